Source: an optimization exercise on an open RTL-to-GDS flow (aim: small area, a short achievable clock period and few clock cycles). Production flows keep margins and buffers that such runs may drop.
At most, simulation tests tie the RTL to the original design; equivalence was not proved.
Runs are listed by start time; runs that overlapped did not see each other's results, and the first one shown may already differ from the original design.
The series may have gaps, and a smaller design here may also do less where the tests do not look.
No functional check of the RTL was part of runs 5 and 6.
Power and IR drop assume default switching activity.

`flow/design.v`:
```
`default_nettype none
package nnBusPkg;
	typedef enum logic [2:0] {
		SEL_INPUT = 3'd0,
		SEL_HIDDEN_WEIGHT = 3'd1,
		SEL_OUTPUT_INPUT = 3'd2,
		SEL_OUTPUT_WEIGHT = 3'd3,
		SEL_HIDDEN_RESULT = 3'd4,
		SEL_OUTPUT_RESULT = 3'd5,
		SEL_STATUS = 3'd6
	} regSelect;
	typedef logic [8-1:0] busAddr;
	typedef logic [1:0] neuronIndex;
	typedef logic [32-1:0] busWord;
endpackage
`default_nettype wire
`default_nettype none
package nnMathPkg;
	typedef logic signed [16-1:0] operandWord;
	typedef logic signed [32-1:0] accumWord;
	localparam logic LAYER_HIDDEN = 1'b0;
	localparam logic LAYER_OUTPUT = 1'b1;
	localparam logic FETCH_IDLE = 1'b0;
	localparam logic FETCH_RUN = 1'b1;
endpackage
`default_nettype wire
`default_nettype none
module macArray (
	input  logic [23:0] dig,
	input  logic [15:0] w,
	output logic [31:0] ps,
	output logic [31:0] pc
);
	logic t0;
	logic t1;
	logic t2;
	logic t3;
	logic t4;
	logic t5;
	logic t6;
	logic t7;
	logic t8;
	logic t9;
	logic t10;
	logic t11;
	logic t12;
	logic t13;
	logic t14;
	logic t15;
	logic t16;
	logic t17;
	logic t18;
	logic t19;
	logic t20;
	logic t21;
	logic t22;
	logic t23;
	logic t24;
	logic t25;
	logic t26;
	logic t27;
	logic t28;
	logic t29;
	logic t30;
	logic t31;
	logic t32;
	logic t33;
	logic t34;
	logic t35;
	logic t36;
	logic t37;
	logic t38;
	logic t39;
	logic t40;
	logic t41;
	logic t42;
	logic t43;
	logic t44;
	logic t45;
	logic t46;
	logic t47;
	logic t48;
	logic t49;
	logic t50;
	logic t51;
	logic t52;
	logic t53;
	logic t54;
	logic t55;
	logic t56;
	logic t57;
	logic t58;
	logic t59;
	logic t60;
	logic t61;
	logic t62;
	logic t63;
	logic t64;
	logic t65;
	logic t66;
	logic t67;
	logic t68;
	logic t69;
	logic t70;
	logic t71;
	logic t72;
	logic t73;
	logic t74;
	logic t75;
	logic t76;
	logic t77;
	logic t78;
	logic t79;
	logic t80;
	logic t81;
	logic t82;
	logic t83;
	logic t84;
	logic t85;
	logic t86;
	logic t87;
	logic t88;
	logic t89;
	logic t90;
	logic t91;
	logic t92;
	logic t93;
	logic t94;
	logic t95;
	logic t96;
	logic t97;
	logic t98;
	logic t99;
	logic t100;
	logic t101;
	logic t102;
	logic t103;
	logic t104;
	logic t105;
	logic t106;
	logic t107;
	logic t108;
	logic t109;
	logic t110;
	logic t111;
	logic t112;
	logic t113;
	logic t114;
	logic t115;
	logic t116;
	logic t117;
	logic t118;
	logic t119;
	logic t120;
	logic t121;
	logic t122;
	logic t123;
	logic t124;
	logic t125;
	logic t126;
	logic t127;
	logic t128;
	logic t129;
	logic t130;
	logic t131;
	logic t132;
	logic t133;
	logic t134;
	logic t135;
	logic t136;
	logic t137;
	logic t138;
	logic t139;
	logic t140;
	logic t141;
	logic t142;
	logic t143;
	logic t144;
	logic t145;
	logic t146;
	logic t147;
	logic t148;
	logic t149;
	logic t150;
	logic t151;
	logic t152;
	logic t153;
	logic t154;
	logic t155;
	logic t156;
	logic t157;
	logic t158;
	logic t159;
	logic t160;
	logic t161;
	logic t162;
	logic t163;
	logic t164;
	logic t165;
	logic t166;
	logic t167;
	logic t168;
	logic t169;
	logic t170;
	logic t171;
	logic t172;
	logic t173;
	logic t174;
	logic t175;
	logic t176;
	logic t177;
	logic t178;
	logic t179;
	logic t180;
	logic t181;
	logic t182;
	logic t183;
	logic t184;
	logic t185;
	logic t186;
	logic t187;
	logic t188;
	logic t189;
	logic t190;
	logic t191;
	logic t192;
	logic t193;
	logic t194;
	logic t195;
	logic t196;
	logic t197;
	logic t198;
	logic t199;
	logic t200;
	logic t201;
	logic t202;
	logic t203;
	logic t204;
	logic t205;
	logic t206;
	logic t207;
	logic t208;
	logic t209;
	logic t210;
	logic t211;
	logic t212;
	logic t213;
	logic t214;
	logic t215;
	logic t216;
	logic t217;
	logic t218;
	logic t219;
	logic t220;
	logic t221;
	logic t222;
	logic t223;
	logic t224;
	logic t225;
	logic t226;
	logic t227;
	logic t228;
	logic t229;
	logic t230;
	logic t231;
	logic t232;
	logic t233;
	logic t234;
	logic t235;
	logic t236;
	logic t237;
	logic t238;
	logic t239;
	logic t240;
	logic t241;
	logic t242;
	logic t243;
	logic t244;
	logic t245;
	logic t246;
	logic t247;
	logic t248;
	logic t249;
	logic t250;
	logic t251;
	logic t252;
	logic t253;
	logic t254;
	logic t255;
	logic t256;
	logic t257;
	logic t258;
	logic t259;
	logic t260;
	logic t261;
	logic t262;
	logic t263;
	logic t264;
	logic t265;
	logic t266;
	logic t267;
	logic t268;
	logic t269;
	logic t270;
	logic t271;
	logic t272;
	logic t273;
	logic t274;
	logic t275;
	logic t276;
	logic t277;
	logic t278;
	logic t279;
	logic t280;
	logic t281;
	logic t282;
	logic t283;
	logic t284;
	logic t285;
	logic t286;
	logic t287;
	logic t288;
	logic t289;
	logic t290;
	logic t291;
	logic t292;
	logic t293;
	logic t294;
	logic t295;
	logic t296;
	logic t297;
	logic t298;
	logic t299;
	logic t300;
	logic t301;
	logic t302;
	logic t303;
	logic t304;
	logic t305;
	logic t306;
	logic t307;
	logic t308;
	logic t309;
	logic t310;
	logic t311;
	logic t312;
	logic t313;
	logic t314;
	logic t315;
	logic t316;
	logic t317;
	logic t318;
	logic t319;
	logic t320;
	logic t321;
	logic t322;
	logic t323;
	logic t324;
	logic t325;
	logic t326;
	logic t327;
	logic t328;
	logic t329;
	logic t330;
	logic t331;
	logic t332;
	logic t333;
	logic t334;
	logic t335;
	logic t336;
	logic t337;
	logic t338;
	logic t339;
	logic t340;
	logic t341;
	logic t342;
	logic t343;
	logic t344;
	logic t345;
	logic t346;
	logic t347;
	logic t348;
	logic t349;
	logic t350;
	logic t351;
	logic t352;
	logic t353;
	logic t354;
	logic t355;
	logic t356;
	logic t357;
	logic t358;
	logic t359;
	assign t0 = (dig[0] & w[0]) ^ dig[2];
	assign t1 = ((dig[0] & w[1]) | (dig[1] & w[0])) ^ dig[2];
	assign t2 = ((dig[0] & w[2]) | (dig[1] & w[1])) ^ dig[2];
	assign t3 = ((dig[0] & w[3]) | (dig[1] & w[2])) ^ dig[2];
	assign t4 = ((dig[0] & w[4]) | (dig[1] & w[3])) ^ dig[2];
	assign t5 = ((dig[0] & w[5]) | (dig[1] & w[4])) ^ dig[2];
	assign t6 = ((dig[0] & w[6]) | (dig[1] & w[5])) ^ dig[2];
	assign t7 = ((dig[0] & w[7]) | (dig[1] & w[6])) ^ dig[2];
	assign t8 = ((dig[0] & w[8]) | (dig[1] & w[7])) ^ dig[2];
	assign t9 = ((dig[0] & w[9]) | (dig[1] & w[8])) ^ dig[2];
	assign t10 = ((dig[0] & w[10]) | (dig[1] & w[9])) ^ dig[2];
	assign t11 = ((dig[0] & w[11]) | (dig[1] & w[10])) ^ dig[2];
	assign t12 = ((dig[0] & w[12]) | (dig[1] & w[11])) ^ dig[2];
	assign t13 = ((dig[0] & w[13]) | (dig[1] & w[12])) ^ dig[2];
	assign t14 = ((dig[0] & w[14]) | (dig[1] & w[13])) ^ dig[2];
	assign t15 = ((dig[0] & w[15]) | (dig[1] & w[14])) ^ dig[2];
	assign t16 = ~(((dig[0] & w[15]) | (dig[1] & w[15])) ^ dig[2]);
	assign t17 = (dig[3] & w[0]) ^ dig[5];
	assign t18 = ((dig[3] & w[1]) | (dig[4] & w[0])) ^ dig[5];
	assign t19 = ((dig[3] & w[2]) | (dig[4] & w[1])) ^ dig[5];
	assign t20 = ((dig[3] & w[3]) | (dig[4] & w[2])) ^ dig[5];
	assign t21 = ((dig[3] & w[4]) | (dig[4] & w[3])) ^ dig[5];
	assign t22 = ((dig[3] & w[5]) | (dig[4] & w[4])) ^ dig[5];
	assign t23 = ((dig[3] & w[6]) | (dig[4] & w[5])) ^ dig[5];
	assign t24 = ((dig[3] & w[7]) | (dig[4] & w[6])) ^ dig[5];
	assign t25 = ((dig[3] & w[8]) | (dig[4] & w[7])) ^ dig[5];
	assign t26 = ((dig[3] & w[9]) | (dig[4] & w[8])) ^ dig[5];
	assign t27 = ((dig[3] & w[10]) | (dig[4] & w[9])) ^ dig[5];
	assign t28 = ((dig[3] & w[11]) | (dig[4] & w[10])) ^ dig[5];
	assign t29 = ((dig[3] & w[12]) | (dig[4] & w[11])) ^ dig[5];
	assign t30 = ((dig[3] & w[13]) | (dig[4] & w[12])) ^ dig[5];
	assign t31 = ((dig[3] & w[14]) | (dig[4] & w[13])) ^ dig[5];
	assign t32 = ((dig[3] & w[15]) | (dig[4] & w[14])) ^ dig[5];
	assign t33 = ~(((dig[3] & w[15]) | (dig[4] & w[15])) ^ dig[5]);
	assign t34 = (dig[6] & w[0]) ^ dig[8];
	assign t35 = ((dig[6] & w[1]) | (dig[7] & w[0])) ^ dig[8];
	assign t36 = ((dig[6] & w[2]) | (dig[7] & w[1])) ^ dig[8];
	assign t37 = ((dig[6] & w[3]) | (dig[7] & w[2])) ^ dig[8];
	assign t38 = ((dig[6] & w[4]) | (dig[7] & w[3])) ^ dig[8];
	assign t39 = ((dig[6] & w[5]) | (dig[7] & w[4])) ^ dig[8];
	assign t40 = ((dig[6] & w[6]) | (dig[7] & w[5])) ^ dig[8];
	assign t41 = ((dig[6] & w[7]) | (dig[7] & w[6])) ^ dig[8];
	assign t42 = ((dig[6] & w[8]) | (dig[7] & w[7])) ^ dig[8];
	assign t43 = ((dig[6] & w[9]) | (dig[7] & w[8])) ^ dig[8];
	assign t44 = ((dig[6] & w[10]) | (dig[7] & w[9])) ^ dig[8];
	assign t45 = ((dig[6] & w[11]) | (dig[7] & w[10])) ^ dig[8];
	assign t46 = ((dig[6] & w[12]) | (dig[7] & w[11])) ^ dig[8];
	assign t47 = ((dig[6] & w[13]) | (dig[7] & w[12])) ^ dig[8];
	assign t48 = ((dig[6] & w[14]) | (dig[7] & w[13])) ^ dig[8];
	assign t49 = ((dig[6] & w[15]) | (dig[7] & w[14])) ^ dig[8];
	assign t50 = ~(((dig[6] & w[15]) | (dig[7] & w[15])) ^ dig[8]);
	assign t51 = (dig[9] & w[0]) ^ dig[11];
	assign t52 = ((dig[9] & w[1]) | (dig[10] & w[0])) ^ dig[11];
	assign t53 = ((dig[9] & w[2]) | (dig[10] & w[1])) ^ dig[11];
	assign t54 = ((dig[9] & w[3]) | (dig[10] & w[2])) ^ dig[11];
	assign t55 = ((dig[9] & w[4]) | (dig[10] & w[3])) ^ dig[11];
	assign t56 = ((dig[9] & w[5]) | (dig[10] & w[4])) ^ dig[11];
	assign t57 = ((dig[9] & w[6]) | (dig[10] & w[5])) ^ dig[11];
	assign t58 = ((dig[9] & w[7]) | (dig[10] & w[6])) ^ dig[11];
	assign t59 = ((dig[9] & w[8]) | (dig[10] & w[7])) ^ dig[11];
	assign t60 = ((dig[9] & w[9]) | (dig[10] & w[8])) ^ dig[11];
	assign t61 = ((dig[9] & w[10]) | (dig[10] & w[9])) ^ dig[11];
	assign t62 = ((dig[9] & w[11]) | (dig[10] & w[10])) ^ dig[11];
	assign t63 = ((dig[9] & w[12]) | (dig[10] & w[11])) ^ dig[11];
	assign t64 = ((dig[9] & w[13]) | (dig[10] & w[12])) ^ dig[11];
	assign t65 = ((dig[9] & w[14]) | (dig[10] & w[13])) ^ dig[11];
	assign t66 = ((dig[9] & w[15]) | (dig[10] & w[14])) ^ dig[11];
	assign t67 = ~(((dig[9] & w[15]) | (dig[10] & w[15])) ^ dig[11]);
	assign t68 = (dig[12] & w[0]) ^ dig[14];
	assign t69 = ((dig[12] & w[1]) | (dig[13] & w[0])) ^ dig[14];
	assign t70 = ((dig[12] & w[2]) | (dig[13] & w[1])) ^ dig[14];
	assign t71 = ((dig[12] & w[3]) | (dig[13] & w[2])) ^ dig[14];
	assign t72 = ((dig[12] & w[4]) | (dig[13] & w[3])) ^ dig[14];
	assign t73 = ((dig[12] & w[5]) | (dig[13] & w[4])) ^ dig[14];
	assign t74 = ((dig[12] & w[6]) | (dig[13] & w[5])) ^ dig[14];
	assign t75 = ((dig[12] & w[7]) | (dig[13] & w[6])) ^ dig[14];
	assign t76 = ((dig[12] & w[8]) | (dig[13] & w[7])) ^ dig[14];
	assign t77 = ((dig[12] & w[9]) | (dig[13] & w[8])) ^ dig[14];
	assign t78 = ((dig[12] & w[10]) | (dig[13] & w[9])) ^ dig[14];
	assign t79 = ((dig[12] & w[11]) | (dig[13] & w[10])) ^ dig[14];
	assign t80 = ((dig[12] & w[12]) | (dig[13] & w[11])) ^ dig[14];
	assign t81 = ((dig[12] & w[13]) | (dig[13] & w[12])) ^ dig[14];
	assign t82 = ((dig[12] & w[14]) | (dig[13] & w[13])) ^ dig[14];
	assign t83 = ((dig[12] & w[15]) | (dig[13] & w[14])) ^ dig[14];
	assign t84 = ~(((dig[12] & w[15]) | (dig[13] & w[15])) ^ dig[14]);
	assign t85 = (dig[15] & w[0]) ^ dig[17];
	assign t86 = ((dig[15] & w[1]) | (dig[16] & w[0])) ^ dig[17];
	assign t87 = ((dig[15] & w[2]) | (dig[16] & w[1])) ^ dig[17];
	assign t88 = ((dig[15] & w[3]) | (dig[16] & w[2])) ^ dig[17];
	assign t89 = ((dig[15] & w[4]) | (dig[16] & w[3])) ^ dig[17];
	assign t90 = ((dig[15] & w[5]) | (dig[16] & w[4])) ^ dig[17];
	assign t91 = ((dig[15] & w[6]) | (dig[16] & w[5])) ^ dig[17];
	assign t92 = ((dig[15] & w[7]) | (dig[16] & w[6])) ^ dig[17];
	assign t93 = ((dig[15] & w[8]) | (dig[16] & w[7])) ^ dig[17];
	assign t94 = ((dig[15] & w[9]) | (dig[16] & w[8])) ^ dig[17];
	assign t95 = ((dig[15] & w[10]) | (dig[16] & w[9])) ^ dig[17];
	assign t96 = ((dig[15] & w[11]) | (dig[16] & w[10])) ^ dig[17];
	assign t97 = ((dig[15] & w[12]) | (dig[16] & w[11])) ^ dig[17];
	assign t98 = ((dig[15] & w[13]) | (dig[16] & w[12])) ^ dig[17];
	assign t99 = ((dig[15] & w[14]) | (dig[16] & w[13])) ^ dig[17];
	assign t100 = ((dig[15] & w[15]) | (dig[16] & w[14])) ^ dig[17];
	assign t101 = ~(((dig[15] & w[15]) | (dig[16] & w[15])) ^ dig[17]);
	assign t102 = (dig[18] & w[0]) ^ dig[20];
	assign t103 = ((dig[18] & w[1]) | (dig[19] & w[0])) ^ dig[20];
	assign t104 = ((dig[18] & w[2]) | (dig[19] & w[1])) ^ dig[20];
	assign t105 = ((dig[18] & w[3]) | (dig[19] & w[2])) ^ dig[20];
	assign t106 = ((dig[18] & w[4]) | (dig[19] & w[3])) ^ dig[20];
	assign t107 = ((dig[18] & w[5]) | (dig[19] & w[4])) ^ dig[20];
	assign t108 = ((dig[18] & w[6]) | (dig[19] & w[5])) ^ dig[20];
	assign t109 = ((dig[18] & w[7]) | (dig[19] & w[6])) ^ dig[20];
	assign t110 = ((dig[18] & w[8]) | (dig[19] & w[7])) ^ dig[20];
	assign t111 = ((dig[18] & w[9]) | (dig[19] & w[8])) ^ dig[20];
	assign t112 = ((dig[18] & w[10]) | (dig[19] & w[9])) ^ dig[20];
	assign t113 = ((dig[18] & w[11]) | (dig[19] & w[10])) ^ dig[20];
	assign t114 = ((dig[18] & w[12]) | (dig[19] & w[11])) ^ dig[20];
	assign t115 = ((dig[18] & w[13]) | (dig[19] & w[12])) ^ dig[20];
	assign t116 = ((dig[18] & w[14]) | (dig[19] & w[13])) ^ dig[20];
	assign t117 = ((dig[18] & w[15]) | (dig[19] & w[14])) ^ dig[20];
	assign t118 = ~(((dig[18] & w[15]) | (dig[19] & w[15])) ^ dig[20]);
	assign t119 = (dig[21] & w[0]) ^ dig[23];
	assign t120 = ((dig[21] & w[1]) | (dig[22] & w[0])) ^ dig[23];
	assign t121 = ((dig[21] & w[2]) | (dig[22] & w[1])) ^ dig[23];
	assign t122 = ((dig[21] & w[3]) | (dig[22] & w[2])) ^ dig[23];
	assign t123 = ((dig[21] & w[4]) | (dig[22] & w[3])) ^ dig[23];
	assign t124 = ((dig[21] & w[5]) | (dig[22] & w[4])) ^ dig[23];
	assign t125 = ((dig[21] & w[6]) | (dig[22] & w[5])) ^ dig[23];
	assign t126 = ((dig[21] & w[7]) | (dig[22] & w[6])) ^ dig[23];
	assign t127 = ((dig[21] & w[8]) | (dig[22] & w[7])) ^ dig[23];
	assign t128 = ((dig[21] & w[9]) | (dig[22] & w[8])) ^ dig[23];
	assign t129 = ((dig[21] & w[10]) | (dig[22] & w[9])) ^ dig[23];
	assign t130 = ((dig[21] & w[11]) | (dig[22] & w[10])) ^ dig[23];
	assign t131 = ((dig[21] & w[12]) | (dig[22] & w[11])) ^ dig[23];
	assign t132 = ((dig[21] & w[13]) | (dig[22] & w[12])) ^ dig[23];
	assign t133 = ((dig[21] & w[14]) | (dig[22] & w[13])) ^ dig[23];
	assign t134 = ((dig[21] & w[15]) | (dig[22] & w[14])) ^ dig[23];
	assign t135 = ~(((dig[21] & w[15]) | (dig[22] & w[15])) ^ dig[23]);
	assign t136 = dig[17] ^ t10;
	assign t137 = dig[17] & t10;
	assign t138 = t11 ^ t26;
	assign t139 = t11 & t26;
	assign t140 = dig[20] ^ t12 ^ t27;
	assign t141 = (dig[20] & t12) | (dig[20] & t27) | (t12 & t27);
	assign t142 = t42 ^ t57;
	assign t143 = t42 & t57;
	assign t144 = t13 ^ t28 ^ t43;
	assign t145 = (t13 & t28) | (t13 & t43) | (t28 & t43);
	assign t146 = t58 ^ t73;
	assign t147 = t58 & t73;
	assign t148 = dig[23] ^ t14 ^ t29;
	assign t149 = (dig[23] & t14) | (dig[23] & t29) | (t14 & t29);
	assign t150 = t44 ^ t59 ^ t74;
	assign t151 = (t44 & t59) | (t44 & t74) | (t59 & t74);
	assign t152 = t89 ^ t104;
	assign t153 = t89 & t104;
	assign t154 = t15 ^ t30 ^ t45;
	assign t155 = (t15 & t30) | (t15 & t45) | (t30 & t45);
	assign t156 = t60 ^ t75 ^ t90;
	assign t157 = (t60 & t75) | (t60 & t90) | (t75 & t90);
	assign t158 = t105 ^ t120;
	assign t159 = t105 & t120;
	assign t160 = 1'b1 ^ t16 ^ t31;
	assign t161 = (1'b1 & t16) | (1'b1 & t31) | (t16 & t31);
	assign t162 = t46 ^ t61 ^ t76;
	assign t163 = (t46 & t61) | (t46 & t76) | (t61 & t76);
	assign t164 = t91 ^ t106 ^ t121;
	assign t165 = (t91 & t106) | (t91 & t121) | (t106 & t121);
	assign t166 = 1'b1 ^ t32 ^ t47;
	assign t167 = (1'b1 & t32) | (1'b1 & t47) | (t32 & t47);
	assign t168 = t62 ^ t77 ^ t92;
	assign t169 = (t62 & t77) | (t62 & t92) | (t77 & t92);
	assign t170 = t107 ^ t122;
	assign t171 = t107 & t122;
	assign t172 = t33 ^ t48 ^ t63;
	assign t173 = (t33 & t48) | (t33 & t63) | (t48 & t63);
	assign t174 = t78 ^ t93 ^ t108;
	assign t175 = (t78 & t93) | (t78 & t108) | (t93 & t108);
	assign t176 = 1'b1 ^ t49 ^ t64;
	assign t177 = (1'b1 & t49) | (1'b1 & t64) | (t49 & t64);
	assign t178 = t79 ^ t94;
	assign t179 = t79 & t94;
	assign t180 = t50 ^ t65 ^ t80;
	assign t181 = (t50 & t65) | (t50 & t80) | (t65 & t80);
	assign t182 = 1'b1 ^ t66;
	assign t183 = 1'b1 & t66;
	assign t184 = dig[11] ^ t6;
	assign t185 = dig[11] & t6;
	assign t186 = t7 ^ t22;
	assign t187 = t7 & t22;
	assign t188 = dig[14] ^ t8 ^ t23;
	assign t189 = (dig[14] & t8) | (dig[14] & t23) | (t8 & t23);
	assign t190 = t38 ^ t53;
	assign t191 = t38 & t53;
	assign t192 = t9 ^ t24 ^ t39;
	assign t193 = (t9 & t24) | (t9 & t39) | (t24 & t39);
	assign t194 = t54 ^ t69;
	assign t195 = t54 & t69;
	assign t196 = t25 ^ t40 ^ t55;
	assign t197 = (t25 & t40) | (t25 & t55) | (t40 & t55);
	assign t198 = t70 ^ t85 ^ t136;
	assign t199 = (t70 & t85) | (t70 & t136) | (t85 & t136);
	assign t200 = t41 ^ t56 ^ t71;
	assign t201 = (t41 & t56) | (t41 & t71) | (t56 & t71);
	assign t202 = t86 ^ t137 ^ t138;
	assign t203 = (t86 & t137) | (t86 & t138) | (t137 & t138);
	assign t204 = t72 ^ t87 ^ t102;
	assign t205 = (t72 & t87) | (t72 & t102) | (t87 & t102);
	assign t206 = t139 ^ t142 ^ t140;
	assign t207 = (t139 & t142) | (t139 & t140) | (t142 & t140);
	assign t208 = t88 ^ t103 ^ t141;
	assign t209 = (t88 & t103) | (t88 & t141) | (t103 & t141);
	assign t210 = t143 ^ t146 ^ t144;
	assign t211 = (t143 & t146) | (t143 & t144) | (t146 & t144);
	assign t212 = t119 ^ t145 ^ t147;
	assign t213 = (t119 & t145) | (t119 & t147) | (t145 & t147);
	assign t214 = t152 ^ t148 ^ t150;
	assign t215 = (t152 & t148) | (t152 & t150) | (t148 & t150);
	assign t216 = t149 ^ t151 ^ t153;
	assign t217 = (t149 & t151) | (t149 & t153) | (t151 & t153);
	assign t218 = t158 ^ t154 ^ t156;
	assign t219 = (t158 & t154) | (t158 & t156) | (t154 & t156);
	assign t220 = t155 ^ t157 ^ t159;
	assign t221 = (t155 & t157) | (t155 & t159) | (t157 & t159);
	assign t222 = t160 ^ t162 ^ t164;
	assign t223 = (t160 & t162) | (t160 & t164) | (t162 & t164);
	assign t224 = t161 ^ t163 ^ t165;
	assign t225 = (t161 & t163) | (t161 & t165) | (t163 & t165);
	assign t226 = t170 ^ t166 ^ t168;
	assign t227 = (t170 & t166) | (t170 & t168) | (t166 & t168);
	assign t228 = t123 ^ t167 ^ t169;
	assign t229 = (t123 & t167) | (t123 & t169) | (t167 & t169);
	assign t230 = t171 ^ t172 ^ t174;
	assign t231 = (t171 & t172) | (t171 & t174) | (t172 & t174);
	assign t232 = t109 ^ t124 ^ t173;
	assign t233 = (t109 & t124) | (t109 & t173) | (t124 & t173);
	assign t234 = t175 ^ t178 ^ t176;
	assign t235 = (t175 & t178) | (t175 & t176) | (t178 & t176);
	assign t236 = t95 ^ t110 ^ t125;
	assign t237 = (t95 & t110) | (t95 & t125) | (t110 & t125);
	assign t238 = t177 ^ t179 ^ t180;
	assign t239 = (t177 & t179) | (t177 & t180) | (t179 & t180);
	assign t240 = t81 ^ t96 ^ t111;
	assign t241 = (t81 & t96) | (t81 & t111) | (t96 & t111);
	assign t242 = t126 ^ t181 ^ t182;
	assign t243 = (t126 & t181) | (t126 & t182) | (t181 & t182);
	assign t244 = t67 ^ t82 ^ t97;
	assign t245 = (t67 & t82) | (t67 & t97) | (t82 & t97);
	assign t246 = t112 ^ t127 ^ t183;
	assign t247 = (t112 & t127) | (t112 & t183) | (t127 & t183);
	assign t248 = 1'b1 ^ t83 ^ t98;
	assign t249 = (1'b1 & t83) | (1'b1 & t98) | (t83 & t98);
	assign t250 = t113 ^ t128;
	assign t251 = t113 & t128;
	assign t252 = t84 ^ t99 ^ t114;
	assign t253 = (t84 & t99) | (t84 & t114) | (t99 & t114);
	assign t254 = 1'b1 ^ t100;
	assign t255 = 1'b1 & t100;
	assign t256 = dig[8] ^ t4;
	assign t257 = dig[8] & t4;
	assign t258 = t5 ^ t20;
	assign t259 = t5 & t20;
	assign t260 = t21 ^ t36 ^ t51;
	assign t261 = (t21 & t36) | (t21 & t51) | (t36 & t51);
	assign t262 = t37 ^ t52 ^ t185;
	assign t263 = (t37 & t52) | (t37 & t185) | (t52 & t185);
	assign t264 = t68 ^ t187 ^ t190;
	assign t265 = (t68 & t187) | (t68 & t190) | (t187 & t190);
	assign t266 = t189 ^ t191 ^ t194;
	assign t267 = (t189 & t191) | (t189 & t194) | (t191 & t194);
	assign t268 = t193 ^ t195 ^ t196;
	assign t269 = (t193 & t195) | (t193 & t196) | (t195 & t196);
	assign t270 = t197 ^ t200 ^ t199;
	assign t271 = (t197 & t200) | (t197 & t199) | (t200 & t199);
	assign t272 = t201 ^ t204 ^ t203;
	assign t273 = (t201 & t204) | (t201 & t203) | (t204 & t203);
	assign t274 = t205 ^ t207 ^ t208;
	assign t275 = (t205 & t207) | (t205 & t208) | (t207 & t208);
	assign t276 = t209 ^ t211 ^ t212;
	assign t277 = (t209 & t211) | (t209 & t212) | (t211 & t212);
	assign t278 = t213 ^ t215 ^ t216;
	assign t279 = (t213 & t215) | (t213 & t216) | (t215 & t216);
	assign t280 = t217 ^ t219 ^ t220;
	assign t281 = (t217 & t219) | (t217 & t220) | (t219 & t220);
	assign t282 = t221 ^ t223 ^ t224;
	assign t283 = (t221 & t223) | (t221 & t224) | (t223 & t224);
	assign t284 = t225 ^ t227 ^ t228;
	assign t285 = (t225 & t227) | (t225 & t228) | (t227 & t228);
	assign t286 = t229 ^ t231 ^ t232;
	assign t287 = (t229 & t231) | (t229 & t232) | (t231 & t232);
	assign t288 = t236 ^ t233 ^ t235;
	assign t289 = (t236 & t233) | (t236 & t235) | (t233 & t235);
	assign t290 = t237 ^ t240 ^ t239;
	assign t291 = (t237 & t240) | (t237 & t239) | (t240 & t239);
	assign t292 = t241 ^ t244 ^ t243;
	assign t293 = (t241 & t244) | (t241 & t243) | (t244 & t243);
	assign t294 = t245 ^ t250 ^ t248;
	assign t295 = (t245 & t250) | (t245 & t248) | (t250 & t248);
	assign t296 = t129 ^ t249 ^ t251;
	assign t297 = (t129 & t249) | (t129 & t251) | (t249 & t251);
	assign t298 = t115 ^ t130 ^ t253;
	assign t299 = (t115 & t130) | (t115 & t253) | (t130 & t253);
	assign t300 = t101 ^ t116 ^ t131;
	assign t301 = (t101 & t116) | (t101 & t131) | (t116 & t131);
	assign t302 = 1'b1 ^ t117;
	assign t303 = 1'b1 & t117;
	assign t304 = dig[5] ^ t2;
	assign t305 = dig[5] & t2;
	assign t306 = t3 ^ t18;
	assign t307 = t3 & t18;
	assign t308 = t19 ^ t34 ^ t256;
	assign t309 = (t19 & t34) | (t19 & t256) | (t34 & t256);
	assign t310 = t35 ^ t257 ^ t258;
	assign t311 = (t35 & t257) | (t35 & t258) | (t257 & t258);
	assign t312 = t259 ^ t184 ^ t260;
	assign t313 = (t259 & t184) | (t259 & t260) | (t184 & t260);
	assign t314 = t261 ^ t186 ^ t262;
	assign t315 = (t261 & t186) | (t261 & t262) | (t186 & t262);
	assign t316 = t188 ^ t263 ^ t264;
	assign t317 = (t188 & t263) | (t188 & t264) | (t263 & t264);
	assign t318 = t192 ^ t265 ^ t266;
	assign t319 = (t192 & t265) | (t192 & t266) | (t265 & t266);
	assign t320 = t267 ^ t198 ^ t268;
	assign t321 = (t267 & t198) | (t267 & t268) | (t198 & t268);
	assign t322 = t269 ^ t202 ^ t270;
	assign t323 = (t269 & t202) | (t269 & t270) | (t202 & t270);
	assign t324 = t206 ^ t271 ^ t272;
	assign t325 = (t206 & t271) | (t206 & t272) | (t271 & t272);
	assign t326 = t210 ^ t273 ^ t274;
	assign t327 = (t210 & t273) | (t210 & t274) | (t273 & t274);
	assign t328 = t214 ^ t275 ^ t276;
	assign t329 = (t214 & t275) | (t214 & t276) | (t275 & t276);
	assign t330 = t218 ^ t277 ^ t278;
	assign t331 = (t218 & t277) | (t218 & t278) | (t277 & t278);
	assign t332 = t222 ^ t279 ^ t280;
	assign t333 = (t222 & t279) | (t222 & t280) | (t279 & t280);
	assign t334 = t226 ^ t281 ^ t282;
	assign t335 = (t226 & t281) | (t226 & t282) | (t281 & t282);
	assign t336 = t230 ^ t283 ^ t284;
	assign t337 = (t230 & t283) | (t230 & t284) | (t283 & t284);
	assign t338 = t234 ^ t285 ^ t286;
	assign t339 = (t234 & t285) | (t234 & t286) | (t285 & t286);
	assign t340 = t238 ^ t287 ^ t288;
	assign t341 = (t238 & t287) | (t238 & t288) | (t287 & t288);
	assign t342 = t242 ^ t289 ^ t290;
	assign t343 = (t242 & t289) | (t242 & t290) | (t289 & t290);
	assign t344 = t246 ^ t291 ^ t292;
	assign t345 = (t246 & t291) | (t246 & t292) | (t291 & t292);
	assign t346 = t247 ^ t294 ^ t293;
	assign t347 = (t247 & t294) | (t247 & t293) | (t294 & t293);
	assign t348 = t252 ^ t295 ^ t296;
	assign t349 = (t252 & t295) | (t252 & t296) | (t295 & t296);
	assign t350 = t254 ^ t297 ^ t298;
	assign t351 = (t254 & t297) | (t254 & t298) | (t297 & t298);
	assign t352 = t255 ^ t300 ^ t299;
	assign t353 = (t255 & t300) | (t255 & t299) | (t300 & t299);
	assign t354 = t132 ^ t301 ^ t302;
	assign t355 = (t132 & t301) | (t132 & t302) | (t301 & t302);
	assign t356 = t118 ^ t133 ^ t303;
	assign t357 = (t118 & t133) | (t118 & t303) | (t133 & t303);
	assign t358 = 1'b1 ^ t134;
	assign t359 = 1'b1 & t134;
	assign ps[0] = dig[2];
	assign pc[0] = t0;
	assign ps[1] = t1;
	assign pc[1] = 1'b0;
	assign ps[2] = t17;
	assign pc[2] = t304;
	assign ps[3] = t305;
	assign pc[3] = t306;
	assign ps[4] = t307;
	assign pc[4] = t308;
	assign ps[5] = t309;
	assign pc[5] = t310;
	assign ps[6] = t311;
	assign pc[6] = t312;
	assign ps[7] = t313;
	assign pc[7] = t314;
	assign ps[8] = t315;
	assign pc[8] = t316;
	assign ps[9] = t317;
	assign pc[9] = t318;
	assign ps[10] = t319;
	assign pc[10] = t320;
	assign ps[11] = t321;
	assign pc[11] = t322;
	assign ps[12] = t323;
	assign pc[12] = t324;
	assign ps[13] = t325;
	assign pc[13] = t326;
	assign ps[14] = t327;
	assign pc[14] = t328;
	assign ps[15] = t329;
	assign pc[15] = t330;
	assign ps[16] = t331;
	assign pc[16] = t332;
	assign ps[17] = t333;
	assign pc[17] = t334;
	assign ps[18] = t335;
	assign pc[18] = t336;
	assign ps[19] = t337;
	assign pc[19] = t338;
	assign ps[20] = t339;
	assign pc[20] = t340;
	assign ps[21] = t341;
	assign pc[21] = t342;
	assign ps[22] = t343;
	assign pc[22] = t344;
	assign ps[23] = t345;
	assign pc[23] = t346;
	assign ps[24] = t348;
	assign pc[24] = t347;
	assign ps[25] = t349;
	assign pc[25] = t350;
	assign ps[26] = t351;
	assign pc[26] = t352;
	assign ps[27] = t354;
	assign pc[27] = t353;
	assign ps[28] = t355;
	assign pc[28] = t356;
	assign ps[29] = t358;
	assign pc[29] = t357;
	assign ps[30] = t135;
	assign pc[30] = t359;
	assign ps[31] = 1'b1;
	assign pc[31] = 1'b0;
endmodule
`default_nettype wire
`default_nettype none
module nnAccelerator (
	input  logic                 CLOCK1_50,
	input  logic                 resetHidden,
	input  logic                 busWrite,
	input  logic [2:0]           busSel,
	input  logic [1:0]           busNeuron,
	input  logic [8-1:0]   busAddr,
	input  logic [32-1:0]  busWriteData,
	output logic [32-1:0]  busReadData
);
	logic [15:0] xMem [16];
	logic [15:0] w1Mem [64];
	logic [15:0] hMem [4];
	logic [15:0] w2Mem [12];
	logic [15:0] wd;
	logic inRange16;
	logic inRange4;
	logic wrX;
	logic wrW1;
	logic wrH;
	logic wrW2;
	assign wd = busWriteData[15:0];
	assign inRange16 = busAddr < 8'd16;
	assign inRange4 = busAddr < 8'd4;
	assign wrX = busWrite && busSel == 3'd0 && inRange16;
	assign wrW1 = busWrite && busSel == 3'd1 && inRange16;
	assign wrH = busWrite && busSel == 3'd2 && inRange4;
	assign wrW2 = busWrite && busSel == 3'd3 && inRange4 && busNeuron != 2'd3;
	always_ff @(posedge CLOCK1_50) begin
		for (int k = 0; k < 16; k++)
			if (wrX && busAddr[3:0] == 4'(k))
				xMem[k] <= wd;
		for (int k = 0; k < 64; k++)
			if (wrW1 && {busNeuron, busAddr[3:0]} == 6'(k))
				w1Mem[k] <= wd;
		for (int k = 0; k < 4; k++)
			if (wrH && busAddr[1:0] == 2'(k))
				hMem[k] <= wd;
		for (int k = 0; k < 12; k++)
			if (wrW2 && {busNeuron, busAddr[1:0]} == 4'(k))
				w2Mem[k] <= wd;
	end
	logic clrH;
	logic stH;
	logic clrO;
	logic stO;
	assign clrH = wrX && busAddr[3:0] == 4'd0;
	assign stH = wrX && busAddr[3:0] == 4'd15;
	assign clrO = wrH && busAddr[1:0] == 2'd0;
	assign stO = wrH && busAddr[1:0] == 2'd3;
	logic colH;
	logic cleanH;
	logic [14:1] seenH;
	logic colO;
	logic cleanO;
	logic [2:1] seenO;
	logic fastH;
	logic fastO;
	assign fastH = colH && cleanH && &seenH;
	assign fastO = colO && cleanO && &seenO;
	always_ff @(posedge CLOCK1_50) begin
		if (resetHidden) begin
			colH <= 1'b0;
			colO <= 1'b0;
		end else begin
			if (clrH) begin
				colH <= 1'b1;
				cleanH <= 1'b1;
				seenH <= '0;
			end else if (stH) begin
				colH <= 1'b0;
			end else if (wrX) begin
				for (int k = 1; k < 15; k++)
					if (busAddr[3:0] == 4'(k)) begin
						seenH[k] <= 1'b1;
						if (seenH[k])
							cleanH <= 1'b0;
					end
			end else if (wrW1) begin
				cleanH <= 1'b0;
			end
			if (clrO) begin
				colO <= 1'b1;
				cleanO <= 1'b1;
				seenO <= '0;
			end else if (stO) begin
				colO <= 1'b0;
			end else if (wrH) begin
				for (int k = 1; k < 3; k++)
					if (busAddr[1:0] == 2'(k)) begin
						seenO[k] <= 1'b1;
						if (seenO[k])
							cleanO <= 1'b0;
					end
			end else if (wrW2) begin
				cleanO <= 1'b0;
			end
		end
	end
	logic fbAct;
	logic fbLay;
	logic [3:0] fbCnt;
	logic fbLast;
	assign fbLast = fbLay ? fbCnt == 4'd3 : fbCnt == 4'd15;
	always_ff @(posedge CLOCK1_50) begin
		if (resetHidden) begin
			fbAct <= 1'b0;
		end else if (fbAct) begin
			fbCnt <= fbCnt + 4'd1;
			if (fbLast)
				fbAct <= 1'b0;
		end else if ((stH && !fastH) || (stO && !fastO)) begin
			fbAct <= 1'b1;
			fbLay <= stO;
			fbCnt <= 4'd0;
		end
	end
	logic doneH;
	logic doneO;
	always_ff @(posedge CLOCK1_50) begin
		if (resetHidden) begin
			doneH <= 1'b0;
			doneO <= 1'b0;
		end else begin
			if (clrH)
				doneH <= 1'b0;
			else if ((stH && fastH) || (fbAct && fbLast && !fbLay))
				doneH <= 1'b1;
			if (clrO)
				doneO <= 1'b0;
			else if ((stO && fastO) || (fbAct && fbLast && fbLay))
				doneO <= 1'b1;
		end
	end
	logic itemV;
	logic itemLay;
	logic itemFirst;
	logic [3:0] itemIdx;
	logic [15:0] itemX;
	logic [23:0] itemDig;
	always_comb begin
		if (fbAct) begin
			itemV = 1'b1;
			itemLay = fbLay;
			itemFirst = fbCnt == 4'd0;
			itemIdx = fbCnt;
			itemX = fbLay ? hMem[fbCnt[1:0]] : xMem[fbCnt];
		end else begin
			itemV = (wrX && (colH || clrH)) || (wrH && (colO || clrO));
			itemLay = busSel[1];
			itemFirst = busAddr[3:0] == 4'd0;
			itemIdx = busAddr[3:0];
			itemX = wd;
		end
	end
	logic [16:0] xExt;
	assign xExt = {itemX, 1'b0};
	for (genvar j = 0; j < 8; j++) begin : gBooth
		assign itemDig[3*j] = xExt[2*j+1] ^ xExt[2*j];
		assign itemDig[3*j+1] = (xExt[2*j+2] && !xExt[2*j+1] && !xExt[2*j]) ||
			(!xExt[2*j+2] && xExt[2*j+1] && xExt[2*j]);
		assign itemDig[3*j+2] = xExt[2*j+2];
	end
	logic r0V;
	logic r0Lay;
	logic r0First;
	logic [23:0] r0Dig;
	logic [3:0][15:0] r0W;
	always_ff @(posedge CLOCK1_50) begin
		if (resetHidden)
			r0V <= 1'b0;
		else
			r0V <= itemV;
		r0Lay <= itemLay;
		r0First <= itemFirst;
		r0Dig <= itemDig;
		for (int n = 0; n < 4; n++) begin
			if (n < 3)
				r0W[n] <= itemLay ? w2Mem[n*4 + int'(itemIdx[1:0])] : w1Mem[n*16 + int'(itemIdx)];
			else
				r0W[n] <= w1Mem[n*16 + int'(itemIdx)];
		end
	end
	logic [3:0][31:0] prodS;
	logic [3:0][31:0] prodC;
	for (genvar n = 0; n < 4; n++) begin : gLane
		macArray lane (.dig(r0Dig), .w(r0W[n]), .ps(prodS[n]), .pc(prodC[n]));
	end
	logic r1V;
	logic r1Lay;
	logic r1First;
	logic [3:0][31:0] r1S;
	logic [3:0][31:0] r1C;
	always_ff @(posedge CLOCK1_50) begin
		if (resetHidden)
			r1V <= 1'b0;
		else
			r1V <= r0V;
		r1Lay <= r0Lay;
		r1First <= r0First;
		r1S <= prodS;
		r1C <= prodC;
	end
	logic [3:0][31:0] accH;
	logic [2:0][31:0] accO;
	logic [3:0][31:0] laneSum;
	logic [3:0][31:0] nextH;
	logic [2:0][31:0] nextO;
	for (genvar n = 0; n < 4; n++) begin : gSum
		logic [31:0] base;
		logic [31:0] s3;
		logic [31:0] c3;
		if (n < 3) begin : gShared
			assign base = r1First ? 32'd0 : (r1Lay ? accO[n] : accH[n]);
			assign nextO[n] = (r1V && r1Lay) ? laneSum[n] : accO[n];
		end else begin : gHiddenOnly
			assign base = r1First ? 32'd0 : accH[n];
		end
		assign s3 = base ^ r1S[n] ^ r1C[n];
		assign c3 = (base & r1S[n]) | (base & r1C[n]) | (r1S[n] & r1C[n]);
		assign laneSum[n] = s3 + {c3[30:0], 1'b0};
		assign nextH[n] = (r1V && !r1Lay) ? laneSum[n] : accH[n];
	end
	always_ff @(posedge CLOCK1_50) begin
		for (int n = 0; n < 4; n++)
			if (r1V && !r1Lay)
				accH[n] <= laneSum[n];
		for (int n = 0; n < 3; n++)
			if (r1V && r1Lay)
				accO[n] <= laneSum[n];
	end
	logic [31:0] rd;
	always_comb begin
		rd = 32'd0;
		case (busSel)
			3'd0:
				if (inRange16)
					rd = {{16{xMem[busAddr[3:0]][15]}}, xMem[busAddr[3:0]]};
			3'd2:
				if (inRange4)
					rd = {{16{hMem[busAddr[1:0]][15]}}, hMem[busAddr[1:0]]};
			3'd4:
				if (inRange4 && doneH)
					rd = nextH[busAddr[1:0]];
			3'd5:
				if (busAddr < 8'd3 && doneO)
					rd = nextO[busAddr[1:0]];
			3'd6:
				rd = {30'd0, doneO, doneH};
			default: ;
		endcase
	end
	always_ff @(posedge CLOCK1_50)
		busReadData <= rd;
endmodule
`default_nettype wire
```
`flow/run.sh`:
```
#!/bin/bash
# synth_recipe.tcl (not shown) runs the flow's synth.tcl, then flattens the netlist and writes it again
# the make line also repeats each setting of config.mk as NAME=value (left out here)
make -C /OpenROAD-flow-scripts/flow DESIGN_CONFIG=/design/flow/config.mk WORK_HOME=/design/flow/orfs CLKGATE_MAP_FILE= SYNTH_SCRIPT=/design/flow/synth_recipe.tcl finish
```
`flow/config.mk`:
```
export PLATFORM = sky130hd
export DESIGN_NAME = nnAccelerator
export DESIGN_NICKNAME = nnAccelerator
export VERILOG_FILES = /design/flow/design.v
export SDC_FILE = /design/flow/constraint.sdc
export NUM_CORES = 4
export LEC_CHECK = 0
export CAP_MARGIN = 20
export CORE_MARGIN = 2
export CORE_UTILIZATION = 40
export SLEW_MARGIN = 20
```
`flow/constraint.sdc`:
```
create_clock -name core_clock -period 10.0 [get_ports {CLOCK1_50}]
set_input_delay 2.0000 -clock core_clock [delete_from_list [all_inputs] [get_ports {CLOCK1_50}]]
set_output_delay 2.0000 -clock core_clock [all_outputs]
set_load 0.01 [all_outputs]
```
==> results.toml, run 1 <==
[layout]
final_cells = 12400
multi_input_area_um2 = 43600
final_layout_size_suffix_gt1_share_pct = 10.8
fill_cells = 24100
final_nets = 9403
post-route-cell-area_um2 = 120000
finish.utilization_pct = 44.9
syn2layout_area_growth_pct = 11.9
seq_area_um2 = 58800

[logic_synthesis]
synth_largest_area_cell = "edfxtp_1"
netlist_instances = 8789
async_flop_share_pct = 0
synth_compound_area_share_pct = 15.1
ys_ff_latch = 2155
synth.area.mux_share_pct = 1.91
synthFlopType = "edfxtp_1"
synth_nets = 9522
ys_warn_count = 5
synth.avg_cell_area_um2 = 12.2
synthSimpleGateAreaFrac_pct = 6.53
synth_comb_area_leader = "compound AO/OA/AOI/OAI gates"
netlist-cell-type-count = 95
synth_xor_area_share_pct = 5.45
synth_adder_area_share_pct = 11.3
synth_enable_flop_cells = 1559
synth_area_leaders = "edfxtp_1 (44%), dfxtp_1 (11%), fa_1 (8.8%), a22oi_1 (5.7%), xnor2_1 (3.1%)"
synth_top_cell_area_share_pct = 43.7
synth_common_cells = "edfxtp_1 (1559), a22oi_1 (818), inv_1 (713)"
seq_area_frac_synth_pct = 54.8
synth_area_um2 = 107000
yosysMostFrequentCell = "edfxtp_1"

[floorplan]
start_util_pct = 40.1
dieArea_um2 = 272000
rows = 190
core_um2 = 267000
die_w_um = 522
ios = 80
die-height_um = 522

[pwr]
p_leak_nw = 43.8
ir_drop_v = 0.000201
total_power_mw = 32.3
power_density_nw_per_um2 = 269

[clock_network]
numCtsBuffers = 220
htreeDepth = 4
clockRootBuffer = "clkbuf_16"
cts_setup_buffers = 0
tritoncts = "built"
clk_latency_ps = 930
clockBufferDepth = 3
cts.reportedPaths.clkPinSlew_ps = 60
clkSinkCount = 2155
ctsHoldBuffers = 0
ctsResizeCount = 0

[sta]
tightest_slew_ps = 1240
relSlewSlack_pct = 16.5
period_minus_slack_ps = 5950
hold_violations = 0
finalClockSkew_ps = 113
slew_violations = 0
tns_ps = 0
final-setup-viol-count = 0
rsz0062_at_grt = "no"
fmax_ghz = 0.168
finalCritPeriodShare_pct = 59.5

[worst_setup_path]
arrival_ps = 6700
slowest_stage = "nor2_1"
cp-end-kind = "flop"
timing.rr.start = "r1First"
cp_max_fo = 27
critPathRequiredTime_ps = 10740
crit_path_frequent_cell = "buf_4"
crit_type = "input port to flop"
worst_path_largest_cell_delay_ps = 900
cp-start-kind = "input port"
crit_start = "busAddr[1]"
crit_chain = "buf_4 -> inv_1 -> nor2_1 -> buf_4 -> a21boi_2 -> nor2_4 -> buf_4 -> buf_4 -> a222oi_1 -> and3_1 -> a31oi_1"

[routing]
num_vias = 75600
drc = 0
wl_um = 365000
drt-pass1-iter-count = 9
vias_per_cell = 6.09
drt-wirelength-per-cell_um = 29.3
drtIter0Drc = 11300
detail-route-antenna-nets = 0

[worst_hold_path]
hold_path_startpoint = "r0Lay"
hp-class = "flop to flop"

[global_route]
grt_pass1_vias = 74500
grt_overflow = 0
grt_util_all_layers_pct = 26.2
antenna_found_initial = 17
grt_max_degree = 132
grt_pass1_wl_um = 523000

[run_status]
status = "finished clean"

[placement]
port_buffers = 63
dp_hpwl_um = 231000
dpl_cell_area_um2 = 112000
place.gp.congestion = 0.930
dp_cells = 12000

[flow_run]
maxCapViolations = 0
[power breakdown]
part | switching [mW] | internal (mW) | leakage, nW
combinational | 8.01 | 4.79 | 21.1
clock | 3.68 | 5.05 | 3.71
sequential | 0.489 | 10.3 | 19.0
[critical path: cells and delay by family]
kind / cells / cell delay (ps)
AO/OA/AOI/OAI: 3 / 820
buffers and inverters: 5 / 1890
AND/OR/NAND/NOR: 3 / 1930
[cell usage in the layout, fill, tap and decap left out, drive strengths merged, types with 29 or more instances in the layout]
master and instances:
fa 472, o221ai 40, inv 719, a221o 42
nor2 289, o211ai 41, nand2 645, and3 29
edfxtp 1559, a22o 157, nor2b 54, o22a 30
mux2i 123, xor2 282, xnor2 384, ha 213
nand3 139, dfxtp 596, nand2b 34, clkdlybuf4s50 45
nor3 31, a31oi 31, a21oi 255, clkinv 77
a22oi 818, buf 293, a221oi 178, a211oi 30
bufinv 31, nand4 122, o21ai 301, a222oi 68
a21o 60, clkbuf 282, or2 100
[sequential cells by signal, summed over array words and instances (netlist names), 2 cells and up]
register / flops
r1C: 120
w1Mem: 1024
r1S: 121
accO: 96
r0Dig: 24
r0W: 64
xMem: 256
seenH: 14
fbCnt: 4
w2Mem: 192
accH: 128
hMem: 64
busReadData: 32
seenO: 2
[routing by layer]
metal	track usage (%)	up-vias	wire [µm]	part of all wire, %
li1	-	31900	-	-
met1	35.7	38300	146000	40
met2	40.9	4635	166000	45
met3	5.17	855	37400	10
met4	10.7	4	15700	4.3
met5	0	-	23	0.0063
[cells by family (layout without fill, tap and decap cells)]
group / Yosys count / after routing
compound gates: 2211 / 2211
other cells: 0 / 10
buf+inv: 1393 / 1466
flops: 2155 / 2155
fa+ha+maj: 685 / 685
mux: 171 / 171
xor+xnor: 666 / 666
simple gates: 1508 / 1508
[final cells by class]
| class | instances | share of cell area [%] |
|---|---|---|
| inverter | 714 | 2.23 |
| clock buffer | 282 | 4.97 |
| timing repair buffer | 338 | 2.23 |
| sequential | 2155 | 49.0 |
| clock inverter | 132 | 1.49 |
| tap | 3552 | 3.70 |
| multi-input combinational | 5241 | 36.3 |
| antenna | 10 | 0.0209 |
[through the flow]
stage | setup WS, ps | hold WS [ps]
floorplan | 5070 | 310
global placement | 3410 | 312
detailed placement | 3320 | 312
CTS | 4100 | 325
global route | 3880 | 334
finish | 4050 | 324
[final timing paths]
path,to,slack [ps],cells after the start
setup / recovery,r0W[17],4050,11
hold / removal,r1Lay,320,0
setup reg to reg,busReadData[27],4060,16
hold reg to reg,r1Lay,320,0
Testbench counts, summed over its fixed seeds: cycles 1,856.
==> run 2, diff against run 1 <==
--- a/flow/config.mk
+++ b/flow/config.mk
@@ -5,7 +5,9 @@
 export SDC_FILE = /design/flow/constraint.sdc
 export NUM_CORES = 4
 export LEC_CHECK = 0
+export ABC_CLOCK_PERIOD_IN_PS = 3500
 export CAP_MARGIN = 20
 export CORE_MARGIN = 2
 export CORE_UTILIZATION = 40
+export SETUP_SLACK_MARGIN = 5
 export SLEW_MARGIN = 20
==> run 2 against run 1 <==
Compared with the run above: via count rose by 0.60%; critical path depth fell by 2; still clean; routed wire length rose by 1.2%; critical endpoint is now busReadData[10]; highest routed layer unchanged; final cell count rose by 0.24%; sequential share of layout area fell by 0.34 points.
==> results.toml, run 2 <==
[pwr]
power_switching_mw = 12.3
total_power_mw = 32.6
ir_drop_v = 0.000201
pwr-share-clk_pct = 26.8
switching_share_pct = 37.8
p_leak_nw = 44.1
p_comb_share_pct = 40.1
p_int_mw = 20.2
power_density_nw_per_um2 = 269
seqPwrFrac_pct = 33.1

[logic_synthesis]
yosysMostFrequentCell = "edfxtp_1"
ys_warn_count = 5
synth_xor_area_share_pct = 5.45
synth.area.mux_share_pct = 1.91
seq_area_frac_synth_pct = 54.8
netlist_instances = 8789
synth_nets = 9522
async_flop_share_pct = 0
synth.avg_cell_area_um2 = 12.2
ys_ff_latch = 2155
synthSimpleGateAreaFrac_pct = 6.53
synth_area_um2 = 107000
synthFlopType = "edfxtp_1"
synth_comb_area_leader = "compound AO/OA/AOI/OAI gates"
synth_adder_area_share_pct = 11.3
synth_top_cell_area_share_pct = 43.7
synth_compound_area_share_pct = 15.1
synth_enable_flop_cells = 1559
synth_largest_area_cell = "edfxtp_1"
netlist-cell-type-count = 95
synth_area_leaders = "edfxtp_1 (44%), dfxtp_1 (11%), fa_1 (8.8%), a22oi_1 (5.7%), xnor2_1 (3.1%)"
synth_common_cells = "edfxtp_1 (1559), a22oi_1 (818), inv_1 (713)"

[run_status]
status = "finished clean"

[floorplan]
rows = 190
core_um2 = 267000
ios = 80
start_util_pct = 40.1
die-height_um = 522
dieArea_um2 = 272000
die_w_um = 522

[sta]
period_minus_slack_ps = 5060
finalClockSkew_ps = 117
tightest_slew_ps = 1220
hold_violations = 0
final-setup-viol-count = 0
fin_ws_ps = 4940
rsz0062_at_grt = "yes"
finalCritPeriodShare_pct = 50.6
tns_ps = 0
slew_violations = 0
fmax_ghz = 0.198
relSlewSlack_pct = 17.7

[global_route]
grt_util_all_layers_pct = 26.4
grt_max_degree = 132
grt_pass1_vias = 74700
grt_pass1_wl_um = 527000
grt_overflow = 0
antenna_found_initial = 18

[clock_network]
numCtsBuffers = 220
tritoncts = "built"
htreeDepth = 4
clockRootBuffer = "clkbuf_16"
clkSinkCount = 2155
clk_latency_ps = 930
clockBufferDepth = 3
cts.reportedPaths.clkPinSlew_ps = 60

[layout]
largest_register_ffs = 1024
final_layout_size_suffix_gt1_share_pct = 11.8
largest_registers = "w1Mem: 1024 flops, xMem: 256 flops, w2Mem: 192 flops"
syn2layout_area_growth_pct = 12.7
final_nets = 9436
fill_cells = 24000
final_cell_mix = "edfxtp_1 (1559), a22oi_1 (817), inv_1 (713)"
top_register = "w1Mem"
final_common_cell = "edfxtp_1"

[worst_setup_path]
critPathRequiredTime_ps = 10730
cp-end-kind = "flop"
crit_type = "input port to flop"
cp-start-kind = "input port"
cp_max_fo = 21
arrival_ps = 5790

[routing]
drtIter0Drc = 11200
drc = 0
detail-route-antenna-nets = 0
wl_um = 369000
num_vias = 76100
drt-pass1-iter-count = 10
vias_per_cell = 6.11
drt-wirelength-per-cell_um = 29.6

[worst_hold_path]
hp-class = "flop to flop"

[placement]
dp_hpwl_um = 231000
place.gp.congestion = 0.930
port_buffers = 63
post-place-ws_ps = 3320

[flow_run]
maxCapViolations = 0
[run 2: cell counts after synthesis]
No cell type changed its count.
[run 2: critical path, cell delays in order]
cell and delay, ps:
clkdlybuf4s50_1 410, buf_4 230, nor2_4 370, nand3_1 240, or4b_2 900, nor2_1 900
o21a_1 210, o21ai_0 150, o211ai_1 350
[run 2: layout make-up]
type	instances	area, µm²	area share, %
antenna	7	17.5	0.0145
clock buffer	282	5960	4.93
clock inverter	132	1790	1.48
inverter	714	2680	2.22
multi-input combinational	5243	44000	36.4
sequential	2155	58800	48.7
tap	3552	4440	3.68
timing repair buffer	369	3140	2.59
[run 2: worst paths after layout]
kind / startpoint / end / slack (ps) / cells past startpoint
max: busAddr[3] / busReadData[10] / 4940 / 9
min: r0Lay / r1Lay / 320 / 0
max reg2reg: r1Lay / busReadData[16] / 5010 / 17
min reg2reg: r0Lay / r1Lay / 320 / 0
[run 2: metal layers]
layer  up-vias  GRT usage [%]  share of wire [%]
met5         -              0             0.0062
met2      4773           41.2                 45
met4         4           10.9                4.3
met1     38500           36.0                 40
met3       854           5.05                 10
li1      31900              -                  -
[run 2: power groups by stage]
stage	logic, mW	clock network [mW]	registers (mW)
2_1_floorplan	9.01	0	10.7
3_3_place_gp	12.6	0	11.0
3_5_place_dp	12.7	0	11.0
4_1_cts	12.9	8.80	10.8
5_1_grt	14.4	9.16	10.8
6_report	13.0	8.72	10.8
[run 2: what timing repair did]
action                                 in CTS  in global routing
resized for setup                          47                 54
pin swaps                                   7                  7
setup buffers                              13                 13
cloned                                      5                  2
endpoints found under the hold margin       0                  0
setup endpoints to repair                 624                580
hold buffers                                0                  0
[run 2: through the flow]
stage | hold slack, ps | utilization (%) | instances | cell area, µm²
2_1_floorplan | 310 | - | 8789 | 107000
5_1_grt | 334 | 45.2 | 12500 | 121000
4_1_cts | 325 | 45.1 | 12400 | 120000
3_5_place_dp | 312 | 42.0 | 12000 | 112000
6_report | 324 | 45.2 | 12500 | 121000
3_3_place_gp | 312 | 42.0 | 12000 | 112000
[run 2: cell families (layout without fill, tap and decap cells)]
family	Yosys count	count (layout)
AO/OA/AOI/OAI	2211	2211
XOR/XNOR	666	666
adder cells (fa/ha/maj)	685	685
buffers and inverters	1393	1497
flip-flops	2155	2155
multiplexers	171	171
other	0	7
AND/OR/NAND/NOR	1508	1510
==> run 3, diff against run 2 <==
--- a/flow/config.mk
+++ b/flow/config.mk
@@ -5,7 +5,6 @@
 export SDC_FILE = /design/flow/constraint.sdc
 export NUM_CORES = 4
 export LEC_CHECK = 0
-export ABC_CLOCK_PERIOD_IN_PS = 3500
 export CAP_MARGIN = 20
 export CORE_MARGIN = 2
 export CORE_UTILIZATION = 40
==> run 3 against run 2 <==
Compared with the run above: final cell count did not move; worst setup slack did not move; fmax did not move; non-clock buffer count did not move; first-iteration DRC count did not move; largest power group unchanged.
==> results.toml, run 3 <==
[layout]
top_register = "w1Mem"
post-route-cell-area_um2 = 121000
largest_register_ffs = 1024
final_nets = 9436
final_cell_mix = "edfxtp_1 (1559), a22oi_1 (817), inv_1 (713)"
final_cells = 12500
largest_registers = "w1Mem: 1024 flops, xMem: 256 flops, w2Mem: 192 flops"
final_common_cell = "edfxtp_1"
final_layout_size_suffix_gt1_share_pct = 11.8
syn2layout_area_growth_pct = 12.7

[floorplan]
ios = 80
die_w_um = 522
core_um2 = 267000
start_util_pct = 40.1
rows = 190
die-height_um = 522
dieArea_um2 = 272000

[routing]
drc = 0
detail-route-antenna-nets = 0
vias_per_cell = 6.11
drt-wirelength-per-cell_um = 29.6
wl_um = 369000
drtIter0Drc = 11200
drt-pass1-iter-count = 10
num_vias = 76100

[pwr]
p_leak_nw = 44.1
ir_drop_v = 0.000201
power_density_nw_per_um2 = 269

[clock_network]
clockBufferDepth = 3
htreeDepth = 4
numCtsBuffers = 220
clk_latency_ps = 930
ctsHoldBuffers = 0
cts.reportedPaths.clkPinSlew_ps = 60
tritoncts = "built"
clockRootBuffer = "clkbuf_16"
clkSinkCount = 2155

[logic_synthesis]
yosysMostFrequentCell = "edfxtp_1"
netlist-cell-type-count = 95
synthFlopType = "edfxtp_1"
synth_area_um2 = 107000
synth_largest_area_cell = "edfxtp_1"
synth.avg_cell_area_um2 = 12.2
synth_nets = 9522
netlist_instances = 8789
synth_enable_flop_cells = 1559
seq_area_frac_synth_pct = 54.8
ys_ff_latch = 2155
synth_top_cell_area_share_pct = 43.7
async_flop_share_pct = 0
ys_warn_count = 5
synth_area_leaders = "edfxtp_1 (44%), dfxtp_1 (11%), fa_1 (8.8%), a22oi_1 (5.7%), xnor2_1 (3.1%)"
synth_common_cells = "edfxtp_1 (1559), a22oi_1 (818), inv_1 (713)"

[global_route]
grt_max_degree = 132
grt_overflow = 0
grt_util_all_layers_pct = 26.4
antenna_found_initial = 18
grt_pass1_vias = 74700
grt_pass1_wl_um = 527000

[sta]
period_minus_slack_ps = 5060
slew_violations = 0
final-setup-viol-count = 0
tns_ps = 0
hold_violations = 0
relSlewSlack_pct = 17.7
fmax_ghz = 0.198
finalCritPeriodShare_pct = 50.6
tightest_slew_ps = 1220
finalClockSkew_ps = 117
rsz0062_at_grt = "yes"

[worst_setup_path]
crit_chain = "clkdlybuf4s50_1 -> buf_4 -> nor2_4 -> nand3_1 -> or4b_2 -> nor2_1 -> o21a_1 -> o21ai_0 -> o211ai_1"
cp_top_family = "simple AND/OR/NAND/NOR gates"
crit_type = "input port to flop"
cp-start-kind = "input port"
critPathRequiredTime_ps = 10730
cp-end-kind = "flop"
cp_max_fo = 21
slowest_stage = "or4b_2"
arrival_ps = 5790
path_buf_inv = 2
worst_path_largest_cell_delay_ps = 900

[placement]
dp_hpwl_um = 231000
dp_cells = 12000
port_buffers = 63
dpl_cell_area_um2 = 112000
place.gp.congestion = 0.930

[worst_hold_path]
hp-class = "flop to flop"

[run_status]
status = "finished clean"

[flow_run]
maxCapViolations = 0
-- run 3: cell counts in the layout (fill, tap and decap cells not counted) --
Identical to the previous run, type by type.
-- run 3: per-stage QoR --
stage | util (%) | total power, mW | setup WS, ps | hold slack [ps]
2_1_floorplan | - | 19.7 | 5070 | 310
3_3_place_gp | 42.0 | 23.5 | 3410 | 312
3_5_place_dp | 42.0 | 23.7 | 3320 | 312
4_1_cts | 45.1 | 32.4 | 4740 | 325
5_1_grt | 45.2 | 34.4 | 4960 | 334
6_report | 45.2 | 32.6 | 4940 | 324
-- run 3: area by class of cell --
type                       instances  area [µm²]
multi-input combinational       5243       44000
tap                             3552        4440
antenna                            7        17.5
clock buffer                     282        5960
inverter                         714        2680
sequential                      2155       58800
clock inverter                   132        1790
fill                           24000      146000
timing repair buffer             369        3140
-- run 3: final timing paths --
path / startpoint / to / slack [ps] / cells past startpoint
worst max-delay path: busAddr[3] / busReadData[10] / 4940 / 9
worst min-delay path: r0Lay / r1Lay / 320 / 0
worst max register to register: r1Lay / busReadData[16] / 5010 / 17
worst min register to register: r0Lay / r1Lay / 320 / 0
-- run 3: logic make-up (layout without fill, tap and decap cells) --
logic type | count (synthesis) | after routing | share of synthesized area, %
compound gates | 2211 | 2211 | 15.1
flops | 2155 | 2155 | 54.8
simple gates | 1508 | 1510 | 6.53
buf+inv | 1393 | 1497 | 4.93
fa+ha+maj | 685 | 685 | 11.3
xor+xnor | 666 | 666 | 5.45
mux | 171 | 171 | 1.91
other cells | 0 | 7 | 0
-- run 3: repair_timing --
action                                  4_1_cts  5_1_grt
cloned                                        5        2
setup buffers                                13       13
pin swaps                                     7        7
endpoints found under the setup margin      624      580
gates resized for setup                      47       54
-- run 3: layer usage --
metal	vias up	GRT usage (%)	routed length, µm
li1	31900	-	-
met1	38500	36.0	147000
met2	4773	41.2	168000
met3	854	5.05	38600
met4	4	10.9	15800
met5	-	0	23
-- run 3: where the power goes --
part | leakage, nW | switching (mW) | total [mW] | internal, mW
logic | 21.4 | 8.15 | 13.0 | 4.90
clock network | 3.71 | 3.67 | 8.72 | 5.05
registers | 19.0 | 0.492 | 10.8 | 10.3
==> run 4, diff against run 3 <==
==> flow/flow/run.sh (new file) <==
#!/bin/bash
# Standard layout, with timing repair aiming below the clock period by
# SETUP_SLACK_MARGIN (the clock period and constraints are unchanged).
set -euo pipefail
bash standard.sh SETUP_SLACK_MARGIN=6.3 finish > make_finish.log 2>&1
==> flow/standard.sh (new file) <==
#!/bin/bash
# synth_recipe.tcl (not shown) runs the flow's synth.tcl, then flattens the netlist and writes it again
# the make line also repeats each setting of config.mk as NAME=value (left out here)
make -C /OpenROAD-flow-scripts/flow DESIGN_CONFIG=/design/flow/config.mk WORK_HOME=/design/flow/orfs CLKGATE_MAP_FILE= SYNTH_SCRIPT=/design/flow/synth_recipe.tcl "${@:-finish}"
--- a/flow/config.mk
+++ b/flow/config.mk
@@ -8,5 +8,4 @@
 export CAP_MARGIN = 20
 export CORE_MARGIN = 2
 export CORE_UTILIZATION = 40
-export SETUP_SLACK_MARGIN = 5
 export SLEW_MARGIN = 20
removed: flow/run.sh
==> run 4 against run 3 <==
Compared with the run above: still clean on timing, DRC and antenna; clock power decreased by 2%; utilization increased by 4.6 points; combinational power increased by 33%; die area unchanged; first-iteration DRC count increased by 9.9%; critical path depth increased by 9; sequential cell count unchanged; largest cell class unchanged.
==> results.toml, run 4 <==
[global_route]
grt_max_degree = 134
grt_overflow = 0
grt_util_all_layers_pct = 28.1
grt_pass1_wl_um = 557000
grt_pass1_vias = 77400
antenna_found_initial = 24

[flow_run]
maxCapViolations = 0

[worst_setup_path]
r2r_cells = 18
cp-end-kind = "flop"
path_buf_inv = 4
cp_top_family = "compound AO/OA/AOI/OAI gates"
reg2reg_to = "busReadData[28]"
ff2ff_setup_slack_ps = 5410
crit_start = "r1Lay"
cp.depth = 18
cp-start-kind = "flop"
slowest_stage = "fa_1"
arrival_ps = 5280
crit_chain = "buf_12 -> buf_16 -> buf_12 -> mux2i_4 -> or2_4 -> fa_1 -> inv_2 -> ha_4 -> nand2_4 -> or3_4 -> a2111oi_4 -> nor3_4 -> o31ai_2 -> xor2_1 -> mux2_4 -> a22o_1 -> a211oi_2 -> o211ai_1"
critPathRequiredTime_ps = 10700
cp_max_fo = 9
timing.rr.start = "r1Lay"
crit_path_frequent_cell = "buf_12"
crit_type = "flop to flop"
worst_path_largest_cell_delay_ps = 520

[clock_network]
clockRootBuffer = "clkbuf_16"
numCtsBuffers = 226
clockBufferDepth = 4
htreeDepth = 4
cts.reportedPaths.clkPinSlew_ps = 60
clkSinkCount = 2155
clk_latency_ps = 930
tritoncts = "built"

[run_status]
status = "finished clean"

[sta]
period_minus_slack_ps = 4590
relSlewSlack_pct = 28.2
rsz0062_at_grt = "yes"
finalCritPeriodShare_pct = 45.9
hold_violations = 0
slew_violations = 0
tns_ps = 0
fmax_ghz = 0.218
finalClockSkew_ps = 111
final-setup-viol-count = 0
tightest_slew_ps = 1070

[layout]
final_common_cell = "edfxtp_1"
top_register = "w1Mem"
fill_cells = 22700
final_layout_size_suffix_gt1_share_pct = 23.1
post-route-cell-area_um2 = 133000
final_cell_mix = "edfxtp_1 (1559), a22oi_1 (807), inv_1 (700)"
largest_registers = "w1Mem: 1024 flops, xMem: 256 flops, w2Mem: 192 flops"
largest_register_ffs = 1024
syn2layout_area_growth_pct = 24.2
final_nets = 9949

[routing]
vias_per_cell = 6.21
detail-route-antenna-nets = 0
num_vias = 80500
wl_um = 406000
drt-pass1-iter-count = 11
drt-wirelength-per-cell_um = 31.4
drtIter0Drc = 12300
drc = 0

[placement]
dp_hpwl_um = 230000
port_buffers = 63
dpl_cell_area_um2 = 113000
place.gp.congestion = 0.943

[worst_hold_path]
min_to = "r1Lay"
hold_path_startpoint = "r0Lay"
worstHoldPathCells = 0
hp-class = "flop to flop"

[floorplan]
start_util_pct = 40.1
rows = 190
die-height_um = 522
dieArea_um2 = 272000
core_um2 = 267000
ios = 80
die_w_um = 522

[logic_synthesis]
netlist_instances = 8789
seq_area_frac_synth_pct = 54.8
synth_common_cells = "edfxtp_1 (1559), a22oi_1 (818), inv_1 (713)"
synth_largest_area_cell = "edfxtp_1"
yosysMostFrequentCell = "edfxtp_1"
netlist-cell-type-count = 95
synth_area_leaders = "edfxtp_1 (44%), dfxtp_1 (11%), fa_1 (8.8%), a22oi_1 (5.7%), xnor2_1 (3.1%)"
synth_enable_flop_cells = 1559
synthFlopType = "edfxtp_1"
synth_nets = 9522
ys_ff_latch = 2155
synth_area_um2 = 107000
async_flop_share_pct = 0
synth_top_cell_area_share_pct = 43.7
ys_warn_count = 5
synth.avg_cell_area_um2 = 12.2

[pwr]
total_power_mw = 36.7
ir_drop_v = 0.000273
power_density_nw_per_um2 = 275
p_leak_nw = 48.8
-- run 4: cell count changes in the layout (fill, tap and decap cells not counted), sizes merged, moves of 2 or more --
cell / previous run / this run
clkbuf: 284 / 323
bufbuf: 1 / 13
clkdlybuf4s50: 45 / 5
dlygate4sd2: 0 / 33
clkinvlp: 19 / 10
clkinv: 77 / 72
buf: 321 / 799
bufinv: 31 / 22
nor2: 291 / 293
-- run 4: logic make-up (layout without fill, tap and decap cells) --
kind of cell	after synthesis	count (layout)	share of synthesized area (%)
compound gates	2211	2211	15.1
fa+ha+maj	685	685	11.3
mux	171	171	1.91
other cells	0	6	0
buf+inv	1393	1996	4.93
flops	2155	2155	54.8
simple gates	1508	1513	6.53
xor+xnor	666	666	5.45
-- run 4: report_power, final --
group	leakage [nW]	total (mW)	internal (mW)	switching [mW]
combinational	26.2	17.3	7.42	9.93
clock	3.63	8.56	4.93	3.62
sequential	19.0	10.8	10.3	0.466
total	48.8	36.7	22.6	14.0
-- run 4: area by class of cell --
type,instances,area [µm²],share of cell area (%)
antenna,6,15.0,0.0113
clock buffer,301,6230,4.68
clock inverter,108,1180,0.887
inverter,714,2690,2.02
multi-input combinational,5246,48800,36.7
sequential,2155,58900,44.2
tap,3552,4440,3.34
timing repair buffer,873,10800,8.14
-- run 4: metal layers --
layer	global-route usage, %	routed length, µm
met5	0	132
met4	12.7	23700
met3	6.68	48600
met2	43.7	182000
met1	37.1	152000
-- run 4: how the worst max path moves through the flow --
stage	endpoint
floorplan	busReadData[24]
global placement	r0W[17]
detailed placement	r0W[17]
CTS	busReadData[24]
global route	busReadData[28]
finish	busReadData[28]
-- run 4: worst register-to-register path: cells and delay by family (launching register included) --
family | cells | cell delay (ps)
compound gates | 5 | 1160
flops | 1 | 350
xor+xnor | 1 | 160
simple gates | 4 | 880
buf+inv | 4 | 540
fa+ha+maj | 2 | 810
mux | 2 | 530
-- run 4: repair_timing --
item                       in CTS  in global routing
setup endpoints to repair    2004                356
setup buffers                 377                206
hold buffers                    0                  0
pin swaps                     262                259
gates cloned                   31                 21
resized for setup             764                464
-- run 4: through the flow --
step	hold slack, ps	utilization (%)	setup WS, ps	cells
floorplan	310	-	5880	8789
global placement	316	42.2	3860	11900
detailed placement	313	42.2	3850	11900
CTS	325	48.1	5490	12700
global route	334	49.8	5330	13000
finish	325	49.8	5410	13000
==> run 5, diff against run 4 <==
--- a/flow/design.v
+++ b/flow/design.v
@@ -981,6 +981,23 @@
 			(!xExt[2*j+2] && xExt[2*j+1] && xExt[2*j]);
 		assign itemDig[3*j+2] = xExt[2*j+2];
 	end
+	logic [15:0] selW1;
+	logic [3:0] selW2;
+	logic [3:0][15:0] itemW;
+	always_comb begin
+		for (int k = 0; k < 16; k++)
+			selW1[k] = !itemLay && itemIdx == 4'(k);
+		for (int k = 0; k < 4; k++)
+			selW2[k] = itemLay && itemIdx[1:0] == 2'(k);
+		for (int n = 0; n < 4; n++) begin
+			itemW[n] = '0;
+			for (int k = 0; k < 16; k++)
+				itemW[n] = itemW[n] | ({16{selW1[k]}} & w1Mem[n*16 + k]);
+			if (n < 3)
+				for (int k = 0; k < 4; k++)
+					itemW[n] = itemW[n] | ({16{selW2[k]}} & w2Mem[n*4 + k]);
+		end
+	end
 	logic r0V;
 	logic r0Lay;
 	logic r0First;
@@ -994,12 +1011,7 @@
 		r0Lay <= itemLay;
 		r0First <= itemFirst;
 		r0Dig <= itemDig;
-		for (int n = 0; n < 4; n++) begin
-			if (n < 3)
-				r0W[n] <= itemLay ? w2Mem[n*4 + int'(itemIdx[1:0])] : w1Mem[n*16 + int'(itemIdx)];
-			else
-				r0W[n] <= w1Mem[n*16 + int'(itemIdx)];
-		end
+		r0W <= itemW;
 	end
 	logic [3:0][31:0] prodS;
 	logic [3:0][31:0] prodC;
@@ -1008,7 +1020,8 @@
 	end
 	logic r1V;
 	logic r1Lay;
-	logic r1First;
+	logic r1AddH;
+	logic r1AddO;
 	logic [3:0][31:0] r1S;
 	logic [3:0][31:0] r1C;
 	always_ff @(posedge CLOCK1_50) begin
@@ -1017,29 +1030,26 @@
 		else
 			r1V <= r0V;
 		r1Lay <= r0Lay;
-		r1First <= r0First;
+		r1AddH <= !r0First && !r0Lay;
+		r1AddO <= !r0First && r0Lay;
 		r1S <= prodS;
 		r1C <= prodC;
 	end
 	logic [3:0][31:0] accH;
 	logic [2:0][31:0] accO;
 	logic [3:0][31:0] laneSum;
-	logic [3:0][31:0] nextH;
-	logic [2:0][31:0] nextO;
 	for (genvar n = 0; n < 4; n++) begin : gSum
 		logic [31:0] base;
 		logic [31:0] s3;
 		logic [31:0] c3;
 		if (n < 3) begin : gShared
-			assign base = r1First ? 32'd0 : (r1Lay ? accO[n] : accH[n]);
-			assign nextO[n] = (r1V && r1Lay) ? laneSum[n] : accO[n];
+			assign base = ({32{r1AddH}} & accH[n]) | ({32{r1AddO}} & accO[n]);
 		end else begin : gHiddenOnly
-			assign base = r1First ? 32'd0 : accH[n];
+			assign base = {32{r1AddH}} & accH[n];
 		end
 		assign s3 = base ^ r1S[n] ^ r1C[n];
 		assign c3 = (base & r1S[n]) | (base & r1C[n]) | (r1S[n] & r1C[n]);
 		assign laneSum[n] = s3 + {c3[30:0], 1'b0};
-		assign nextH[n] = (r1V && !r1Lay) ? laneSum[n] : accH[n];
 	end
 	always_ff @(posedge CLOCK1_50) begin
 		for (int n = 0; n < 4; n++)
@@ -1049,27 +1059,33 @@
 			if (r1V && r1Lay)
 				accO[n] <= laneSum[n];
 	end
+	logic [31:0] rdEarly;
 	logic [31:0] rd;
+	logic readSum;
 	always_comb begin
-		rd = 32'd0;
+		rdEarly = 32'd0;
 		case (busSel)
 			3'd0:
 				if (inRange16)
-					rd = {{16{xMem[busAddr[3:0]][15]}}, xMem[busAddr[3:0]]};
+					rdEarly = {{16{xMem[busAddr[3:0]][15]}}, xMem[busAddr[3:0]]};
 			3'd2:
 				if (inRange4)
-					rd = {{16{hMem[busAddr[1:0]][15]}}, hMem[busAddr[1:0]]};
+					rdEarly = {{16{hMem[busAddr[1:0]][15]}}, hMem[busAddr[1:0]]};
 			3'd4:
 				if (inRange4 && doneH)
-					rd = nextH[busAddr[1:0]];
+					rdEarly = accH[busAddr[1:0]];
 			3'd5:
 				if (busAddr < 8'd3 && doneO)
-					rd = nextO[busAddr[1:0]];
+					rdEarly = accO[busAddr[1:0]];
 			3'd6:
-				rd = {30'd0, doneO, doneH};
+				rdEarly = {30'd0, doneO, doneH};
 			default: ;
 		endcase
 	end
+	assign readSum = r1V && (r1Lay ?
+		busSel == 3'd5 && busAddr < 8'd3 && doneO :
+		busSel == 3'd4 && inRange4 && doneH);
+	assign rd = readSum ? laneSum[busAddr[1:0]] : rdEarly;
 	always_ff @(posedge CLOCK1_50)
 		busReadData <= rd;
 endmodule
==> run 5 against run 4 <==
Compared with the run above: critical endpoint is now busReadData[26]; routed wire length down 5.6%; sequential power up 6%; synthesized cell count down 9.1%; hold slack better by 91 ps; combinational power about the same; register-to-register slack better by 96 ps; via count down 6.9%; non-clock buffer count down 182.
==> results.toml, run 5 <==
[placement]
dp_hpwl_um = 227000
place.gp.congestion = 0.930
port_buffers = 63
dp_cells = 11200

[logic_synthesis]
synth.avg_cell_area_um2 = 13.3
netlist_instances = 7993
synth_enable_flop_cells = 1783
synthFlopType = "edfxtp_1"
synth_top_cell_area_share_pct = 50.3
synth_largest_area_cell = "edfxtp_1"
ys_warn_count = 5
synth_area_leaders = "edfxtp_1 (50%), fa_1 (8.9%), dfxtp_1 (7.0%), a22oi_1 (6.4%), xnor2_1 (3.1%)"
synth_common_cells = "edfxtp_1 (1783), a22oi_1 (909), inv_1 (699)"
ys_ff_latch = 2156
yosysMostFrequentCell = "edfxtp_1"
synth_area_um2 = 106000
async_flop_share_pct = 0
netlist-cell-type-count = 88
seq_area_frac_synth_pct = 57.4
synth_nets = 8726

[layout]
final_common_cell = "edfxtp_1"
largest_registers = "w1Mem: 1024 flops, xMem: 256 flops, w2Mem: 192 flops"
seq_area_um2 = 61100
fill_cells = 22500
syn2layout_area_growth_pct = 21.1
final_layout_size_suffix_gt1_share_pct = 20.7
final_cell_mix = "edfxtp_1 (1783), a22oi_1 (868), inv_1 (684)"
multi_input_area_um2 = 44900
final_cells = 12000
final_nets = 9036
top_register = "w1Mem"
largest_register_ffs = 1024

[pwr]
power_density_nw_per_um2 = 290
total_power_mw = 37.3
p_int_mw = 23.2
seqPwrFrac_pct = 30.9
ir_drop_v = 0.000232
p_leak_nw = 45.8
p_comb_share_pct = 46.2
switching_share_pct = 38.0
power_switching_mw = 14.2
pwr-share-clk_pct = 22.9

[worst_setup_path]
arrival_ps = 5220
slowest_stage = "mux4_2"
crit_chain = "buf_12 -> buf_4 -> a22oi_2 -> fa_1 -> inv_2 -> ha_4 -> and4_4 -> and3_4 -> a221o_1 -> or3_4 -> o211ai_4 -> nand2_2 -> xor2_2 -> mux4_2 -> o2bb2ai_4"
cp_max_fo = 7
cp_top_family = "compound AO/OA/AOI/OAI gates"
cp-end-kind = "flop"
critPathRequiredTime_ps = 10730
worst_path_largest_cell_delay_ps = 520
path_buf_inv = 3
crit_type = "flop to flop"
cp-start-kind = "flop"

[global_route]
met1_usage_pct = 36.7
grt_pass1_vias = 73200
antenna_found_initial = 16
grt_util_all_layers_pct = 27.2
use_met3_pct = 7.19
grt_overflow = 0
grt_max_degree = 118
grt_util_met2_pct = 41.6
grt_busiest_layer = "met2"
grt_pass1_wl_um = 534000

[clock_network]
cts.reportedPaths.clkPinSlew_ps = 70
ctsHoldBuffers = 0
clk_latency_ps = 940
clockBufferDepth = 3
numCtsBuffers = 221
clockRootBuffer = "clkbuf_16"
tritoncts = "built"
htreeDepth = 4
clkSinkCount = 2156

[routing]
detail-route-antenna-nets = 0
wl_um = 384000
num_vias = 74900
drt-wirelength-per-cell_um = 31.9
drtIter0Drc = 11900
vias_per_cell = 6.22
drt-pass1-iter-count = 7
drc = 0

[sta]
hold_violations = 0
tightest_slew_ps = 1170
slew_violations = 0
finalClockSkew_ps = 105
period_minus_slack_ps = 4490
finalCritPeriodShare_pct = 44.9
relSlewSlack_pct = 22.3
fmax_ghz = 0.223
rsz0062_at_grt = "yes"
final-setup-viol-count = 0
tns_ps = 0

[run_status]
status = "finished clean"

[floorplan]
start_util_pct = 40.2
dieArea_um2 = 270000
ios = 80
core_um2 = 265000
die_w_um = 520
rows = 189
die-height_um = 520

[worst_hold_path]
hp-class = "flop to flop"

[flow_run]
maxCapViolations = 0
-- run 5: changes by cell type after synthesis, sizes merged, moves of 91 or more --
cell,change
a21oi,-110
a22oi,+91
dfxtp,-223
edfxtp,+224
nand2,-357
o21ai,-123
-- run 5: cell type report --
cell class / count / area share, %
timing repair buffer: 691 / 6.39
sequential: 2156 / 47.5
tap: 3533 / 3.43
clock inverter: 135 / 1.23
inverter: 702 / 2.06
clock buffer: 285 / 4.59
multi-input combinational: 4531 / 34.8
antenna: 3 / 0.00583
-- run 5: kinds of logic (layout without fill, tap and decap cells) --
group | count (synthesis) | in the layout | synth area share, %
flops | 2156 | 2156 | 57.4
mux | 163 | 163 | 2.28
simple gates | 1010 | 1013 | 4.58
fa+ha+maj | 685 | 685 | 11.4
xor+xnor | 656 | 656 | 5.40
other cells | 0 | 3 | 0
compound gates | 2014 | 2014 | 14.3
buf+inv | 1309 | 1813 | 4.68
-- run 5: worst min-delay path, stage by stage (launching register included) --
cell	delay [ps]
edfxtp_1	320
a222oi_1	60
nand2_1	60
-- run 5: per-stage QoR --
| step | utilization, % | hold WS, ps | setup WS (ps) | cell area [µm²] |
|---|---|---|---|---|
| 2_1_floorplan | - | 329 | 5710 | 108000 |
| 3_3_place_gp | 42.2 | 438 | 3700 | 112000 |
| 3_5_place_dp | 42.3 | 436 | 3690 | 112000 |
| 4_1_cts | 47.6 | 412 | 5530 | 126000 |
| 5_1_grt | 48.6 | 425 | 5500 | 129000 |
| 6_report | 48.6 | 415 | 5510 | 129000 |
-- run 5: final timing paths --
check / startpoint / to / slack, ps / cells past startpoint
worst max register to register: r1AddO / busReadData[26] / 5510 / 15
worst min register to register: w1Mem[34][7] / r0W[39] / 420 / 2
worst min-delay path: w1Mem[34][7] / r0W[39] / 420 / 2
worst max-delay path: r1AddO / busReadData[26] / 5510 / 15
-- run 5: timing repair --
action / CTS / global route
setup buffers: 298 / 126
gates cloned: 21 / 7
gates resized for setup: 608 / 321
endpoints found under the hold margin: 0 / 0
pin swaps: 188 / 135
endpoints found under the setup margin: 1959 / 774
-- run 5: power by group through the flow --
stage / clock, mW / combinational, mW / sequential [mW]
2_1_floorplan: 0 / 8.79 / 11.4
3_3_place_gp: 0 / 12.6 / 11.7
3_5_place_dp: 0 / 12.9 / 11.7
4_1_cts: 8.59 / 15.0 / 11.5
5_1_grt: 8.95 / 18.4 / 11.6
6_report: 8.54 / 17.3 / 11.5
-- run 5: layer usage --
metal  vias up  wire length [µm]
li1      30500                 -
met1     38100            146000
met2      5314            171000
met3      1022             48300
met4         8             17600
met5         -                58
==> run 6, diff against run 5 <==
==> flow/run.sh (new file) <==
#!/bin/bash
# synth_recipe.tcl (not shown) runs the flow's synth.tcl, then flattens the netlist and writes it again
# the make line also repeats each setting of config.mk as NAME=value (left out here)
make -C /OpenROAD-flow-scripts/flow DESIGN_CONFIG=/design/flow/config.mk WORK_HOME=/design/flow/orfs CLKGATE_MAP_FILE= SYNTH_SCRIPT=/design/flow/synth_recipe.tcl finish
--- a/flow/config.mk
+++ b/flow/config.mk
@@ -8,4 +8,5 @@
 export CAP_MARGIN = 20
 export CORE_MARGIN = 2
 export CORE_UTILIZATION = 40
+export SETUP_SLACK_MARGIN = 5
 export SLEW_MARGIN = 20
removed: flow/flow/run.sh
removed: flow/standard.sh
==> run 6 against run 5 <==
Compared with the run above: hold slack better by 3.7 ps; via count down 3.0%; critical path depth shrank 8; still clean; sequential cell count unchanged.
==> results.toml, run 6 <==
[run_status]
status = "finished clean"

[logic_synthesis]
netlist-cell-type-count = 88
seq_area_frac_synth_pct = 57.4
ys_warn_count = 5
synth.avg_cell_area_um2 = 13.3
synth_top_cell_area_share_pct = 50.3
synth_nets = 8726
synth_area_leaders = "edfxtp_1 (50%), fa_1 (8.9%), dfxtp_1 (7.0%), a22oi_1 (6.4%), xnor2_1 (3.1%)"
synth_largest_area_cell = "edfxtp_1"
ys_ff_latch = 2156
synth_common_cells = "edfxtp_1 (1783), a22oi_1 (909), inv_1 (699)"
yosysMostFrequentCell = "edfxtp_1"
synth_area_um2 = 106000
async_flop_share_pct = 0
synth_enable_flop_cells = 1783
synthFlopType = "edfxtp_1"
netlist_instances = 7993

[routing]
drc = 0
drt-wirelength-per-cell_um = 31.4
wl_um = 366000
drt-pass1-iter-count = 7
num_vias = 72700
drtIter0Drc = 11900
detail-route-antenna-nets = 0
vias_per_cell = 6.22

[clock_network]
htreeDepth = 4
numCtsBuffers = 216
clockRootBuffer = "clkbuf_16"
clkSinkCount = 2156
cts.reportedPaths.clkPinSlew_ps = 60
ctsHoldBuffers = 0
tritoncts = "built"
clockBufferDepth = 3
clk_latency_ps = 920

[layout]
final_layout_size_suffix_gt1_share_pct = 10.7
top_register = "w1Mem"
fill_cells = 23600
final_nets = 8689
finish.utilization_pct = 45.1
post-route-cell-area_um2 = 119000
seq_area_um2 = 61100
final_common_cell = "edfxtp_1"
largest_registers = "w1Mem: 1024 flops, xMem: 256 flops, w2Mem: 192 flops"
final_cell_mix = "edfxtp_1 (1783), a22oi_1 (907), inv_1 (698)"
syn2layout_area_growth_pct = 12.2
multi_input_area_um2 = 41000
largest_register_ffs = 1024
final_cells = 11700

[global_route]
grt_max_degree = 96
grt_busiest_layer = "met2"
grt_overflow = 0
grt_util_all_layers_pct = 26.3
grt_pass1_wl_um = 518000
antenna_found_initial = 20
use_met3_pct = 6.14
met1_usage_pct = 36.4
grt_util_met2_pct = 40.3
grt_pass1_vias = 71400

[worst_setup_path]
reg2reg_to = "busReadData[31]"
crit_type = "input port to flop"
crit_start = "busAddr[0]"
cp_max_fo = 28
cp-start-kind = "input port"
arrival_ps = 5700
timing.rr.start = "r1AddH"
r2r_cells = 14
ff2ff_setup_slack_ps = 5050
cp-end-kind = "flop"
critPathRequiredTime_ps = 10550

[flow_run]
maxCapViolations = 0

[placement]
dp_hpwl_um = 226000
place.gp.congestion = 0.909
port_buffers = 63
dpl_cell_area_um2 = 112000
dp_cells = 11300

[pwr]
ir_drop_v = 0.000197
p_leak_nw = 42.2
total_power_mw = 33.4
power_density_nw_per_um2 = 280

[floorplan]
die_w_um = 520
ios = 80
rows = 189
start_util_pct = 40.2
core_um2 = 265000
die-height_um = 520
dieArea_um2 = 270000

[worst_hold_path]
worstHoldPathCells = 1
hp-class = "flop to flop"
hold_path_startpoint = "r0First"
min_to = "r1AddO"

[sta]
tightest_slew_ps = 1260
tns_ps = 0
fmax_ghz = 0.194
final-setup-viol-count = 0
relSlewSlack_pct = 16.1
hold_violations = 0
finalClockSkew_ps = 88.0
finalCritPeriodShare_pct = 51.4
slew_violations = 0
period_minus_slack_ps = 5140
rsz0062_at_grt = "yes"
[run 6: cell counts after synthesis]
Identical to the previous run, type by type.
[run 6: worst max-delay path, stage by stage]
cell,delay [ps]
buf_6,290
inv_1,380
nor2_4,640
buf_4,500
nand3_1,620
nor2_1,700
buf_4,410
[run 6: how the worst max path moves through the flow]
stage,slack [ps],to
2_1_floorplan,5190,seenH[10]
3_3_place_gp,3550,busReadData[15]
3_5_place_dp,3570,busReadData[15]
4_1_cts,4970,busReadData[29]
5_1_grt,4950,busReadData[29]
6_report,4860,w1Mem[45][11]
[run 6: cells by family (layout without fill, tap and decap cells)]
kind of cell / after synthesis / after routing / synth area share, %
fa+ha+maj: 685 / 685 / 11.4
flops: 2156 / 2156 / 57.4
buf+inv: 1309 / 1459 / 4.68
simple gates: 1010 / 1012 / 4.58
xor+xnor: 656 / 656 / 5.40
other cells: 0 / 6 / 0
mux: 163 / 163 / 2.28
compound gates: 2014 / 2014 / 14.3
[run 6: per-layer routing]
layer  wire length, µm  vias up
li1                  -    29800
met1            144000    37100
met2            163000     4957
met3             44100      884
met4             14900        2
met5                13        -
[run 6: what timing repair did]
item	CTS	global route
resized for setup	26	14
setup buffers	7	7
pin swaps	6	5
setup endpoints to repair	112	63
cloned	2	2
[run 6: power breakdown]
group | internal (mW) | switching (mW) | total (mW) | leakage, nW
Clock | 4.65 | 3.66 | 8.31 | 3.49
Combinational | 4.97 | 8.54 | 13.5 | 19.5
Sequential | 11.1 | 0.474 | 11.6 | 19.2
Total | 20.7 | 12.7 | 33.4 | 42.2
[run 6: area by class of cell]
| class | instances | share of cell area (%) |
|---|---|---|
| sequential | 2156 | 51.2 |
| multi-input combinational | 4530 | 34.3 |
| clock buffer | 290 | 4.89 |
| tap | 3533 | 3.70 |
| timing repair buffer | 350 | 2.50 |
| inverter | 702 | 2.21 |
| clock inverter | 117 | 1.18 |
| antenna | 6 | 0.0126 |
[run 6: metrics by stage]
stage,hold slack (ps),setup WS [ps]
after detailed placement,400,3570
after floorplan,329,5190
final,419,4860
after CTS,411,4970
after global routing,440,4950
after global placement,398,3550
==> run 7, diff against run 6 <==
--- a/flow/design.v
+++ b/flow/design.v
@@ -1020,35 +1020,42 @@
 	end
 	logic r1V;
 	logic r1Lay;
-	logic r1AddH;
-	logic r1AddO;
 	logic [3:0][31:0] r1S;
 	logic [3:0][31:0] r1C;
+	logic [3:0][31:0] r1Base;
+	logic [3:0][31:0] accH;
+	logic [2:0][31:0] accO;
+	logic [3:0][31:0] laneSum;
+	logic addH;
+	logic addO;
+	logic fwdH;
+	logic fwdO;
+	assign addH = !r0First && !r0Lay;
+	assign addO = !r0First && r0Lay;
+	assign fwdH = addH && r1V && !r1Lay;
+	assign fwdO = addO && r1V && r1Lay;
 	always_ff @(posedge CLOCK1_50) begin
 		if (resetHidden)
 			r1V <= 1'b0;
 		else
 			r1V <= r0V;
 		r1Lay <= r0Lay;
-		r1AddH <= !r0First && !r0Lay;
-		r1AddO <= !r0First && r0Lay;
 		r1S <= prodS;
 		r1C <= prodC;
+		for (int n = 0; n < 4; n++) begin
+			if (fwdH || fwdO)
+				r1Base[n] <= laneSum[n];
+			else if (n < 3)
+				r1Base[n] <= ({32{addH}} & accH[n]) | ({32{addO}} & accO[n]);
+			else
+				r1Base[n] <= {32{addH}} & accH[n];
+		end
 	end
-	logic [3:0][31:0] accH;
-	logic [2:0][31:0] accO;
-	logic [3:0][31:0] laneSum;
 	for (genvar n = 0; n < 4; n++) begin : gSum
-		logic [31:0] base;
 		logic [31:0] s3;
 		logic [31:0] c3;
-		if (n < 3) begin : gShared
-			assign base = ({32{r1AddH}} & accH[n]) | ({32{r1AddO}} & accO[n]);
-		end else begin : gHiddenOnly
-			assign base = {32{r1AddH}} & accH[n];
-		end
-		assign s3 = base ^ r1S[n] ^ r1C[n];
-		assign c3 = (base & r1S[n]) | (base & r1C[n]) | (r1S[n] & r1C[n]);
+		assign s3 = r1Base[n] ^ r1S[n] ^ r1C[n];
+		assign c3 = (r1Base[n] & r1S[n]) | (r1Base[n] & r1C[n]) | (r1S[n] & r1C[n]);
 		assign laneSum[n] = s3 + {c3[30:0], 1'b0};
 	end
 	always_ff @(posedge CLOCK1_50) begin
@@ -1062,29 +1069,30 @@
 	logic [31:0] rdEarly;
 	logic [31:0] rd;
 	logic readSum;
-	always_comb begin
-		rdEarly = 32'd0;
-		case (busSel)
-			3'd0:
-				if (inRange16)
-					rdEarly = {{16{xMem[busAddr[3:0]][15]}}, xMem[busAddr[3:0]]};
-			3'd2:
-				if (inRange4)
-					rdEarly = {{16{hMem[busAddr[1:0]][15]}}, hMem[busAddr[1:0]]};
-			3'd4:
-				if (inRange4 && doneH)
-					rdEarly = accH[busAddr[1:0]];
-			3'd5:
-				if (busAddr < 8'd3 && doneO)
-					rdEarly = accO[busAddr[1:0]];
-			3'd6:
-				rdEarly = {30'd0, doneO, doneH};
-			default: ;
-		endcase
-	end
-	assign readSum = r1V && (r1Lay ?
-		busSel == 3'd5 && busAddr < 8'd3 && doneO :
-		busSel == 3'd4 && inRange4 && doneH);
+	logic qX;
+	logic qH;
+	logic qY1;
+	logic qY2;
+	logic qSt;
+	logic [15:0] xRd;
+	logic [15:0] hRd;
+	logic [31:0] y1Rd;
+	logic [31:0] y2Rd;
+	assign qX = busSel == 3'd0 && inRange16;
+	assign qH = busSel == 3'd2 && inRange4;
+	assign qY1 = busSel == 3'd4 && inRange4 && doneH;
+	assign qY2 = busSel == 3'd5 && busAddr < 8'd3 && doneO;
+	assign qSt = busSel == 3'd6;
+	assign xRd = xMem[busAddr[3:0]];
+	assign hRd = hMem[busAddr[1:0]];
+	assign y1Rd = accH[busAddr[1:0]];
+	assign y2Rd = busAddr[1] ? accO[2] : accO[busAddr[0]];
+	assign rdEarly = ({32{qX}} & {{16{xRd[15]}}, xRd}) |
+		({32{qH}} & {{16{hRd[15]}}, hRd}) |
+		({32{qY1}} & y1Rd) |
+		({32{qY2}} & y2Rd) |
+		{30'd0, qSt && doneO, qSt && doneH};
+	assign readSum = r1V && (r1Lay ? qY2 : qY1);
 	assign rd = readSum ? laneSum[busAddr[1:0]] : rdEarly;
 	always_ff @(posedge CLOCK1_50)
 		busReadData <= rd;
==> flow/flow/run.sh (new file) <==
#!/bin/bash
# Standard layout, with timing repair aiming below the clock period by
# SETUP_SLACK_MARGIN (the clock period and constraints are unchanged).
set -euo pipefail
bash standard.sh SETUP_SLACK_MARGIN=6.3 finish > make_finish.log 2>&1
==> flow/standard.sh (new file) <==
#!/bin/bash
# synth_recipe.tcl (not shown) runs the flow's synth.tcl, then flattens the netlist and writes it again
# the make line also repeats each setting of config.mk as NAME=value (left out here)
make -C /OpenROAD-flow-scripts/flow DESIGN_CONFIG=/design/flow/config.mk WORK_HOME=/design/flow/orfs CLKGATE_MAP_FILE= SYNTH_SCRIPT=/design/flow/synth_recipe.tcl "${@:-finish}"
--- a/flow/config.mk
+++ b/flow/config.mk
@@ -8,5 +8,4 @@
 export CAP_MARGIN = 20
 export CORE_MARGIN = 2
 export CORE_UTILIZATION = 40
-export SETUP_SLACK_MARGIN = 5
 export SLEW_MARGIN = 20
removed: flow/run.sh
==> run 7 against run 6 <==
Compared with the run above: routed wire length rose by 5.9%; total power grew 11%; die area rose by 3.2%; first-iteration DRC count fell by 3.5%; utilization increased by 1.7 points; sequential share of layout area shrank 1.4 points; combinational power up 16%; largest power group unchanged; cell area grew 7.2%; largest cell class unchanged; hold slack gained 47 ps; fmax increased by 34%; critical endpoint is now r0W[20]; worst setup slack improved by 1300 ps.
==> results.toml, run 7 <==
[placement]
dp_cells = 11300
port_buffers = 63
dp_hpwl_um = 235000
place.gp.congestion = 0.952
post-place-ws_ps = 3470
dpl_cell_area_um2 = 115000

[sta]
slew_violations = 0
tns_ps = 0
fin_ws_ps = 6160
hold_ws_ps = 466
finalCritPeriodShare_pct = 38.4
hold_violations = 0
rsz0062_at_grt = "yes"
finalClockSkew_ps = 124
final-setup-viol-count = 0
relSlewSlack_pct = 23.0
fmax_ghz = 0.260
tightest_slew_ps = 1150
period_minus_slack_ps = 3840

[logic_synthesis]
synth_comb_area_leader = "compound AO/OA/AOI/OAI gates"
synth_common_cells = "edfxtp_1 (1783), a22oi_1 (717), dfxtp_1 (499)"
synthSimpleGateAreaFrac_pct = 4.56
synth_xor_area_share_pct = 5.24
netlist-cell-type-count = 98
ys_ff_latch = 2282
synth_largest_area_cell = "edfxtp_1"
netlist_instances = 8112
async_flop_share_pct = 0
synth_area_leaders = "edfxtp_1 (49%), dfxtp_1 (9.1%), fa_1 (8.6%), a22oi_1 (4.9%), xnor2_1 (3.1%)"
ys_warn_count = 5
yosysMostFrequentCell = "edfxtp_1"
synth_top_cell_area_share_pct = 48.8
synth_adder_area_share_pct = 11.0
synth_nets = 8845
synth.avg_cell_area_um2 = 13.5
synth_enable_flop_cells = 1783
seq_area_frac_synth_pct = 57.9
synth_compound_area_share_pct = 14.7
synth.area.mux_share_pct = 2.92
synthFlopType = "edfxtp_1"
synth_area_um2 = 110000

[worst_setup_path]
cp_max_fo = 11
critPathRequiredTime_ps = 10490
cp_top_family = "simple AND/OR/NAND/NOR gates"
worst_path_largest_cell_delay_ps = 630
path_buf_inv = 2
crit_chain = "buf_4 -> nor2_1 -> a22o_2 -> nand2_1 -> buf_6 -> nor2_4 -> a221oi_2 -> o2111a_1 -> nand4_1"
cp-end-kind = "flop"
cp-start-kind = "input port"
crit_type = "input port to flop"
slowest_stage = "nand4_1"
arrival_ps = 4330

[routing]
num_vias = 76300
vias_per_cell = 6.36
drt-pass1-iter-count = 8
drt-wirelength-per-cell_um = 32.3
wl_um = 388000
drtIter0Drc = 11500
drc = 0
detail-route-antenna-nets = 0

[pwr]
p_int_mw = 22.7
pwr-share-clk_pct = 24.4
switching_share_pct = 38.7
p_leak_nw = 44.7
power_switching_mw = 14.3
ir_drop_v = 0.000228
p_comb_share_pct = 42.5
seqPwrFrac_pct = 33.1
power_density_nw_per_um2 = 289
total_power_mw = 37.0

[layout]
final_layout_size_suffix_gt1_share_pct = 16.1
final_cell_mix = "edfxtp_1 (1783), a22oi_1 (715), fa_1 (466)"
final_cells = 12000
final_common_cell = "edfxtp_1"
post-route-cell-area_um2 = 128000
final_nets = 8923
largest_registers = "w1Mem: 1024 flops, xMem: 256 flops, w2Mem: 192 flops"
finish.utilization_pct = 46.8
top_register = "w1Mem"
largest_register_ffs = 1024
syn2layout_area_growth_pct = 16.5

[clock_network]
tritoncts = "built"
clkSinkCount = 2282
numCtsBuffers = 229
cts.reportedPaths.clkPinSlew_ps = 60
clockRootBuffer = "clkbuf_16"
clockBufferDepth = 3
htreeDepth = 4
clk_latency_ps = 960

[global_route]
grt_busiest_layer = "met2"
antenna_found_initial = 24
use_met3_pct = 6.15
grt_overflow = 0
grt_pass1_vias = 75000
met1_usage_pct = 36.4
grt_util_all_layers_pct = 27.0
grt_util_met2_pct = 42.0
grt_pass1_wl_um = 546000
grt_max_degree = 155

[worst_hold_path]
hp-class = "flop to flop"

[floorplan]
die-height_um = 528
rows = 192
die_w_um = 528
dieArea_um2 = 279000
ios = 80
core_um2 = 273000
start_util_pct = 40.2

[run_status]
status = "finished clean"

[flow_run]
maxCapViolations = 0
## run 7: cell count changes in the layout (fill, tap and decap cells not counted), moves of 46 or more
cell and change:
inv_1 -305, a22oi_1 -192, nand2_1 +101, dfxtp_1 +95, o31ai_1 +88, buf_12 +77, mux2i_1 +69, nor2_4 +60
a21oi_1 +58, nor2_1 -51, nand3_1 -48, a22o_1 +46
## run 7: logic make-up (layout without fill, tap and decap cells)
logic type / after synthesis / in the layout
and+or+nand+nor: 1069 / 1070
other: 0 / 11
buffers and inverters: 1046 / 1329
adders and majority gates: 685 / 685
AOI/OAI and AO/OA: 2130 / 2130
muxes: 243 / 243
xor gates and xnor gates: 657 / 657
DFF: 2282 / 2282
## run 7: tightest hold or removal path, cell delays in order, from the launching register on
cell	delay [ps]
edfxtp_1	320
a21oi_1	50
nand3_1	60
## run 7: final timing paths
kind,startpoint,end,slack [ps],depth (start not counted)
max,busSel[1],r0W[20],6160,9
min,w1Mem[31][13],r0W[29],470,2
max reg2reg,r1Base[12],busReadData[20],6320,11
min reg2reg,w1Mem[31][13],r0W[29],470,2
## run 7: cell type report
type                    instances  area, µm²
fillers                     23600     145000
flip-flops and latches       2282      63700
multi-input cells            4785      44600
clock buffers                 309       6550
repair buffers                495       5610
well taps                    3589       4490
inverters                     397       1500
clock inverters               128       1490
diodes                         11       27.5
## run 7: metal layers
metal	share of wire, %	wire, µm	vias to the layer above
li1	-	-	31000
met1	38	148000	38900
met2	45	175000	5421
met3	12	46100	1001
met4	4.7	18200	8
met5	0.014	55	-
## run 7: power by group through the flow
stage	sequential [mW]	clock [mW]	combinational, mW
after floorplan	12.1	0	9.23
after global placement	12.4	0	13.5
after detailed placement	12.4	0	13.8
after CTS	12.2	9.13	14.9
after global routing	12.3	9.50	16.9
final	12.2	9.03	15.7
## run 7: repair_timing
action	CTS	global route
resized for setup	435	159
endpoints found under the setup margin	1936	868
setup buffers	152	39
pin swaps	88	57
cloned	12	4
hold buffers	0	0
Testbench counts for the RTL of run 7, summed over its fixed seeds: cycles 1,856.
==> run 8, diff against run 7 <==
--- a/flow/config.mk
+++ b/flow/config.mk
@@ -7,5 +7,5 @@
 export LEC_CHECK = 0
 export CAP_MARGIN = 20
 export CORE_MARGIN = 2
-export CORE_UTILIZATION = 40
+export CORE_UTILIZATION = 60
 export SLEW_MARGIN = 20
==> run 8 against run 7 <==
Compared with the run above: sequential cell count unchanged; clock skew decreased by 54 ps; still clean on timing, DRC and antenna; critical path type is now flop to flop; hold slack worse by 30 ps; fmax is 2.7% higher.
==> results.toml, run 8 <==
[run_status]
status = "finished clean"

[logic_synthesis]
synth.avg_cell_area_um2 = 13.5
synth_nets = 8845
synth_enable_flop_cells = 1783
synth_top_cell_area_share_pct = 48.8
seq_area_frac_synth_pct = 57.9
ys_ff_latch = 2282
synth_largest_area_cell = "edfxtp_1"
synthFlopType = "edfxtp_1"
yosysMostFrequentCell = "edfxtp_1"
synth_common_cells = "edfxtp_1 (1783), a22oi_1 (717), dfxtp_1 (499)"
synth_area_um2 = 110000
async_flop_share_pct = 0
ys_warn_count = 5
synth_area_leaders = "edfxtp_1 (49%), dfxtp_1 (9.1%), fa_1 (8.6%), a22oi_1 (4.9%), xnor2_1 (3.1%)"
netlist_instances = 8112
netlist-cell-type-count = 98

[layout]
final_common_cell = "edfxtp_1"
largest_registers = "w1Mem: 1024 flops, xMem: 256 flops, w2Mem: 192 flops"
final_cell_mix = "edfxtp_1 (1783), a22oi_1 (716), fa_1 (467)"
multi_input_area_um2 = 44500
post-route-cell-area_um2 = 126000
final_layout_size_suffix_gt1_share_pct = 15.3
final_nets = 8936
top_register = "w1Mem"
seq_area_um2 = 63700
syn2layout_area_growth_pct = 14.5
fill_cells = 12500
largest_register_ffs = 1024

[floorplan]
rows = 156
ios = 80
die-height_um = 432
core_um2 = 181000
dieArea_um2 = 186000
start_util_pct = 60.5
die_w_um = 432

[routing]
drtIter0Drc = 11800
drt-wirelength-per-cell_um = 35.6
drc = 0
drt-pass1-iter-count = 7
wl_um = 383000
num_vias = 76400
detail-route-antenna-nets = 0
vias_per_cell = 7.09

[sta]
rsz0062_at_grt = "yes"
final-setup-viol-count = 0
hold_ws_ps = 436
tns_ps = 0
hold_violations = 0
fmax_ghz = 0.267
finalCritPeriodShare_pct = 37.4
tightest_slew_ps = 1200
slew_violations = 0
finalClockSkew_ps = 69.5
period_minus_slack_ps = 3740
relSlewSlack_pct = 19.7

[pwr]
ir_drop_v = 0.000302
p_int_mw = 22.3
switching_share_pct = 39.2
p_leak_nw = 44.4
power_switching_mw = 14.3
seqPwrFrac_pct = 33.1
p_comb_share_pct = 43.6
power_density_nw_per_um2 = 291
pwr-share-clk_pct = 23.3

[worst_setup_path]
crit_type = "flop to flop"
ff2ff_setup_slack_ps = 6260
critPathRequiredTime_ps = 10800
arrival_ps = 4550
crit_chain = "fa_1 -> ha_4 -> a2111oi_4 -> o21ai_4 -> buf_4 -> a311oi_1 -> a2bb2oi_1 -> mux4_2 -> o21a_1"
timing.rr.start = "r1Base[5]"
cp_max_fo = 5
cp-end-kind = "flop"
worst_path_largest_cell_delay_ps = 680
slowest_stage = "a2bb2oi_1"
crit_start = "r1Base[5]"
cp-start-kind = "flop"

[clock_network]
htreeDepth = 4
clkSinkCount = 2282
cts.reportedPaths.clkPinSlew_ps = 60
numCtsBuffers = 226
tritoncts = "built"
clockBufferDepth = 3
clk_latency_ps = 900
clockRootBuffer = "clkbuf_16"

[worst_hold_path]
hold_path_startpoint = "r0V"
hp-class = "flop to flop"

[global_route]
grt_overflow = 0
grt_util_all_layers_pct = 40.7
grt_max_degree = 130
grt_pass1_vias = 74400
grt_pass1_wl_um = 540000
antenna_found_initial = 14

[placement]
dp_hpwl_um = 232000
dpl_cell_area_um2 = 113000
place.gp.congestion = 0.949
port_buffers = 63

[flow_run]
maxCapViolations = 0
## run 8: kinds of logic after synthesis
group / synth area share, %
compound gates: 14.7
simple gates: 4.56
fa+ha+maj: 11.0
xor+xnor: 5.24
flops: 57.9
buf+inv: 3.69
mux: 2.92
## run 8: cell type report
| cell class | count | area share, % |
|---|---|---|
| inverter | 397 | 1.19 |
| clock inverter | 108 | 0.967 |
| multi-input combinational | 4791 | 35.4 |
| sequential | 2282 | 50.6 |
| antenna | 10 | 0.0199 |
| timing repair buffer | 505 | 4.45 |
| clock buffer | 317 | 4.94 |
| tap | 2370 | 2.36 |
## run 8: path summary, 6_finish.rpt
check | cells past startpoint | to
setup / recovery | 9 | busReadData[10]
hold / removal | 1 | r1V
setup reg to reg | 9 | busReadData[10]
hold reg to reg | 1 | r1V
## run 8: critical path: cells and delay by family, from the launching register on
family | cells | cell delay, ps
adder cells (fa/ha/maj) | 2 | 820
flip-flops | 1 | 340
AO/OA/AOI/OAI | 5 | 1910
buffers and inverters | 1 | 190
multiplexers | 1 | 380
## run 8: through the flow
step / worst slack, ps / util (%) / instances / total power, mW
final: 6260 / 69.3 / 10800 / 36.6
after global routing: 6240 / 69.3 / 10800 / 38.1
after CTS: 6230 / 68.7 / 10700 / 35.7
after detailed placement: 3540 / 62.6 / 10100 / 26.4
after global placement: 3630 / 62.5 / 10100 / 26.2
after floorplan: 5660 / - / 8112 / 21.3
## run 8: metal layers
metal  up-vias  routed length [µm]  GRT usage [%]  part of all wire (%)
li1      31000                   -              -                     -
met1     38600              139000           54.4                    36
met2      5643              171000           60.9                    45
met3      1141               47700           10.1                    12
met4         2               25900           23.6                   6.8
met5         -                  13              0                0.0034
## run 8: power groups by stage
stage	Clock, mW	Combinational, mW	Sequential (mW)
2_1_floorplan	0	9.23	12.1
3_3_place_gp	0	13.8	12.4
3_5_place_dp	0	14.1	12.4
4_1_cts	8.55	15.0	12.2
5_1_grt	8.92	17.0	12.2
6_report	8.52	16.0	12.1
## run 8: timing repair
item / 4_1_cts / 5_1_grt
gates cloned: 12 / 2
endpoints found under the setup margin: 1933 / 496
gates resized for setup: 379 / 142
setup buffers: 168 / 42
pin swaps: 91 / 41
hold buffers: 0 / 0
==> run 9, diff against run 8 <==
==> flow/flow/run.sh (replaced) <==
#!/bin/bash
# Standard layout, with timing repair aiming below the clock period by
# SETUP_SLACK_MARGIN (the clock period and constraints are unchanged).
set -euo pipefail
bash standard.sh SETUP_SLACK_MARGIN=6.6 finish > make_finish.log 2>&1
==> run 9 against run 8 <==
Compared with the run above: clock power rose by 3.1%; clock skew is 8.4 ps lower; global-route usage is 1.7 points higher; non-clock buffer count up 284; die area is the same; routed wire length increased by 7.3%; sequential power about the same; total power is 8.0% higher; hold slack improved by 24 ps; first-iteration DRC count increased by 11%; clock-buffer cell count fell by 2; final cell count grew 2.8%.
==> results.toml, run 9 <==
[placement]
dpl_cell_area_um2 = 113000
place.gp.congestion = 0.988
dp_cells = 10100
dp_hpwl_um = 230000
post-place-ws_ps = 3720
port_buffers = 63

[logic_synthesis]
synth_area_um2 = 110000
seq_area_frac_synth_pct = 57.9
netlist_instances = 8112
synthFlopType = "edfxtp_1"
synth.avg_cell_area_um2 = 13.5
synth_top_cell_area_share_pct = 48.8
ys_warn_count = 5
ys_ff_latch = 2282
synth_area_leaders = "edfxtp_1 (49%), dfxtp_1 (9.1%), fa_1 (8.6%), a22oi_1 (4.9%), xnor2_1 (3.1%)"
synth_common_cells = "edfxtp_1 (1783), a22oi_1 (717), dfxtp_1 (499)"
synth_enable_flop_cells = 1783
yosysMostFrequentCell = "edfxtp_1"
async_flop_share_pct = 0
synth_nets = 8845
netlist-cell-type-count = 98
synth_largest_area_cell = "edfxtp_1"

[routing]
wl_um = 411000
vias_per_cell = 7.15
drtIter0Drc = 13100
drt-pass1-iter-count = 10
num_vias = 79300
drc = 0
detail-route-antenna-nets = 0
drt-wirelength-per-cell_um = 37.1

[pwr]
p_comb_share_pct = 47.2
p_leak_nw = 47.0
power_density_nw_per_um2 = 299
ir_drop_v = 0.000378
switching_share_pct = 39.0
pwr-share-clk_pct = 22.2
seqPwrFrac_pct = 30.6
total_power_mw = 39.5
power_switching_mw = 15.4
p_int_mw = 24.1

[worst_setup_path]
cp_max_fo = 3
critPathRequiredTime_ps = 10760
cp-start-kind = "flop"
cp-end-kind = "flop"
arrival_ps = 4580
crit_type = "flop to flop"

[sta]
final-setup-viol-count = 0
finalClockSkew_ps = 61.1
period_minus_slack_ps = 3820
fin_ws_ps = 6180
hold_ws_ps = 460
rsz0062_at_grt = "yes"
relSlewSlack_pct = 25.0
hold_violations = 0
tightest_slew_ps = 1120
fmax_ghz = 0.262
tns_ps = 0
finalCritPeriodShare_pct = 38.2
slew_violations = 0

[layout]
post-route-cell-area_um2 = 132000
top_register = "w1Mem"
final_nets = 9220
final_common_cell = "edfxtp_1"
seq_area_um2 = 63700
multi_input_area_um2 = 46600
final_cells = 11100
finish.utilization_pct = 73.0
largest_register_ffs = 1024
fill_cells = 11700
largest_registers = "w1Mem: 1024 flops, xMem: 256 flops, w2Mem: 192 flops"
final_layout_size_suffix_gt1_share_pct = 22.2
syn2layout_area_growth_pct = 20.7
final_cell_mix = "edfxtp_1 (1783), a22oi_1 (711), fa_1 (463)"

[run_status]
status = "finished clean"

[clock_network]
clk_latency_ps = 910
clkSinkCount = 2282
cts.reportedPaths.clkPinSlew_ps = 60
htreeDepth = 4
clockBufferDepth = 3
tritoncts = "built"
numCtsBuffers = 227
clockRootBuffer = "clkbuf_16"

[global_route]
grt_pass1_vias = 76400
antenna_found_initial = 19
grt_pass1_wl_um = 559000
grt_max_degree = 137
grt_util_all_layers_pct = 42.4
grt_overflow = 0

[floorplan]
ios = 80
dieArea_um2 = 186000
core_um2 = 181000
die-height_um = 432
die_w_um = 432
start_util_pct = 60.5
rows = 156

[worst_hold_path]
hp-class = "flop to flop"

[flow_run]
maxCapViolations = 0
run 9: cell counts after synthesis:
No cell type changed its count.
run 9: repair_timing:
action,CTS,global route
setup buffers,352,151
gates cloned,31,22
endpoints found under the setup margin,2046,735
hold buffers,0,0
gates resized for setup,865,303
pin swaps,214,156
run 9: worst paths after layout:
path                            slack, ps    startpoint  cells past startpoint    endpoint
worst max-delay path                 6180       r1S[34]                     12  r1Base[63]
worst min-delay path                  460  w1Mem[15][4]                      2      r0W[4]
worst max register to register       6180       r1S[34]                     12  r1Base[63]
worst min register to register        460  w1Mem[15][4]                      2      r0W[4]
run 9: area by class of cell:
| type | count | area share [%] |
|---|---|---|
| sequential | 2282 | 48.1 |
| multi-input combinational | 4790 | 35.2 |
| timing repair buffer | 789 | 7.44 |
| clock buffer | 315 | 4.84 |
| tap | 2370 | 2.24 |
| inverter | 397 | 1.13 |
| clock inverter | 121 | 1.00 |
| antenna | 14 | 0.0265 |
run 9: per-layer routing:
layer  track usage [%]  vias up  routed length, µm  share of wire (%)
li1                  -    31600                  -                  -
met5                 0        -                345              0.084
met3              12.1     1479              57500                 14
met2              61.6     6572             176000                 43
met1              56.6    39600             145000                 35
met4              26.3       16              32400                7.9
run 9: power by group through the flow:
| stage | clock network (mW) | logic (mW) | registers [mW] |
|---|---|---|---|
| finish | 8.78 | 18.6 | 12.1 |
| global route | 9.18 | 19.8 | 12.2 |
| CTS | 8.80 | 16.8 | 12.1 |
| detailed placement | 0 | 13.9 | 12.4 |
| global placement | 0 | 13.7 | 12.4 |
| floorplan | 0 | 9.24 | 12.1 |
run 9: kinds of logic (layout without fill, tap and decap cells):
family                   after synthesis  in the layout  share of synthesized area, %
XOR/XNOR                             657            657                          5.24
adder cells (fa/ha/maj)              685            685                          11.0
AND/OR/NAND/NOR                     1069           1075                          4.56
AO/OA/AOI/OAI                       2130           2130                          14.7
flip-flops                          2282           2282                          57.9
multiplexers                         243            243                          2.92
buffers and inverters               1046           1622                          3.69
other                                  0             14                             0
run 9: critical path, stage by stage (launching register included):
cell and delay, ps:
dfxtp_2 320, fa_1 530, fa_2 410, a21oi_4 190
o211a_1 220, nor2_4 70, o41ai_4 340, buf_6 180
a31oi_4 110, a31oi_4 240, xnor2_4 120, a222oi_1 840
inv_1 100
==> run 10, diff against run 9 <==
==> flow/flow/run.sh (replaced) <==
#!/bin/bash
# Standard layout, with timing repair aiming below the clock period by
# SETUP_SLACK_MARGIN (the clock period and constraints are unchanged).
set -euo pipefail
bash standard.sh SETUP_SLACK_MARGIN=6.3 finish > make_finish.log 2>&1
--- a/flow/config.mk
+++ b/flow/config.mk
@@ -8,4 +8,6 @@
 export CAP_MARGIN = 20
 export CORE_MARGIN = 2
 export CORE_UTILIZATION = 60
+export CTS_BUF_LIST = sky130_fd_sc_hd__clkbuf_8
+export CTS_CLUSTER_SIZE = 16
 export SLEW_MARGIN = 20
==> run 10 against run 9 <==
Compared with the run above: critical path depth fell by 3; cell area is 5.5% lower; register-to-register slack gained 20 ps; first-iteration DRC count fell by 9.1%; clock-buffer cell count grew 110; die area did not move; sequential power about the same; via count down 2.8%; non-clock buffer count shrank 318; largest cell class unchanged.
==> results.toml, run 10 <==
[placement]
dp_hpwl_um = 232000
port_buffers = 63
place.gp.congestion = 0.949

[worst_setup_path]
cp-start-kind = "flop"
r2r_cells = 9
cp-end-kind = "flop"
crit_chain = "fa_1 -> ha_1 -> a211oi_2 -> o21ai_4 -> buf_4 -> a311oi_1 -> a2bb2oi_1 -> mux4_2 -> o21a_1"
critPathRequiredTime_ps = 10990
crit_type = "flop to flop"
cp_max_fo = 4
arrival_ps = 4790
worst_path_largest_cell_delay_ps = 690
reg2reg_to = "busReadData[10]"
slowest_stage = "a2bb2oi_1"
ff2ff_setup_slack_ps = 6200
timing.rr.start = "r1Base[2]"

[clock_network]
clk_latency_ps = 1120
clockBufferDepth = 4
clockRootBuffer = "clkbuf_8"
clkSinkCount = 2282
tritoncts = "built"
cts.reportedPaths.clkPinSlew_ps = 60
htreeDepth = 5
ctsHoldBuffers = 0
numCtsBuffers = 379

[worst_hold_path]
hp-class = "flop to flop"
worstHoldPathCells = 2
hold_path_startpoint = "w1Mem[44][13]"
min_to = "r0W[45]"

[layout]
final_cell_mix = "edfxtp_1 (1783), a22oi_1 (717), inv_1 (539)"
final_layout_size_suffix_gt1_share_pct = 16.7
final_nets = 9055
top_register = "w1Mem"
final_common_cell = "edfxtp_1"
largest_register_ffs = 1024
largest_registers = "w1Mem: 1024 flops, xMem: 256 flops, w2Mem: 192 flops"
syn2layout_area_growth_pct = 14.0

[sta]
hold_ws_ps = 443
rsz0062_at_grt = "yes"
tightest_slew_ps = 1320
tns_ps = 0
finalClockSkew_ps = 101
final-setup-viol-count = 0
slew_violations = 0
hold_violations = 0
relSlewSlack_pct = 11.0
fmax_ghz = 0.263
finalCritPeriodShare_pct = 38.0
period_minus_slack_ps = 3800

[logic_synthesis]
ys_warn_count = 5
netlist_instances = 8112
yosysMostFrequentCell = "edfxtp_1"
synth_top_cell_area_share_pct = 48.8
netlist-cell-type-count = 98
synth_area_leaders = "edfxtp_1 (49%), dfxtp_1 (9.1%), fa_1 (8.6%), a22oi_1 (4.9%), xnor2_1 (3.1%)"
synth_area_um2 = 110000
synth_xor_area_share_pct = 5.24
synth_enable_flop_cells = 1783
synthFlopType = "edfxtp_1"
ys_ff_latch = 2282
synth.avg_cell_area_um2 = 13.5
synth_largest_area_cell = "edfxtp_1"
synth_common_cells = "edfxtp_1 (1783), a22oi_1 (717), dfxtp_1 (499)"
synth.area.mux_share_pct = 2.92
synth_compound_area_share_pct = 14.7
async_flop_share_pct = 0
synth_nets = 8845
synth_comb_area_leader = "compound AO/OA/AOI/OAI gates"
synth_adder_area_share_pct = 11.0
synthSimpleGateAreaFrac_pct = 4.56
seq_area_frac_synth_pct = 57.9

[routing]
drtIter0Drc = 11900
num_vias = 77100
drc = 0
wl_um = 386000
drt-pass1-iter-count = 9
vias_per_cell = 7.00
drt-wirelength-per-cell_um = 35.1
detail-route-antenna-nets = 0

[pwr]
p_comb_share_pct = 44.2
p_leak_nw = 44.7
pwr-share-clk_pct = 22.1
seqPwrFrac_pct = 33.7
power_density_nw_per_um2 = 288
ir_drop_v = 0.000323
switching_share_pct = 39.9
p_int_mw = 21.7
power_switching_mw = 14.4

[floorplan]
start_util_pct = 60.5
rows = 156
die-height_um = 432
core_um2 = 181000
ios = 80
die_w_um = 432
dieArea_um2 = 186000

[global_route]
grt_pass1_vias = 75200
antenna_found_initial = 19
grt_overflow = 0
grt_util_all_layers_pct = 40.6
grt_pass1_wl_um = 540000
grt_max_degree = 130

[flow_run]
maxCapViolations = 0

[run_status]
status = "finished clean"
[run 10: cell type report]
type | count | area, µm²
Inverter | 397 | 1500
Antenna cell | 10 | 25.0
Fill cell | 12800 | 56200
Clock buffer | 425 | 5850
Sequential cell | 2282 | 63700
Tap cell | 2370 | 2970
Timing Repair Buffer | 471 | 5230
Clock inverter | 262 | 1380
Multi-Input combinational cell | 4791 | 44500
[run 10: kinds of logic after synthesis]
family,count (synthesis)
AO/OA/AOI/OAI,2130
adder cells (fa/ha/maj),685
buffers and inverters,1046
AND/OR/NAND/NOR,1069
multiplexers,243
XOR/XNOR,657
flip-flops,2282
[run 10: worst max-delay path by stage]
stage	startpoint	to	slack, ps
2_1_floorplan	busAddr[7]	xMem[10][0]	5660
3_3_place_gp	busAddr[7]	w1Mem[20][13]	3630
3_5_place_dp	busAddr[7]	w1Mem[53][1]	3540
4_1_cts	r1S[96]	busReadData[27]	6240
5_1_grt	r1Base[2]	busReadData[12]	6200
6_report	r1Base[2]	busReadData[10]	6200
[run 10: power groups by stage]
stage / sequential [mW] / combinational [mW] / clock, mW
floorplan: 12.1 / 9.23 / 0
global placement: 12.4 / 13.8 / 0
detailed placement: 12.4 / 14.1 / 0
CTS: 12.2 / 15.1 / 8.01
global route: 12.2 / 17.0 / 8.42
finish: 12.1 / 15.9 / 7.98
[run 10: what timing repair did]
action,in CTS,in global routing
setup endpoints to repair,1877,466
pin swaps,74,53
setup buffers,118,59
gates cloned,8,5
endpoints found under the hold margin,0,0
gates resized for setup,416,146
[run 10: through the flow]
stage,setup slack [ps],instances,utilization [%],total power [mW],instance area (µm²)
after floorplan,5660,8112,-,21.3,111000
after global placement,3630,10100,62.5,26.2,113000
after detailed placement,3540,10100,62.6,26.4,113000
after CTS,6240,10900,68.2,35.3,124000
after global routing,6200,11000,69.0,37.6,125000
final,6200,11000,69.0,36.1,125000
[run 10: routing by layer]
layer	GRT usage, %	vias to the layer above	part of all wire, %
met3	10.1	1268	13
met2	60.6	5790	44
met1	54.3	38700	36
met4	23.9	10	6.9
li1	-	31300	-
met5	0	-	0.052
[run 10: critical path, delay by kind of cell (launching register included)]
family          cells  cell delay [ps]
compound gates      5             1830
flops               1              400
fa+ha+maj           2              850
mux                 1              380
buf+inv             1              190
==> run 11, diff against run 10 <==
--- a/flow/config.mk
+++ b/flow/config.mk
@@ -7,7 +7,5 @@
 export LEC_CHECK = 0
 export CAP_MARGIN = 20
 export CORE_MARGIN = 2
-export CORE_UTILIZATION = 60
-export CTS_BUF_LIST = sky130_fd_sc_hd__clkbuf_8
-export CTS_CLUSTER_SIZE = 16
+export CORE_UTILIZATION = 70
 export SLEW_MARGIN = 20
==> run 11 against run 10 <==
Compared with the run above: still clean; global-route usage increased by 5.5 points; first-iteration DRC count increased by 17%; clock-buffer cell count is 126 lower; via count up 1.5%; clock skew increased by 3.7 ps; sequential power hardly changed; routed wire length down 3.0%; area after synthesis stayed put; hold slack better by 13 ps; worst setup slack got worse by 3.1 ps; critical path depth up 4; critical path type is now input port to flop.
==> results.toml, run 11 <==
[run_status]
status = "finished clean"

[routing]
vias_per_cell = 7.47
dr_wl_met3_um = 57500
drc = 0
drt-pass1-iter-count = 13
detail-route-antenna-nets = 0
drtIter0Drc = 13900
drt-wirelength-per-cell_um = 35.8
num_vias = 78300
dr_wl_met2_um = 163000
highest_layer = "met5"
wl_um = 375000
wirelength_met1_um = 123000

[layout]
final_cell_mix = "edfxtp_1 (1783), a22oi_1 (715), fa_1 (464)"
syn2layout_area_growth_pct = 14.4
final_layout_size_suffix_gt1_share_pct = 16.2
top_register = "w1Mem"
final_common_cell = "edfxtp_1"
largest_registers = "w1Mem: 1024 flops, xMem: 256 flops, w2Mem: 192 flops"
final_nets = 8953
largest_register_ffs = 1024

[clock_network]
clk_latency_ps = 920
htreeDepth = 4
clockRootBuffer = "clkbuf_16"
cts.reportedPaths.clkPinSlew_ps = 60
clkSinkCount = 2282
ctsHoldBuffers = 0
numCtsBuffers = 217
clockBufferDepth = 3
tritoncts = "built"

[global_route]
grt_pass1_vias = 76000
grt_overflow = 0
grt_max_degree = 166
grt_pass1_wl_um = 526000
grt_util_all_layers_pct = 46.1
antenna_found_initial = 10

[logic_synthesis]
synth_compound_area_share_pct = 14.7
synth_xor_area_share_pct = 5.24
ys_ff_latch = 2282
synth_comb_area_leader = "compound AO/OA/AOI/OAI gates"
synthSimpleGateAreaFrac_pct = 4.56
netlist-cell-type-count = 98
netlist_instances = 8112
synth_adder_area_share_pct = 11.0
synth_enable_flop_cells = 1783
ys_warn_count = 5
synth.area.mux_share_pct = 2.92
async_flop_share_pct = 0
synth_top_cell_area_share_pct = 48.8
synthFlopType = "edfxtp_1"
synth_area_um2 = 110000
synth_common_cells = "edfxtp_1 (1783), a22oi_1 (717), dfxtp_1 (499)"
yosysMostFrequentCell = "edfxtp_1"
synth_area_leaders = "edfxtp_1 (49%), dfxtp_1 (9.1%), fa_1 (8.6%), a22oi_1 (4.9%), xnor2_1 (3.1%)"
synth_nets = 8845
seq_area_frac_synth_pct = 57.9
synth_largest_area_cell = "edfxtp_1"
synth.avg_cell_area_um2 = 13.5

[floorplan]
die-height_um = 400
rows = 145
ios = 80
start_util_pct = 70.4
core_um2 = 156000
dieArea_um2 = 160000
die_w_um = 400

[worst_setup_path]
critPathRequiredTime_ps = 10700
cp-end-kind = "flop"
crit_type = "input port to flop"
r2r_cells = 10
cp_max_fo = 16
cp_top_family = "compound AO/OA/AOI/OAI gates"
arrival_ps = 4500
ff2ff_setup_slack_ps = 6220
timing.rr.start = "fbCnt[0]"
path_buf_inv = 5
cp-start-kind = "input port"
slowest_stage = "a211oi_2"
cp.depth = 13
crit_chain = "buf_6 -> or2_4 -> nor2_2 -> buf_4 -> a22oi_1 -> nand4_1 -> a211oi_2 -> o21ai_2 -> buf_12 -> buf_4 -> buf_4 -> a221o_1 -> o21a_4"
reg2reg_to = "r0Dig[13]"
crit_path_frequent_cell = "buf_4"
worst_path_largest_cell_delay_ps = 350

[placement]
port_buffers = 63
place.gp.congestion = 0.974
dp_hpwl_um = 220000

[sta]
tightest_slew_ps = 1340
tns_ps = 0
rsz0062_at_grt = "yes"
hold_violations = 0
final-setup-viol-count = 0
period_minus_slack_ps = 3800
fmax_ghz = 0.263
finalClockSkew_ps = 105
relSlewSlack_pct = 9.74
slew_violations = 0
finalCritPeriodShare_pct = 38.0

[pwr]
ir_drop_v = 0.000409
power_density_nw_per_um2 = 295
p_leak_nw = 44.6
total_power_mw = 37.1

[worst_hold_path]
worstHoldPathCells = 1
hp-class = "flop to flop"
hold_path_startpoint = "r0V"
min_to = "r1V"

[flow_run]
maxCapViolations = 0
-- run 11: cell counts after synthesis --
No cell type changed its count.
-- run 11: layout make-up --
| class | count | area [µm²] |
|---|---|---|
| Antenna cell | 3 | 7.51 |
| Clock buffer | 299 | 6020 |
| Clock inverter | 113 | 1470 |
| Fill cell | 8560 | 30500 |
| Inverter | 397 | 1500 |
| Multi-Input combinational cell | 4787 | 44600 |
| Sequential cell | 2282 | 63700 |
| Tap cell | 2058 | 2570 |
| Timing Repair Buffer | 535 | 5710 |
-- run 11: stage by stage --
stage               setup WS (ps)  hold WS, ps  utilization (%)  cells  instance area [µm²]
floorplan                    5660          329                -   8112               111000
global placement             3760          437             72.3   9796               113000
detailed placement           3640          446             72.3   9796               113000
CTS                          6210          462             79.6  10400               124000
global route                 6110          474             80.5  10500               126000
finish                       6200          457             80.5  10500               126000
-- run 11: worst reg2reg max path, cell delays in order (launching register included) --
cell	delay, ps
edfxtp_1	510
inv_1	170
ha_1	300
and3b_1	970
a221oi_1	190
and4_1	320
a211oi_2	430
a21oi_1	120
a21oi_2	390
nand2b_1	190
mux2i_1	90
-- run 11: logic make-up after synthesis --
family	after synthesis
AOI/OAI and AO/OA	2130
xor gates and xnor gates	657
adders and majority gates	685
buffers and inverters	1046
DFF	2282
muxes	243
and+or+nand+nor	1069
-- run 11: where the power goes --
part	switching [mW]	internal [mW]
registers	0.491	11.6
clock network	3.73	4.87
logic	10.3	6.06
-- run 11: how the worst max path moves through the flow --
stage          slack [ps]        from         endpoint
6_report             6200  busAddr[2]  busReadData[31]
5_1_grt              6110     r1S[53]  busReadData[26]
4_1_cts              6210     r1S[96]  busReadData[17]
3_5_place_dp         3640  busAddr[3]  busReadData[17]
3_3_place_gp         3760  busAddr[3]  busReadData[17]
2_1_floorplan        5660  busAddr[7]      xMem[10][0]
-- run 11: metal layers --
metal	track usage [%]	vias up
met3	14.4	1678
met1	59.0	38300
met2	67.9	7312
li1	-	31000
met5	0	-
met4	31.2	12
-- run 11: what timing repair did --
action,in CTS,in global routing
setup buffers,177,74
resized for setup,423,162
pin swaps,108,73
endpoints found under the setup margin,1952,1042
gates cloned,6,6
==> run 12, diff against run 11 <==
==> flow/flow/run.sh (replaced) <==
#!/bin/bash
# Standard layout, with timing repair aiming below the clock period by
# SETUP_SLACK_MARGIN (the clock period and constraints are unchanged).
set -euo pipefail
bash standard.sh SETUP_SLACK_MARGIN=6.0 finish > make_finish.log 2>&1
--- a/flow/config.mk
+++ b/flow/config.mk
@@ -7,5 +7,5 @@
 export LEC_CHECK = 0
 export CAP_MARGIN = 20
 export CORE_MARGIN = 2
-export CORE_UTILIZATION = 70
+export CORE_UTILIZATION = 60
 export SLEW_MARGIN = 20
==> run 12 against run 11 <==
Compared with the run above: still clean on timing, DRC and antenna; total power decreased by 1.7%; die area increased by 16%; clock skew decreased by 4.8 ps; critical endpoint is now busReadData[30]; highest routed layer unchanged.
==> results.toml, run 12 <==
[sta]
fmax_ghz = 0.245
final-setup-viol-count = 0
period_minus_slack_ps = 4070
fin_ws_ps = 5930
finalClockSkew_ps = 99.8
tightest_slew_ps = 1230
slew_violations = 0
tns_ps = 0
hold_violations = 0
relSlewSlack_pct = 18.2
finalCritPeriodShare_pct = 40.7
hold_ws_ps = 412
rsz0062_at_grt = "yes"

[layout]
final_cells = 10700
post-route-cell-area_um2 = 124000
finish.utilization_pct = 68.2
top_register = "w1Mem"
final_common_cell = "edfxtp_1"
final_nets = 8850
final_cell_mix = "edfxtp_1 (1783), a22oi_1 (717), dfxtp_1 (468)"
syn2layout_area_growth_pct = 12.6
largest_register_ffs = 1024
largest_registers = "w1Mem: 1024 flops, xMem: 256 flops, w2Mem: 192 flops"
final_layout_size_suffix_gt1_share_pct = 13.5

[global_route]
antenna_found_initial = 14
grt_pass1_vias = 72900
grt_util_all_layers_pct = 39.2
grt_overflow = 0
grt_max_degree = 156
grt_pass1_wl_um = 523000

[placement]
dp_hpwl_um = 229000
dpl_cell_area_um2 = 113000
port_buffers = 63
place.gp.congestion = 0.952
dp_cells = 10200
post-place-ws_ps = 3490

[logic_synthesis]
synth.avg_cell_area_um2 = 13.5
synth_largest_area_cell = "edfxtp_1"
synth_area_leaders = "edfxtp_1 (49%), dfxtp_1 (9.1%), fa_1 (8.6%), a22oi_1 (4.9%), xnor2_1 (3.1%)"
ys_warn_count = 5
netlist-cell-type-count = 98
synth_top_cell_area_share_pct = 48.8
yosysMostFrequentCell = "edfxtp_1"
synth_common_cells = "edfxtp_1 (1783), a22oi_1 (717), dfxtp_1 (499)"
synthFlopType = "edfxtp_1"
async_flop_share_pct = 0
ys_ff_latch = 2282
synth_nets = 8845
seq_area_frac_synth_pct = 57.9
netlist_instances = 8112
synth_enable_flop_cells = 1783
synth_area_um2 = 110000

[clock_network]
clkSinkCount = 2282
numCtsBuffers = 226
clockRootBuffer = "clkbuf_16"
htreeDepth = 4
cts.reportedPaths.clkPinSlew_ps = 70
ctsHoldBuffers = 0
clk_latency_ps = 910
tritoncts = "built"
clockBufferDepth = 3

[pwr]
power_switching_mw = 14.2
power_density_nw_per_um2 = 295
switching_share_pct = 39.0
pwr-share-clk_pct = 24.0
seqPwrFrac_pct = 33.2
total_power_mw = 36.5
p_comb_share_pct = 42.8
ir_drop_v = 0.000480
p_int_mw = 22.2
p_leak_nw = 43.5

[worst_setup_path]
ff2ff_setup_slack_ps = 5930
cp-start-kind = "flop"
timing.rr.start = "r1S[34]"
cp_max_fo = 4
r2r_cells = 12
crit_type = "flop to flop"
arrival_ps = 4820
reg2reg_to = "busReadData[30]"
critPathRequiredTime_ps = 10750
cp-end-kind = "flop"

[floorplan]
start_util_pct = 60.5
core_um2 = 181000
dieArea_um2 = 186000
rows = 156
ios = 80
die-height_um = 432
die_w_um = 432

[worst_hold_path]
hp-class = "flop to flop"
hold_path_startpoint = "w1Mem[22][6]"
min_to = "r0W[22]"
worstHoldPathCells = 1

[routing]
num_vias = 74900
drt-pass1-iter-count = 10
drt-wirelength-per-cell_um = 34.6
vias_per_cell = 7.00
wl_um = 370000
detail-route-antenna-nets = 0
drtIter0Drc = 10900
drc = 0

[flow_run]
maxCapViolations = 0

[run_status]
status = "finished clean"
run 12: cell counts after synthesis:
No cell type changed its count.
run 12: area by class of cell:
| type | instances | area [µm²] |
|---|---|---|
| Sequential cell | 2282 | 63600 |
| Clock buffer | 327 | 6410 |
| Clock inverter | 104 | 1310 |
| Tap cell | 2370 | 2970 |
| Inverter | 397 | 1490 |
| Multi-Input combinational cell | 4788 | 43800 |
| Fill cell | 12800 | 57700 |
| Timing Repair Buffer | 422 | 4050 |
| Antenna cell | 2 | 5.00 |
run 12: cell families after synthesis:
| kind of cell | count (synthesis) | synth area share (%) |
|---|---|---|
| xor+xnor | 657 | 5.24 |
| flops | 2282 | 57.9 |
| mux | 243 | 2.92 |
| simple gates | 1069 | 4.56 |
| buf+inv | 1046 | 3.69 |
| compound gates | 2130 | 14.7 |
| fa+ha+maj | 685 | 11.0 |
run 12: timing repair:
item                        CTS  global route
setup endpoints to repair  1717           493
setup buffers                46            52
pin swaps                    39            39
gates cloned                  4             1
resized for setup           231           100
run 12: power by group through the flow:
| stage | combinational [mW] | clock, mW | sequential (mW) |
|---|---|---|---|
| global route | 16.7 | 9.16 | 12.2 |
| global placement | 14.3 | 0 | 12.3 |
| detailed placement | 14.4 | 0 | 12.3 |
| CTS | 15.1 | 8.80 | 12.1 |
| floorplan | 9.22 | 0 | 12.1 |
| finish | 15.6 | 8.75 | 12.1 |
run 12: layer usage:
layer | wire (µm) | track usage, %
met5 | 68 | 0
met2 | 168000 | 60.0
met4 | 26000 | 23.9
met1 | 134000 | 51.5
met3 | 42700 | 8.88
run 12: worst max-delay path by stage:
stage                     startpoint               to  cells after the start
after CTS                 busAddr[4]     w1Mem[60][6]                      8
after floorplan           busAddr[1]     w1Mem[21][0]                      7
after detailed placement  busAddr[7]    w1Mem[59][15]                      7
final                        r1S[34]  busReadData[30]                     12
after global routing         r1S[34]  busReadData[30]                     12
after global placement    busAddr[7]     w1Mem[20][8]                      7
run 12: worst max-delay path, stage by stage (launching register included):
cell      delay (ps)
dfxtp_1          320
fa_1             530
ha_1             320
a21o_1           220
and4_1           280
o21ai_0          390
a31oi_2          290
a221oi_1         580
o221ai_1         280
xor2_2           220
buf_4            180
a211oi_1         240
nor3_1            80
==> run 13, diff against run 12 <==
==> flow/flow/run.sh (replaced) <==
#!/bin/bash
# Standard layout, with timing repair aiming below the clock period by
# SETUP_SLACK_MARGIN (the clock period and constraints are unchanged).
set -euo pipefail
bash standard.sh SETUP_SLACK_MARGIN=6.3 finish > make_finish.log 2>&1
--- a/flow/config.mk
+++ b/flow/config.mk
@@ -9,3 +9,4 @@
 export CORE_MARGIN = 2
 export CORE_UTILIZATION = 60
 export SLEW_MARGIN = 20
+export TNS_END_PERCENT = 0
==> run 13 against run 12 <==
Compared with the run above: critical endpoint is now r0Dig[22]; clock-buffer cell count down 32; sequential power hardly changed; global-route usage up 0.12 points; die area unchanged; largest power group unchanged; sequential share of layout area fell by 0.12 points; utilization grew 0.16 points.
==> results.toml, run 13 <==
[worst_setup_path]
cp_max_fo = 13
crit_type = "flop to flop"
arrival_ps = 4740
cp-end-kind = "flop"
cp-start-kind = "flop"
critPathRequiredTime_ps = 10780

[clock_network]
ctsHoldBuffers = 0
clockRootBuffer = "clkbuf_16"
cts.reportedPaths.clkPinSlew_ps = 60
clk_latency_ps = 900
tritoncts = "built"
numCtsBuffers = 224
clockBufferDepth = 3
htreeDepth = 4
clkSinkCount = 2282

[floorplan]
die_w_um = 432
start_util_pct = 60.5
die-height_um = 432
dieArea_um2 = 186000
core_um2 = 181000
rows = 156
ios = 80

[layout]
multi_input_area_um2 = 43800
largest_register_ffs = 1024
top_register = "w1Mem"
final_common_cell = "edfxtp_1"
finish.utilization_pct = 68.3
final_cell_mix = "edfxtp_1 (1783), a22oi_1 (717), dfxtp_1 (470)"
post-route-cell-area_um2 = 124000
largest_registers = "w1Mem: 1024 flops, xMem: 256 flops, w2Mem: 192 flops"
final_nets = 8854
final_layout_size_suffix_gt1_share_pct = 13.5
syn2layout_area_growth_pct = 12.9
fill_cells = 12800
seq_area_um2 = 63600

[logic_synthesis]
synth_nets = 8845
synth_enable_flop_cells = 1783
synth_area_um2 = 110000
ys_ff_latch = 2282
netlist-cell-type-count = 98
yosysMostFrequentCell = "edfxtp_1"
seq_area_frac_synth_pct = 57.9
synth_top_cell_area_share_pct = 48.8
netlist_instances = 8112
synth.avg_cell_area_um2 = 13.5
ys_warn_count = 5
async_flop_share_pct = 0
synth_area_leaders = "edfxtp_1 (49%), dfxtp_1 (9.1%), fa_1 (8.6%), a22oi_1 (4.9%), xnor2_1 (3.1%)"
synthFlopType = "edfxtp_1"
synth_largest_area_cell = "edfxtp_1"
synth_common_cells = "edfxtp_1 (1783), a22oi_1 (717), dfxtp_1 (499)"

[routing]
drt-pass1-iter-count = 13
drt-wirelength-per-cell_um = 35.0
dr_wl_met3_um = 46800
num_vias = 76000
dr_wl_met2_um = 166000
drc = 0
wl_um = 374000
drtIter0Drc = 11900
highest_layer = "met5"
vias_per_cell = 7.11
detail-route-antenna-nets = 0
wirelength_met1_um = 138000

[global_route]
grt_overflow = 0
grt_pass1_wl_um = 526000
antenna_found_initial = 19
grt_max_degree = 101
grt_pass1_vias = 73700
grt_util_all_layers_pct = 39.4

[placement]
dpl_cell_area_um2 = 113000
port_buffers = 63
place.gp.congestion = 0.987
dp_hpwl_um = 231000

[sta]
tns_ps = 0
hold_violations = 0
period_minus_slack_ps = 3960
relSlewSlack_pct = 21.4
finalCritPeriodShare_pct = 39.6
fmax_ghz = 0.252
slew_violations = 0
rsz0062_at_grt = "yes"
tightest_slew_ps = 1180
final-setup-viol-count = 0
hold_ws_ps = 439
finalClockSkew_ps = 87.3

[pwr]
ir_drop_v = 0.000345
power_density_nw_per_um2 = 292
p_leak_nw = 43.6
total_power_mw = 36.1

[worst_hold_path]
hp-class = "flop to flop"

[flow_run]
maxCapViolations = 0

[run_status]
status = "finished clean"
-- run 13: cell types whose count changed in the layout (fill, tap and decap cells not counted), sizes merged, moves of 3 or more --
| cell | previous run | this run |
|---|---|---|
| nor2 | 257 | 254 |
| inv | 400 | 403 |
| diode | 2 | 8 |
| bufinv | 21 | 25 |
| buf | 376 | 380 |
| clkinv | 76 | 91 |
| clkbuf | 331 | 302 |
-- run 13: per-stage QoR --
step	worst slack [ps]	std cells
2_1_floorplan	5160	8112
3_3_place_gp	3870	10200
3_5_place_dp	3840	10200
4_1_cts	6010	10600
5_1_grt	5960	10700
6_report	6040	10700
-- run 13: final cells by class --
| type | instances | area share (%) |
|---|---|---|
| repair buffers | 431 | 3.50 |
| inverters | 397 | 1.21 |
| clock buffers | 295 | 4.97 |
| flip-flops and latches | 2282 | 51.3 |
| clock inverters | 125 | 1.23 |
| multi-input cells | 4785 | 35.3 |
| diodes | 8 | 0.0162 |
| well taps | 2370 | 2.39 |
-- run 13: timing repair --
item	in CTS	in global routing
gates cloned	2	5
pin swaps	43	37
setup buffers	53	53
hold endpoints to repair	0	0
gates resized for setup	217	179
setup endpoints to repair	1960	1677
-- run 13: kinds of logic after synthesis --
logic type      Yosys count  share of synthesized area (%)
compound gates         2130                           14.7
xor+xnor                657                           5.24
fa+ha+maj               685                           11.0
buf+inv                1046                           3.69
flops                  2282                           57.9
mux                     243                           2.92
simple gates           1069                           4.56
-- run 13: final timing paths --
path	end	slack, ps	cells after the start	startpoint
worst max-delay path	r0Dig[22]	6040	9	fbCnt[1]
worst min-delay path	r0W[4]	440	2	w1Mem[15][4]
worst max register to register	r0Dig[22]	6040	9	fbCnt[1]
worst min register to register	r0W[4]	440	2	w1Mem[15][4]
-- run 13: report_power, final --
group,internal (mW),leakage (nW),switching [mW]
clock,5.01,3.76,3.75
combinational,5.45,19.6,9.78
sequential,11.6,20.3,0.529
-- run 13: per-layer routing --
metal,global-route usage (%),up-vias
li1,-,30800
met1,53.9,38400
met2,59.2,5632
met3,9.12,1099
met4,20.4,8
met5,0,-
-- run 13: worst max-delay path, stage by stage, from the launching register on --
cell,delay (ps)
edfxtp_1,520
inv_1,220
ha_1,540
and3_2,660
a22oi_1,170
and3_1,240
a311oi_1,860
a21oi_1,80
a21oi_1,340
mux2i_1,220
==> run 14, diff against run 13 <==
--- a/flow/config.mk
+++ b/flow/config.mk
@@ -8,5 +8,6 @@
 export CAP_MARGIN = 20
 export CORE_MARGIN = 2
 export CORE_UTILIZATION = 60
+export CTS_CLUSTER_DIAMETER = 100
+export CTS_CLUSTER_SIZE = 24
 export SLEW_MARGIN = 20
-export TNS_END_PERCENT = 0
==> run 14 against run 13 <==
Compared with the run above: cell area down 1.9%; critical path depth up 3; final cell count down 1.4%; synthesized cell count unchanged; non-clock buffer count up 71; critical path type unchanged; highest routed layer unchanged.
==> results.toml, run 14 <==
[global_route]
grt_overflow = 0
grt_util_met2_pct = 60.6
grt_pass1_wl_um = 533000
grt_busiest_layer = "met2"
met1_usage_pct = 54.5
use_met3_pct = 8.76
grt_pass1_vias = 72700
grt_max_degree = 130
antenna_found_initial = 23
grt_util_all_layers_pct = 40.2

[logic_synthesis]
synthFlopType = "edfxtp_1"
synth_nets = 8845
synth_area_leaders = "edfxtp_1 (49%), dfxtp_1 (9.1%), fa_1 (8.6%), a22oi_1 (4.9%), xnor2_1 (3.1%)"
synth_top_cell_area_share_pct = 48.8
async_flop_share_pct = 0
netlist-cell-type-count = 98
synth_common_cells = "edfxtp_1 (1783), a22oi_1 (717), dfxtp_1 (499)"
seq_area_frac_synth_pct = 57.9
ys_warn_count = 5
netlist_instances = 8112
yosysMostFrequentCell = "edfxtp_1"
synth_largest_area_cell = "edfxtp_1"
synth_area_um2 = 110000
ys_ff_latch = 2282
synth.avg_cell_area_um2 = 13.5
synth_enable_flop_cells = 1783

[layout]
final_cell_mix = "edfxtp_1 (1783), a22oi_1 (713), fa_1 (465)"
top_register = "w1Mem"
final_cells = 10500
largest_register_ffs = 1024
multi_input_area_um2 = 44600
final_nets = 8813
syn2layout_area_growth_pct = 10.8
largest_registers = "w1Mem: 1024 flops, xMem: 256 flops, w2Mem: 192 flops"
final_layout_size_suffix_gt1_share_pct = 13.6
seq_area_um2 = 63700
fill_cells = 13000
final_common_cell = "edfxtp_1"

[worst_setup_path]
cp-end-kind = "flop"
slowest_stage = "fa_1"
crit_chain = "fa_1 -> ha_1 -> a21oi_1 -> o21ai_0 -> a221o_1 -> a22o_1 -> a311oi_2 -> o21ai_1 -> xor2_2 -> buf_4 -> o311ai_4 -> nor3_1"
reg2reg_to = "busReadData[30]"
cp_max_fo = 6
timing.rr.start = "r1S[113]"
worst_path_largest_cell_delay_ps = 480
cp-start-kind = "flop"
crit_type = "flop to flop"
arrival_ps = 4410
r2r_cells = 12
ff2ff_setup_slack_ps = 6260
endpoint = "busReadData[30]"
crit_start = "r1S[113]"
critPathRequiredTime_ps = 10670

[sta]
period_minus_slack_ps = 3740
hold_violations = 0
fmax_ghz = 0.267
finalClockSkew_ps = 76.2
final-setup-viol-count = 0
relSlewSlack_pct = 12.6
fin_ws_ps = 6260
finalCritPeriodShare_pct = 37.4
slew_violations = 0
tightest_slew_ps = 1300
tns_ps = 0
rsz0062_at_grt = "yes"

[clock_network]
clk_latency_ps = 850
clockBufferDepth = 3
tritoncts = "built"
htreeDepth = 3
clockRootBuffer = "clkbuf_16"
clkSinkCount = 2282
numCtsBuffers = 106
cts.reportedPaths.clkPinSlew_ps = 100

[routing]
wl_um = 382000
detail-route-antenna-nets = 0
drt-pass1-iter-count = 7
drc = 0
drtIter0Drc = 12000
vias_per_cell = 7.15
drt-wirelength-per-cell_um = 36.2
num_vias = 75500

[worst_hold_path]
hp-class = "flop to flop"
hold_path_startpoint = "w1Mem[51][8]"

[floorplan]
die_w_um = 432
rows = 156
core_um2 = 181000
start_util_pct = 60.5
die-height_um = 432
dieArea_um2 = 186000
ios = 80

[placement]
place.gp.congestion = 0.949
dp_hpwl_um = 232000
port_buffers = 63
dp_cells = 10100
post-place-ws_ps = 3540

[pwr]
ir_drop_v = 0.000319
total_power_mw = 33.1
p_leak_nw = 42.3
power_density_nw_per_um2 = 272

[run_status]
status = "finished clean"

[flow_run]
maxCapViolations = 0
## run 14: cell counts after synthesis
No cell type changed its count.
## run 14: stage by stage
stage | hold slack, ps | util (%) | instance area [µm²]
2_1_floorplan | 329 | - | 111000
6_report | 466 | 67.0 | 122000
3_3_place_gp | 431 | 62.5 | 113000
4_1_cts | 454 | 66.4 | 120000
5_1_grt | 482 | 67.0 | 122000
3_5_place_dp | 425 | 62.6 | 113000
## run 14: layout make-up
cell class                 instances  area share (%)
sequential                      2282            52.4
multi-input combinational       4791            36.7
timing repair buffer             502            4.67
tap                             2370            2.44
clock buffer                     182            2.42
inverter                         397            1.24
clock inverter                    14           0.195
antenna                            8          0.0165
## run 14: critical path, delay by kind of cell, from the launching register on
family / cells / cell delay, ps
flops: 1 / 340
fa+ha+maj: 2 / 900
buf+inv: 1 / 170
simple gates: 1 / 100
compound gates: 7 / 1910
xor+xnor: 1 / 180
## run 14: repair_timing
item	CTS	global route
resized for setup	372	180
setup buffers	166	39
hold buffers	0	0
setup endpoints to repair	1921	250
cloned	13	3
pin swaps	90	57
## run 14: metal layers
metal | routed length [µm] | up-vias
met1 | 138000 | 38200
met2 | 170000 | 5594
met4 | 25400 | 12
met5 | 80 | -
met3 | 48200 | 1071
li1 | - | 30600
## run 14: worst min-delay path by stage
stage | cells past startpoint | to
detailed placement | 1 | r1V
floorplan | 0 | r1Lay
global placement | 1 | r1V
CTS | 2 | r0W[56]
finish | 2 | r0W[56]
global route | 1 | r0W[9]
## run 14: cell families after synthesis
logic type               after synthesis  share of synthesized area [%]
AO/OA/AOI/OAI                       2130                           14.7
XOR/XNOR                             657                           5.24
adder cells (fa/ha/maj)              685                           11.0
buffers and inverters               1046                           3.69
flip-flops                          2282                           57.9
multiplexers                         243                           2.92
AND/OR/NAND/NOR                     1069                           4.56
## run 14: power by group
group	internal [mW]	switching, mW
registers	11.6	0.523
clock network	2.08	3.05
logic	5.81	10.0
total	19.5	13.6
==> run 15, diff against run 14 <==
--- a/flow/config.mk
+++ b/flow/config.mk
@@ -5,9 +5,9 @@
 export SDC_FILE = /design/flow/constraint.sdc
 export NUM_CORES = 4
 export LEC_CHECK = 0
-export CAP_MARGIN = 20
+export CAP_MARGIN = 10
 export CORE_MARGIN = 2
 export CORE_UTILIZATION = 60
 export CTS_CLUSTER_DIAMETER = 100
 export CTS_CLUSTER_SIZE = 24
-export SLEW_MARGIN = 20
+export SLEW_MARGIN = 10
==> run 15 against run 14 <==
Compared with the run above: die area is the same; worst setup slack better by 20 ps; clock-buffer cell count is 6 higher; synthesized cell count did not move; fmax grew 0.53%; register-to-register slack improved by 50 ps; non-clock buffer count is 72 higher; via count rose by 0.33%; hold slack worse by 12 ps; combinational power grew 3%; critical path type is now input port to flop; largest cell class unchanged.
==> results.toml, run 15 <==
[global_route]
grt_max_degree = 130
grt_util_all_layers_pct = 40.3
grt_overflow = 0
grt_pass1_wl_um = 534000
grt_pass1_vias = 72900
antenna_found_initial = 17

[logic_synthesis]
synth_top_cell_area_share_pct = 48.8
synth_area_um2 = 110000
yosysMostFrequentCell = "edfxtp_1"
synth_area_leaders = "edfxtp_1 (49%), dfxtp_1 (9.1%), fa_1 (8.6%), a22oi_1 (4.9%), xnor2_1 (3.1%)"
synth_enable_flop_cells = 1783
ys_warn_count = 5
netlist_instances = 8112
synth_largest_area_cell = "edfxtp_1"
seq_area_frac_synth_pct = 57.9
async_flop_share_pct = 0
ys_ff_latch = 2282
synthFlopType = "edfxtp_1"
netlist-cell-type-count = 98
synth_common_cells = "edfxtp_1 (1783), a22oi_1 (717), dfxtp_1 (499)"
synth.avg_cell_area_um2 = 13.5
synth_nets = 8845

[floorplan]
core_um2 = 181000
rows = 156
ios = 80
dieArea_um2 = 186000
die-height_um = 432
die_w_um = 432
start_util_pct = 60.5

[clock_network]
clockRootBuffer = "clkbuf_16"
tritoncts = "built"
clk_latency_ps = 840
clockBufferDepth = 3
numCtsBuffers = 106
htreeDepth = 3
clkSinkCount = 2282
cts.reportedPaths.clkPinSlew_ps = 110

[sta]
relSlewSlack_pct = 9.69
fmax_ghz = 0.269
rsz0062_at_grt = "yes"
hold_violations = 0
tns_ps = 0
slew_violations = 0
fin_ws_ps = 6280
finalClockSkew_ps = 51.6
finalCritPeriodShare_pct = 37.2
tightest_slew_ps = 1340
period_minus_slack_ps = 3720
final-setup-viol-count = 0

[layout]
largest_register_ffs = 1024
final_layout_size_suffix_gt1_share_pct = 14.3
largest_registers = "w1Mem: 1024 flops, xMem: 256 flops, w2Mem: 192 flops"
top_register = "w1Mem"
post-route-cell-area_um2 = 122000
syn2layout_area_growth_pct = 11.5
final_cell_mix = "edfxtp_1 (1783), a22oi_1 (714), fa_1 (465)"
final_nets = 8885
finish.utilization_pct = 67.5
final_cells = 10600
final_common_cell = "edfxtp_1"

[routing]
drc = 0
num_vias = 75700
vias_per_cell = 7.13
detail-route-antenna-nets = 0
wl_um = 384000
drt-wirelength-per-cell_um = 36.2
drtIter0Drc = 12300
drt-pass1-iter-count = 9

[worst_setup_path]
cp-end-kind = "flop"
crit_path_frequent_cell = "buf_4"
crit_type = "input port to flop"
cp_max_fo = 16
cp-start-kind = "input port"
worst_path_largest_cell_delay_ps = 480
arrival_ps = 4380
slowest_stage = "o221ai_4"
critPathRequiredTime_ps = 10660
ff2ff_setup_slack_ps = 6310
crit_chain = "clkbuf_16 -> nand2b_4 -> buf_4 -> nor2_2 -> buf_4 -> a22o_1 -> a221oi_1 -> nand4_1 -> o221ai_4 -> nand3_1 -> o21ai_0 -> a21oi_2"

[pwr]
pwr-share-clk_pct = 15.3
power_density_nw_per_um2 = 273
switching_share_pct = 41.0
p_int_mw = 19.7
p_leak_nw = 42.8
p_comb_share_pct = 48.4
seqPwrFrac_pct = 36.3
ir_drop_v = 0.000345
power_switching_mw = 13.7

[placement]
port_buffers = 63
dp_hpwl_um = 231000
place.gp.congestion = 0.949
post-place-ws_ps = 3550
dpl_cell_area_um2 = 113000
dp_cells = 10100

[worst_hold_path]
hp-class = "flop to flop"

[run_status]
status = "finished clean"

[flow_run]
maxCapViolations = 0
-- run 15: cell counts after synthesis --
No cell type changed its count.
-- run 15: worst max-delay path: cells and delay by family --
family,cells,cell delay [ps]
AOI/OAI and AO/OA,5,1230
buffers and inverters,3,560
and+or+nand+nor,4,560
-- run 15: area by class of cell --
| type | instances | area (µm²) |
|---|---|---|
| multi-input combinational | 4791 | 44700 |
| timing repair buffer | 574 | 6420 |
| tap | 2370 | 2970 |
| sequential | 2282 | 63700 |
| antenna | 8 | 20.0 |
| inverter | 397 | 1500 |
| clock inverter | 12 | 189 |
| clock buffer | 188 | 2980 |
| fill | 12900 | 58900 |
-- run 15: power by group through the flow --
stage | clock [mW] | combinational (mW) | sequential [mW]
floorplan | 0 | 9.23 | 12.1
global placement | 0 | 13.8 | 12.4
detailed placement | 0 | 14.1 | 12.4
CTS | 5.15 | 15.2 | 12.1
global route | 5.44 | 17.2 | 12.2
finish | 5.12 | 16.2 | 12.1
-- run 15: kinds of logic after synthesis --
logic type | share of synthesized area, %
flops | 57.9
compound gates | 14.7
simple gates | 4.56
buf+inv | 3.69
fa+ha+maj | 11.0
xor+xnor | 5.24
mux | 2.92
-- run 15: metal layers --
layer / vias up / share of wire [%] / global-route usage [%] / wire (µm)
li1: 30700 / - / - / -
met1: 38300 / 36 / 54.1 / 140000
met2: 5507 / 44 / 60.6 / 170000
met3: 1170 / 12 / 9.80 / 47300
met4: 10 / 6.9 / 22.7 / 26400
met5: - / 0.018 / 0 / 68
-- run 15: worst paths after layout --
path                     end        from  depth (start not counted)
min reg2reg              r1V         r0V                          1
max reg2reg  busReadData[14]     r1C[34]                         10
max          busReadData[13]  busAddr[0]                         12
min                      r1V         r0V                          1
-- run 15: timing repair --
action | 4_1_cts | 5_1_grt
resized for setup | 415 | 156
pin swaps | 101 | 63
setup endpoints to repair | 1924 | 604
cloned | 13 | 7
setup buffers | 193 | 82
hold buffers | 0 | 0
-- run 15: per-stage QoR --
stage	total power [mW]	hold slack, ps
after floorplan	21.3	329
after global placement	26.2	431
after detailed placement	26.4	425
after CTS	32.5	453
after global routing	34.9	473
final	33.4	454
==> run 16, diff against run 15 <==
--- a/flow/config.mk
+++ b/flow/config.mk
@@ -5,9 +5,10 @@
 export SDC_FILE = /design/flow/constraint.sdc
 export NUM_CORES = 4
 export LEC_CHECK = 0
-export CAP_MARGIN = 10
+export ABC_AREA = 1
+export CAP_MARGIN = 20
 export CORE_MARGIN = 2
 export CORE_UTILIZATION = 60
 export CTS_CLUSTER_DIAMETER = 100
 export CTS_CLUSTER_SIZE = 24
-export SLEW_MARGIN = 10
+export SLEW_MARGIN = 20
==> run 16 against run 15 <==
Compared with the run above: still clean on timing, DRC and antenna; utilization increased by 0.46 points; final cell count increased by 25%; area after synthesis increased by 2.8%; non-clock buffer count increased by 17; hold slack got worse by 31 ps; combinational power increased by 8%; sequential share of layout area decreased by 2.0 points; cell area increased by 3.9%; synthesized cell count increased by 29%; critical path type unchanged; critical endpoint is now busReadData[0]; largest power group unchanged.
==> results.toml, run 16 <==
[logic_synthesis]
synth_nets = 11200
synth.avg_cell_area_um2 = 10.8
ys_warn_count = 5
synth_area_um2 = 113000
netlist_instances = 10400
async_flop_share_pct = 0
synthFlopType = "edfxtp_1"
synth_largest_area_cell = "edfxtp_1"
ys_ff_latch = 2282
synth_top_cell_area_share_pct = 47.5
netlist-cell-type-count = 57
synth_common_cells = "nand2_1 (2296), edfxtp_1 (1783), inv_1 (1070)"
synth_enable_flop_cells = 1783
seq_area_frac_synth_pct = 56.3
synth_area_leaders = "edfxtp_1 (47%), dfxtp_1 (8.9%), fa_1 (8.4%), nand2_1 (7.6%), xor2_1 (4.6%)"
yosysMostFrequentCell = "nand2_1"

[sta]
hold_violations = 0
fin_ws_ps = 6220
final-setup-viol-count = 0
slew_violations = 0
tightest_slew_ps = 1250
period_minus_slack_ps = 3780
finalCritPeriodShare_pct = 37.8
fmax_ghz = 0.264
finalClockSkew_ps = 90.5
relSlewSlack_pct = 16.3
rsz0062_at_grt = "yes"
tns_ps = 0

[routing]
wl_um = 421000
drc = 0
drtIter0Drc = 12500
detail-route-antenna-nets = 0
drt-wirelength-per-cell_um = 31.7
vias_per_cell = 6.47
num_vias = 85800
drt-pass1-iter-count = 8

[layout]
final_cell_mix = "nand2_1 (2244), edfxtp_1 (1783), inv_1 (1007)"
fill_cells = 13900
largest_registers = "w1Mem: 1024 flops, xMem: 256 flops, w2Mem: 192 flops"
final_common_cell = "nand2_1"
final_layout_size_suffix_gt1_share_pct = 11.3
final_nets = 11400
finish.utilization_pct = 68.0
largest_register_ffs = 1024
syn2layout_area_growth_pct = 12.8
top_register = "w1Mem"

[clock_network]
clockRootBuffer = "clkbuf_16"
numCtsBuffers = 109
ctsHoldBuffers = 0
htreeDepth = 3
clk_latency_ps = 840
cts.reportedPaths.clkPinSlew_ps = 100
clockBufferDepth = 3
tritoncts = "built"
clkSinkCount = 2282

[pwr]
seqPwrFrac_pct = 34.6
p_leak_nw = 49.3
ir_drop_v = 0.000431
pwr-share-clk_pct = 15.0
p_comb_share_pct = 50.4
switching_share_pct = 45.2
power_switching_mw = 15.7
p_int_mw = 19.0
power_density_nw_per_um2 = 272

[floorplan]
die-height_um = 438
start_util_pct = 60.3
rows = 159
core_um2 = 187000
die_w_um = 438
ios = 80
dieArea_um2 = 191000

[worst_setup_path]
crit_chain = "dlygate4sd2_1 -> nand2_1 -> clkinvlp_4 -> nand2_8 -> clkinvlp_2 -> nand2_1 -> o21ai_0 -> nor2_1 -> nand4_1 -> o21ai_4 -> a21oi_2"
crit_type = "input port to flop"
cp_max_fo = 8
cp-end-kind = "flop"
crit_path_frequent_cell = "nand2_1"
slowest_stage = "dlygate4sd2_1"
arrival_ps = 4510
cp-start-kind = "input port"
critPathRequiredTime_ps = 10720
worst_path_largest_cell_delay_ps = 370

[placement]
port_buffers = 63
place.gp.congestion = 1.04
dp_hpwl_um = 272000
post-place-ws_ps = 3740

[global_route]
grt_max_degree = 132
grt_overflow = 0
grt_pass1_wl_um = 582000
grt_util_all_layers_pct = 42.8
met1_usage_pct = 52.9
grt_util_met2_pct = 65.1
grt_busiest_layer = "met2"
grt_pass1_vias = 81500
antenna_found_initial = 26
use_met3_pct = 11.1

[worst_hold_path]
hp-class = "flop to flop"

[run_status]
status = "finished clean"

[flow_run]
maxCapViolations = 0
-- run 16: power by group through the flow --
| stage | sequential, mW | clock, mW | combinational [mW] |
|---|---|---|---|
| 2_1_floorplan | 12.0 | 0 | 9.47 |
| 3_3_place_gp | 12.2 | 0 | 15.9 |
| 3_5_place_dp | 12.2 | 0 | 16.1 |
| 4_1_cts | 12.0 | 5.21 | 16.6 |
| 5_1_grt | 12.0 | 5.51 | 18.5 |
| 6_report | 12.0 | 5.21 | 17.5 |
-- run 16: kinds of logic after synthesis --
family | Yosys count | synth area share, %
buffers and inverters | 1617 | 5.50
AO/OA/AOI/OAI | 1570 | 9.17
AND/OR/NAND/NOR | 3670 | 13.5
flip-flops | 2282 | 56.3
XOR/XNOR | 610 | 4.74
adder cells (fa/ha/maj) | 685 | 10.7
-- run 16: final timing paths --
path	slack [ps]	cells after the start	start	endpoint
setup / recovery	6220	11	busAddr[2]	busReadData[0]
hold / removal	420	0	r0Lay	r1Lay
setup reg to reg	6220	11	r1Base[42]	r1Base[46]
hold reg to reg	420	0	r0Lay	r1Lay
-- run 16: stage by stage --
stage	hold WS (ps)	instance area, µm²	total power [mW]	std cells
final	423	127000	34.6	13300
after global routing	447	127000	36.0	13200
after CTS	429	126000	33.8	13100
after detailed placement	421	116000	28.2	12700
after global placement	418	116000	28.1	12700
after floorplan	351	113000	21.5	10400
-- run 16: what timing repair did --
action,4_1_cts,5_1_grt
pin swaps,113,23
endpoints found under the setup margin,1884,601
setup buffers,264,86
resized for setup,579,168
gates cloned,23,11
-- run 16: worst max-delay path, delay by kind of cell --
family                 cells  cell delay, ps
AO/OA/AOI/OAI              3             520
buffers and inverters      3             910
AND/OR/NAND/NOR            5            1060
-- run 16: per-layer routing --
layer	vias up	wire [µm]
li1	36200	-
met1	41700	143000
met2	6386	186000
met3	1547	51900
met4	12	40100
met5	-	71
-- run 16: area by class of cell --
cell class	instances	area (µm²)	area share [%]
Timing Repair inverter	6	43.8	0.0344
Antenna cell	28	70.1	0.0551
Clock buffer	179	3040	2.39
Multi-Input combinational cell	6542	45400	35.7
Clock inverter	17	273	0.214
Sequential cell	2282	63600	50.0
Tap cell	2495	3120	2.45
Timing Repair Buffer	591	7020	5.52
Inverter	1122	4630	3.64
==> run 17, diff against run 16 <==
--- a/flow/config.mk
+++ b/flow/config.mk
@@ -5,10 +5,9 @@
 export SDC_FILE = /design/flow/constraint.sdc
 export NUM_CORES = 4
 export LEC_CHECK = 0
-export ABC_AREA = 1
 export CAP_MARGIN = 20
 export CORE_MARGIN = 2
 export CORE_UTILIZATION = 60
-export CTS_CLUSTER_DIAMETER = 100
+export CTS_CLUSTER_DIAMETER = 150
 export CTS_CLUSTER_SIZE = 24
 export SLEW_MARGIN = 20
==> run 17 against run 16 <==
Compared with the run above: hold slack better by 35 ps; total power is 4.3% lower; first-iteration DRC count decreased by 1.4%; sequential cell count unchanged; highest routed layer unchanged; sequential share of layout area rose by 2.4 points; final cell count shrank 20%; combinational power fell by 9%; clock skew shrank 54 ps; global-route usage is 2.5 points lower; sequential power is essentially flat.
==> results.toml, run 17 <==
[placement]
port_buffers = 63
dp_hpwl_um = 232000
place.gp.congestion = 0.949
dpl_cell_area_um2 = 113000

[worst_setup_path]
crit_start = "busSel[1]"
crit_chain = "clkbuf_4 -> nor3_1 -> a21o_2 -> nand2_4 -> nor2_4 -> buf_12 -> buf_4 -> buf_4 -> a22o_1 -> a221oi_1 -> nand4_1 -> a211o_1"
cp-start-kind = "input port"
cp_max_fo = 6
r2r_cells = 11
endpoint = "r0W[30]"
critPathRequiredTime_ps = 10710
cp-end-kind = "flop"
reg2reg_to = "r1Base[31]"
crit_type = "input port to flop"
arrival_ps = 4420
crit_path_frequent_cell = "buf_4"
worst_path_largest_cell_delay_ps = 350
ff2ff_setup_slack_ps = 6300
timing.rr.start = "r1C[6]"
slowest_stage = "nand4_1"

[run_status]
status = "finished clean"

[floorplan]
core_um2 = 181000
dieArea_um2 = 186000
start_util_pct = 60.5
ios = 80
die_w_um = 432
rows = 156
die-height_um = 432

[logic_synthesis]
netlist_instances = 8112
ys_ff_latch = 2282
synth_largest_area_cell = "edfxtp_1"
ys_warn_count = 5
synthSimpleGateAreaFrac_pct = 4.56
yosysMostFrequentCell = "edfxtp_1"
synth.area.mux_share_pct = 2.92
synth_comb_area_leader = "compound AO/OA/AOI/OAI gates"
synthFlopType = "edfxtp_1"
netlist-cell-type-count = 98
synth_compound_area_share_pct = 14.7
synth_top_cell_area_share_pct = 48.8
synth_xor_area_share_pct = 5.24
seq_area_frac_synth_pct = 57.9
synth_common_cells = "edfxtp_1 (1783), a22oi_1 (717), dfxtp_1 (499)"
synth_area_leaders = "edfxtp_1 (49%), dfxtp_1 (9.1%), fa_1 (8.6%), a22oi_1 (4.9%), xnor2_1 (3.1%)"
synth.avg_cell_area_um2 = 13.5
synth_adder_area_share_pct = 11.0
synth_area_um2 = 110000
async_flop_share_pct = 0
synth_enable_flop_cells = 1783
synth_nets = 8845

[sta]
fmax_ghz = 0.269
finalCritPeriodShare_pct = 37.2
slew_violations = 0
hold_violations = 0
period_minus_slack_ps = 3720
rsz0062_at_grt = "yes"
final-setup-viol-count = 0
relSlewSlack_pct = 14.5
tns_ps = 0
tightest_slew_ps = 1270
finalClockSkew_ps = 36.8

[global_route]
grt_pass1_wl_um = 534000
grt_overflow = 0
grt_pass1_vias = 72900
grt_util_all_layers_pct = 40.3
antenna_found_initial = 20
grt_max_degree = 130

[worst_hold_path]
hp-class = "flop to flop"

[flow_run]
maxCapViolations = 0

[routing]
wl_um = 382000
drtIter0Drc = 12300
detail-route-antenna-nets = 0
vias_per_cell = 7.16
num_vias = 75600
drt-wirelength-per-cell_um = 36.2
drc = 0
drt-pass1-iter-count = 9

[layout]
final_nets = 8820
final_cell_mix = "edfxtp_1 (1783), a22oi_1 (717), fa_1 (466)"
final_layout_size_suffix_gt1_share_pct = 13.4
largest_register_ffs = 1024
post-route-cell-area_um2 = 122000
syn2layout_area_growth_pct = 10.8
largest_registers = "w1Mem: 1024 flops, xMem: 256 flops, w2Mem: 192 flops"
top_register = "w1Mem"
fill_cells = 13000
final_common_cell = "edfxtp_1"

[clock_network]
clk_latency_ps = 830
cts.reportedPaths.clkPinSlew_ps = 110
htreeDepth = 3
tritoncts = "built"
clkSinkCount = 2282
clockRootBuffer = "clkbuf_16"
numCtsBuffers = 105
clockBufferDepth = 3

[pwr]
power_density_nw_per_um2 = 273
ir_drop_v = 0.000354
p_leak_nw = 42.3
## run 17: cell count changes after synthesis, sizes merged, moves of 148 or more
cell and change:
nand3 -243, nor2 -361, a22oi +654, o22ai -545
a221oi +148, xnor2 +374, xor2 -327, inv -702
nand2 -1896, mux2i +167
## run 17: where the power goes
group	total (mW)	switching (mW)	internal, mW
Clock	5.05	3.02	2.04
Sequential	12.1	0.515	11.6
Combinational	16.0	10.1	5.88
## run 17: worst max-delay path, delay by kind of cell
family | cells | cell delay [ps]
compound gates | 4 | 1090
simple gates | 4 | 560
buf+inv | 4 | 750
## run 17: what timing repair did
| action | 4_1_cts | 5_1_grt |
|---|---|---|
| gates resized for setup | 399 | 147 |
| setup buffers | 175 | 39 |
| hold buffers | 0 | 0 |
| endpoints found under the setup margin | 1929 | 503 |
| pin swaps | 97 | 44 |
| cloned | 11 | 5 |
## run 17: worst min path at each step
stage	start	end	slack [ps]	cells after the start
after floorplan	r0Lay	r1Lay	330	0
after global placement	r0V	r1V	430	1
after detailed placement	r0V	r1V	420	1
after CTS	r0V	r1V	460	1
after global routing	w1Mem[22][6]	r0W[22]	480	1
final	r0V	r1V	460	1
## run 17: stage by stage
stage                     total power [mW]  hold slack, ps  worst slack, ps  std cells  util, %
final                                 33.2             457             6280      10600     67.1
after CTS                             32.3             458             6200      10500     66.4
after detailed placement              26.4             425             3540      10100     62.6
after global routing                  34.6             480             6250      10600     67.1
after global placement                26.2             431             3630      10100     62.5
after floorplan                       21.3             329             5660       8112        -
## run 17: cell type report
class,instances,area [µm²],area share (%)
sequential,2282,63600,52.3
clock buffer,190,2950,2.42
multi-input combinational,4791,44600,36.7
antenna,10,25.0,0.0206
clock inverter,8,160,0.132
inverter,397,1500,1.23
timing repair buffer,510,5720,4.71
tap,2370,2970,2.44
## run 17: layer usage
layer | track usage [%] | vias up | routed length (µm)
met3 | 9.21 | 1130 | 46800
met5 | 0 | - | 45
met1 | 54.4 | 38300 | 139000
met4 | 22.1 | 6 | 25900
met2 | 61.0 | 5547 | 170000
li1 | - | 30600 | -
## run 17: cell families after synthesis
| group | Yosys count |
|---|---|
| muxes | 243 |
| AOI/OAI and AO/OA | 2130 |
| adders and majority gates | 685 |
| DFF | 2282 |
| xor gates and xnor gates | 657 |
| and+or+nand+nor | 1069 |
| buffers and inverters | 1046 |
==> run 18, diff against run 17 <==
==> flow/run.sh (new file) <==
#!/bin/bash
# synth_recipe.tcl (not shown) runs the flow's synth.tcl, then flattens the netlist and writes it again
# the make line also repeats each setting of config.mk as NAME=value (left out here)
make -C /OpenROAD-flow-scripts/flow DESIGN_CONFIG=/design/flow/config.mk WORK_HOME=/design/flow/orfs CLKGATE_MAP_FILE= SYNTH_SCRIPT=/design/flow/synth_recipe.tcl finish
--- a/flow/config.mk
+++ b/flow/config.mk
@@ -8,6 +8,7 @@
 export CAP_MARGIN = 20
 export CORE_MARGIN = 2
 export CORE_UTILIZATION = 60
-export CTS_CLUSTER_DIAMETER = 150
+export CTS_CLUSTER_DIAMETER = 100
 export CTS_CLUSTER_SIZE = 24
+export SETUP_SLACK_MARGIN = 5
 export SLEW_MARGIN = 20
removed: flow/flow/run.sh
removed: flow/standard.sh
==> run 18 against run 17 <==
Compared with the run above: total power fell by 4.7%; first-iteration DRC count fell by 5.0%; largest power group unchanged; register-to-register slack got worse by 1300 ps; die area did not move; final cell count fell by 1.5%; highest routed layer unchanged; still clean; clock skew rose by 7.7 ps; clock-buffer cell count fell by 1; clock power rose by 2%.
==> results.toml, run 18 <==
[run_status]
status = "finished clean"

[routing]
wl_um = 362000
drtIter0Drc = 11700
drt-pass1-iter-count = 9
drt-wirelength-per-cell_um = 34.8
num_vias = 73500
drc = 0
vias_per_cell = 7.06
detail-route-antenna-nets = 0

[pwr]
pwr-share-clk_pct = 16.3
p_int_mw = 18.7
switching_share_pct = 40.8
p_comb_share_pct = 45.2
power_density_nw_per_um2 = 270
ir_drop_v = 0.000338
power_switching_mw = 12.9
seqPwrFrac_pct = 38.5
p_leak_nw = 40.4

[clock_network]
clkSinkCount = 2282
clk_latency_ps = 830
tritoncts = "built"
htreeDepth = 3
numCtsBuffers = 107
ctsHoldBuffers = 0
clockRootBuffer = "clkbuf_16"
cts.reportedPaths.clkPinSlew_ps = 100
clockBufferDepth = 3

[logic_synthesis]
synthFlopType = "edfxtp_1"
synth.avg_cell_area_um2 = 13.5
yosysMostFrequentCell = "edfxtp_1"
synth_largest_area_cell = "edfxtp_1"
synth_common_cells = "edfxtp_1 (1783), a22oi_1 (717), dfxtp_1 (499)"
synth_area_um2 = 110000
synth_area_leaders = "edfxtp_1 (49%), dfxtp_1 (9.1%), fa_1 (8.6%), a22oi_1 (4.9%), xnor2_1 (3.1%)"
async_flop_share_pct = 0
netlist_instances = 8112
synth_enable_flop_cells = 1783
ys_warn_count = 5
synth_nets = 8845
synth_top_cell_area_share_pct = 48.8
seq_area_frac_synth_pct = 57.9
ys_ff_latch = 2282
netlist-cell-type-count = 98

[sta]
fmax_ghz = 0.198
finalCritPeriodShare_pct = 50.5
relSlewSlack_pct = 20.8
finalClockSkew_ps = 44.5
tightest_slew_ps = 1190
tns_ps = 0
hold_violations = 0
rsz0062_at_grt = "no"
final-setup-viol-count = 0
period_minus_slack_ps = 5050
slew_violations = 0

[floorplan]
core_um2 = 181000
dieArea_um2 = 186000
start_util_pct = 60.5
die-height_um = 432
rows = 156
ios = 80
die_w_um = 432

[layout]
final_cell_mix = "edfxtp_1 (1783), a22oi_1 (717), fa_1 (472)"
finish.utilization_pct = 64.4
top_register = "w1Mem"
largest_register_ffs = 1024
final_common_cell = "edfxtp_1"
syn2layout_area_growth_pct = 6.45
final_layout_size_suffix_gt1_share_pct = 8.46
largest_registers = "w1Mem: 1024 flops, xMem: 256 flops, w2Mem: 192 flops"
final_nets = 8654

[worst_setup_path]
critPathRequiredTime_ps = 10500
ff2ff_setup_slack_ps = 5010
cp-start-kind = "input port"
worst_path_largest_cell_delay_ps = 780
cp_max_fo = 53
crit_type = "input port to flop"
crit_chain = "clkbuf_8 -> inv_1 -> buf_4 -> nor2_2 -> nand3_1 -> nor2_2 -> buf_4"
cp_top_family = "simple AND/OR/NAND/NOR gates"
slowest_stage = "nor2_2"
path_buf_inv = 4
cp-end-kind = "flop"
arrival_ps = 5560

[placement]
dp_hpwl_um = 230000
place.gp.congestion = 0.973
port_buffers = 63

[global_route]
grt_util_all_layers_pct = 38.6
grt_overflow = 0
grt_pass1_vias = 71300
antenna_found_initial = 16
grt_pass1_wl_um = 515000
grt_max_degree = 110

[flow_run]
maxCapViolations = 0

[worst_hold_path]
hp-class = "flop to flop"
==> run 18: layout make-up <==
cell class	instances	area [µm²]
repair buffers	348	2870
clock buffers	189	3030
diodes	17	42.5
multi-input cells	4785	42700
flip-flops and latches	2282	63600
well taps	2370	2970
inverters	397	1490
clock inverters	13	196
fillers	13500	64500
==> run 18: path summary, 6_finish.rpt <==
check	start	end	cells after the start
setup / recovery	busAddr[0]	w1Mem[61][12]	7
hold / removal	w1Mem[22][14]	r0W[30]	1
setup reg to reg	r1Base[7]	r1Base[24]	10
hold reg to reg	w1Mem[22][14]	r0W[30]	1
==> run 18: power groups by stage <==
stage,Clock (mW),Sequential (mW),Combinational (mW)
4_1_cts,5.17,12.2,14.1
3_3_place_gp,0,12.4,13.8
3_5_place_dp,0,12.4,14.0
6_report,5.14,12.2,14.3
5_1_grt,5.48,12.2,15.5
2_1_floorplan,0,12.1,9.21
==> run 18: what timing repair did <==
item,4_1_cts,5_1_grt
cloned,1,0
gates resized for setup,11,13
pin swaps,6,4
setup buffers,7,9
endpoints found under the setup margin,109,56
==> run 18: logic make-up (layout without fill, tap and decap cells) <==
| kind of cell | after synthesis | after routing | share of synthesized area, % |
|---|---|---|---|
| flip-flops | 2282 | 2282 | 57.9 |
| AO/OA/AOI/OAI | 2130 | 2131 | 14.7 |
| AND/OR/NAND/NOR | 1069 | 1069 | 4.56 |
| buffers and inverters | 1046 | 947 | 3.69 |
| adder cells (fa/ha/maj) | 685 | 685 | 11.0 |
| XOR/XNOR | 657 | 657 | 5.24 |
| multiplexers | 243 | 243 | 2.92 |
| other | 0 | 17 | 0 |
==> run 18: metrics by stage <==
step	instance area [µm²]	power [mW]	hold WS, ps	std cells	setup slack (ps)
4_1_cts	117000	31.5	462	10400	4980
6_report	117000	31.6	465	10400	4950
2_1_floorplan	110000	21.3	329	8112	5030
5_1_grt	117000	33.2	485	10400	4980
3_3_place_gp	113000	26.2	435	10200	3690
3_5_place_dp	113000	26.4	439	10200	3670
==> run 18: routing by layer <==
metal	up-vias	global-route usage (%)	part of all wire, %
met1	37200	53.8	38
li1	30300	-	-
met2	5163	57.6	44
met5	-	0	0.0036
met4	2	20.0	6.0
met3	873	8.02	12
==> run 19, diff against run 18 <==
==> flow/flow/run.sh (new file) <==
#!/bin/bash
# Standard layout, with timing repair aiming below the clock period by
# SETUP_SLACK_MARGIN (the clock period and constraints are unchanged).
set -euo pipefail
bash standard.sh SETUP_SLACK_MARGIN=6.3 finish > make_finish.log 2>&1
==> flow/standard.sh (new file) <==
#!/bin/bash
# synth_recipe.tcl (not shown) runs the flow's synth.tcl, then flattens the netlist and writes it again
# the make line also repeats each setting of config.mk as NAME=value (left out here)
make -C /OpenROAD-flow-scripts/flow DESIGN_CONFIG=/design/flow/config.mk WORK_HOME=/design/flow/orfs CLKGATE_MAP_FILE= SYNTH_SCRIPT=/design/flow/synth_recipe.tcl "${@:-finish}"
--- a/flow/config.mk
+++ b/flow/config.mk
@@ -10,5 +10,5 @@
 export CORE_UTILIZATION = 60
 export CTS_CLUSTER_DIAMETER = 100
 export CTS_CLUSTER_SIZE = 24
-export SETUP_SLACK_MARGIN = 5
+export PLACE_DENSITY = 0.75
 export SLEW_MARGIN = 20
removed: flow/run.sh
==> run 19 against run 18 <==
Compared with the run above: still clean; routed wire length up 0.79%; clock skew up 16 ps; utilization grew 2.6 points; clock-buffer cell count decreased by 14; final cell count up 1.1%; sequential power about the same; largest cell class unchanged; highest routed layer unchanged.
==> results.toml, run 19 <==
[sta]
tns_ps = 0
rsz0062_at_grt = "yes"
relSlewSlack_pct = 25.0
fin_ws_ps = 6180
fmax_ghz = 0.262
hold_violations = 0
finalClockSkew_ps = 60.4
period_minus_slack_ps = 3820
slew_violations = 0
final-setup-viol-count = 0
hold_ws_ps = 468
tightest_slew_ps = 1120
finalCritPeriodShare_pct = 38.2

[layout]
final_nets = 8798
post-route-cell-area_um2 = 122000
syn2layout_area_growth_pct = 10.7
final_layout_size_suffix_gt1_share_pct = 13.4
top_register = "w1Mem"
fill_cells = 12300
largest_registers = "w1Mem: 1024 flops, xMem: 256 flops, w2Mem: 192 flops"
final_cell_mix = "edfxtp_1 (1783), a22oi_1 (716), fa_1 (467)"
largest_register_ffs = 1024
final_common_cell = "edfxtp_1"

[clock_network]
tritoncts = "built"
clk_latency_ps = 840
cts.reportedPaths.clkPinSlew_ps = 100
clockRootBuffer = "clkbuf_16"
numCtsBuffers = 106
clockBufferDepth = 3
htreeDepth = 3
clkSinkCount = 2282
ctsHoldBuffers = 0

[placement]
dp_hpwl_um = 219000
port_buffers = 63
place.gp.congestion = 0.966
post-place-ws_ps = 3620
dpl_cell_area_um2 = 113000

[pwr]
ir_drop_v = 0.000279
seqPwrFrac_pct = 37.2
p_leak_nw = 42.3
p_comb_share_pct = 47.3
switching_share_pct = 40.7
pwr-share-clk_pct = 15.4
p_int_mw = 19.4
power_density_nw_per_um2 = 269
power_switching_mw = 13.3

[routing]
drc = 0
drt-wirelength-per-cell_um = 34.7
num_vias = 76700
drtIter0Drc = 13500
wl_um = 365000
detail-route-antenna-nets = 0
drt-pass1-iter-count = 14
vias_per_cell = 7.29

[logic_synthesis]
synth_largest_area_cell = "edfxtp_1"
ys_warn_count = 5
ys_ff_latch = 2282
netlist-cell-type-count = 98
synthFlopType = "edfxtp_1"
synth_area_leaders = "edfxtp_1 (49%), dfxtp_1 (9.1%), fa_1 (8.6%), a22oi_1 (4.9%), xnor2_1 (3.1%)"
seq_area_frac_synth_pct = 57.9
yosysMostFrequentCell = "edfxtp_1"
synth_common_cells = "edfxtp_1 (1783), a22oi_1 (717), dfxtp_1 (499)"
netlist_instances = 8112
synth_enable_flop_cells = 1783
synth_nets = 8845
async_flop_share_pct = 0
synth.avg_cell_area_um2 = 13.5
synth_top_cell_area_share_pct = 48.8
synth_area_um2 = 110000

[worst_setup_path]
worst_path_largest_cell_delay_ps = 810
crit_type = "input port to flop"
crit_chain = "clkdlybuf4s50_1 -> nor2b_1 -> nand2_8 -> nor2_4 -> buf_4"
critPathRequiredTime_ps = 10510
path_buf_inv = 2
cp_top_family = "simple AND/OR/NAND/NOR gates"
arrival_ps = 4330
slowest_stage = "clkdlybuf4s50_1"
cp-start-kind = "input port"
cp-end-kind = "flop"
cp_max_fo = 16

[global_route]
grt_pass1_wl_um = 517000
grt_util_all_layers_pct = 38.4
grt_max_degree = 101
grt_pass1_vias = 74500
antenna_found_initial = 22
grt_overflow = 0

[floorplan]
rows = 156
dieArea_um2 = 186000
die-height_um = 432
core_um2 = 181000
start_util_pct = 60.5
die_w_um = 432
ios = 80

[run_status]
status = "finished clean"

[worst_hold_path]
hp-class = "flop to flop"

[flow_run]
maxCapViolations = 0
-- run 19: cell types whose count changed in the layout (fill, tap and decap cells not counted), sizes merged, moves of 6 or more --
cell / before / now
buf: 302 / 432
bufbuf: 0 / 6
clkdlybuf4s50: 45 / 7
clkbuf: 190 / 182
dlygate4sd2: 0 / 32
nor2: 253 / 259
diode: 17 / 5
-- run 19: per-layer routing --
layer	global-route usage [%]	up-vias	part of all wire, %
li1	-	30600	-
met1	50.5	37900	34
met2	57.4	6883	44
met3	12.4	1352	16
met4	19.5	18	6.3
met5	0	-	0.042
-- run 19: layout make-up --
type	instances	area, µm²	area share (%)
sequential	2282	63700	52.4
multi-input combinational	4791	44700	36.8
timing repair buffer	487	5580	4.59
tap	2370	2970	2.44
clock buffer	175	2930	2.41
inverter	397	1500	1.24
clock inverter	11	200	0.165
antenna	5	12.5	0.0103
-- run 19: repair_timing --
item / CTS / global route
setup buffers: 157 / 56
endpoints found under the setup margin: 1927 / 605
gates resized for setup: 392 / 196
pin swaps: 88 / 65
gates cloned: 15 / 3
endpoints found under the hold margin: 0 / 0
-- run 19: kinds of logic (layout without fill, tap and decap cells) --
group	Yosys count	in the layout	share of synthesized area, %
xor gates and xnor gates	657	657	5.24
other	0	5	0
buffers and inverters	1046	1070	3.69
and+or+nand+nor	1069	1075	4.56
adders and majority gates	685	685	11.0
DFF	2282	2282	57.9
muxes	243	243	2.92
AOI/OAI and AO/OA	2130	2131	14.7
-- run 19: worst paths after layout --
kind	startpoint	end	slack (ps)	cells past startpoint
min reg2reg	w1Mem[6][9]	r0W[9]	470	1
max	busNeuron[1]	w1Mem[34][6]	6180	5
max reg2reg	r1Base[108]	busReadData[31]	6190	11
min	w1Mem[6][9]	r0W[9]	470	1
-- run 19: through the flow --
| step | total power [mW] | instances | utilization (%) |
|---|---|---|---|
| after floorplan | 21.3 | 8112 | - |
| after global placement | 25.5 | 10100 | 62.4 |
| after detailed placement | 25.9 | 10100 | 62.4 |
| after CTS | 31.6 | 10500 | 66.1 |
| after global routing | 34.1 | 10500 | 67.0 |
| final | 32.7 | 10500 | 67.0 |
-- run 19: worst register-to-register path: cells and delay by family (launching register included) --
family	cells	cell delay, ps
flip-flops	1	440
AO/OA/AOI/OAI	6	1530
adder cells (fa/ha/maj)	2	910
AND/OR/NAND/NOR	3	820
-- run 19: power groups by stage --
stage	clock network (mW)	registers, mW	logic [mW]
global placement	0	12.4	13.1
floorplan	0	12.1	9.23
detailed placement	0	12.4	13.5
CTS	5.02	12.2	14.4
finish	5.04	12.2	15.5
global route	5.33	12.2	16.5

## port drivers added, routing unchanged
Ports are ideal in the flow. The routed layouts listed here were re-timed in OpenROAD.
Step 1 assumes that a clkbuf_16 drives the clock port and a buf_2 every other input.
Step 2, shift: input delay + t, output delay - t, t = (earliest + latest rising clock arrival at the registers) / 2. This alone moves slack from input paths to output paths.
Slacks: no drivers / after step 1 / after step 2; pairs: no drivers / after step 1.
| run | t (ns) | slack for setup (ns) | worst hold slack (ns) |
|---|---|---|---|
| run 1 | 0.972 | 4.048 / 4.060 / 3.151 | 0.324 / 0.324 / 0.324 |
| run 2 | 0.970 | 4.937 / 4.982 / 4.012 | 0.324 / 0.324 / 0.324 |
| run 3 | 0.970 | 4.937 / 4.982 / 4.012 | 0.324 / 0.324 / 0.324 |
| run 4 | 0.982 | 5.414 / 5.414 / 4.893 | 0.325 / 0.325 / 0.325 |
| run 5 | 0.985 | 5.509 / 5.509 / 4.866 | 0.415 / 0.415 / 0.415 |
| run 6 | 0.972 | 4.858 / 4.836 / 3.864 | 0.419 / 0.419 / 0.419 |
| run 7 | 0.998 | 6.157 / 6.076 / 5.078 | 0.466 / 0.466 / 0.466 |
| run 8 | 0.968 | 6.257 / 6.194 / 5.226 | 0.436 / 0.436 / 0.436 |
| run 9 | 0.979 | 6.180 / 6.180 / 5.215 | 0.460 / 0.460 / 0.460 |
| run 10 | 1.164 | 6.202 / 6.202 / 5.121 | 0.443 / 0.443 / 0.443 |
| run 11 | 0.962 | 6.199 / 6.131 / 5.170 | 0.457 / 0.457 / 0.457 |
| run 12 | 0.954 | 5.925 / 5.925 / 5.101 | 0.412 / 0.412 / 0.412 |
| run 13 | 0.948 | 6.037 / 6.037 / 5.106 | 0.439 / 0.439 / 0.439 |
| run 14 | 0.914 | 6.260 / 6.188 / 5.274 | 0.466 / 0.466 / 0.466 |
| run 15 | 0.916 | 6.279 / 6.168 / 5.252 | 0.454 / 0.454 / 0.454 |
| run 16 | 0.903 | 6.219 / 6.225 / 5.382 | 0.423 / 0.423 / 0.423 |
| run 17 | 0.907 | 6.284 / 6.218 / 5.311 | 0.457 / 0.457 / 0.457 |
| run 18 | 0.899 | 4.945 / 5.002 / 4.103 | 0.465 / 0.465 / 0.465 |
| run 19 | 0.903 | 6.184 / 6.106 / 5.204 | 0.468 / 0.468 / 0.468 |
After both steps every run listed still meets setup and hold. For run 10, which loses most, drivers alone change the setup slack by 0.000 ns; drivers and shift together by -1.081 ns.
